Background: an optimization exercise with open tools, aiming at a short achievable clock period and few clock cycles. Do not read the settings as production practice. The RTL was checked by simulation tests, not by an equivalence proof against the original design. Runs are listed by start time; runs that overlapped did not see each other's results, and the first one shown may already differ from the original design. The series may have gaps, and a smaller design here may also do less where the tests do not look. Power is estimated from default activity; no workload was simulated.

[run.sh]
#!/bin/bash
# synth_recipe.tcl (not shown) runs the flow's synth.tcl, then flattens the netlist and writes it again
# the make line also repeats each setting of config.mk as NAME=value (left out here)
make -C /OpenROAD-flow-scripts/flow DESIGN_CONFIG=/design/flow/config.mk WORK_HOME=/design/flow/orfs CLKGATE_MAP_FILE= SYNTH_SCRIPT=/design/flow/synth_recipe.tcl finish
[config.mk]
export PLATFORM = sky130hd
export DESIGN_NAME = pipeTop
export DESIGN_NICKNAME = pipeTop
export VERILOG_FILES = /design/flow/design.v
export SDC_FILE = /design/flow/constraint.sdc
export NUM_CORES = 4
export LEC_CHECK = 0
export CAP_MARGIN = 20
export CORE_MARGIN = 2
export CORE_UTILIZATION = 40
export SETUP_SLACK_MARGIN = 2.0
export SLEW_MARGIN = 20
[constraint.sdc]
create_clock -name core_clock -period 4.0 [get_ports {CLK}]
set_input_delay 0.8000 -clock core_clock [delete_from_list [all_inputs] [get_ports {CLK}]]
set_output_delay 0.8000 -clock core_clock [all_outputs]
set_load 0.01 [all_outputs]
[design.v]
package pipePkg;
	localparam int DATA_W     = 16;
	localparam int REG_IDX_W  = 4;
	localparam int NREG       = 16;
	localparam int IMEM_DEPTH = 64;
	localparam int OFF_W      = 10;
	localparam int OP_MOV  = 31;
	localparam int OP_SUB3 = 30;
	localparam int OP_ADD4 = 29;
	localparam int OP_ADD1 = 28;
	localparam int RA_LSB  = 4;
	localparam int XA_LSB  = 0;
	localparam int CW_W = 11;
	typedef logic [DATA_W-1:0] dataT;
	typedef logic [OFF_W-1:0]  offT;
endpackage
`timescale 1ns/1ps
module apbHostPort
(
	input  logic        CLK,
	input  logic        RSTB,
	input  logic        PSEL,
	input  logic        PENABLE,
	input  logic        PWRITE,
	input  logic [11:0] PADDR,
	input  logic [31:0] PWDATA,
	output logic [31:0] PRDATA,
	output logic        PREADY,
	output logic        PSLVERR,
	input  logic        busy,        
	input  logic        busyRd,      
	input  logic        pcFlag,      
	input  logic [15:0] rfRdata,     
	output logic [3:0]  rfRaddr,
	output logic        hostImemSetup,
	output logic        imemWe,
	output logic        rfWe,
	output logic        runStart,
	output logic [5:0]  wIdx,
	output logic [31:0] wData
);
	logic setup;
	logic access;
	logic inImem;
	logic inReg;
	logic isCtrl;
	logic isPc;
	logic err;
	logic wImemQ;
	logic wRegQ;
	logic wCtrlQ;
	logic [15:0] rdQ;
	logic [15:0] rdMux;
	assign setup  = PSEL & ~PENABLE;
	assign access = PSEL & PENABLE;
	assign inImem = (PADDR[11:8] == 4'h0);
	assign inReg  = (PADDR[11:6] == 6'b0001_00);
	assign isCtrl = (PADDR[11:2] == 10'h080);
	assign isPc   = (PADDR[11:2] == 10'h081);
	assign err = ~(inImem | inReg | isCtrl | isPc)
		| ((inImem | inReg) & busy)
		| (isPc & PWRITE);
	assign rfRaddr = PADDR[5:2];
	assign hostImemSetup = setup & PWRITE & inImem & ~busy;
	always_comb
	begin
		if (inReg)
			rdMux = rfRdata;
		else if (isCtrl)
			rdMux = {14'b0, busyRd, busyRd};
		else if (isPc)
			rdMux = {9'b0, pcFlag, 6'b0};
		else
			rdMux = '0;
	end
	always_ff @(posedge CLK or negedge RSTB)
	begin
		if (!RSTB)
		begin
			PSLVERR <= 1'b0;
			wImemQ  <= 1'b0;
			wRegQ   <= 1'b0;
			wCtrlQ  <= 1'b0;
		end
		else
		begin
			if (setup)
				PSLVERR <= err;
			wImemQ <= hostImemSetup;
			wRegQ  <= setup & PWRITE & inReg & ~busy;
			wCtrlQ <= setup & PWRITE & isCtrl & PWDATA[0] & ~busy;
		end
	end
	always_ff @(posedge CLK)
	begin
		if (setup)
			rdQ <= rdMux;
		wIdx  <= PADDR[7:2];
		wData <= PWDATA;
	end
	assign PREADY = 1'b1;
	assign PRDATA = {16'b0, rdQ};
	assign imemWe   = wImemQ & access;
	assign rfWe     = wRegQ & access;
	assign runStart = wCtrlQ & access;
endmodule
`timescale 1ns/1ps
module instrFetch
(
	input  logic                 CLK,
	input  logic                 imemWe,
	input  logic [5:0]           wIdx,
	input  logic [pipePkg::CW_W-1:0] wWord,
	input  logic [5:0]           rdIdx,
	output logic [pipePkg::CW_W-1:0] rdWord
);
	logic [pipePkg::CW_W-1:0] imem [64];
	logic [pipePkg::CW_W-1:0] grp  [8];
	always_ff @(posedge CLK)
	begin
		if (imemWe)
			imem[wIdx] <= wWord;
	end
	always_ff @(posedge CLK)
	begin
		for (int j = 0; j < 8; j++)
			grp[j] <= imem[{j[2:0], rdIdx[2:0]}];
	end
	assign rdWord = grp[rdIdx[5:3]];
endmodule
`timescale 1ns/1ps
module decodeRegFile
(
	input  logic                   CLK,
	input  logic                   rfWe,
	input  logic [3:0]             wIdx,
	input  pipePkg::dataT          wData,
	input  logic [3:0]             rfRaddr,
	output pipePkg::dataT          rfRdata,
	input  logic [16*4-1:0]        tSrc,
	input  logic [16*pipePkg::OFF_W-1:0] tOff,
	input  logic                   apply
);
	pipePkg::dataT regs [16];
	pipePkg::dataT mSrc [16];
	pipePkg::dataT sum  [16];
	assign rfRdata = regs[rfRaddr];
	for (genvar i = 0; i < 16; i++)
	begin : g_reg
		addStage u_add (
			.src(mSrc[i]),
			.off(tOff[i*pipePkg::OFF_W +: pipePkg::OFF_W]),
			.sum(sum[i])
		);
		always_ff @(posedge CLK)
		begin
			mSrc[i] <= regs[tSrc[i*4 +: 4]];
			if (apply)
				regs[i] <= sum[i];
			else if (rfWe && wIdx == 4'(i))
				regs[i] <= wData;
		end
	end
endmodule
`timescale 1ns/1ps
module subtractStage
(
	input  logic                     CLK,
	input  logic                     RSTB,
	input  logic                     hostImemSetup,  
	input  logic [5:0]               hostIdx,
	input  logic [pipePkg::CW_W-1:0] hostWord,
	input  logic                     imemWe,         
	input  logic [pipePkg::CW_W-1:0] fetchWord,      
	output logic [5:0]               fetchIdx,
	output logic                     pDone,          
	output logic                     tWrite,         
	output logic [16*4-1:0]          tSrc,
	output logic [16*pipePkg::OFF_W-1:0] tOff
);
	localparam int OW = pipePkg::OFF_W;
	typedef enum logic [2:0] {S_IDLE, S_F1, S_F2, S_BA, S_HOSTW, S_B} stT;
	stT           st;
	logic [6:0]   p;
	logic [pipePkg::CW_W-1:0] cw;
	logic [5:0]   cwIdx;
	logic         cwWr;
	logic         cwSub;
	logic         cwAdd;
	logic [3:0]   cwRa;
	logic [3:0]   cwXa;
	logic         idxZero;
	logic         idxEqP;
	logic         idxLtP;
	logic [3:0]   baseSrc;
	logic [OW-1:0] baseOff;
	logic [OW-1:0] cOff;
	logic [OW-1:0] newOff;
	assign {cwWr, cwSub, cwAdd, cwRa, cwXa} = cw;
	assign idxZero = (cwIdx == 6'd0);
	assign idxEqP  = ({1'b0, cwIdx} == p);
	assign idxLtP  = ({1'b0, cwIdx} < p);
	assign pDone    = p[6];
	assign fetchIdx = p[5:0];
	assign tWrite   = (st == S_B);
	always_comb
	begin
		case ({cwSub, cwAdd})
			2'b10:   cOff = OW'(-3);
			2'b01:   cOff = OW'(4);
			2'b11:   cOff = OW'(1);
			default: cOff = '0;
		endcase
	end
	assign newOff = baseOff + cOff;
	always_ff @(posedge CLK or negedge RSTB)
	begin
		if (!RSTB)
		begin
			st <= S_IDLE;
			p  <= '0;
		end
		else
		begin
			if (st == S_B)
				p <= {1'b0, cwIdx} + 7'd1;
			else if (st == S_HOSTW && imemWe && idxLtP && !idxZero)
				p <= '0;
			if (hostImemSetup)
				st <= S_HOSTW;
			else
			begin
				case (st)
					S_IDLE:  st <= pDone ? S_IDLE : S_F1;
					S_F1:    st <= S_F2;
					S_F2:    st <= S_BA;
					S_BA:    st <= S_B;
					S_HOSTW: st <= (imemWe && (idxEqP || idxZero)) ? S_B : S_IDLE;
					default: st <= (cwIdx == 6'd63) ? S_IDLE : S_F1;
				endcase
			end
		end
	end
	always_ff @(posedge CLK)
	begin
		if (hostImemSetup)
		begin
			cw    <= hostWord;
			cwIdx <= hostIdx;
		end
		else if (st == S_F2)
		begin
			cw    <= fetchWord;
			cwIdx <= p[5:0];
		end
		if (idxZero)
		begin
			baseSrc <= cwXa;
			baseOff <= '0;
		end
		else
		begin
			baseSrc <= tSrc[cwXa*4 +: 4];
			baseOff <= tOff[cwXa*OW +: OW];
		end
		if (st == S_B)
		begin
			for (int i = 0; i < 16; i++)
			begin
				if (cwWr && cwRa == 4'(i))
				begin
					tSrc[i*4 +: 4]   <= baseSrc;
					tOff[i*OW +: OW] <= newOff;
				end
				else if (idxZero)
				begin
					tSrc[i*4 +: 4]   <= 4'(i);
					tOff[i*OW +: OW] <= '0;
				end
			end
		end
	end
endmodule
`timescale 1ns/1ps
module addStage
(
	input  pipePkg::dataT src,
	input  pipePkg::offT  off,
	output pipePkg::dataT sum
);
	assign sum = src + {{(pipePkg::DATA_W - pipePkg::OFF_W){off[pipePkg::OFF_W-1]}}, off};
endmodule
`timescale 1ns/1ps
module pipeTop
(
	input  logic        CLK,
	input  logic        RSTB,
	input  logic        PSEL,
	input  logic        PENABLE,
	input  logic        PWRITE,
	input  logic [11:0] PADDR,
	input  logic [31:0] PWDATA,
	output logic [31:0] PRDATA,
	output logic        PREADY,
	output logic        PSLVERR
);
	logic        busy;
	logic        busyRd;
	logic        pcFlag;
	logic        mOk;
	logic        apply;
	logic [15:0] rfRdata;
	logic [3:0]  rfRaddr;
	logic        hostImemSetup;
	logic        imemWe;
	logic        rfWe;
	logic        runStart;
	logic [5:0]  wIdx;
	logic [31:0] wData;
	logic [pipePkg::CW_W-1:0] hostWord;
	logic [pipePkg::CW_W-1:0] wWord;
	logic [pipePkg::CW_W-1:0] fetchWord;
	logic [5:0]  fetchIdx;
	logic        pDone;
	logic        tWrite;
	logic [16*4-1:0] tSrc;
	logic [16*pipePkg::OFF_W-1:0] tOff;
	assign hostWord = {(|PWDATA[31:28]), PWDATA[30] | PWDATA[28], PWDATA[29] | PWDATA[28], PWDATA[7:0]};
	assign wWord    = {(|wData[31:28]), wData[30] | wData[28], wData[29] | wData[28], wData[7:0]};
	assign apply  = busy & mOk & pDone;
	assign busyRd = busy & ~apply;
	always_ff @(posedge CLK or negedge RSTB)
	begin
		if (!RSTB)
		begin
			busy   <= 1'b0;
			pcFlag <= 1'b0;
			mOk    <= 1'b0;
		end
		else
		begin
			if (runStart)
				busy <= 1'b1;
			else if (apply)
				busy <= 1'b0;
			if (apply)
				pcFlag <= 1'b1;
			mOk <= pDone & ~tWrite & ~rfWe & ~apply;
		end
	end
	apbHostPort u_apbHostPort (
		.CLK, .RSTB, .PSEL, .PENABLE, .PWRITE, .PADDR, .PWDATA,
		.PRDATA, .PREADY, .PSLVERR,
		.busy, .busyRd, .pcFlag, .rfRdata, .rfRaddr,
		.hostImemSetup, .imemWe, .rfWe, .runStart, .wIdx, .wData
	);
	instrFetch u_instrFetch (
		.CLK, .imemWe, .wIdx, .wWord,
		.rdIdx(fetchIdx), .rdWord(fetchWord)
	);
	subtractStage u_compiler (
		.CLK, .RSTB, .hostImemSetup, .hostIdx(PADDR[7:2]), .hostWord,
		.imemWe, .fetchWord, .fetchIdx, .pDone, .tWrite, .tSrc, .tOff
	);
	decodeRegFile u_regFile (
		.CLK, .rfWe, .wIdx(wIdx[3:0]), .wData(wData[15:0]),
		.rfRaddr, .rfRdata, .tSrc, .tOff, .apply
	);
endmodule
==> run notes, run 1 <==
PortBufs: 51
Root Buffer: clkbuf_16
Total CTS buffers: 179
HPWL Detailed: 529 mm
CTS sink count: 1618
Synth cell types: 107
CTS Buffer Depth: 3
Rows: 187
Asr flop ratio synth: 1.05%
Post-synthesis sequential area ratio: 42.7%
H-tree depth: 4
Starting Density: 40.2%
EDFF count, synth: 1217
I/O pins: 83
Gr ovfl total: 2
Synth top cells by count: edfxtp_1, nor2_1, nand2_1
Synth area leaders: edfxtp_1, dfxtp_1, mux4_2, a22oi_1, nor2_1
Compound-cell area share of the yosys netlist: 24.1%
Die height: 515 µm
Status: aborted with a tool error
Yosys warning count: 11
Syn Area/Cell: 9.90 µm²
Largest net degree at the start of global routing: 91
Adder-cell share of the synthesized area: 3.42%
Synth Register Bits: 1618
Cell area after synthesis: 105000 µm²
Syn Inst Count: 10600
GRT Util Overall: 71.4%
Synth area leader: edfxtp_1
XOR/XNOR Fraction of Synth Area: 1.52%
Die width: 515 µm
Mux cell area share after synthesis: 8.80%
Error msg: [ERROR GRT-0232] Routing congestion too high. Check the congestion heatmap in the GUI.
Most numerous cell in the Yosys netlist: edfxtp_1
RePlAce Congestion: 1.31
Synth Flop Type: edfxtp_1
Largest family of logic cells by synthesized area: compound AO/OA/AOI/OAI gates
CTS Hold Buffers Added: 0
Place WS: 0.556 ns
Stop stage: global routing (5_1_grt)
Synth top area share: 34.9%
Simple-Gate Fraction of Synth Area: 13.9%
kinds of logic after synthesis:
family / after synthesis
adder cells (fa/ha/maj): 276
buffers and inverters: 1411
AO/OA/AOI/OAI: 3496
flip-flops: 1618
AND/OR/NAND/NOR: 3007
XOR/XNOR: 181
multiplexers: 579
other: 2
through the flow:
| stage | area (µm²) | cells | hold slack (ns) | power, mW | utilization, % |
|---|---|---|---|---|---|
| 2_1_floorplan | 107000 | 10600 | 0.434 | 26.9 | - |
| 3_3_place_gp | 114000 | 13800 | 0.502 | 32.4 | 43.8 |
| 3_5_place_dp | 114000 | 13800 | 0.504 | 32.6 | 43.9 |
| 4_1_cts | 144000 | 15600 | 0.185 | 53.1 | 55.4 |
routing by layer:
metal / GRT overflow / track usage (%)
met1: 0 / 71.2
met2: 0 / 81.0
met3: 0 / 63.7
met4: 0 / 67.9
met5: 2 / 50.9
worst max path at each step:
stage | cells past startpoint | slack (ns) | from | endpoint
2_1_floorplan | 11 | 1.41 | u_compiler.cw[9] | u_compiler.tOff[38]
3_3_place_gp | 6 | 0.46 | PADDR[2] | u_apbHostPort.rdQ[6]
3_5_place_dp | 6 | 0.56 | PADDR[2] | u_apbHostPort.rdQ[6]
4_1_cts | 12 | 1.12 | u_compiler.cw[9] | u_compiler.tOff[158]
power groups by stage:
stage | Combinational [mW] | Sequential [mW] | Clock (mW)
3_3_place_gp | 11.9 | 20.5 | 0
4_1_cts | 15.4 | 20.0 | 17.7
2_1_floorplan | 7.37 | 19.6 | 0
3_5_place_dp | 12.0 | 20.6 | 0
repair_timing:
action,CTS
setup buffers,1334
pin swaps,894
cloned,59
setup endpoints to repair,2099
gates resized for setup,2390
Testbench counts, summed over its fixed seeds: cycles 10,816.
==> run 2, diff against run 1 <==
--- a/design.v
+++ b/design.v
@@ -41,5 +41,4 @@
 );
 	logic setup;
-	logic access;
 	logic inImem;
 	logic inReg;
@@ -53,5 +52,4 @@
 	logic [15:0] rdMux;
 	assign setup  = PSEL & ~PENABLE;
-	assign access = PSEL & PENABLE;
 	assign inImem = (PADDR[11:8] == 4'h0);
 	assign inReg  = (PADDR[11:6] == 6'b0001_00);
@@ -85,6 +83,5 @@
 		else
 		begin
-			if (setup)
-				PSLVERR <= err;
+			PSLVERR <= err;
 			wImemQ <= hostImemSetup;
 			wRegQ  <= setup & PWRITE & inReg & ~busy;
@@ -94,6 +91,5 @@
 	always_ff @(posedge CLK)
 	begin
-		if (setup)
-			rdQ <= rdMux;
+		rdQ   <= rdMux;
 		wIdx  <= PADDR[7:2];
 		wData <= PWDATA;
@@ -101,7 +97,7 @@
 	assign PREADY = 1'b1;
 	assign PRDATA = {16'b0, rdQ};
-	assign imemWe   = wImemQ & access;
-	assign rfWe     = wRegQ & access;
-	assign runStart = wCtrlQ & access;
+	assign imemWe   = wImemQ;
+	assign rfWe     = wRegQ;
+	assign runStart = wCtrlQ;
 endmodule
 `timescale 1ns/1ps
@@ -140,8 +136,8 @@
 	input  logic [16*4-1:0]        tSrc,
 	input  logic [16*pipePkg::OFF_W-1:0] tOff,
-	input  logic                   apply
+	input  logic                   permute,
+	input  logic                   addStep
 );
 	pipePkg::dataT regs [16];
-	pipePkg::dataT mSrc [16];
 	pipePkg::dataT sum  [16];
 	assign rfRdata = regs[rfRaddr];
@@ -149,5 +145,5 @@
 	begin : g_reg
 		addStage u_add (
-			.src(mSrc[i]),
+			.src(regs[i]),
 			.off(tOff[i*pipePkg::OFF_W +: pipePkg::OFF_W]),
 			.sum(sum[i])
@@ -155,6 +151,7 @@
 		always_ff @(posedge CLK)
 		begin
-			mSrc[i] <= regs[tSrc[i*4 +: 4]];
-			if (apply)
+			if (permute)
+				regs[i] <= regs[tSrc[i*4 +: 4]];
+			else if (addStep)
 				regs[i] <= sum[i];
 			else if (rfWe && wIdx == 4'(i))
@@ -175,10 +172,9 @@
 	output logic [5:0]               fetchIdx,
 	output logic                     pDone,          
-	output logic                     tWrite,         
 	output logic [16*4-1:0]          tSrc,
 	output logic [16*pipePkg::OFF_W-1:0] tOff
 );
 	localparam int OW = pipePkg::OFF_W;
-	typedef enum logic [2:0] {S_IDLE, S_F1, S_F2, S_BA, S_HOSTW, S_B} stT;
+	typedef enum logic [2:0] {S_IDLE, S_F1, S_F2, S_A1, S_HOSTW} stT;
 	stT           st;
 	logic [6:0]   p;
@@ -193,15 +189,29 @@
 	logic         idxEqP;
 	logic         idxLtP;
-	logic [3:0]   baseSrc;
-	logic [OW-1:0] baseOff;
+	logic         accept;
+	logic         restart;
+	logic         a2V;
+	logic [3:0]   a2Src;
+	logic [OW-1:0] a2Off;
+	logic [OW-1:0] a2C;
+	logic         a2Wr;
+	logic [3:0]   a2Ra;
+	logic         a2Zero;
+	logic         bV;
+	logic [3:0]   bSrc;
+	logic [OW-1:0] bOff;
+	logic         bWr;
+	logic [3:0]   bRa;
+	logic         bZero;
 	logic [OW-1:0] cOff;
-	logic [OW-1:0] newOff;
 	assign {cwWr, cwSub, cwAdd, cwRa, cwXa} = cw;
 	assign idxZero = (cwIdx == 6'd0);
 	assign idxEqP  = ({1'b0, cwIdx} == p);
 	assign idxLtP  = ({1'b0, cwIdx} < p);
-	assign pDone    = p[6];
+	assign pDone    = p[6] & ~a2V & ~bV;
 	assign fetchIdx = p[5:0];
-	assign tWrite   = (st == S_B);
+	assign accept  = ((st == S_HOSTW) && imemWe && (idxEqP || idxZero))
+		|| ((st == S_A1) && !hostImemSetup);
+	assign restart = (st == S_HOSTW) && imemWe && idxLtP && !idxZero;
 	always_comb
 	begin
@@ -213,18 +223,21 @@
 		endcase
 	end
-	assign newOff = baseOff + cOff;
 	always_ff @(posedge CLK or negedge RSTB)
 	begin
 		if (!RSTB)
 		begin
-			st <= S_IDLE;
-			p  <= '0;
+			st  <= S_IDLE;
+			p   <= '0;
+			a2V <= 1'b0;
+			bV  <= 1'b0;
 		end
 		else
 		begin
-			if (st == S_B)
+			if (accept)
 				p <= {1'b0, cwIdx} + 7'd1;
-			else if (st == S_HOSTW && imemWe && idxLtP && !idxZero)
+			else if (restart)
 				p <= '0;
+			a2V <= accept;
+			bV  <= a2V;
 			if (hostImemSetup)
 				st <= S_HOSTW;
@@ -232,10 +245,8 @@
 			begin
 				case (st)
-					S_IDLE:  st <= pDone ? S_IDLE : S_F1;
+					S_IDLE:  st <= (!p[6] && !a2V && !bV) ? S_F1 : S_IDLE;
 					S_F1:    st <= S_F2;
-					S_F2:    st <= S_BA;
-					S_BA:    st <= S_B;
-					S_HOSTW: st <= (imemWe && (idxEqP || idxZero)) ? S_B : S_IDLE;
-					default: st <= (cwIdx == 6'd63) ? S_IDLE : S_F1;
+					S_F2:    st <= S_A1;
+					default: st <= S_IDLE;
 				endcase
 			end
@@ -256,22 +267,41 @@
 		if (idxZero)
 		begin
-			baseSrc <= cwXa;
-			baseOff <= '0;
+			a2Src <= cwXa;
+			a2Off <= '0;
+		end
+		else if (bV && bWr && bRa == cwXa)
+		begin
+			a2Src <= bSrc;
+			a2Off <= bOff;
+		end
+		else if (bV && bZero)
+		begin
+			a2Src <= cwXa;
+			a2Off <= '0;
 		end
 		else
 		begin
-			baseSrc <= tSrc[cwXa*4 +: 4];
-			baseOff <= tOff[cwXa*OW +: OW];
+			a2Src <= tSrc[cwXa*4 +: 4];
+			a2Off <= tOff[cwXa*OW +: OW];
 		end
-		if (st == S_B)
+		a2C    <= cOff;
+		a2Wr   <= cwWr;
+		a2Ra   <= cwRa;
+		a2Zero <= idxZero;
+		bSrc  <= a2Src;
+		bOff  <= a2Off + a2C;
+		bWr   <= a2Wr;
+		bRa   <= a2Ra;
+		bZero <= a2Zero;
+		if (bV)
 		begin
 			for (int i = 0; i < 16; i++)
 			begin
-				if (cwWr && cwRa == 4'(i))
+				if (bWr && bRa == 4'(i))
 				begin
-					tSrc[i*4 +: 4]   <= baseSrc;
-					tOff[i*OW +: OW] <= newOff;
+					tSrc[i*4 +: 4]   <= bSrc;
+					tOff[i*OW +: OW] <= bOff;
 				end
-				else if (idxZero)
+				else if (bZero)
 				begin
 					tSrc[i*4 +: 4]   <= 4'(i);
@@ -308,6 +338,6 @@
 	logic        busyRd;
 	logic        pcFlag;
-	logic        mOk;
-	logic        apply;
+	logic        addPh;
+	logic        permute;
 	logic [15:0] rfRdata;
 	logic [3:0]  rfRaddr;
@@ -323,11 +353,10 @@
 	logic [5:0]  fetchIdx;
 	logic        pDone;
-	logic        tWrite;
 	logic [16*4-1:0] tSrc;
 	logic [16*pipePkg::OFF_W-1:0] tOff;
 	assign hostWord = {(|PWDATA[31:28]), PWDATA[30] | PWDATA[28], PWDATA[29] | PWDATA[28], PWDATA[7:0]};
 	assign wWord    = {(|wData[31:28]), wData[30] | wData[28], wData[29] | wData[28], wData[7:0]};
-	assign apply  = busy & mOk & pDone;
-	assign busyRd = busy & ~apply;
+	assign permute = busy & ~addPh & pDone;
+	assign busyRd  = busy & ~permute & ~addPh;
 	always_ff @(posedge CLK or negedge RSTB)
 	begin
@@ -336,5 +365,5 @@
 			busy   <= 1'b0;
 			pcFlag <= 1'b0;
-			mOk    <= 1'b0;
+			addPh  <= 1'b0;
 		end
 		else
@@ -342,9 +371,9 @@
 			if (runStart)
 				busy <= 1'b1;
-			else if (apply)
+			else if (addPh)
 				busy <= 1'b0;
-			if (apply)
+			addPh <= permute;
+			if (addPh)
 				pcFlag <= 1'b1;
-			mOk <= pDone & ~tWrite & ~rfWe & ~apply;
 		end
 	end
@@ -361,9 +390,9 @@
 	subtractStage u_compiler (
 		.CLK, .RSTB, .hostImemSetup, .hostIdx(PADDR[7:2]), .hostWord,
-		.imemWe, .fetchWord, .fetchIdx, .pDone, .tWrite, .tSrc, .tOff
+		.imemWe, .fetchWord, .fetchIdx, .pDone, .tSrc, .tOff
 	);
 	decodeRegFile u_regFile (
 		.CLK, .rfWe, .wIdx(wIdx[3:0]), .wData(wData[15:0]),
-		.rfRaddr, .rfRdata, .tSrc, .tOff, .apply
+		.rfRaddr, .rfRdata, .tSrc, .tOff, .permute, .addStep(addPh)
 	);
 endmodule
--- a/config.mk
+++ b/config.mk
@@ -8,5 +8,6 @@
 export CAP_MARGIN = 20
 export CORE_MARGIN = 2
-export CORE_UTILIZATION = 40
-export SETUP_SLACK_MARGIN = 2.0
+export CORE_UTILIZATION = 60
+export SETUP_SLACK_MARGIN = 1.8
 export SLEW_MARGIN = 20
+export TNS_END_PERCENT = 5
==> run 2 against run 1 <==
Net effect:
- the flow again stops in global routing (5_1_grt)
- synthesized cell count rose by 3.8%
- synthesized area decreased by 0.38%
==> run notes, run 2 <==
Status: aborted with a tool error
Stop stage: global routing (5_1_grt)
Error msg: [ERROR GRT-0116] Global routing finished with congestion. Check the congestion regions in the DRC Viewer.
CTS sink count: 1392 (-14%)
RePlAce Congestion: 1.45 (+10%)
Yosys warning count: 9 (-2)
Syn Area/Cell: 9.49 µm² (-4.1%)
Post-synthesis sequential area ratio: 38.4% (-4.3 points)
Synth cell types: 109 (+1.9%)
Starting Density: 60.5% (+20 points)
Synth Register Bits: 1392 (-14%)
Root Buffer: clkbuf_16
Die width: 421 µm (-18%)
PortBufs: 51 (unchanged)
CTS Hold Buffers Added: 0 (unchanged)
Cell area after synthesis: 104000 µm² (-0.38%)
Synth area leader: edfxtp_1
Syn Inst Count: 11000 (+3.8%)
Synth top area share: 34.6% (-0.33 points)
Place WS: 0.648 ns (+0.0923 ns)
Die height: 421 µm (-18%)
Placement-stage cell area: 110000 µm² (-3.4%)
H-tree depth: 4 (unchanged)
Synth top cells by count: edfxtp_1, nand2_1, a21oi_1
Synth Flop Type: edfxtp_1
Synth area leaders: edfxtp_1, mux4_2, a21oi_1, nand2_1, dfxtp_1
Rows: 152 (-19%)
Total CTS buffers: 143 (-20%)
Gr ovfl total: 8930
CTS Buffer Depth: 3 (unchanged)
EDFF count, synth: 1201 (-1.3%)
Global-route wire length before repair: 1250 mm
Most numerous cell in the Yosys netlist: edfxtp_1
GRT Util Overall: 100%
HPWL Detailed: 488 mm (-7.6%)
Inst Count DP: 13000 (-5.8%)
I/O pins: 83 (unchanged)
Vias in the first global route: 135000
Largest net degree at the start of global routing: 95
Asr flop ratio synth: 1.29% (+0.24 points)
==> run 2: cell count changes after synthesis, sizes merged, moves of 135 or more <==
cell   change
a21oi    +346
a22oi    -330
and2     +190
dfxtp    -211
mux2i    +140
nand2    +215
nor2     -213
o21ai    +149
o22ai    +135
==> run 2: worst min-delay path by stage <==
stage / slack [ns] / to / cells after the start / from
after CTS: 0.33 / u_compiler.bSrc[1] / 0 / u_compiler.a2Src[1]
after detailed placement: 0.31 / u_compiler.bRa[1] / 0 / u_compiler.a2Ra[1]
after global placement: 0.31 / u_compiler.bRa[2] / 0 / u_compiler.a2Ra[2]
after floorplan: 0.31 / u_compiler.bRa[0] / 0 / u_compiler.a2Ra[0]
==> run 2: per-stage QoR <==
| step | power, mW | hold WS, ns |
|---|---|---|
| after floorplan | 24.9 | 0.310 |
| after global placement | 29.7 | 0.311 |
| after detailed placement | 30.3 | 0.313 |
| after CTS | 45.4 | 0.331 |
==> run 2: timing repair <==
item | in CTS
cloned | 25
setup buffers | 341
resized for setup | 394
pin swaps | 113
endpoints found under the setup margin | 1609
==> run 2: power groups by stage <==
stage | clock network [mW] | registers [mW] | logic, mW
4_1_cts | 13.8 | 18.8 | 12.8
3_5_place_dp | 0 | 19.1 | 11.2
3_3_place_gp | 0 | 19.0 | 10.7
2_1_floorplan | 0 | 17.4 | 7.51
==> run 2: kinds of logic after synthesis <==
group                      count (synthesis)  share of synthesized area, %
other                                      2                       0.00721
AOI/OAI and AO/OA                       3970                          26.2
buffers and inverters                   1371                          5.39
and+or+nand+nor                         2979                          13.5
adders and majority gates                275                          3.42
xor gates and xnor gates                 192                          1.61
DFF                                     1392                          38.4
muxes                                    795                          11.6
==> run 2: per-layer routing <==
metal	global-route usage (%)	GRT overflow
met5	86.4	188
met4	101	1897
met3	95.5	1264
met2	108	4139
met1	98.1	1442
Testbench counts for the RTL of run 2, summed over its fixed seeds: cycles 10,816.
==> run 3, diff against run 2 <==
--- a/design.v
+++ b/design.v
@@ -34,6 +34,9 @@
 	output logic [3:0]  rfRaddr,
 	output logic        hostImemSetup,
-	output logic        imemWe,
 	output logic        rfWe,
+	output logic [15:0] rfWeOH,      
+	output logic [7:0]  imemRowHi,   
+	output logic [7:0]  imemRowLo,
+	output logic        imemWe,
 	output logic        runStart,
 	output logic [5:0]  wIdx,
@@ -47,6 +50,7 @@
 	logic err;
 	logic wImemQ;
-	logic wRegQ;
 	logic wCtrlQ;
+	logic wRegQ;
+	logic hostRegSetup;
 	logic [15:0] rdQ;
 	logic [15:0] rdMux;
@@ -61,4 +65,5 @@
 	assign rfRaddr = PADDR[5:2];
 	assign hostImemSetup = setup & PWRITE & inImem & ~busy;
+	assign hostRegSetup  = setup & PWRITE & inReg & ~busy;
 	always_comb
 	begin
@@ -78,6 +83,9 @@
 			PSLVERR <= 1'b0;
 			wImemQ  <= 1'b0;
-			wRegQ   <= 1'b0;
 			wCtrlQ  <= 1'b0;
+			wRegQ   <= 1'b0;
+			rfWeOH  <= '0;
+			imemRowHi <= '0;
+			imemRowLo <= '0;
 		end
 		else
@@ -85,6 +93,13 @@
 			PSLVERR <= err;
 			wImemQ <= hostImemSetup;
-			wRegQ  <= setup & PWRITE & inReg & ~busy;
+			wRegQ  <= hostRegSetup;
 			wCtrlQ <= setup & PWRITE & isCtrl & PWDATA[0] & ~busy;
+			for (int k = 0; k < 16; k++)
+				rfWeOH[k] <= hostRegSetup & (PADDR[5:2] == 4'(k));
+			for (int k = 0; k < 8; k++)
+			begin
+				imemRowHi[k] <= hostImemSetup & (PADDR[7:5] == 3'(k));
+				imemRowLo[k] <= hostImemSetup & (PADDR[4:2] == 3'(k));
+			end
 		end
 	end
@@ -105,6 +120,6 @@
 (
 	input  logic                 CLK,
-	input  logic                 imemWe,
-	input  logic [5:0]           wIdx,
+	input  logic [7:0]           rowHi,
+	input  logic [7:0]           rowLo,
 	input  logic [pipePkg::CW_W-1:0] wWord,
 	input  logic [5:0]           rdIdx,
@@ -115,6 +130,7 @@
 	always_ff @(posedge CLK)
 	begin
-		if (imemWe)
-			imem[wIdx] <= wWord;
+		for (int w = 0; w < 64; w++)
+			if (rowHi[w / 8] && rowLo[w % 8])
+				imem[w] <= wWord;
 	end
 	always_ff @(posedge CLK)
@@ -129,5 +145,7 @@
 (
 	input  logic                   CLK,
-	input  logic                   rfWe,
+	input  logic                   RSTB,
+	input  logic                   rfWe,           
+	input  logic [15:0]            rfWeOH,         
 	input  logic [3:0]             wIdx,
 	input  pipePkg::dataT          wData,
@@ -136,25 +154,114 @@
 	input  logic [16*4-1:0]        tSrc,
 	input  logic [16*pipePkg::OFF_W-1:0] tOff,
-	input  logic                   permute,
-	input  logic                   addStep
+	input  logic                   tChange,        
+	input  logic                   runPending,     
+	input  logic                   tDone,          
+	output logic                   applyNow
 );
+	localparam int OW = pipePkg::OFF_W;
+	localparam int HW = pipePkg::DATA_W - OW;
 	pipePkg::dataT regs [16];
-	pipePkg::dataT sum  [16];
+	pipePkg::dataT shad [16];
+	logic [15:0]   fresh;
+	logic          applyQ;
+	logic          replay;
+	logic [3:0]    rpK;
+	logic          rvV;
+	logic [3:0]    rvK;
+	pipePkg::dataT rvVal;
+	logic          bcV;
+	logic [3:0]    bcK;
+	pipePkg::dataT bcValD;
+	pipePkg::dataT bcVal;
+	logic [HW-1:0] bcHiP1;
+	logic [HW-1:0] bcHiM1;
+	logic          b2V;
+	logic          b2Clean;   
+	logic [3:0]    b2K;
+	pipePkg::dataT b2Val;
+	logic [HW-1:0] b2HiP1;
+	logic [HW-1:0] b2HiM1;
+	logic [15:0]   c5;        
 	assign rfRdata = regs[rfRaddr];
+	always_comb
+	begin
+		rpK = 4'd0;
+		for (int k = 15; k >= 0; k--)
+			if (!fresh[k])
+				rpK = 4'(k);
+	end
+	assign replay   = runPending & tDone & ~(&fresh) & ~rvV & ~bcV & ~b2V;
+	assign applyNow = runPending & tDone & (&fresh) & ~rvV & ~bcV & ~b2V;
+	assign bcValD = rvV ? rvVal : wData;
+	always_ff @(posedge CLK or negedge RSTB)
+	begin
+		if (!RSTB)
+		begin
+			rvV    <= 1'b0;
+			bcV    <= 1'b0;
+			b2V    <= 1'b0;
+			b2Clean <= 1'b0;
+			fresh  <= '0;
+			applyQ <= 1'b0;
+		end
+		else
+		begin
+			rvV    <= replay;
+			bcV    <= rvV | rfWe;
+			b2V    <= bcV;
+			b2Clean <= ~tChange;
+			applyQ <= applyNow;
+			if (tChange || applyQ)
+				fresh <= '0;
+			else if (b2V && b2Clean)
+				fresh[b2K] <= 1'b1;
+		end
+	end
+	always_ff @(posedge CLK)
+	begin
+		rvK    <= rpK;
+		rvVal  <= regs[rpK];
+		bcK    <= rvV ? rvK : wIdx;
+		bcVal  <= bcValD;
+		bcHiP1 <= bcValD[pipePkg::DATA_W-1:OW] + HW'(1);
+		bcHiM1 <= bcValD[pipePkg::DATA_W-1:OW] - HW'(1);
+		b2K    <= bcK;
+		b2Val  <= bcVal;
+		b2HiP1 <= bcHiP1;
+		b2HiM1 <= bcHiM1;
+	end
 	for (genvar i = 0; i < 16; i++)
 	begin : g_reg
-		addStage u_add (
-			.src(regs[i]),
-			.off(tOff[i*pipePkg::OFF_W +: pipePkg::OFF_W]),
-			.sum(sum[i])
+		logic [5:0]    lo5;
+		logic [5:0]    mid5;
+		logic [HW-1:0] hi;
+		logic          sgn;
+		addStage #(.W(6)) u_addLo (
+			.a({1'b0, bcVal[4:0]}),
+			.b({1'b0, tOff[i*OW +: 5]}),
+			.cin(1'b0),
+			.sum(lo5)
 		);
+		addStage #(.W(6)) u_addMid (
+			.a({1'b0, b2Val[9:5]}),
+			.b({1'b0, tOff[i*OW + 5 +: 5]}),
+			.cin(c5[i]),
+			.sum(mid5)
+		);
+		assign sgn = tOff[i*OW + OW - 1];
+		assign hi  = (mid5[5] == sgn) ? b2Val[pipePkg::DATA_W-1:OW] : (mid5[5] ? b2HiP1 : b2HiM1);
 		always_ff @(posedge CLK)
 		begin
-			if (permute)
-				regs[i] <= regs[tSrc[i*4 +: 4]];
-			else if (addStep)
-				regs[i] <= sum[i];
-			else if (rfWe && wIdx == 4'(i))
+			if (applyQ)
+				regs[i] <= shad[i];
+			else if (rfWeOH[i])
 				regs[i] <= wData;
+			if (bcV && tSrc[i*4 +: 4] == bcK)
+			begin
+				shad[i][4:0] <= lo5[4:0];
+				c5[i]        <= lo5[5];
+			end
+			if (b2V && tSrc[i*4 +: 4] == b2K)
+				shad[i][pipePkg::DATA_W-1:5] <= {hi, mid5[4:0]};
 		end
 	end
@@ -172,4 +279,5 @@
 	output logic [5:0]               fetchIdx,
 	output logic                     pDone,          
+	output logic                     tChange,        
 	output logic [16*4-1:0]          tSrc,
 	output logic [16*pipePkg::OFF_W-1:0] tOff
@@ -198,4 +306,5 @@
 	logic [3:0]   a2Ra;
 	logic         a2Zero;
+	logic [15:0]  a2OH;        
 	logic         bV;
 	logic [3:0]   bSrc;
@@ -204,5 +313,7 @@
 	logic [3:0]   bRa;
 	logic         bZero;
+	logic [15:0]  bOH;
 	logic [OW-1:0] cOff;
+	logic [OW-1:0] a2Sum;
 	assign {cwWr, cwSub, cwAdd, cwRa, cwXa} = cw;
 	assign idxZero = (cwIdx == 6'd0);
@@ -210,4 +321,5 @@
 	assign idxLtP  = ({1'b0, cwIdx} < p);
 	assign pDone    = p[6] & ~a2V & ~bV;
+	assign tChange  = bV;
 	assign fetchIdx = p[5:0];
 	assign accept  = ((st == S_HOSTW) && imemWe && (idxEqP || idxZero))
@@ -223,4 +335,5 @@
 		endcase
 	end
+	addStage #(.W(OW)) u_add (.a(a2Off), .b(a2C), .cin(1'b0), .sum(a2Sum));
 	always_ff @(posedge CLK or negedge RSTB)
 	begin
@@ -289,14 +402,17 @@
 		a2Ra   <= cwRa;
 		a2Zero <= idxZero;
+		for (int i = 0; i < 16; i++)
+			a2OH[i] <= cwWr & (cwRa == 4'(i));
 		bSrc  <= a2Src;
-		bOff  <= a2Off + a2C;
+		bOff  <= a2Sum;
 		bWr   <= a2Wr;
 		bRa   <= a2Ra;
 		bZero <= a2Zero;
+		bOH   <= a2OH;
 		if (bV)
 		begin
 			for (int i = 0; i < 16; i++)
 			begin
-				if (bWr && bRa == 4'(i))
+				if (bOH[i])
 				begin
 					tSrc[i*4 +: 4]   <= bSrc;
@@ -314,10 +430,35 @@
 `timescale 1ns/1ps
 module addStage
+#(
+	parameter int W = 16
+)
 (
-	input  pipePkg::dataT src,
-	input  pipePkg::offT  off,
-	output pipePkg::dataT sum
+	input  logic [W-1:0] a,
+	input  logic [W-1:0] b,
+	input  logic         cin,
+	output logic [W-1:0] sum
 );
-	assign sum = src + {{(pipePkg::DATA_W - pipePkg::OFF_W){off[pipePkg::OFF_W-1]}}, off};
+	localparam int L = $clog2(W);
+	logic [W-1:0] g [L+1];
+	logic [W-1:0] p [L+1];
+	assign g[0] = (a & b) | {{(W-1){1'b0}}, cin & (a[0] ^ b[0])};
+	assign p[0] = a ^ b;
+	for (genvar l = 0; l < L; l++)
+	begin : g_lvl
+		for (genvar i = 0; i < W; i++)
+		begin : g_bit
+			if (i >= (1 << l))
+			begin : g_comb
+				assign g[l+1][i] = g[l][i] | (p[l][i] & g[l][i - (1 << l)]);
+				assign p[l+1][i] = p[l][i] & p[l][i - (1 << l)];
+			end
+			else
+			begin : g_pass
+				assign g[l+1][i] = g[l][i];
+				assign p[l+1][i] = p[l][i];
+			end
+		end
+	end
+	assign sum = p[0] ^ {g[L][W-2:0], cin};
 endmodule
 `timescale 1ns/1ps
@@ -338,11 +479,13 @@
 	logic        busyRd;
 	logic        pcFlag;
-	logic        addPh;
-	logic        permute;
+	logic        applyNow;
 	logic [15:0] rfRdata;
 	logic [3:0]  rfRaddr;
 	logic        hostImemSetup;
-	logic        imemWe;
 	logic        rfWe;
+	logic [15:0] rfWeOH;
+	logic [7:0]  imemRowHi;
+	logic [7:0]  imemRowLo;
+	logic        imemWe;
 	logic        runStart;
 	logic [5:0]  wIdx;
@@ -353,10 +496,10 @@
 	logic [5:0]  fetchIdx;
 	logic        pDone;
+	logic        tChange;
 	logic [16*4-1:0] tSrc;
 	logic [16*pipePkg::OFF_W-1:0] tOff;
 	assign hostWord = {(|PWDATA[31:28]), PWDATA[30] | PWDATA[28], PWDATA[29] | PWDATA[28], PWDATA[7:0]};
 	assign wWord    = {(|wData[31:28]), wData[30] | wData[28], wData[29] | wData[28], wData[7:0]};
-	assign permute = busy & ~addPh & pDone;
-	assign busyRd  = busy & ~permute & ~addPh;
+	assign busyRd = busy & ~applyNow;
 	always_ff @(posedge CLK or negedge RSTB)
 	begin
@@ -365,5 +508,4 @@
 			busy   <= 1'b0;
 			pcFlag <= 1'b0;
-			addPh  <= 1'b0;
 		end
 		else
@@ -371,8 +513,7 @@
 			if (runStart)
 				busy <= 1'b1;
-			else if (addPh)
+			else if (applyNow)
 				busy <= 1'b0;
-			addPh <= permute;
-			if (addPh)
+			if (applyNow)
 				pcFlag <= 1'b1;
 		end
@@ -382,17 +523,18 @@
 		.PRDATA, .PREADY, .PSLVERR,
 		.busy, .busyRd, .pcFlag, .rfRdata, .rfRaddr,
-		.hostImemSetup, .imemWe, .rfWe, .runStart, .wIdx, .wData
+		.hostImemSetup, .rfWe, .rfWeOH, .imemRowHi, .imemRowLo, .imemWe, .runStart, .wIdx, .wData
 	);
 	instrFetch u_instrFetch (
-		.CLK, .imemWe, .wIdx, .wWord,
+		.CLK, .rowHi(imemRowHi), .rowLo(imemRowLo), .wWord,
 		.rdIdx(fetchIdx), .rdWord(fetchWord)
 	);
 	subtractStage u_compiler (
 		.CLK, .RSTB, .hostImemSetup, .hostIdx(PADDR[7:2]), .hostWord,
-		.imemWe, .fetchWord, .fetchIdx, .pDone, .tSrc, .tOff
+		.imemWe, .fetchWord, .fetchIdx, .pDone, .tChange, .tSrc, .tOff
 	);
 	decodeRegFile u_regFile (
-		.CLK, .rfWe, .wIdx(wIdx[3:0]), .wData(wData[15:0]),
-		.rfRaddr, .rfRdata, .tSrc, .tOff, .permute, .addStep(addPh)
+		.CLK, .RSTB, .rfWe, .rfWeOH, .wIdx(wIdx[3:0]), .wData(wData[15:0]),
+		.rfRaddr, .rfRdata, .tSrc, .tOff, .tChange,
+		.runPending(busy), .tDone(pDone), .applyNow
 	);
 endmodule
--- a/config.mk
+++ b/config.mk
@@ -6,8 +6,12 @@
 export NUM_CORES = 4
 export LEC_CHECK = 0
+export ABC_CLOCK_PERIOD_IN_PS = 1800
 export CAP_MARGIN = 20
 export CORE_MARGIN = 2
-export CORE_UTILIZATION = 60
+export CORE_UTILIZATION = 62
+export CTS_BUF_LIST = sky130_fd_sc_hd__clkbuf_16
+export CTS_CLUSTER_DIAMETER = 60
+export CTS_CLUSTER_SIZE = 24
 export SETUP_SLACK_MARGIN = 1.8
 export SLEW_MARGIN = 20
-export TNS_END_PERCENT = 5
+export TNS_END_PERCENT = 100
==> run 3 against run 2 <==
Net effect:
- the run now finishes clean
- synthesized cell count down 45%
- synthesized area down 24%
==> run notes, run 3 <==
Unrepaired setup endpoints after global routing: true
Die Area: 131000 µm²
Synth Register Bits: 1823 (+31%)
CTS tree: done
HPWL Detailed: 177 mm (-64%)
Synth area leader: edfxtp_1
Yosys warning count: 15 (+6)
Clk_skew: 0.0450 ns
Clk latency of the worst-skew pair: 0.81 ns
Critical Path Most Common Cell: a21o_1
Worst-path clk slew: 0.08 ns
Gr ovfl total: 0
Vias/cell: 6.71
Post-layout minimum cycle time: 2.61 ns
Hold Path Class: input pin to asynchronous set/reset pin
Fin nets: 6587
Seq pwr share: 45.8%
CP Launch Type: flip-flop
Largest register FFs: 704
Rows: 131 (-14%)
RePlAce Congestion: 1.02 (-30%)
Leak: 33.8 nW
Critical path's top delay family: compound AO/OA/AOI/OAI gates
Post-route clock period utilization: 65.4%
Global-route wire length before repair: 369 mm
Most common library cell in the layout ignoring fill and taps: edfxtp_1
Largest net degree at the start of global routing: 81
Number of max-cap violations: 0
Core ar.: 127000 µm²
Commonest cells after routing, fill and taps aside: edfxtp_1, nand2_1, nor2_1
CP Buf/Inv Count: 1
GRT Util Overall: 40.1%
Syn Area/Cell: 13.1 µm² (+38%)
Largest registers: u_instrFetch.imem: 704 flops, u_regFile.regs: 256 flops, u_regFile.shad: 256 flops
Synth Flop Type: edfxtp_1
Int Power: 34.3 mW
Vias in the first global route: 49900
ANT nets after route: 0
Wire per inst: 33.0 µm
Total CTS buffers: 136 (-4.9%)
Arrival time worst endpoint: 3.14 ns
Crit Path Class: flip-flop to flip-flop
EDFF count, synth: 1473 (+23%)
Setup ws final: 1.39 ns
Fmax: 383 MHz
Starting Density: 62.4% (+1.8 points)
Placement-stage cell area: 82700 µm² (-25%)
Gate power share: 25.8%
Final Hold Viols: 0
PortBufs: 51 (unchanged)
Syn Inst Count: 6068 (-45%)
Final WL: 267 mm
Crit-path max FO: 12
Fillers: 8564
Worst vdd ir: 609 µV
Switching Share: 33.1%
Slew @ Worst Pin: 1.22 ns
CP max stage cell: dfxtp_4
I/O pins: 83 (unchanged)
Setup crit end kind: flip-flop
Worst path required time: 4.53 ns
Reg with most FFs: u_instrFetch.imem
Power density of the placed cells: 560 nW/µm²
Status: timing/DRC/antenna clean
Remaining DRCs: 0
Setup TNS: 0 ns
CTS Buffer Depth: 3 (unchanged)
Synth top cells by count: edfxtp_1, nand2_1, nor2_1
Initial antenna violation count: 19
Synth area leaders: edfxtp_1, dfxtp_1, nand2_1, ha_1, mux4_2
Power share of the clock group: 28.5%
Asr flop ratio synth: 3.84% (+2.5 points)
Slowest cell delay on critical path: 0.45 ns
Crit-path cells: buf_8 > ha_1 > a21o_1 > a21o_1 > a21o_1 > a21o_4 > xnor2_1 > mux2_2
Drt pass-1 iters: 10
Root Buffer: clkbuf_16
Max-slew headroom: 18.5%
Final setup viols: 0
Net switching power: 16.9 mW
Layout Cells excl Fill: 8092
Synth cell types: 93 (-15%)
Post-synthesis sequential area ratio: 65.0% (+27 points)
Cell area after synthesis: 79400 µm² (-24%)
Total power: 51.2 mW
Place WS: 0.471 ns (-0.177 ns)
Most numerous cell in the Yosys netlist: edfxtp_1
Die width: 362 µm (-14%)
Final Cell Area: 91500 µm²
H-tree depth: 4 (unchanged)
DR iter-0 viols: 9389
Layout cell share with drive strength beyond 1: 19.2%
Vias: 54300
Inst Count DP: 7627 (-41%)
CTS sink count: 1823 (+31%)
Die height: 362 µm (-14%)
Area grow syn2layout: 15.2%
Synth top area share: 55.7% (+21 points)
Slew Viols, Final: 0
==> run 3: stage by stage <==
step                utilization [%]  hold WS [ns]
finish                         71.8         0.159
global route                   71.8         0.216
CTS                            70.7         0.168
detailed placement             64.9         0.312
global placement               64.9         0.310
floorplan                         -         0.309
==> run 3: kinds of logic after synthesis <==
| family | synth area share [%] |
|---|---|
| other cells | 0.00946 |
| buf+inv | 3.14 |
| xor+xnor | 2.76 |
| flops | 65.0 |
| fa+ha+maj | 3.90 |
| simple gates | 10.2 |
| mux | 5.98 |
| compound gates | 9.00 |
==> run 3: layout make-up <==
type,count,area [µm²],area share (%)
antenna,5,12.5,0.0137
clock buffer,140,3500,3.83
clock inverter,104,1170,1.28
inverter,251,988,1.08
multi-input combinational,3645,27400,30.0
sequential,1823,51700,56.5
tap,1662,2080,2.27
timing repair buffer,462,4620,5.05
==> run 3: what timing repair did <==
| action | 4_1_cts | 5_1_grt |
|---|---|---|
| hold endpoints to repair | 0 | 0 |
| setup buffers | 145 | 55 |
| hold buffers | 0 | 0 |
| gates resized for setup | 394 | 178 |
| gates cloned | 8 | 8 |
| endpoints found under the setup margin | 670 | 308 |
| pin swaps | 116 | 82 |
==> run 3: routing by layer <==
layer	wire length (µm)	global-route usage (%)	vias up
met3	39300	11.8	588
met2	111000	55.9	3981
met1	106000	60.3	27100
met5	41	0	-
li1	-	-	22700
met4	10900	13.8	6
==> run 3: power by group through the flow <==
stage          registers (mW)  clock network (mW)  logic, mW
6_report                 23.4                14.6       13.2
5_1_grt                  23.5                15.3       13.9
4_1_cts                  23.3                14.6       12.2
3_5_place_dp             23.9                   0       11.0
3_3_place_gp             23.9                   0       10.8
2_1_floorplan            22.6                   0       7.57
==> run 3: path summary, 6_finish.rpt <==
check,startpoint,end,slack [ns],cells after the start
max,u_regFile.b2Val[6],u_regFile.shad[0][10],1.39,8
min,RSTB,u_apbHostPort.rfWeOH[1],0.16,1
max reg2reg,u_regFile.b2Val[6],u_regFile.shad[0][10],1.39,8
min reg2reg,u_compiler.a2OH[5],u_compiler.bOH[5],0.33,0
max in group asynchronous,RSTB,u_compiler.p[4],3.12,1
min in group core_clock,u_compiler.a2OH[5],u_compiler.bOH[5],0.33,0
Testbench counts for the RTL of run 3, summed over its fixed seeds: cycles 10,816.
==> run 4, diff against run 3 <==
--- a/design.v
+++ b/design.v
@@ -167,20 +167,19 @@
 	logic          replay;
 	logic [3:0]    rpK;
+	logic          rkV;
+	logic [3:0]    rkK;
 	logic          rvV;
 	logic [3:0]    rvK;
 	pipePkg::dataT rvVal;
-	logic          bcV;
-	logic [3:0]    bcK;
-	pipePkg::dataT bcValD;
-	pipePkg::dataT bcVal;
-	logic [HW-1:0] bcHiP1;
-	logic [HW-1:0] bcHiM1;
-	logic          b2V;
-	logic          b2Clean;   
-	logic [3:0]    b2K;
-	pipePkg::dataT b2Val;
-	logic [HW-1:0] b2HiP1;
-	logic [HW-1:0] b2HiM1;
+	logic          s1V, s2V, s3V;
+	logic [3:0]    s1K, s2K, s3K;
+	pipePkg::dataT s1ValD;
+	logic [9:0]    s1Val;
+	logic [9:5]    s2Val;
+	logic [HW-1:0] s1Hi, s2Hi, s3Hi;
+	logic [HW-1:0] s2HiP1, s3HiP1;
+	logic [HW-1:0] s2HiM1, s3HiM1;
 	logic [15:0]   c5;        
+	logic [15:0]   c10;       
 	assign rfRdata = regs[rfRaddr];
 	always_comb
@@ -191,15 +190,16 @@
 				rpK = 4'(k);
 	end
-	assign replay   = runPending & tDone & ~(&fresh) & ~rvV & ~bcV & ~b2V;
-	assign applyNow = runPending & tDone & (&fresh) & ~rvV & ~bcV & ~b2V;
-	assign bcValD = rvV ? rvVal : wData;
+	assign replay   = runPending & tDone & ~(&fresh) & ~rkV & ~rvV & ~s1V & ~s2V & ~s3V;
+	assign applyNow = runPending & tDone & (&fresh) & ~rkV & ~rvV & ~s1V & ~s2V;
+	assign s1ValD = rvV ? rvVal : wData;
 	always_ff @(posedge CLK or negedge RSTB)
 	begin
 		if (!RSTB)
 		begin
+			rkV    <= 1'b0;
 			rvV    <= 1'b0;
-			bcV    <= 1'b0;
-			b2V    <= 1'b0;
-			b2Clean <= 1'b0;
+			s1V    <= 1'b0;
+			s2V    <= 1'b0;
+			s3V    <= 1'b0;
 			fresh  <= '0;
 			applyQ <= 1'b0;
@@ -207,48 +207,56 @@
 		else
 		begin
-			rvV    <= replay;
-			bcV    <= rvV | rfWe;
-			b2V    <= bcV;
-			b2Clean <= ~tChange;
+			rkV    <= replay;
+			rvV    <= rkV;
+			s1V    <= rvV | rfWe;
+			s2V    <= s1V;
+			s3V    <= s2V;
 			applyQ <= applyNow;
 			if (tChange || applyQ)
 				fresh <= '0;
-			else if (b2V && b2Clean)
-				fresh[b2K] <= 1'b1;
+			else if (s1V)
+				fresh[s1K] <= 1'b1;
 		end
 	end
 	always_ff @(posedge CLK)
 	begin
-		rvK    <= rpK;
-		rvVal  <= regs[rpK];
-		bcK    <= rvV ? rvK : wIdx;
-		bcVal  <= bcValD;
-		bcHiP1 <= bcValD[pipePkg::DATA_W-1:OW] + HW'(1);
-		bcHiM1 <= bcValD[pipePkg::DATA_W-1:OW] - HW'(1);
-		b2K    <= bcK;
-		b2Val  <= bcVal;
-		b2HiP1 <= bcHiP1;
-		b2HiM1 <= bcHiM1;
+		rkK    <= rpK;
+		rvK    <= rkK;
+		rvVal  <= regs[rkK];
+		s1K    <= rvV ? rvK : wIdx;
+		s1Val  <= s1ValD[9:0];
+		s1Hi   <= s1ValD[pipePkg::DATA_W-1:OW];
+		s2K    <= s1K;
+		s2Val  <= s1Val[9:5];
+		s2Hi   <= s1Hi;
+		s2HiP1 <= s1Hi + HW'(1);
+		s2HiM1 <= s1Hi - HW'(1);
+		s3K    <= s2K;
+		s3Hi   <= s2Hi;
+		s3HiP1 <= s2HiP1;
+		s3HiM1 <= s2HiM1;
 	end
 	for (genvar i = 0; i < 16; i++)
 	begin : g_reg
-		logic [5:0]    lo5;
-		logic [5:0]    mid5;
-		logic [HW-1:0] hi;
-		logic          sgn;
-		addStage #(.W(6)) u_addLo (
-			.a({1'b0, bcVal[4:0]}),
-			.b({1'b0, tOff[i*OW +: 5]}),
+		logic [4:0] lo5;
+		logic       lo5c;
+		logic [4:0] mid5;
+		logic       mid5c;
+		logic       sgn;
+		addStage #(.W(5)) u_addLo (
+			.a(s1Val[4:0]),
+			.b(tOff[i*OW +: 5]),
 			.cin(1'b0),
-			.sum(lo5)
+			.sum(lo5),
+			.cout(lo5c)
 		);
-		addStage #(.W(6)) u_addMid (
-			.a({1'b0, b2Val[9:5]}),
-			.b({1'b0, tOff[i*OW + 5 +: 5]}),
+		addStage #(.W(5)) u_addMid (
+			.a(s2Val[9:5]),
+			.b(tOff[i*OW + 5 +: 5]),
 			.cin(c5[i]),
-			.sum(mid5)
+			.sum(mid5),
+			.cout(mid5c)
 		);
 		assign sgn = tOff[i*OW + OW - 1];
-		assign hi  = (mid5[5] == sgn) ? b2Val[pipePkg::DATA_W-1:OW] : (mid5[5] ? b2HiP1 : b2HiM1);
 		always_ff @(posedge CLK)
 		begin
@@ -257,11 +265,16 @@
 			else if (rfWeOH[i])
 				regs[i] <= wData;
-			if (bcV && tSrc[i*4 +: 4] == bcK)
+			if (s1V && tSrc[i*4 +: 4] == s1K)
 			begin
-				shad[i][4:0] <= lo5[4:0];
-				c5[i]        <= lo5[5];
+				shad[i][4:0] <= lo5;
+				c5[i]        <= lo5c;
 			end
-			if (b2V && tSrc[i*4 +: 4] == b2K)
-				shad[i][pipePkg::DATA_W-1:5] <= {hi, mid5[4:0]};
+			if (s2V && tSrc[i*4 +: 4] == s2K)
+			begin
+				shad[i][9:5] <= mid5;
+				c10[i]       <= mid5c;
+			end
+			if (s3V && tSrc[i*4 +: 4] == s3K)
+				shad[i][pipePkg::DATA_W-1:OW] <= (c10[i] == sgn) ? s3Hi : (c10[i] ? s3HiP1 : s3HiM1);
 		end
 	end
@@ -294,7 +307,9 @@
 	logic [3:0]   cwRa;
 	logic [3:0]   cwXa;
-	logic         idxZero;
+	logic         idxZero;    
 	logic         idxEqP;
 	logic         idxLtP;
+	logic         fwdHit;     
+	logic         fwdZero;    
 	logic         accept;
 	logic         restart;
@@ -317,7 +332,4 @@
 	logic [OW-1:0] a2Sum;
 	assign {cwWr, cwSub, cwAdd, cwRa, cwXa} = cw;
-	assign idxZero = (cwIdx == 6'd0);
-	assign idxEqP  = ({1'b0, cwIdx} == p);
-	assign idxLtP  = ({1'b0, cwIdx} < p);
 	assign pDone    = p[6] & ~a2V & ~bV;
 	assign tChange  = bV;
@@ -335,5 +347,5 @@
 		endcase
 	end
-	addStage #(.W(OW)) u_add (.a(a2Off), .b(a2C), .cin(1'b0), .sum(a2Sum));
+	addStage #(.W(OW)) u_add (.a(a2Off), .b(a2C), .cin(1'b0), .sum(a2Sum), .cout());
 	always_ff @(posedge CLK or negedge RSTB)
 	begin
@@ -370,11 +382,21 @@
 		if (hostImemSetup)
 		begin
-			cw    <= hostWord;
-			cwIdx <= hostIdx;
+			cw      <= hostWord;
+			cwIdx   <= hostIdx;
+			idxZero <= (hostIdx == 6'd0);
+			idxEqP  <= ({1'b0, hostIdx} == p);
+			idxLtP  <= ({1'b0, hostIdx} < p);
+			fwdHit  <= a2V & a2Wr & (a2Ra == hostWord[3:0]);
+			fwdZero <= a2V & a2Zero;
 		end
 		else if (st == S_F2)
 		begin
-			cw    <= fetchWord;
-			cwIdx <= p[5:0];
+			cw      <= fetchWord;
+			cwIdx   <= p[5:0];
+			idxZero <= (p[5:0] == 6'd0);
+			idxEqP  <= 1'b1;
+			idxLtP  <= 1'b0;
+			fwdHit  <= a2V & a2Wr & (a2Ra == fetchWord[3:0]);
+			fwdZero <= a2V & a2Zero;
 		end
 		if (idxZero)
@@ -383,10 +405,10 @@
 			a2Off <= '0;
 		end
-		else if (bV && bWr && bRa == cwXa)
+		else if (fwdHit)
 		begin
 			a2Src <= bSrc;
 			a2Off <= bOff;
 		end
-		else if (bV && bZero)
+		else if (fwdZero)
 		begin
 			a2Src <= cwXa;
@@ -437,10 +459,12 @@
 	input  logic [W-1:0] b,
 	input  logic         cin,
-	output logic [W-1:0] sum
+	output logic [W-1:0] sum,
+	output logic         cout
 );
-	localparam int L = $clog2(W);
+	localparam int L = (W > 1) ? $clog2(W) : 1;
 	logic [W-1:0] g [L+1];
 	logic [W-1:0] p [L+1];
-	assign g[0] = (a & b) | {{(W-1){1'b0}}, cin & (a[0] ^ b[0])};
+	logic [W-1:0] c;
+	assign g[0] = a & b;
 	assign p[0] = a ^ b;
 	for (genvar l = 0; l < L; l++)
@@ -460,5 +484,7 @@
 		end
 	end
-	assign sum = p[0] ^ {g[L][W-2:0], cin};
+	assign c    = g[L] | ({W{cin}} & p[L]);
+	assign sum  = p[0] ^ {c[W-2:0], cin};
+	assign cout = c[W-1];
 endmodule
 `timescale 1ns/1ps
==> run 4 against run 3 <==
Net effect:
- sequential share of layout area is 1.4 points higher
- clock skew down 0.013 ns
- critical path depth is 2 lower
- global-route usage grew 0.62 points
- first-iteration DRC count is 3.1% lower
- non-clock buffer count fell by 137
- synthesized area is 2.1% higher
- via count rose by 0.72%
- wire length grew 2.3%
- synthesized cell count grew 2.7%
- fmax increased by 13%
- highest routed layer unchanged
==> run notes, run 4 <==
Status: timing/DRC/antenna clean
Initial antenna violation count: 13 (-6)
Worst path required time: 4.66 ns (+0.13 ns)
H-tree depth: 4 (unchanged)
Fin nets: 6601 (+0.21%)
Most common library cell in the layout ignoring fill and taps: edfxtp_1
Layout cell share with drive strength beyond 1: 14.3% (-4.9 points)
Gr ovfl total: 0 (unchanged)
Wire per inst: 33.4 µm (+1.1%)
CTS Buffer Depth: 3 (unchanged)
CTS Hold Buffers Added: 0 (unchanged)
Largest register FFs: 704 (unchanged)
Crit-path cells: buf_12 > buf_16 > buf_16 > mux4_2 > mux4_2 > a22o_1
Clk_skew: 0.0325 ns (-0.0125 ns)
Layout Cells excl Fill: 8189 (+1.2%)
Final WL: 273 mm (+2.3%)
FF/Latch Area: 52500 µm² (+1.7%)
Fmax: 432 MHz (+13%)
PortBufs: 51 (unchanged)
Post-route clock period utilization: 57.9% (-7.4 points)
Starting Density: 62.5% (+0.16 points)
Inst Count DP: 7860 (+3.1%)
Power density of the placed cells: 591 nW/µm² (+5.6%)
Leak: 32.7 nW (-3.0%)
Rows: 132 (+0.76%)
Core ar.: 130000 µm² (+1.8%)
CP max stage cell: mux4_2
Vias in the first global route: 50500 (+1.4%)
Post-synthesis sequential area ratio: 64.7% (-0.28 points)
Setup TNS: 0 ns (unchanged)
Most numerous cell in the Yosys netlist: edfxtp_1
Area grow syn2layout: 12.0%
Worst-path clk slew: 0.08 ns (about the same)
Metal2 WL: 115 mm (+3.0%)
Die Area: 134000 µm² (+2.0%)
Drt pass-1 iters: 7 (-3)
Largest registers: u_instrFetch.imem: 704 flops, u_regFile.regs: 256 flops, u_regFile.shad: 256 flops
Vias/cell: 6.68 (-0.48%)
Synth area leader: edfxtp_1
Max-slew headroom: 20.6% (+2.1 points)
Crit Path Class: flip-flop to flip-flop
RePlAce Congestion: 1.03 (+0.63%)
Total power: 53.6 mW (+4.8%)
Setup crit end kind: flip-flop
Arrival time worst endpoint: 2.98 ns (-0.16 ns)
Final setup viols: 0 (unchanged)
Hold Path Class: input pin to asynchronous set/reset pin
Synth Register Bits: 1854 (+1.7%)
Worst vdd ir: 747 µV (+23%)
Hold Slack: 0.0855 ns (-0.0732 ns)
Unrepaired setup endpoints after global routing: true
Root Buffer: clkbuf_16
Vias: 54700 (+0.72%)
Synth top area share: 55.4% (-0.35 points)
CTS sink count: 1854 (+1.7%)
Yosys warning count: 15 (unchanged)
Slowest cell delay on critical path: 0.53 ns (+0.08 ns)
Clk latency of the worst-skew pair: 0.80 ns (about the same)
Reg with most FFs: u_instrFetch.imem
HPWL Detailed: 185 mm (+4.5%)
Place WS: 0.610 ns (+0.139 ns)
Synth top cells by count: edfxtp_1, nand2_1, nor2_1
Top Metal Used: met5
Global-route wire length before repair: 377 mm (+2.2%)
Syn Inst Count: 6229 (+2.7%)
Synth area leaders: edfxtp_1, dfxtp_1, nand2_1, mux4_2, ha_1
Met1 WL: 108 mm (+1.8%)
Die height: 366 µm (+1.0%)
Syn Area/Cell: 13.0 µm² (-0.58%)
Number of max-cap violations: 0 (unchanged)
CP Launch Type: flip-flop
Setup ws final: 1.68 ns (+0.297 ns)
CTS tree: done
EDFF count, synth: 1494 (+1.4%)
Post-layout minimum cycle time: 2.32 ns (-0.297 ns)
Routed length on met3: 38.4 mm (-2.4%)
Commonest cells after routing, fill and taps aside: edfxtp_1, nand2_1, nor2_1
Fillers: 8937 (+4.4%)
DR iter-0 viols: 9095 (-3.1%)
Cell area after synthesis: 81000 µm² (+2.1%)
Multi-input logic area: 27300 µm² (-0.38%)
Synth Flop Type: edfxtp_1
Slew Viols, Final: 0 (unchanged)
Crit-path max FO: 7 (-5)
GRT Util Overall: 40.7% (+0.62 points)
Asr flop ratio synth: 3.83% (-0.010 points)
Remaining DRCs: 0 (unchanged)
Slew @ Worst Pin: 1.19 ns (-0.0305 ns)
Largest net degree at the start of global routing: 93 (+15%)
Synth cell types: 82 (-12%)
Total CTS buffers: 139 (+2.2%)
Die width: 366 µm (+1.0%)
Final Hold Viols: 0 (unchanged)
ANT nets after route: 0 (unchanged)
I/O pins: 83 (unchanged)
## run 4: cell families (layout without fill, tap and decap cells)
group | count (synthesis) | in the layout | share of synthesized area [%]
mux | 332 | 332 | 5.97
flops | 1854 | 1854 | 64.7
other cells | 2 | 21 | 0.00927
fa+ha+maj | 218 | 218 | 3.66
simple gates | 1953 | 1953 | 11.2
buf+inv | 547 | 746 | 2.79
compound gates | 1011 | 1011 | 8.34
xor+xnor | 312 | 312 | 3.37
## run 4: report_power, final
part           total [mW]  switching, mW  leakage [nW]  internal, mW
registers            24.8           2.19          17.1          22.6
clock network        14.7           7.45          2.34          7.28
logic                14.1           8.40          13.2          5.71
total                53.6           18.0          32.7          35.6
## run 4: cell type report
class / instances / area share [%]
Clock inverter: 107 / 1.27
Inverter: 170 / 0.732
Sequential cell: 1854 / 57.9
Multi-Input combinational cell: 3843 / 30.1
Timing Repair Buffer: 325 / 3.71
Timing Repair inverter: 1 / 0.00689
Tap cell: 1742 / 2.40
Antenna cell: 4 / 0.0110
Clock buffer: 143 / 3.94
## run 4: timing repair
action                     4_1_cts  5_1_grt
pin swaps                       13       21
cloned                           3        8
setup buffers                   40       24
resized for setup              199      101
setup endpoints to repair      650      281
## run 4: metrics by stage
step	cell area [µm²]	util, %
2_1_floorplan	81300	-
3_3_place_gp	84300	65.0
3_5_place_dp	84300	65.0
4_1_cts	90000	69.4
5_1_grt	90800	70.0
6_report	90800	70.0
## run 4: worst max-delay path: cells and delay by family, from the launching register on
| family | cells | cell delay (ns) |
|---|---|---|
| compound gates | 1 | 0.25 |
| mux | 2 | 1.06 |
| flops | 1 | 0.38 |
| buf+inv | 3 | 0.49 |
## run 4: final timing paths
check                                     from                   to  slack, ns  cells after the start
max in group asynchronous                 RSTB      u_compiler.p[2]       3.14                      2
min in group core_clock    u_regFile.s2HiM1[1]  u_regFile.s3HiM1[1]       0.33                      0
hold / removal                            RSTB  u_regFile.fresh[12]       0.09                      1
setup reg to reg              u_compiler.cw[0]  u_compiler.a2Off[6]       1.68                      6
setup / recovery              u_compiler.cw[0]  u_compiler.a2Off[6]       1.68                      6
hold reg to reg            u_regFile.s2HiM1[1]  u_regFile.s3HiM1[1]       0.33                      0
## run 4: metal layers
| layer | global-route usage, % | vias to the layer above |
|---|---|---|
| li1 | - | 22900 |
| met1 | 60.2 | 27100 |
| met2 | 57.4 | 4011 |
| met3 | 11.1 | 623 |
| met4 | 16.4 | 2 |
| met5 | 0 | - |
Testbench counts for the RTL of run 4, summed over its fixed seeds: cycles 10,816.
==> run 5, diff against run 4 <==
--- a/design.v
+++ b/design.v
@@ -81,5 +81,4 @@
 		if (!RSTB)
 		begin
-			PSLVERR <= 1'b0;
 			wImemQ  <= 1'b0;
 			wCtrlQ  <= 1'b0;
@@ -91,5 +90,4 @@
 		else
 		begin
-			PSLVERR <= err;
 			wImemQ <= hostImemSetup;
 			wRegQ  <= hostRegSetup;
@@ -106,5 +104,6 @@
 	always_ff @(posedge CLK)
 	begin
-		rdQ   <= rdMux;
+		rdQ     <= rdMux;
+		PSLVERR <= err;
 		wIdx  <= PADDR[7:2];
 		wData <= PWDATA;
==> flow/run.sh (new file) <==
#!/bin/bash
# Layout flow: the standard flow, with two changes after synthesis.
#  - Port buffers are buf_4 cells (buffer_ports otherwise picks a delay cell).
#  - Timing repair may resize a cell into another footprint, so those port
#    buffers and other cells can be swapped for faster ones.
# Synthesis is the standard one, run unchanged.
set -o pipefail

bash standard.sh synth > synth.log 2>&1 || { echo "synthesis failed"; exit 1; }

sed -e 's|"\${@:-finish}"|MATCH_CELL_FOOTPRINT=0 BUFFER_PORTS_ARGS="-buffer_cell sky130_fd_sc_hd__buf_4" "${@:-finish}"|' standard.sh > layout.sh
grep -q 'MATCH_CELL_FOOTPRINT=0' layout.sh || { echo "could not set the layout options"; exit 1; }

bash layout.sh > layout.log 2>&1 || { echo "layout failed"; exit 1; }
==> standard.sh (new file) <==
#!/bin/bash
# synth_recipe.tcl (not shown) runs the flow's synth.tcl, then flattens the netlist and writes it again
# the make line also repeats each setting of config.mk as NAME=value (left out here)
make -C /OpenROAD-flow-scripts/flow DESIGN_CONFIG=/design/flow/config.mk WORK_HOME=/design/flow/orfs CLKGATE_MAP_FILE= SYNTH_SCRIPT=/design/flow/synth_recipe.tcl "${@:-finish}"
removed: run.sh
==> run 5 against run 4 <==
Net effect:
- via count decreased by 0.46%
- worst setup slack got worse by 0.030 ns
- global-route usage decreased by 0.66 points
- first-iteration DRC count increased by 4.6%
- synthesized cell count decreased by 0.42%
- largest power group unchanged
- still clean on timing, DRC and antenna
- synthesized area about the same
- combinational power about the same
- count of clock-buffer cells in the layout increased by 7
- critical path type unchanged
==> run notes, run 5 <==
Status: timing/DRC/antenna clean
Setup ws final: 1.65 ns (-0.0296 ns)
Slew Viols, Final: 0 (unchanged)
Cell area after synthesis: 81100 µm² (about the same)
CTS Hold Buffers Added: 0 (unchanged)
Most common library cell in the layout ignoring fill and taps: edfxtp_1
CTS Buffer Depth: 3 (unchanged)
Power share of the clock group: 27.6% (about the same)
CP Launch Type: flip-flop
HPWL Detailed: 183 mm (-1.3%)
EDFF count, synth: 1494 (unchanged)
Crit-path max FO: 6 (-1)
Net switching power: 17.8 mW (-1.1%)
Setup crit end kind: flip-flop
XOR/XNOR Fraction of Synth Area: 3.37% (about the same)
Power density of the placed cells: 591 nW/µm² (+0.11%)
Place WS: 1.02 ns (+0.411 ns)
Vias in the first global route: 50600 (+0.17%)
Largest net degree at the start of global routing: 66 (-29%)
Arrival time worst endpoint: 2.93 ns (-0.05 ns)
Switching Share: 33.3% (-0.36 points)
Fmax: 426 MHz (-1.3%)
Post-synthesis sequential area ratio: 64.6% (-0.069 points)
Hold Path Class: input pin to asynchronous set/reset pin
Crit Path Class: flip-flop to flip-flop
Root Buffer: clkbuf_16
CP Buf/Inv Count: 1 (-2)
Critical Path Most Common Cell: o221ai_1
PortBufs: 51 (unchanged)
Die Area: 134000 µm² (about the same)
Worst path required time: 4.59 ns (-0.07 ns)
H-tree depth: 4 (unchanged)
Leak: 32.7 nW (-0.11%)
Synth area leaders: edfxtp_1, dfxtp_1, nand2_1, mux4_2, ha_1
Clk_skew: 0.0300 ns (-0.00254 ns)
Final Hold Viols: 0 (unchanged)
Layout cell share with drive strength beyond 1: 14.9% (+0.56 points)
Post-route clock period utilization: 58.7% (+0.74 points)
Final core occ: 69.9% (-0.094 points)
Met1 WL: 108 mm (+0.24%)
Remaining DRCs: 0 (unchanged)
Wire per inst: 33.2 µm (-0.59%)
Vias: 54500 (-0.46%)
Gr ovfl total: 0 (unchanged)
I/O pins: 83 (unchanged)
Die width: 366 µm (about the same)
Critical path's top delay family: compound AO/OA/AOI/OAI gates
Drt pass-1 iters: 9 (+2)
ANT nets after route: 0 (unchanged)
Slowest cell delay on critical path: 0.53 ns (about the same)
Int Power: 35.8 mW (+0.52%)
CP max stage cell: mux2i_1
CTS tree: done
Top Metal Used: met5
Gate power share: 26.1% (-0.2 points)
Synth top cells by count: edfxtp_1, nand2_1, nor2_1
Crit-path cells: buf_4 > mux2i_1 > a211oi_1 > o221ai_1 > o221ai_1 > nor4_1
Synth cell types: 84 (+2.4%)
Most numerous cell in the Yosys netlist: edfxtp_1
Synth area leader: edfxtp_1
Core ar.: 130000 µm² (unchanged)
Syn Area/Cell: 13.1 µm² (+0.52%)
Seq pwr share: 46.3% (about the same)
Adder-cell share of the synthesized area: 3.66% (about the same)
DR iter-0 viols: 9511 (+4.6%)
Setup TNS: 0 ns (unchanged)
Post-layout minimum cycle time: 2.35 ns (+0.0296 ns)
Initial antenna violation count: 13 (unchanged)
Synth top area share: 55.3% (about the same)
Max-slew headroom: 26.2% (+5.5 points)
Compound-cell area share of the yosys netlist: 8.47% (+0.13 points)
Syn Inst Count: 6203 (-0.42%)
Total CTS buffers: 137 (-1.4%)
Largest registers: u_instrFetch.imem: 704 flops, u_regFile.regs: 256 flops, u_regFile.shad: 256 flops
Inst Count DP: 7804 (-0.71%)
Final WL: 271 mm (-1.0%)
Clk latency of the worst-skew pair: 0.80 ns (about the same)
Number of max-cap violations: 0 (unchanged)
Largest family of logic cells by synthesized area: simple AND/OR/NAND/NOR gates
Routed length on met3: 37.0 mm (-3.6%)
Worst-path clk slew: 0.09 ns (about the same)
Largest register FFs: 704 (unchanged)
CTS sink count: 1854 (unchanged)
Worst vdd ir: 554 µV (-26%)
Die height: 366 µm (about the same)
Mux cell area share after synthesis: 6.04% (+0.071 points)
Area grow syn2layout: 11.8%
Yosys warning count: 15 (unchanged)
Vias/cell: 6.68 (about the same)
Metal2 WL: 114 mm (-0.80%)
Rows: 132 (unchanged)
Slew @ Worst Pin: 1.11 ns (-0.0844 ns)
Simple-Gate Fraction of Synth Area: 11.0% (-0.13 points)
RePlAce Congestion: 1.02 (-0.55%)
GRT Util Overall: 40.1% (-0.66 points)
Layout Cells excl Fill: 8155 (-0.42%)
Global-route wire length before repair: 379 mm (+0.44%)
Starting Density: 62.6% (about the same)
Synth Register Bits: 1854 (unchanged)
Commonest cells after routing, fill and taps aside: edfxtp_1, nand2_1, nor2_1
Total power: 53.6 mW (about the same)
Final setup viols: 0 (unchanged)
Asr flop ratio synth: 3.78% (-0.054 points)
Reg with most FFs: u_instrFetch.imem
Synth Flop Type: edfxtp_1
Unrepaired setup endpoints after global routing: true
Fin nets: 6565 (-0.55%)
## run 5: cell count changes in the layout (fill, tap and decap cells not counted), sizes merged, moves of 6 or more
cell | before | now
nand2 | 766 | 750
clkbuf | 150 | 159
nor2 | 459 | 450
clkinv | 44 | 35
a21oi | 228 | 218
a32oi | 8 | 14
a22oi | 110 | 88
a22o | 46 | 54
o21ai | 169 | 158
buf | 283 | 310
clkdlybuf4s50 | 30 | 0
## run 5: timing repair
item / CTS / global route
pin swaps: 24 / 7
hold endpoints to repair: 0 / 0
setup endpoints to repair: 702 / 189
gates cloned: 10 / 3
gates resized for setup: 140 / 84
setup buffers: 50 / 34
## run 5: worst register-to-register path, cell delays in order (launching register included)
cell and delay, ns:
dfrtp_4 0.47, buf_4 0.21, mux2i_1 0.53, a211oi_1 0.17
o221ai_1 0.27, o221ai_1 0.18, nor4_1 0.31
## run 5: layout make-up
| class | instances | area, µm² |
|---|---|---|
| Timing Repair inverter | 1 | 11.3 |
| Tap cell | 1742 | 2180 |
| Antenna cell | 6 | 15.0 |
| Multi-Input combinational cell | 3819 | 27300 |
| Timing Repair Buffer | 319 | 3170 |
| Sequential cell | 1854 | 52500 |
| Fill cell | 8887 | 39000 |
| Inverter | 166 | 662 |
| Clock inverter | 98 | 1030 |
| Clock buffer | 150 | 3750 |
## run 5: power by group through the flow
stage | logic [mW] | registers, mW | clock network (mW)
global route | 14.8 | 24.9 | 15.6
detailed placement | 11.8 | 25.3 | 0
finish | 14.0 | 24.8 | 14.8
global placement | 11.6 | 25.2 | 0
floorplan | 8.57 | 23.6 | 0
CTS | 13.1 | 24.7 | 14.9
## run 5: per-stage QoR
step           hold slack, ns  area, µm²
2_1_floorplan           0.310      81400
3_3_place_gp            0.310      84000
3_5_place_dp            0.312      84000
4_1_cts                0.0616      90000
5_1_grt                0.0757      90700
6_report                0.101      90700
## run 5: cell families after synthesis
kind of cell / count (synthesis)
other cells: 2
compound gates: 1009
buf+inv: 546
fa+ha+maj: 218
mux: 338
flops: 1854
simple gates: 1924
xor+xnor: 312
## run 5: worst paths after layout
| path | from | to | slack (ns) | cells past startpoint |
|---|---|---|---|---|
| max | u_compiler.p[5] | u_compiler.fwdHit | 1.65 | 6 |
| min | RSTB | u_compiler.p[2] | 0.10 | 1 |
| max reg2reg | u_compiler.p[5] | u_compiler.fwdHit | 1.65 | 6 |
| min reg2reg | u_regFile.s2Hi[1] | u_regFile.s3Hi[1] | 0.33 | 0 |
| max in group asynchronous | RSTB | u_regFile.applyQ | 3.18 | 1 |
| min in group core_clock | PWDATA[10] | u_apbHostPort.wData[10] | 0.10 | 1 |
## run 5: layer usage
layer	vias up	track usage, %
met3	608	10.0
met5	-	0
met2	3883	56.4
li1	22900	-
met4	4	15.4
met1	27100	60.3
Testbench counts for the RTL of run 5, summed over its fixed seeds: cycles 10,816.
==> run 6, diff against run 5 <==
--- a/design.v
+++ b/design.v
@@ -36,4 +36,5 @@
 	output logic        rfWe,
 	output logic [15:0] rfWeOH,      
+	output logic [15:0] rfWeOHNext,
 	output logic [7:0]  imemRowHi,   
 	output logic [7:0]  imemRowLo,
@@ -64,4 +65,7 @@
 		| (isPc & PWRITE);
 	assign rfRaddr = PADDR[5:2];
+	always_comb
+		for (int k = 0; k < 16; k++)
+			rfWeOHNext[k] = hostRegSetup & (PADDR[5:2] == 4'(k));
 	assign hostImemSetup = setup & PWRITE & inImem & ~busy;
 	assign hostRegSetup  = setup & PWRITE & inReg & ~busy;
@@ -93,6 +97,5 @@
 			wRegQ  <= hostRegSetup;
 			wCtrlQ <= setup & PWRITE & isCtrl & PWDATA[0] & ~busy;
-			for (int k = 0; k < 16; k++)
-				rfWeOH[k] <= hostRegSetup & (PADDR[5:2] == 4'(k));
+			rfWeOH <= rfWeOHNext;
 			for (int k = 0; k < 8; k++)
 			begin
@@ -147,4 +150,5 @@
 	input  logic                   rfWe,           
 	input  logic [15:0]            rfWeOH,         
+	input  logic [15:0]            rfWeOHNext,     
 	input  logic [3:0]             wIdx,
 	input  pipePkg::dataT          wData,
@@ -168,4 +172,7 @@
 	logic          rkV;
 	logic [3:0]    rkK;
+	logic [15:0]   rkOH;
+	logic [15:0]   regEn;     
+	pipePkg::dataT rkMux;
 	logic          rvV;
 	logic [3:0]    rvK;
@@ -192,4 +199,10 @@
 	assign applyNow = runPending & tDone & (&fresh) & ~rkV & ~rvV & ~s1V & ~s2V;
 	assign s1ValD = rvV ? rvVal : wData;
+	always_comb
+	begin
+		rkMux = '0;
+		for (int k = 0; k < 16; k++)
+			rkMux = rkMux | (regs[k] & {pipePkg::DATA_W{rkOH[k]}});
+	end
 	always_ff @(posedge CLK or negedge RSTB)
 	begin
@@ -203,4 +216,5 @@
 			fresh  <= '0;
 			applyQ <= 1'b0;
+			regEn  <= '0;
 		end
 		else
@@ -212,4 +226,5 @@
 			s3V    <= s2V;
 			applyQ <= applyNow;
+			regEn  <= {16{applyNow}} | rfWeOHNext;
 			if (tChange || applyQ)
 				fresh <= '0;
@@ -221,6 +236,8 @@
 	begin
 		rkK    <= rpK;
+		for (int k = 0; k < 16; k++)
+			rkOH[k] <= (rpK == 4'(k));
 		rvK    <= rkK;
-		rvVal  <= regs[rkK];
+		rvVal  <= rkMux;
 		s1K    <= rvV ? rvK : wIdx;
 		s1Val  <= s1ValD[9:0];
@@ -260,8 +277,6 @@
 		always_ff @(posedge CLK)
 		begin
-			if (applyQ)
-				regs[i] <= shad[i];
-			else if (rfWeOH[i])
-				regs[i] <= wData;
+			if (regEn[i])
+				regs[i] <= rfWeOH[i] ? wData : shad[i];
 			if (s1V && tSrc[i*4 +: 4] == s1K)
 			begin
@@ -296,5 +311,5 @@
 );
 	localparam int OW = pipePkg::OFF_W;
-	typedef enum logic [2:0] {S_IDLE, S_F1, S_F2, S_A1, S_HOSTW} stT;
+	typedef enum logic [2:0] {S_IDLE, S_F1, S_F2, S_F3, S_A1, S_HOSTW} stT;
 	stT           st;
 	logic [6:0]   p;
@@ -311,4 +326,8 @@
 	logic         fwdHit;     
 	logic         fwdZero;    
+	logic [3:0]   rdXa;       
+	logic [3:0]   base0Src;   
+	logic [OW-1:0] base0Off;
+	logic [15:0]  tWe;        
 	logic         accept;
 	logic         restart;
@@ -332,4 +351,5 @@
 	assign {cwWr, cwSub, cwAdd, cwRa, cwXa} = cw;
 	assign pDone    = p[6] & ~a2V & ~bV;
+	assign rdXa     = hostImemSetup ? hostWord[3:0] : cwXa;
 	assign tChange  = bV;
 	assign fetchIdx = p[5:0];
@@ -371,5 +391,6 @@
 					S_IDLE:  st <= (!p[6] && !a2V && !bV) ? S_F1 : S_IDLE;
 					S_F1:    st <= S_F2;
-					S_F2:    st <= S_A1;
+					S_F2:    st <= S_F3;
+					S_F3:    st <= S_A1;
 					default: st <= S_IDLE;
 				endcase
@@ -396,7 +417,25 @@
 			idxEqP  <= 1'b1;
 			idxLtP  <= 1'b0;
-			fwdHit  <= a2V & a2Wr & (a2Ra == fetchWord[3:0]);
+		end
+		else if (st == S_F3)
+		begin
+			fwdHit  <= a2V & a2Wr & (a2Ra == cwXa);
 			fwdZero <= a2V & a2Zero;
 		end
+		if (bV && bOH[rdXa])
+		begin
+			base0Src <= bSrc;
+			base0Off <= bOff;
+		end
+		else if (bV && bZero)
+		begin
+			base0Src <= rdXa;
+			base0Off <= '0;
+		end
+		else
+		begin
+			base0Src <= tSrc[rdXa*4 +: 4];
+			base0Off <= tOff[rdXa*OW +: OW];
+		end
 		if (idxZero)
 		begin
@@ -416,6 +455,6 @@
 		else
 		begin
-			a2Src <= tSrc[cwXa*4 +: 4];
-			a2Off <= tOff[cwXa*OW +: OW];
+			a2Src <= base0Src;
+			a2Off <= base0Off;
 		end
 		a2C    <= cOff;
@@ -431,18 +470,11 @@
 		bZero <= a2Zero;
 		bOH   <= a2OH;
-		if (bV)
+		tWe   <= {16{a2V}} & (a2OH | {16{a2Zero}});
+		for (int i = 0; i < 16; i++)
 		begin
-			for (int i = 0; i < 16; i++)
+			if (tWe[i])
 			begin
-				if (bOH[i])
-				begin
-					tSrc[i*4 +: 4]   <= bSrc;
-					tOff[i*OW +: OW] <= bOff;
-				end
-				else if (bZero)
-				begin
-					tSrc[i*4 +: 4]   <= 4'(i);
-					tOff[i*OW +: OW] <= '0;
-				end
+				tSrc[i*4 +: 4]   <= bOH[i] ? bSrc : 4'(i);
+				tOff[i*OW +: OW] <= bOH[i] ? bOff : '0;
 			end
 		end
@@ -510,4 +542,5 @@
 	logic        rfWe;
 	logic [15:0] rfWeOH;
+	logic [15:0] rfWeOHNext;
 	logic [7:0]  imemRowHi;
 	logic [7:0]  imemRowLo;
@@ -548,5 +581,5 @@
 		.PRDATA, .PREADY, .PSLVERR,
 		.busy, .busyRd, .pcFlag, .rfRdata, .rfRaddr,
-		.hostImemSetup, .rfWe, .rfWeOH, .imemRowHi, .imemRowLo, .imemWe, .runStart, .wIdx, .wData
+		.hostImemSetup, .rfWe, .rfWeOH, .rfWeOHNext, .imemRowHi, .imemRowLo, .imemWe, .runStart, .wIdx, .wData
 	);
 	instrFetch u_instrFetch (
@@ -559,5 +592,5 @@
 	);
 	decodeRegFile u_regFile (
-		.CLK, .RSTB, .rfWe, .rfWeOH, .wIdx(wIdx[3:0]), .wData(wData[15:0]),
+		.CLK, .RSTB, .rfWe, .rfWeOH, .rfWeOHNext, .wIdx(wIdx[3:0]), .wData(wData[15:0]),
 		.rfRaddr, .rfRdata, .tSrc, .tOff, .tChange,
 		.runPending(busy), .tDone(pDone), .applyNow
==> run 6 against run 5 <==
Net effect:
- final cell count down 2.6%
- wire length increased by 2.6%
- design area rose by 2.1%
- clock power is 3% higher
- core utilization down 0.40 points
- largest power group unchanged
- flip-flop and latch count rose by 63
- still clean on timing, DRC and antenna
- global-route usage grew 0.17 points
- count of clock-buffer cells in the layout rose by 4
- combinational power is 16% lower
- via count fell by 0.55%
- clock skew up 0.0057 ns
==> run notes, run 6 <==
Status: timing/DRC/antenna clean
Hold Slack: 0.111 ns (+0.0106 ns)
HPWL Detailed: 188 mm (+2.7%)
Post-synthesis sequential area ratio: 64.9% (+0.27 points)
Global-route wire length before repair: 381 mm (+0.70%)
Synth top cells by count: edfxtp_1, nor2_1, dfxtp_1
Reg with most FFs: u_instrFetch.imem
Commonest cells after routing, fill and taps aside: edfxtp_1, nor2_1, mux2_2
R2R setup slack: 1.22 ns (-0.43 ns)
Inst Count DP: 7618 (-2.4%)
Syn Inst Count: 5944 (-4.2%)
Number of max-cap violations: 0 (unchanged)
Vias: 54200 (-0.55%)
Place WS: 0.169 ns (-0.853 ns)
Die Area: 137000 µm² (+2.1%)
Crit. Startpoint: busy
Final Hold Viols: 0 (unchanged)
Wire per inst: 35.0 µm (+5.3%)
Crit Path Class: flip-flop to flip-flop
Worst-path clk slew: 0.08 ns (about the same)
Crit-path max FO: 8 (+2)
Setup ws final: 1.22 ns (-0.429 ns)
Synth Flop Type: edfxtp_1
Root Buffer: clkbuf_16
Total power: 52.0 mW (-3.1%)
Rows: 134 (+1.5%)
RePlAce Congestion: 1.03 (+1.3%)
Fmax: 360 MHz (-15%)
Gr ovfl total: 0 (unchanged)
H-tree depth: 4 (unchanged)
CTS tree: done
Core ar.: 133000 µm² (+2.7%)
CTS sink count: 1917 (+3.4%)
Final WL: 278 mm (+2.6%)
Hold_sp: PWDATA[31]
Slew Viols, Final: 0 (unchanged)
Max-slew headroom: 10.0% (-16 points)
Die width: 370 µm (+1.1%)
Cells on Worst Hold Path: 1
Synth top area share: 54.1% (-1.2 points)
Slew @ Worst Pin: 1.35 ns (+0.242 ns)
Final core occ: 69.5% (-0.40 points)
Total CTS buffers: 142 (+3.6%)
Area grow syn2layout: 11.7% (about the same)
Starting Density: 62.2% (-0.33 points)
Setup crit end kind: flip-flop
Layout cell share with drive strength beyond 1: 19.6% (+4.7 points)
Most numerous cell in the Yosys netlist: edfxtp_1
Worst R2R End: u_compiler.base0Src[2]
Hold Path Class: input pin to flip-flop
Final setup viols: 0 (unchanged)
Power density of the placed cells: 561 nW/µm² (-5.1%)
Hold EP: u_apbHostPort.wData[31]
Yosys warning count: 15 (unchanged)
Largest registers: u_instrFetch.imem: 704 flops, u_regFile.regs: 256 flops, u_regFile.shad: 256 flops
Worst vdd ir: 591 µV (+6.7%)
Final Cell Area: 92600 µm² (+2.1%)
Largest register FFs: 704 (unchanged)
Arrival time worst endpoint: 3.46 ns (+0.53 ns)
Fillers: 9147 (+2.9%)
Most common library cell in the layout ignoring fill and taps: edfxtp_1
Synth area leaders: edfxtp_1, dfxtp_1, mux2_2, ha_1, dfrtp_1
Die height: 370 µm (+1.1%)
Worst reg-to-reg path cell count: 10 (+4)
Leak: 32.8 nW (+0.43%)
Initial antenna violation count: 15 (+2)
Vias/cell: 6.82 (+2.1%)
ANT nets after route: 0 (unchanged)
EDFF count, synth: 1494 (unchanged)
GRT Util Overall: 40.3% (+0.17 points)
Layout Cells excl Fill: 7946 (-2.6%)
Synth cell types: 80 (-4.8%)
Vias in the first global route: 50300 (-0.71%)
Worst path required time: 4.68 ns (+0.09 ns)
Placement-stage cell area: 86200 µm² (+2.6%)
Drt pass-1 iters: 9 (unchanged)
R2r startpoint: busy
Remaining DRCs: 0 (unchanged)
Unrepaired setup endpoints after global routing: true
Clk latency of the worst-skew pair: 0.81 ns (about the same)
Clk_skew: 0.0357 ns (+0.00572 ns)
DR iter-0 viols: 8806 (-7.4%)
Post-layout minimum cycle time: 2.78 ns (+0.429 ns)
Largest net degree at the start of global routing: 75 (+14%)
Synth Register Bits: 1917 (+3.4%)
Syn Area/Cell: 13.9 µm² (+6.6%)
CTS Buffer Depth: 3 (unchanged)
PortBufs: 51 (unchanged)
CP Launch Type: flip-flop
Asr flop ratio synth: 4.54% (+0.76 points)
Setup TNS: 0 ns (unchanged)
I/O pins: 83 (unchanged)
Cell area after synthesis: 82900 µm² (+2.1%)
Synth area leader: edfxtp_1
Fin nets: 6322 (-3.7%)
Post-route clock period utilization: 69.4% (+11 points)
[run 6: cell types whose count changed in the layout (fill, tap and decap cells not counted), sizes merged, moves of 29 or more]
cell,previous run,this run
mux2,59,336
a21oi,218,189
a211oi,65,27
a221oi,82,169
dfxtp,290,336
a22o,54,96
nand2,750,222
[run 6: critical path, stage by stage (launching register included)]
cell      delay [ns]
dfrtp_1         0.39
and4bb_4        0.36
nand2_8         0.09
clkinv_8        0.12
mux2i_4         0.26
buf_12          0.18
mux4_2          0.54
mux2i_4         0.20
o22ai_4         0.17
buf_6           0.18
a21o_1          0.17
[run 6: cells by family after synthesis]
family | after synthesis | synth area share (%)
AND/OR/NAND/NOR | 1370 | 8.20
AO/OA/AOI/OAI | 1033 | 8.69
XOR/XNOR | 317 | 3.35
buffers and inverters | 522 | 2.54
multiplexers | 565 | 8.73
adder cells (fa/ha/maj) | 218 | 3.58
flip-flops | 1917 | 64.9
other | 2 | 0.00906
[run 6: cell type report]
type | instances | area, µm² | area share (%)
timing repair buffer | 328 | 3000 | 3.24
inverter | 143 | 569 | 0.615
antenna | 2 | 5.00 | 0.00541
clock buffer | 154 | 3850 | 4.16
sequential | 1917 | 53800 | 58.2
tap | 1768 | 2210 | 2.39
multi-input combinational | 3522 | 28000 | 30.3
timing repair inverter | 1 | 8.76 | 0.00946
clock inverter | 111 | 1090 | 1.18
[run 6: per-layer routing]
| metal | wire length (µm) | track usage, % |
|---|---|---|
| met5 | 92 | 0 |
| met4 | 10600 | 13.5 |
| met3 | 38600 | 11.7 |
| met2 | 118000 | 57.1 |
| met1 | 111000 | 59.8 |
[run 6: what timing repair did]
| item | CTS | global route |
|---|---|---|
| hold endpoints to repair | 36 | 0 |
| resized for setup | 96 | 93 |
| cloned | 4 | 6 |
| pin swaps | 8 | 15 |
| setup buffers | 22 | 26 |
| hold buffers | 1 | 0 |
| setup endpoints to repair | 320 | 136 |
[run 6: how the worst max path moves through the flow]
stage	to	slack [ns]	cells after the start
after global routing	u_compiler.base0Src[2]	1.14	10
after detailed placement	u_compiler.base0Src[0]	0.17	10
final	u_compiler.base0Src[2]	1.22	10
after CTS	u_compiler.base0Src[0]	1.24	10
after global placement	u_compiler.base0Src[0]	0.29	10
after floorplan	u_compiler.base0Off[0]	0.94	11
[run 6: power breakdown]
group | internal (mW) | switching (mW) | total (mW)
Clock | 7.65 | 7.62 | 15.3
Sequential | 22.9 | 2.07 | 24.9
Combinational | 4.68 | 7.11 | 11.8
Testbench counts for the RTL of run 6, summed over its fixed seeds: cycles 10,816.
==> run 7, diff against run 6 <==
--- a/design.v
+++ b/design.v
@@ -34,4 +34,5 @@
 	output logic [3:0]  rfRaddr,
 	output logic        hostImemSetup,
+	output logic        imemWrSetup,     
 	output logic        rfWe,
 	output logic [15:0] rfWeOH,      
@@ -68,5 +69,6 @@
 		for (int k = 0; k < 16; k++)
 			rfWeOHNext[k] = hostRegSetup & (PADDR[5:2] == 4'(k));
-	assign hostImemSetup = setup & PWRITE & inImem & ~busy;
+	assign imemWrSetup   = setup & PWRITE & inImem;
+	assign hostImemSetup = imemWrSetup & ~busy;
 	assign hostRegSetup  = setup & PWRITE & inReg & ~busy;
 	always_comb
@@ -155,5 +157,5 @@
 	input  logic [3:0]             rfRaddr,
 	output pipePkg::dataT          rfRdata,
-	input  logic [16*4-1:0]        tSrc,
+	input  logic [16*4-1:0]        tSrcNext,       
 	input  logic [16*pipePkg::OFF_W-1:0] tOff,
 	input  logic                   tChange,        
@@ -186,4 +188,6 @@
 	logic [HW-1:0] s2HiP1, s3HiP1;
 	logic [HW-1:0] s2HiM1, s3HiM1;
+	logic [15:0]   m1, m2, m3;   
+	logic [3:0]    s1KD;
 	logic [15:0]   c5;        
 	logic [15:0]   c10;       
@@ -199,4 +203,5 @@
 	assign applyNow = runPending & tDone & (&fresh) & ~rkV & ~rvV & ~s1V & ~s2V;
 	assign s1ValD = rvV ? rvVal : wData;
+	assign s1KD   = rvV ? rvK : wIdx;
 	always_comb
 	begin
@@ -240,5 +245,9 @@
 		rvK    <= rkK;
 		rvVal  <= rkMux;
-		s1K    <= rvV ? rvK : wIdx;
+		s1K    <= s1KD;
+		for (int i = 0; i < 16; i++)
+			m1[i] <= (rvV | rfWe) & (tSrcNext[i*4 +: 4] == s1KD);
+		m2     <= m1;
+		m3     <= m2;
 		s1Val  <= s1ValD[9:0];
 		s1Hi   <= s1ValD[pipePkg::DATA_W-1:OW];
@@ -279,15 +288,15 @@
 			if (regEn[i])
 				regs[i] <= rfWeOH[i] ? wData : shad[i];
-			if (s1V && tSrc[i*4 +: 4] == s1K)
+			if (m1[i])
 			begin
 				shad[i][4:0] <= lo5;
 				c5[i]        <= lo5c;
 			end
-			if (s2V && tSrc[i*4 +: 4] == s2K)
+			if (m2[i])
 			begin
 				shad[i][9:5] <= mid5;
 				c10[i]       <= mid5c;
 			end
-			if (s3V && tSrc[i*4 +: 4] == s3K)
+			if (m3[i])
 				shad[i][pipePkg::DATA_W-1:OW] <= (c10[i] == sgn) ? s3Hi : (c10[i] ? s3HiP1 : s3HiM1);
 		end
@@ -304,8 +313,9 @@
 	input  logic                     imemWe,         
 	input  logic [pipePkg::CW_W-1:0] fetchWord,      
-	output logic [5:0]               fetchIdx,
+	output logic [5:0]               fetchIdx,       
 	output logic                     pDone,          
 	output logic                     tChange,        
 	output logic [16*4-1:0]          tSrc,
+	output logic [16*4-1:0]          tSrcNext,
 	output logic [16*pipePkg::OFF_W-1:0] tOff
 );
@@ -326,7 +336,8 @@
 	logic         fwdHit;     
 	logic         fwdZero;    
-	logic [3:0]   rdXa;       
-	logic [3:0]   base0Src;   
-	logic [OW-1:0] base0Off;
+	logic [3:0]   baseHSrc;   
+	logic [OW-1:0] baseHOff;  
+	logic [3:0]   baseBSrc;   
+	logic [OW-1:0] baseBOff;
 	logic [15:0]  tWe;        
 	logic         accept;
@@ -351,7 +362,8 @@
 	assign {cwWr, cwSub, cwAdd, cwRa, cwXa} = cw;
 	assign pDone    = p[6] & ~a2V & ~bV;
-	assign rdXa     = hostImemSetup ? hostWord[3:0] : cwXa;
+	always_comb
+		for (int i = 0; i < 16; i++)
+			tSrcNext[i*4 +: 4] = tWe[i] ? (bOH[i] ? bSrc : 4'(i)) : tSrc[i*4 +: 4];
 	assign tChange  = bV;
-	assign fetchIdx = p[5:0];
 	assign accept  = ((st == S_HOSTW) && imemWe && (idxEqP || idxZero))
 		|| ((st == S_A1) && !hostImemSetup);
@@ -400,4 +412,6 @@
 	always_ff @(posedge CLK)
 	begin
+		if (st == S_IDLE)
+			fetchIdx <= p[5:0];
 		if (hostImemSetup)
 		begin
@@ -413,6 +427,6 @@
 		begin
 			cw      <= fetchWord;
-			cwIdx   <= p[5:0];
-			idxZero <= (p[5:0] == 6'd0);
+			cwIdx   <= fetchIdx;
+			idxZero <= (fetchIdx == 6'd0);
 			idxEqP  <= 1'b1;
 			idxLtP  <= 1'b0;
@@ -423,18 +437,33 @@
 			fwdZero <= a2V & a2Zero;
 		end
-		if (bV && bOH[rdXa])
+		if (bV && bOH[hostWord[3:0]])
 		begin
-			base0Src <= bSrc;
-			base0Off <= bOff;
+			baseHSrc <= bSrc;
+			baseHOff <= bOff;
 		end
 		else if (bV && bZero)
 		begin
-			base0Src <= rdXa;
-			base0Off <= '0;
+			baseHSrc <= hostWord[3:0];
+			baseHOff <= '0;
 		end
 		else
 		begin
-			base0Src <= tSrc[rdXa*4 +: 4];
-			base0Off <= tOff[rdXa*OW +: OW];
+			baseHSrc <= tSrc[hostWord[3:0]*4 +: 4];
+			baseHOff <= tOff[hostWord[3:0]*OW +: OW];
+		end
+		if (bV && bOH[cwXa])
+		begin
+			baseBSrc <= bSrc;
+			baseBOff <= bOff;
+		end
+		else if (bV && bZero)
+		begin
+			baseBSrc <= cwXa;
+			baseBOff <= '0;
+		end
+		else
+		begin
+			baseBSrc <= tSrc[cwXa*4 +: 4];
+			baseBOff <= tOff[cwXa*OW +: OW];
 		end
 		if (idxZero)
@@ -453,8 +482,13 @@
 			a2Off <= '0;
 		end
+		else if (st == S_HOSTW)
+		begin
+			a2Src <= baseHSrc;
+			a2Off <= baseHOff;
+		end
 		else
 		begin
-			a2Src <= base0Src;
-			a2Off <= base0Off;
+			a2Src <= baseBSrc;
+			a2Off <= baseBOff;
 		end
 		a2C    <= cOff;
@@ -540,4 +574,5 @@
 	logic [3:0]  rfRaddr;
 	logic        hostImemSetup;
+	logic        imemWrSetup;
 	logic        rfWe;
 	logic [15:0] rfWeOH;
@@ -556,4 +591,5 @@
 	logic        tChange;
 	logic [16*4-1:0] tSrc;
+	logic [16*4-1:0] tSrcNext;
 	logic [16*pipePkg::OFF_W-1:0] tOff;
 	assign hostWord = {(|PWDATA[31:28]), PWDATA[30] | PWDATA[28], PWDATA[29] | PWDATA[28], PWDATA[7:0]};
@@ -581,5 +617,5 @@
 		.PRDATA, .PREADY, .PSLVERR,
 		.busy, .busyRd, .pcFlag, .rfRdata, .rfRaddr,
-		.hostImemSetup, .rfWe, .rfWeOH, .rfWeOHNext, .imemRowHi, .imemRowLo, .imemWe, .runStart, .wIdx, .wData
+		.hostImemSetup, .imemWrSetup, .rfWe, .rfWeOH, .rfWeOHNext, .imemRowHi, .imemRowLo, .imemWe, .runStart, .wIdx, .wData
 	);
 	instrFetch u_instrFetch (
@@ -588,10 +624,10 @@
 	);
 	subtractStage u_compiler (
-		.CLK, .RSTB, .hostImemSetup, .hostIdx(PADDR[7:2]), .hostWord,
-		.imemWe, .fetchWord, .fetchIdx, .pDone, .tChange, .tSrc, .tOff
+		.CLK, .RSTB, .hostImemSetup(imemWrSetup), .hostIdx(PADDR[7:2]), .hostWord,
+		.imemWe, .fetchWord, .fetchIdx, .pDone, .tChange, .tSrc, .tSrcNext, .tOff
 	);
 	decodeRegFile u_regFile (
 		.CLK, .RSTB, .rfWe, .rfWeOH, .rfWeOHNext, .wIdx(wIdx[3:0]), .wData(wData[15:0]),
-		.rfRaddr, .rfRdata, .tSrc, .tOff, .tChange,
+		.rfRaddr, .rfRdata, .tSrcNext, .tOff, .tChange,
 		.runPending(busy), .tDone(pDone), .applyNow
 	);
==> run 7 against run 6 <==
Net effect:
- still clean
- sequential share of layout area about the same
- die area increased by 3.1%
- count of clock-buffer cells in the layout decreased by 8
- worst setup slack improved by 0.53 ns
- clock skew decreased by 0.0040 ns
- design area increased by 1.1%
- register-to-register slack improved by 0.56 ns
- total power increased by 2.1%
- core utilization decreased by 1.3 points
- synthesized cell count increased by 3.3%
- largest power group unchanged
==> run notes, run 7 <==
Compound-cell area share of the yosys netlist: 9.33% (+0.64 points)
Layout Cells excl Fill: 8070 (+1.6%)
Vias: 55400 (+2.3%)
Final WL: 281 mm (+1.3%)
Cell area after synthesis: 85400 µm² (+3.1%)
Crit Path Class: input pin to flip-flop
Asr flop ratio synth: 4.40% (-0.14 points)
EDFF count, synth: 1436 (-3.9%)
Slew Viols, Final: 0 (unchanged)
Most numerous cell in the Yosys netlist: edfxtp_1
Fmax: 446 MHz (+24%)
Largest net degree at the start of global routing: 85 (+13%)
Mux cell area share after synthesis: 11.5% (+2.8 points)
CP Buf/Inv Count: 1 (-2)
Total power: 53.1 mW (+2.1%)
Vias in the first global route: 52400 (+4.3%)
Syn Inst Count: 6140 (+3.3%)
Die height: 375 µm (+1.5%)
Final Hold Viols: 0 (unchanged)
Worst path required time: 4.67 ns (about the same)
Multi-input logic area: 29000 µm² (+3.4%)
Met1 Track Usage GR: 56.3% (-3.5 points)
Crit-path cells: buf_4 > nor2b_1 > nand2_1 > o32ai_1 > a311oi_1 > a21oi_1
Rows: 136 (+1.5%)
Initial antenna violation count: 11 (-4)
CTS sink count: 1977 (+3.1%)
Fin nets: 6429 (+1.7%)
Status: timing/DRC/antenna clean
Critical path's top delay family: simple AND/OR/NAND/NOR gates
Gr ovfl total: 0 (unchanged)
Setup crit end kind: flip-flop
Fillers: 9623 (+5.2%)
R2R setup slack: 1.78 ns (+0.56 ns)
Max-slew headroom: 9.03% (-1.0 points)
Clk latency of the worst-skew pair: 0.80 ns (about the same)
Synth area leaders: edfxtp_1, dfxtp_1, mux4_2, mux2_2, ha_1
Reg with most FFs: u_instrFetch.imem
Post-route clock period utilization: 56.1% (-13 points)
Layout cell share with drive strength beyond 1: 19.1% (-0.55 points)
Global-route wire length before repair: 392 mm (+2.7%)
Slew @ Worst Pin: 1.36 ns (+0.0152 ns)
XOR/XNOR Fraction of Synth Area: 1.69% (-1.7 points)
Core ar.: 137000 µm² (+3.0%)
Hold Path Class: input pin to asynchronous set/reset pin
Vias/cell: 6.86 (+0.70%)
Unrepaired setup endpoints after global routing: true
Power density of the placed cells: 567 nW/µm² (+0.99%)
Commonest cells after routing, fill and taps aside: edfxtp_1, nor2_1, dfxtp_1
Worst-path clk slew: 0.09 ns (about the same)
Place WS: 0.937 ns (+0.768 ns)
CP Launch Type: input pin
RePlAce Congestion: 1.01 (-2.1%)
Crit-path max FO: 19 (+11)
DR iter-0 viols: 8371 (-4.9%)
Synth top area share: 50.5% (-3.7 points)
Inst Count DP: 7767 (+2.0%)
Synth top cells by count: edfxtp_1, nor2_1, dfxtp_1
CTS tree: done
CTS Hold Buffers Added: 0 (-1)
Final core occ: 68.3% (-1.3 points)
GRT Util Overall: 39.8% (-0.44 points)
Remaining DRCs: 0 (unchanged)
FF/Latch Area: 54400 µm² (+1.1%)
PortBufs: 51 (unchanged)
Die width: 375 µm (+1.5%)
Worst vdd ir: 527 µV (-11%)
Synth Flop Type: edfxtp_1
Synth area leader: edfxtp_1
CTS Buffer Depth: 3 (unchanged)
Adder-cell share of the synthesized area: 3.44% (-0.14 points)
Syn Area/Cell: 13.9 µm² (-0.19%)
Met2 Usage GRT: 59.6% (+2.6 points)
Yosys warning count: 15 (unchanged)
Slowest cell delay on critical path: 0.93 ns (+0.39 ns)
Arrival time worst endpoint: 2.91 ns (-0.55 ns)
Starting Density: 62.3% (about the same)
Drt pass-1 iters: 7 (-2)
ANT nets after route: 0 (unchanged)
Post-synthesis sequential area ratio: 63.7% (-1.2 points)
Most common library cell in the layout ignoring fill and taps: edfxtp_1
Clk_skew: 0.0317 ns (-0.00400 ns)
Die Area: 141000 µm² (+3.1%)
Wire per inst: 34.8 µm (-0.31%)
Largest register FFs: 704 (unchanged)
Simple-Gate Fraction of Synth Area: 7.44% (-0.77 points)
Post-layout minimum cycle time: 2.24 ns (-0.533 ns)
GRT busiest layer: met2
Total CTS buffers: 142 (unchanged)
H-tree depth: 4 (unchanged)
Synth Register Bits: 1977 (+3.1%)
Leak: 33.9 nW (+3.1%)
Largest family of logic cells by synthesized area: multiplexers
I/O pins: 83 (unchanged)
HPWL Detailed: 192 mm (+2.1%)
CP max stage cell: nor2b_1
Setup ws final: 1.76 ns (+0.533 ns)
Setup TNS: 0 ns (unchanged)
Synth cell types: 86 (+7.5%)
Final setup viols: 0 (unchanged)
Area grow syn2layout: 9.61%
Root Buffer: clkbuf_16
Met3 Track Usage GR: 10.3% (-1.4 points)
Largest registers: u_instrFetch.imem: 704 flops, u_regFile.regs: 256 flops, u_regFile.shad: 256 flops
Number of max-cap violations: 0 (unchanged)
==> run 7: cell types whose count changed after synthesis, moves of 64 or more <==
cell | before | now
xor2_1 | 153 | 13
dfxtp_1 | 336 | 454
mux4_2 | 92 | 190
nor2_1 | 461 | 546
buf_2 | 7 | 74
a221oi_1 | 169 | 105
==> run 7: cell type report <==
class / count / share of cell area, %
inverters: 212 / 0.869
clock buffers: 146 / 3.90
flip-flops and latches: 1977 / 58.1
diodes: 2 / 0.00534
well taps: 1794 / 2.40
multi-input cells: 3570 / 30.9
clock inverters: 108 / 1.26
repair buffers: 261 / 2.51
==> run 7: repair_timing <==
action	4_1_cts	5_1_grt
cloned	5	0
pin swaps	3	3
gates resized for setup	84	51
setup buffers	29	13
setup endpoints to repair	341	147
==> run 7: cells by family after synthesis <==
| kind of cell | after synthesis |
|---|---|
| adder cells (fa/ha/maj) | 216 |
| multiplexers | 695 |
| XOR/XNOR | 165 |
| flip-flops | 1977 |
| AND/OR/NAND/NOR | 1319 |
| other | 2 |
| AO/OA/AOI/OAI | 1157 |
| buffers and inverters | 609 |
==> run 7: per-layer routing <==
layer / up-vias / part of all wire [%]
met4: 6 / 4.6
met3: 720 / 13
met2: 3858 / 44
met1: 27700 / 38
li1: 23100 / -
met5: - / 0.012
==> run 7: path summary, 6_finish.rpt <==
kind	start	end	depth (start not counted)
worst min register to register	u_compiler.a2Src[1]	u_compiler.bSrc[1]	0
worst max-delay path	PADDR[4]	u_apbHostPort.rdQ[8]	6
worst max register to register	u_compiler.cw[0]	u_compiler.baseBOff[7]	8
worst min-delay path	RSTB	u_compiler.st[2]	1
max in group asynchronous	RSTB	u_regFile.regEn[15]	2
min in group core_clock	PWDATA[9]	u_apbHostPort.wData[9]	1
==> run 7: stage by stage <==
stage	hold WS (ns)	area [µm²]
finish	0.0859	93600
global route	0.0926	93600
CTS	0.0801	93300
detailed placement	0.312	87800
global placement	0.310	87800
floorplan	0.310	85600
==> run 7: power by group <==
part           total, mW  internal [mW]  leakage, nW  switching (mW)
Combinational       12.6           5.08         13.2            7.49
Sequential          25.2           23.6         18.3            1.69
Clock               15.3           7.40         2.38            7.88
Testbench counts for the RTL of run 7, summed over its fixed seeds: cycles 10,816.
==> run 8, diff against run 7 <==
--- a/config.mk
+++ b/config.mk
@@ -13,5 +13,5 @@
 export CTS_CLUSTER_DIAMETER = 60
 export CTS_CLUSTER_SIZE = 24
-export SETUP_SLACK_MARGIN = 1.8
+export SETUP_SLACK_MARGIN = 2.1
 export SLEW_MARGIN = 20
 export TNS_END_PERCENT = 100
==> run 8 against run 7 <==
Net effect:
- count of clock-buffer cells in the layout increased by 12
- sequential share of layout area fell by 3.4 points
- register-to-register slack about the same
- die area unchanged
- design area increased by 6.4%
- synthesized area unchanged
- worst setup slack improved by 0.034 ns
- clock power grew 6%
- highest routed layer unchanged
==> run notes, run 8 <==
Status: timing/DRC/antenna clean
I/O pins: 83 (unchanged)
Leak: 36.2 nW (+7.0%)
R2R setup slack: 1.79 ns (about the same)
CTS Buffer Depth: 3 (unchanged)
Crit-path max FO: 11 (-8)
CTS tree: done
CP Launch Type: flip-flop
Rows: 136 (unchanged)
Vias/cell: 6.90 (+0.58%)
Final core occ: 72.7% (+4.4 points)
Post-layout minimum cycle time: 2.21 ns (-0.0339 ns)
Initial antenna violation count: 5 (-6)
Power density of the placed cells: 578 nW/µm² (+2.0%)
Final setup viols: 0 (unchanged)
Synth top cells by count: edfxtp_1, nor2_1, dfxtp_1
Clk latency of the worst-skew pair: 0.81 ns (about the same)
Synth cell types: 86 (unchanged)
Die height: 375 µm (unchanged)
Arrival time worst endpoint: 2.90 ns (about the same)
Asr flop ratio synth: 4.40% (unchanged)
ANT nets after route: 0 (unchanged)
Area grow syn2layout: 16.7%
RePlAce Congestion: 1.03 (+2.0%)
CTS sink count: 1977 (unchanged)
Drt pass-1 iters: 10 (+3)
Most numerous cell in the Yosys netlist: edfxtp_1
Commonest cells after routing, fill and taps aside: edfxtp_1, nor2_1, dfxtp_1
Fmax: 453 MHz (+1.5%)
Clk_skew: 0.0331 ns (+0.00143 ns)
Yosys warning count: 15 (unchanged)
Synth area leaders: edfxtp_1, dfxtp_1, mux4_2, mux2_2, ha_1
Vias in the first global route: 53700 (+2.4%)
Reg with most FFs: u_instrFetch.imem
Synth Flop Type: edfxtp_1
Slew @ Worst Pin: 1.34 ns (-0.0247 ns)
Final Hold Viols: 0 (unchanged)
Post-route clock period utilization: 55.2% (-0.85 points)
EDFF count, synth: 1436 (unchanged)
Worst vdd ir: 504 µV (-4.4%)
Vias: 57500 (+3.7%)
Setup TNS: 0 ns (unchanged)
HPWL Detailed: 190 mm (-0.68%)
Worst-path clk slew: 0.08 ns (about the same)
Synth Register Bits: 1977 (unchanged)
Worst reg-to-reg path cell count: 7 (-1)
Most common library cell in the layout ignoring fill and taps: edfxtp_1
Fin nets: 6666 (+3.7%)
Worst path required time: 4.69 ns (+0.02 ns)
Max-slew headroom: 10.7% (+1.6 points)
Die Area: 141000 µm² (unchanged)
Setup crit end kind: flip-flop
Largest registers: u_instrFetch.imem: 704 flops, u_regFile.regs: 256 flops, u_regFile.shad: 256 flops
Gr ovfl total: 0 (unchanged)
PortBufs: 51 (unchanged)
Setup ws final: 1.79 ns (+0.0339 ns)
Synth top area share: 50.5% (unchanged)
Syn Area/Cell: 13.9 µm² (unchanged)
Post-synthesis sequential area ratio: 63.7% (unchanged)
DR iter-0 viols: 9120 (+8.9%)
Root Buffer: clkbuf_16
Syn Inst Count: 6140 (unchanged)
Die width: 375 µm (unchanged)
Wire per inst: 35.6 µm (+2.2%)
Final WL: 296 mm (+5.4%)
Synth area leader: edfxtp_1
Unrepaired setup endpoints after global routing: true
Hold Path Class: input pin to asynchronous set/reset pin
Largest net degree at the start of global routing: 82 (-3.5%)
R2r startpoint: u_compiler.cw[0]
Global-route wire length before repair: 402 mm (+2.5%)
Crit Path Class: flip-flop to flip-flop
Starting Density: 62.3% (unchanged)
Total power: 57.6 mW (+8.6%)
Largest register FFs: 704 (unchanged)
GRT Util Overall: 41.0% (+1.2 points)
Cell area after synthesis: 85400 µm² (unchanged)
Slew Viols, Final: 0 (unchanged)
Remaining DRCs: 0 (unchanged)
Place WS: 0.761 ns (-0.176 ns)
Total CTS buffers: 144 (+1.4%)
H-tree depth: 4 (unchanged)
Final Cell Area: 99700 µm² (+6.4%)
Worst R2R End: u_compiler.baseBOff[0]
Number of max-cap violations: 0 (unchanged)
Layout cell share with drive strength beyond 1: 28.2% (+9.1 points)
Placement-stage cell area: 88000 µm² (+0.21%)
Core ar.: 137000 µm² (unchanged)
==> run 8: cell counts after synthesis <==
Identical to the previous run, type by type.
==> run 8: worst max-delay path, cell delays in order, from the launching register on <==
cell and delay (ns):
edfxtp_1 0.39, buf_12 0.19, buf_4 0.14, clkbuf_16 0.19, mux4_2 0.50, mux4_2 0.52, inv_1 0.10, o2bb2ai_2 0.06
==> run 8: cell type report <==
| class | count | area, µm² |
|---|---|---|
| fill | 8895 | 37500 |
| antenna | 3 | 7.51 |
| clock inverter | 112 | 1330 |
| sequential | 1977 | 54500 |
| inverter | 212 | 856 |
| timing repair buffer | 487 | 5370 |
| timing repair inverter | 1 | 8.76 |
| tap | 1794 | 2240 |
| clock buffer | 158 | 3950 |
| multi-input combinational | 3578 | 31400 |
==> run 8: repair_timing <==
action,in CTS,in global routing
cloned,27,16
setup buffers,151,94
resized for setup,425,402
endpoints found under the setup margin,457,399
pin swaps,105,191
hold buffers,0,0
==> run 8: worst max-delay path by stage <==
stage                         startpoint                endpoint  slack (ns)
floorplan                      PWDATA[0]  u_compiler.baseHOff[1]        1.65
global placement                PADDR[3]   u_apbHostPort.PSLVERR        0.78
detailed placement              PADDR[3]      u_compiler.idxZero        0.76
CTS                 u_apbHostPort.rdQ[2]               PRDATA[2]        1.85
global route            u_compiler.cw[0]  u_compiler.baseBSrc[0]        1.74
finish                  u_compiler.cw[0]  u_compiler.baseBOff[0]        1.79
==> run 8: cell families (layout without fill, tap and decap cells) <==
group                    count (synthesis)  in the layout  share of synthesized area, %
AO/OA/AOI/OAI                         1157           1157                          9.33
XOR/XNOR                               165            165                          1.69
adder cells (fa/ha/maj)                216            216                          3.44
buffers and inverters                  609            970                          2.93
flip-flops                            1977           1977                          63.7
multiplexers                           695            695                          11.5
other                                    2             20                       0.00879
AND/OR/NAND/NOR                       1319           1328                          7.44
==> run 8: power breakdown <==
part           internal [mW]  switching [mW]  total [mW]
Clock                   8.12            8.10        16.2
Sequential              23.6            1.69        25.2
Combinational           6.93            9.26        16.2
==> run 8: through the flow <==
step | hold WS [ns] | cells
floorplan | 0.310 | 6155
global placement | 0.310 | 7760
detailed placement | 0.312 | 7761
CTS | 0.00216 | 8209
global route | 0.0466 | 8319
finish | 0.0168 | 8322
==> run 8: per-layer routing <==
metal	global-route usage, %	routed length [µm]	vias up
li1	-	-	23600
met5	0	218	-
met4	15.9	14700	6
met2	61.9	132000	4267
met1	56.6	110000	28800
met3	11.9	39500	805
==> run 9, diff against run 8 <==
--- a/config.mk
+++ b/config.mk
@@ -13,5 +13,5 @@
 export CTS_CLUSTER_DIAMETER = 60
 export CTS_CLUSTER_SIZE = 24
-export SETUP_SLACK_MARGIN = 2.1
+export SETUP_SLACK_MARGIN = 2.3
 export SLEW_MARGIN = 20
 export TNS_END_PERCENT = 100
==> run 9 against run 8 <==
Net effect:
- non-clock buffer count is 193 higher
- worst hold slack better by 0.083 ns
- critical path depth is 2 higher
- combinational power is 23% higher
- core utilization is 3.2 points higher
- still clean on timing, DRC and antenna
- largest cell class unchanged
==> run notes, run 9 <==
Power density of the placed cells: 588 nW/µm² (+1.6%)
CTS Buffer Depth: 3 (unchanged)
Cell area after synthesis: 85400 µm² (unchanged)
Syn Area/Cell: 13.9 µm² (unchanged)
Routed length on met3: 44.3 mm (+12%)
Synth top cells by count: edfxtp_1, nor2_1, dfxtp_1
Worst reg-to-reg path cell count: 9 (+2)
Vias in the first global route: 56300 (+4.9%)
Yosys warning count: 15 (unchanged)
R2R setup slack: 1.77 ns (-0.02 ns)
PortBufs: 51 (unchanged)
Largest net degree at the start of global routing: 67 (-18%)
Inst Count DP: 7752 (-0.12%)
Clk latency of the worst-skew pair: 0.80 ns (about the same)
HPWL Detailed: 192 mm (+0.60%)
Die height: 375 µm (unchanged)
Post-synthesis sequential area ratio: 63.7% (unchanged)
Status: timing/DRC/antenna clean
Largest register FFs: 704 (unchanged)
Gr ovfl total: 0 (unchanged)
Critical Path Most Common Cell: buf_12
Die Area: 141000 µm² (unchanged)
Remaining DRCs: 0 (unchanged)
Synth area leader: edfxtp_1
Core ar.: 137000 µm² (unchanged)
Setup TNS: 0 ns (unchanged)
Slew @ Worst Pin: 1.17 ns (-0.172 ns)
Area grow syn2layout: 21.8%
Critical path's top delay family: multiplexers
Rows: 136 (unchanged)
Met1 WL: 114 mm (+3.9%)
Syn Inst Count: 6140 (unchanged)
Final Hold Viols: 0 (unchanged)
CTS sink count: 1977 (unchanged)
Slew Viols, Final: 0 (unchanged)
Synth top area share: 50.5% (unchanged)
H-tree depth: 4 (unchanged)
Crit. Startpoint: u_compiler.cw[0]
Synth area leaders: edfxtp_1, dfxtp_1, mux4_2, mux2_2, ha_1
Layout cell share with drive strength beyond 1: 35.2% (+7.0 points)
Initial antenna violation count: 13 (+8)
DR iter-0 viols: 9310 (+2.1%)
RePlAce Congestion: 1.01 (-2.5%)
Post-route clock period utilization: 55.8% (+0.52 points)
Fin nets: 6864 (+3.0%)
Crit-path cells: buf_12 > buf_12 > mux4_2 > nor2b_4 > a211oi_2 > a21oi_2 > and2_4 > buf_12 > o2bb2ai_2
Synth Register Bits: 1977 (unchanged)
Starting Density: 62.3% (unchanged)
Crit Path Class: flip-flop to flip-flop
Number of max-cap violations: 0 (unchanged)
Crit-path max FO: 10 (-1)
Worst-path clk slew: 0.08 ns (about the same)
Worst path required time: 4.70 ns (about the same)
Final WL: 319 mm (+7.5%)
Asr flop ratio synth: 4.40% (unchanged)
Setup crit end kind: flip-flop
Most common library cell in the layout ignoring fill and taps: edfxtp_1
Most numerous cell in the Yosys netlist: edfxtp_1
Worst vdd ir: 596 µV (+18%)
Layout Cells excl Fill: 8516 (+2.3%)
R2r startpoint: u_compiler.cw[0]
Slowest cell delay on critical path: 0.50 ns (-0.02 ns)
GRT Util Overall: 43.7% (+2.7 points)
CTS tree: done
Root Buffer: clkbuf_16
EDFF count, synth: 1436 (unchanged)
Synth Flop Type: edfxtp_1
Leak: 37.8 nW (+4.5%)
Setup crit end: u_compiler.baseBOff[8]
Arrival time worst endpoint: 2.93 ns (+0.03 ns)
Top Metal Used: met5
Synth cell types: 86 (unchanged)
Reg with most FFs: u_instrFetch.imem
Vias/cell: 7.05 (+2.1%)
CP Buf/Inv Count: 3 (-1)
Metal2 WL: 138 mm (+4.5%)
Total CTS buffers: 143 (-0.69%)
Max-slew headroom: 22.2% (+11 points)
Clk_skew: 0.0247 ns (-0.00842 ns)
Unrepaired setup endpoints after global routing: true
Worst R2R End: u_compiler.baseBOff[8]
Fmax: 448 MHz (-0.93%)
CP Launch Type: flip-flop
Largest registers: u_instrFetch.imem: 704 flops, u_regFile.regs: 256 flops, u_regFile.shad: 256 flops
Wire per inst: 37.4 µm (+5.1%)
Global-route wire length before repair: 427 mm (+6.3%)
Final setup viols: 0 (unchanged)
Crit. path cell count: 9 (+2)
ANT nets after route: 0 (unchanged)
Vias: 60100 (+4.5%)
Post-layout minimum cycle time: 2.23 ns (+0.0208 ns)
Hold Path Class: input pin to flip-flop
Die width: 375 µm (unchanged)
CP max stage cell: mux4_2
I/O pins: 83 (unchanged)
Commonest cells after routing, fill and taps aside: edfxtp_1, nor2_1, dfxtp_1
Drt pass-1 iters: 7 (-3)
==> run 9: cell count changes in the layout (fill, tap and decap cells not counted), sizes merged, moves of 2 or more <==
cell      previous run  this run
diode                3        13
nand2              171       173
clkinvlp            15        22
or2                  9        13
clkbuf             179       195
inv                252       247
clkinv              50        40
buf                466       634
==> run 9: worst min-delay path by stage <==
stage / from / end / slack [ns] / cells after the start
after floorplan: u_regFile.s1Val[5] / u_regFile.s2Val[5] / 0.31 / 0
after global placement: u_regFile.s2HiM1[4] / u_regFile.s3HiM1[4] / 0.31 / 0
after detailed placement: u_regFile.s1Val[9] / u_regFile.s2Val[9] / 0.31 / 0
after CTS: PWDATA[11] / u_apbHostPort.wData[11] / 0.07 / 1
after global routing: PWDATA[11] / u_apbHostPort.wData[11] / 0.08 / 1
final: PWDATA[11] / u_apbHostPort.wData[11] / 0.10 / 1
==> run 9: power by group <==
part	switching, mW	internal, mW	leakage, nW
registers	1.82	23.6	18.3
clock network	7.99	7.74	2.40
logic	11.0	9.05	17.1
total	20.8	40.4	37.8
==> run 9: logic make-up (layout without fill, tap and decap cells) <==
group                    after synthesis  count (layout)  share of synthesized area (%)
other                                  2              30                        0.00879
adder cells (fa/ha/maj)              216             216                           3.44
buffers and inverters                609            1147                           2.93
flip-flops                          1977            1977                           63.7
AND/OR/NAND/NOR                     1319            1334                           7.44
AO/OA/AOI/OAI                       1157            1158                           9.33
XOR/XNOR                             165             165                           1.69
multiplexers                         695             695                           11.5
==> run 9: layer usage <==
metal	vias up	track usage [%]
met1	29900	59.1
met4	10	23.2
li1	24000	-
met2	4852	64.4
met3	1244	12.8
met5	-	0
==> run 9: repair_timing <==
action,4_1_cts,5_1_grt
endpoints found under the hold margin,0,0
setup buffers,305,110
hold buffers,0,0
pin swaps,329,273
gates cloned,71,10
gates resized for setup,950,426
endpoints found under the setup margin,1528,569
==> run 9: cell type report <==
class | count | area (µm²)
antenna | 13 | 32.5
clock buffer | 149 | 3730
clock inverter | 106 | 1220
fill | 8132 | 33100
inverter | 212 | 863
multi-input combinational | 3585 | 33100
sequential | 1977 | 54600
tap | 1794 | 2240
timing repair buffer | 680 | 8260
==> run 9: stage by stage <==
step	cell area (µm²)	worst slack (ns)	utilization [%]	hold WS [ns]	power (mW)
finish	104000	1.77	75.8	0.100	61.1
global route	104000	1.74	75.8	0.0793	62.2
CTS	101000	1.79	73.7	0.0683	58.3
detailed placement	88100	0.884	64.2	0.312	37.3
global placement	88100	0.965	64.2	0.310	37.1
floorplan	86300	1.65	-	0.309	32.9
==> run 10, diff against run 9 <==
--- a/design.v
+++ b/design.v
@@ -452,19 +452,6 @@
 			baseHOff <= tOff[hostWord[3:0]*OW +: OW];
 		end
-		if (bV && bOH[cwXa])
-		begin
-			baseBSrc <= bSrc;
-			baseBOff <= bOff;
-		end
-		else if (bV && bZero)
-		begin
-			baseBSrc <= cwXa;
-			baseBOff <= '0;
-		end
-		else
-		begin
-			baseBSrc <= tSrc[cwXa*4 +: 4];
-			baseBOff <= tOff[cwXa*OW +: OW];
-		end
+		baseBSrc <= tSrc[cwXa*4 +: 4];
+		baseBOff <= tOff[cwXa*OW +: OW];
 		if (idxZero)
 		begin
--- a/config.mk
+++ b/config.mk
@@ -13,5 +13,5 @@
 export CTS_CLUSTER_DIAMETER = 60
 export CTS_CLUSTER_SIZE = 24
-export SETUP_SLACK_MARGIN = 2.3
+export SETUP_SLACK_MARGIN = 2.1
 export SLEW_MARGIN = 20
 export TNS_END_PERCENT = 100
==> run 10 against run 9 <==
Net effect:
- die area fell by 0.46%
- synthesized area fell by 0.47%
- design area decreased by 5.7%
- critical path depth grew 1
- sequential power about the same
- non-clock buffer count down 237
- clock power down 3%
- synthesized cell count down 0.77%
- core utilization down 3.6 points
==> run notes, run 10 <==
Status: timing/DRC/antenna clean
H-tree depth: 4 (unchanged)
Die width: 374 µm (-0.23%)
Setup TNS: 0 ns (unchanged)
Setup crit end kind: flip-flop
Slew Viols, Final: 0 (unchanged)
Largest net degree at the start of global routing: 82 (+22%)
Initial antenna violation count: 19 (+6)
Power share of the clock group: 27.5% (+1.8 points)
Remaining DRCs: 0 (unchanged)
Cell area after synthesis: 85000 µm² (-0.47%)
I/O pins: 83 (unchanged)
ANT nets after route: 0 (unchanged)
Post-synthesis sequential area ratio: 64.0% (+0.30 points)
Crit-path cells: clkbuf_16 > buf_4 > ha_4 > a21o_1 > a21oi_4 > buf_12 > nor2b_2 > o21a_2 > o21ai_1 > nand2b_1
Adder-cell share of the synthesized area: 3.49% (+0.046 points)
Largest registers: u_instrFetch.imem: 704 flops, u_regFile.regs: 256 flops, u_regFile.shad: 256 flops
Yosys warning count: 15 (unchanged)
Layout cell share with drive strength beyond 1: 27.5% (-7.7 points)
Global-route wire length before repair: 396 mm (-7.3%)
Switching Share: 32.4% (-1.6 points)
Drt pass-1 iters: 8 (+1)
Gr ovfl total: 0 (unchanged)
Synth Register Bits: 1977 (unchanged)
Crit-path max FO: 4 (-6)
Rows: 135 (-0.74%)
Commonest cells after routing, fill and taps aside: edfxtp_1, nor2_1, dfxtp_1
Fillers: 8893 (+9.4%)
Syn Area/Cell: 14.0 µm² (+0.30%)
CTS sink count: 1977 (unchanged)
Hold Path Class: input pin to flip-flop
Vias: 56900 (-5.3%)
CP Launch Type: flip-flop
GRT Util Overall: 40.2% (-3.5 points)
CTS Buffer Depth: 3 (unchanged)
DR iter-0 viols: 9550 (+2.6%)
Fin nets: 6587 (-4.0%)
Synth area leaders: edfxtp_1, dfxtp_1, mux4_2, mux2_2, ha_1
Synth area leader: edfxtp_1
Int Power: 37.7 mW (-6.6%)
Final Hold Viols: 0 (unchanged)
Synth top cells by count: edfxtp_1, nor2_1, dfxtp_1
Max-slew headroom: 5.41% (-17 points)
Area grow syn2layout: 15.4%
Fmax: 460 MHz (+2.5%)
CP max stage cell: dfxtp_4
Net switching power: 18.1 mW (-13%)
Total CTS buffers: 143 (unchanged)
Most numerous cell in the Yosys netlist: edfxtp_1
Crit Path Class: flip-flop to flip-flop
Leak: 35.6 nW (-5.9%)
Worst-path clk slew: 0.08 ns (about the same)
Starting Density: 62.6% (+0.32 points)
Vias in the first global route: 52600 (-6.5%)
HPWL Detailed: 185 mm (-3.6%)
Largest register FFs: 704 (unchanged)
Synth top area share: 50.7% (+0.24 points)
RePlAce Congestion: 0.984 (-2.3%)
Unrepaired setup endpoints after global routing: true
XOR/XNOR Fraction of Synth Area: 1.71% (+0.018 points)
EDFF count, synth: 1436 (unchanged)
Mux cell area share after synthesis: 11.7% (+0.22 points)
Synth Flop Type: edfxtp_1
Die Area: 140000 µm² (-0.46%)
Synth cell types: 77 (-10%)
Largest family of logic cells by synthesized area: multiplexers
Arrival time worst endpoint: 2.73 ns (-0.20 ns)
Worst vdd ir: 512 µV (-14%)
Gate power share: 26.8% (-5.9 points)
CP Buf/Inv Count: 3 (unchanged)
Reg with most FFs: u_instrFetch.imem
Seq pwr share: 45.7% (+4.2 points)
Worst path required time: 4.56 ns (-0.14 ns)
Number of max-cap violations: 0 (unchanged)
PortBufs: 51 (unchanged)
Compound-cell area share of the yosys netlist: 8.72% (-0.61 points)
Post-layout minimum cycle time: 2.18 ns (-0.0549 ns)
Syn Inst Count: 6093 (-0.77%)
CTS tree: done
Core ar.: 136000 µm² (-0.98%)
Slowest cell delay on critical path: 0.40 ns (-0.10 ns)
Asr flop ratio synth: 4.40% (unchanged)
Final setup viols: 0 (unchanged)
Final WL: 291 mm (-8.6%)
Wire per inst: 35.4 µm (-5.4%)
Slew @ Worst Pin: 1.42 ns (+0.251 ns)
Post-route clock period utilization: 54.4% (-1.4 points)
Die height: 374 µm (-0.23%)
Total power: 55.8 mW (-8.8%)
Simple-Gate Fraction of Synth Area: 7.70% (+0.27 points)
Critical path's top delay family: compound AO/OA/AOI/OAI gates
Power density of the placed cells: 569 nW/µm² (-3.2%)
Clk_skew: 0.0420 ns (+0.0173 ns)
Root Buffer: clkbuf_16
Clk latency of the worst-skew pair: 0.81 ns (about the same)
Vias/cell: 6.91 (-2.0%)
Most common library cell in the layout ignoring fill and taps: edfxtp_1
[run 10: cell count changes after synthesis, moves of 11 or more]
| cell | before | now |
|---|---|---|
| nor2_1 | 546 | 581 |
| buf_2 | 74 | 52 |
| o21ai_0 | 149 | 170 |
| o22a_1 | 24 | 9 |
| a21oi_1 | 250 | 228 |
| nand2_1 | 169 | 155 |
| a211oi_1 | 69 | 84 |
| o21ai_1 | 17 | 1 |
| o22ai_1 | 119 | 102 |
| nor3_1 | 47 | 65 |
| o2bb2ai_1 | 12 | 1 |
| inv_1 | 197 | 172 |
[run 10: what timing repair did]
| action | CTS | global route |
|---|---|---|
| pin swaps | 57 | 130 |
| hold endpoints to repair | 25 | 0 |
| cloned | 29 | 16 |
| hold buffers | 1 | 0 |
| gates resized for setup | 398 | 366 |
| setup buffers | 134 | 114 |
| setup endpoints to repair | 980 | 407 |
[run 10: area by class of cell]
cell class	instances	area (µm²)	share of cell area (%)
antenna	6	15.0	0.0153
tap	1781	2230	2.27
multi-input combinational	3573	30500	31.1
sequential	1977	54600	55.7
timing repair inverter	1	5.00	0.00510
clock inverter	114	1050	1.08
inverter	181	732	0.746
clock buffer	152	3800	3.88
timing repair buffer	443	5120	5.22
[run 10: kinds of logic after synthesis]
| family | after synthesis |
|---|---|
| flip-flops | 1977 |
| AND/OR/NAND/NOR | 1362 |
| AO/OA/AOI/OAI | 1095 |
| multiplexers | 706 |
| buffers and inverters | 567 |
| adder cells (fa/ha/maj) | 218 |
| XOR/XNOR | 166 |
| other | 2 |
[run 10: through the flow]
step,hold slack [ns],setup WS (ns),instances,util [%],instance area (µm²)
CTS,0.0615,1.86,8092,70.1,95200
finish,0.0967,1.82,8228,72.2,98100
detailed placement,0.312,0.786,7662,64.3,87300
global placement,0.310,0.886,7662,64.3,87300
global route,0.0840,1.80,8223,72.2,98100
floorplan,0.310,1.58,6108,-,85600
[run 10: routing by layer]
layer	track usage [%]	share of wire, %
met5	0	0.034
met1	58.5	38
met3	12.8	15
met4	13.2	3.9
met2	57.6	43
[run 10: worst paths after layout]
check	cells past startpoint	startpoint	slack, ns	to
setup / recovery	10	u_regFile.s2Val[5]	1.82	u_regFile.c10[11]
hold / removal	1	PWDATA[10]	0.1	u_apbHostPort.wData[10]
setup reg to reg	10	u_regFile.s2Val[5]	1.82	u_regFile.c10[11]
hold reg to reg	0	u_compiler.a2Src[2]	0.32	u_compiler.bSrc[2]
max in group asynchronous	3	RSTB	2.50	u_regFile.regEn[2]
min in group asynchronous	2	RSTB	0.48	u_regFile.rkV
[run 10: power groups by stage]
stage | combinational (mW) | clock [mW] | sequential (mW)
5_1_grt | 15.5 | 16.1 | 25.6
3_3_place_gp | 10.3 | 0 | 26.0
2_1_floorplan | 7.73 | 0 | 24.6
6_report | 15.0 | 15.3 | 25.5
3_5_place_dp | 10.5 | 0 | 26.0
4_1_cts | 12.7 | 15.4 | 25.3
Testbench counts for the RTL of run 10, summed over its fixed seeds: cycles 10,816.
==> run 11, diff against run 10 <==
--- a/config.mk
+++ b/config.mk
@@ -6,5 +6,5 @@
 export NUM_CORES = 4
 export LEC_CHECK = 0
-export ABC_CLOCK_PERIOD_IN_PS = 1800
+export ABC_CLOCK_PERIOD_IN_PS = 1400
 export CAP_MARGIN = 20
 export CORE_MARGIN = 2
==> run 11 against run 10 <==
Net effect:
- final cell count did not move
- critical path depth did not move
- core utilization did not move
- combinational power barely moved
- synthesized area did not move
- non-clock buffer count did not move
- largest cell class unchanged
- highest routed layer unchanged
==> run notes, run 11 <==
Vias/cell: 6.91 (unchanged)
RePlAce Congestion: 0.984 (unchanged)
Fin nets: 6587 (unchanged)
Number of max-cap violations: 0 (unchanged)
Post-route clock period utilization: 54.4% (unchanged)
DR iter-0 viols: 9550 (unchanged)
Crit-path max FO: 4 (unchanged)
Layout cell share with drive strength beyond 1: 27.5% (unchanged)
Worst vdd ir: 512 µV (unchanged)
Inst Count DP: 7662 (unchanged)
EDFF count, synth: 1436 (unchanged)
CTS sink count: 1977 (unchanged)
Reg with most FFs: u_instrFetch.imem
Die Area: 140000 µm² (unchanged)
Setup crit end kind: flip-flop
Vias: 56900 (unchanged)
Hold Path Class: input pin to flip-flop
Final Hold Viols: 0 (unchanged)
CP Launch Type: flip-flop
Die height: 374 µm (unchanged)
Hold Slack: 0.0967 ns (unchanged)
Asr flop ratio synth: 4.40% (unchanged)
Slew @ Worst Pin: 1.42 ns (unchanged)
Gate power share: 26.8% (about the same)
Synth area leaders: edfxtp_1, dfxtp_1, mux4_2, mux2_2, ha_1
Remaining DRCs: 0 (unchanged)
Fmax: 460 MHz (unchanged)
Largest net degree at the start of global routing: 82 (unchanged)
Commonest cells after routing, fill and taps aside: edfxtp_1, nor2_1, dfxtp_1
Setup TNS: 0 ns (unchanged)
Most common library cell in the layout ignoring fill and taps: edfxtp_1
Synth top area share: 50.7% (unchanged)
Area grow syn2layout: 15.4% (unchanged)
Power share of the clock group: 27.5% (about the same)
Setup ws final: 1.82 ns (unchanged)
Worst path required time: 4.56 ns (about the same)
Global-route wire length before repair: 396 mm (unchanged)
Fillers: 8893 (unchanged)
Multi-input logic area: 30500 µm² (unchanged)
ANT nets after route: 0 (unchanged)
Crit Path Class: flip-flop to flip-flop
Clk_skew: 0.0420 ns (unchanged)
Power density of the placed cells: 569 nW/µm² (unchanged)
Leak: 35.6 nW (unchanged)
Final setup viols: 0 (unchanged)
Max-slew headroom: 5.41% (unchanged)
Post-synthesis sequential area ratio: 64.0% (unchanged)
Net switching power: 18.1 mW (unchanged)
Initial antenna violation count: 19 (unchanged)
PortBufs: 51 (unchanged)
Vias in the first global route: 52600 (unchanged)
Final WL: 291 mm (unchanged)
Syn Area/Cell: 14.0 µm² (unchanged)
Largest registers: u_instrFetch.imem: 704 flops, u_regFile.regs: 256 flops, u_regFile.shad: 256 flops
Drt pass-1 iters: 8 (unchanged)
Clk latency of the worst-skew pair: 0.81 ns (about the same)
Synth top cells by count: edfxtp_1, nor2_1, dfxtp_1
GRT Util Overall: 40.2% (unchanged)
HPWL Detailed: 185 mm (unchanged)
Total CTS buffers: 143 (unchanged)
Die width: 374 µm (unchanged)
Layout Cells excl Fill: 8228 (unchanged)
Seq pwr share: 45.7% (about the same)
Starting Density: 62.6% (unchanged)
I/O pins: 83 (unchanged)
Synth area leader: edfxtp_1
Synth Register Bits: 1977 (unchanged)
FF/Latch Area: 54600 µm² (unchanged)
Wire per inst: 35.4 µm (unchanged)
Rows: 135 (unchanged)
CTS tree: done
Cell area after synthesis: 85000 µm² (unchanged)
Post-layout minimum cycle time: 2.18 ns (unchanged)
Slew Viols, Final: 0 (unchanged)
Syn Inst Count: 6093 (unchanged)
H-tree depth: 4 (unchanged)
Gr ovfl total: 0 (unchanged)
Switching Share: 32.4% (unchanged)
Worst-path clk slew: 0.08 ns (about the same)
Root Buffer: clkbuf_16
Synth Flop Type: edfxtp_1
Place WS: 0.786 ns (unchanged)
Int Power: 37.7 mW (unchanged)
Core ar.: 136000 µm² (unchanged)
Final core occ: 72.2% (unchanged)
Unrepaired setup endpoints after global routing: true
CTS Buffer Depth: 3 (unchanged)
Arrival time worst endpoint: 2.73 ns (about the same)
Synth cell types: 77 (unchanged)
Status: timing/DRC/antenna clean
Most numerous cell in the Yosys netlist: edfxtp_1
Largest register FFs: 704 (unchanged)
Yosys warning count: 15 (unchanged)
[run 11: final cells by class]
| class | instances | share of cell area (%) |
|---|---|---|
| timing repair inverter | 1 | 0.00510 |
| inverter | 181 | 0.746 |
| clock buffer | 152 | 3.88 |
| timing repair buffer | 443 | 5.22 |
| antenna | 6 | 0.0153 |
| sequential | 1977 | 55.7 |
| tap | 1781 | 2.27 |
| multi-input combinational | 3573 | 31.1 |
| clock inverter | 114 | 1.08 |
[run 11: metal layers]
| metal | vias up | global-route usage, % | wire, µm |
|---|---|---|---|
| li1 | 23400 | - | - |
| met4 | 10 | 13.2 | 11300 |
| met5 | - | 0 | 98 |
| met3 | 666 | 12.8 | 43300 |
| met1 | 28500 | 58.5 | 112000 |
| met2 | 4271 | 57.6 | 125000 |
[run 11: logic make-up after synthesis]
logic type                 after synthesis  share of synthesized area, %
and+or+nand+nor                       1362                          7.70
xor gates and xnor gates               166                          1.71
DFF                                   1977                          64.0
other                                    2                       0.00883
AOI/OAI and AO/OA                     1095                          8.72
adders and majority gates              218                          3.49
buffers and inverters                  567                          2.69
muxes                                  706                          11.7
[run 11: through the flow]
| stage | instance area, µm² | power [mW] |
|---|---|---|
| floorplan | 85600 | 32.4 |
| CTS | 95200 | 53.4 |
| global route | 98100 | 57.2 |
| finish | 98100 | 55.8 |
| global placement | 87300 | 36.3 |
| detailed placement | 87300 | 36.5 |
[run 11: final timing paths]
| check | cells past startpoint | end | slack (ns) | start |
|---|---|---|---|---|
| min in group asynchronous | 2 | u_regFile.rkV | 0.48 | RSTB |
| worst max-delay path | 10 | u_regFile.c10[11] | 1.82 | u_regFile.s2Val[5] |
| max in group asynchronous | 3 | u_regFile.regEn[2] | 2.50 | RSTB |
| worst min register to register | 0 | u_compiler.bSrc[2] | 0.32 | u_compiler.a2Src[2] |
| worst max register to register | 10 | u_regFile.c10[11] | 1.82 | u_regFile.s2Val[5] |
| worst min-delay path | 1 | u_apbHostPort.wData[10] | 0.1 | PWDATA[10] |
[run 11: power groups by stage]
| stage | combinational [mW] | clock, mW | sequential [mW] |
|---|---|---|---|
| finish | 15.0 | 15.3 | 25.5 |
| global route | 15.5 | 16.1 | 25.6 |
| CTS | 12.7 | 15.4 | 25.3 |
| detailed placement | 10.5 | 0 | 26.0 |
| global placement | 10.3 | 0 | 26.0 |
| floorplan | 7.73 | 0 | 24.6 |
[run 11: what timing repair did]
action / in CTS / in global routing
endpoints found under the setup margin: 980 / 407
gates cloned: 29 / 16
gates resized for setup: 398 / 366
hold buffers: 1 / 0
setup buffers: 134 / 114
hold endpoints to repair: 25 / 0
pin swaps: 57 / 130
[run 11: critical path: stages (launching register included)]
cell       delay (ns)
dfxtp_4          0.40
clkbuf_16        0.17
buf_4            0.14
ha_4             0.20
a21o_1           0.18
a21oi_4          0.17
buf_12           0.14
nor2b_2          0.05
o21a_2           0.24
o21ai_1          0.17
nand2b_1         0.07
==> run 12, diff against run 11 <==
--- a/config.mk
+++ b/config.mk
@@ -6,8 +6,8 @@
 export NUM_CORES = 4
 export LEC_CHECK = 0
-export ABC_CLOCK_PERIOD_IN_PS = 1400
+export ABC_CLOCK_PERIOD_IN_PS = 1800
 export CAP_MARGIN = 20
 export CORE_MARGIN = 2
-export CORE_UTILIZATION = 62
+export CORE_UTILIZATION = 56
 export CTS_BUF_LIST = sky130_fd_sc_hd__clkbuf_16
 export CTS_CLUSTER_DIAMETER = 60
==> run 12 against run 11 <==
Net effect:
- still clean
- sequential share of layout area shrank 1.6 points
- combinational power grew 16%
- critical path depth shrank 4
- synthesized area is the same
- total power grew 5.2%
- worst hold slack lost 0.012 ns
- worst setup slack gained 0.0012 ns
- register-to-register slack gained 0.03 ns
- via count grew 1.5%
- wire length grew 6.6%
- synthesized cell count is the same
- core utilization shrank 5.1 points
- critical path type is now input pin to flip-flop
==> run notes, run 12 <==
Status: timing/DRC/antenna clean
Synth area leaders: edfxtp_1, dfxtp_1, mux4_2, mux2_2, ha_1
Metal2 WL: 132 mm (+6.2%)
Leak: 36.5 nW (+2.7%)
Hold Path Class: input pin to flip-flop
Final setup viols: 0 (unchanged)
Die width: 394 µm (+5.2%)
Final Cell Area: 101000 µm² (+2.9%)
Final Hold Viols: 0 (unchanged)
CP Launch Type: input pin
Power density of the placed cells: 581 nW/µm² (+2.3%)
Synth top area share: 50.7% (unchanged)
Vias/cell: 6.73 (-2.6%)
Slew Viols, Final: 0 (unchanged)
Die Area: 155000 µm² (+11%)
Final WL: 310 mm (+6.6%)
Met1 WL: 124 mm (+11%)
Arrival time worst endpoint: 2.84 ns (+0.11 ns)
Global-route wire length before repair: 418 mm (+5.6%)
PortBufs: 51 (unchanged)
Worst-path clk slew: 0.08 ns (about the same)
Top Metal Used: met5
HPWL Detailed: 196 mm (+6.1%)
Largest net degree at the start of global routing: 82 (unchanged)
CTS tree: done
Synth Flop Type: edfxtp_1
Clk latency of the worst-skew pair: 0.81 ns (about the same)
Vias in the first global route: 53300 (+1.3%)
Root Buffer: clkbuf_16
GRT Util Overall: 38.6% (-1.6 points)
Yosys warning count: 15 (unchanged)
Crit Path Class: input pin to flip-flop
Cell area after synthesis: 85000 µm² (unchanged)
Setup crit end kind: flip-flop
Syn Inst Count: 6093 (unchanged)
Worst path required time: 4.67 ns (+0.11 ns)
Most numerous cell in the Yosys netlist: edfxtp_1
Commonest cells after routing, fill and taps aside: edfxtp_1, nor2_1, dfxtp_1
Largest register FFs: 704 (unchanged)
Max-slew headroom: 10.6% (+5.2 points)
Die height: 394 µm (+5.2%)
Initial antenna violation count: 20 (+1)
Fmax: 460 MHz (about the same)
Synth Register Bits: 1977 (unchanged)
Vias: 57700 (+1.5%)
ANT nets after route: 0 (unchanged)
Post-layout minimum cycle time: 2.17 ns (-0.00118 ns)
FF/Latch Area: 54600 µm² (about the same)
Multi-input logic area: 31700 µm² (+3.7%)
Gr ovfl total: 0 (unchanged)
DR iter-0 viols: 8729 (-8.6%)
Worst vdd ir: 449 µV (-12%)
Clk_skew: 0.0301 ns (-0.0118 ns)
Routed length on met3: 40.5 mm (-6.5%)
Fillers: 10700 (+21%)
CTS sink count: 1977 (unchanged)
Starting Density: 56.6% (-6.0 points)
Total CTS buffers: 146 (+2.1%)
Remaining DRCs: 0 (unchanged)
I/O pins: 83 (unchanged)
H-tree depth: 4 (unchanged)
Unrepaired setup endpoints after global routing: true
Wire per inst: 36.2 µm (+2.3%)
Rows: 142 (+5.2%)
Fin nets: 6686 (+1.5%)
Post-synthesis sequential area ratio: 64.0% (unchanged)
Synth area leader: edfxtp_1
Layout cell share with drive strength beyond 1: 30.8% (+3.3 points)
EDFF count, synth: 1436 (unchanged)
Core ar.: 150000 µm² (+11%)
Largest registers: u_instrFetch.imem: 704 flops, u_regFile.regs: 256 flops, u_regFile.shad: 256 flops
Area grow syn2layout: 18.7%
Most common library cell in the layout ignoring fill and taps: edfxtp_1
Asr flop ratio synth: 4.40% (unchanged)
Placement-stage cell area: 88000 µm² (+0.74%)
Post-route clock period utilization: 54.4% (about the same)
Reg with most FFs: u_instrFetch.imem
Crit-path max FO: 65 (+61)
Synth cell types: 77 (unchanged)
Setup TNS: 0 ns (unchanged)
Synth top cells by count: edfxtp_1, nor2_1, dfxtp_1
Number of max-cap violations: 0 (unchanged)
Syn Area/Cell: 14.0 µm² (unchanged)
Slew @ Worst Pin: 1.34 ns (-0.0780 ns)
RePlAce Congestion: 0.977 (-0.66%)
CTS Buffer Depth: 3 (unchanged)
Drt pass-1 iters: 7 (-1)
==> run 12: cell types whose count changed in the layout (fill, tap and decap cells not counted), moves of 16 or more <==
cell,change
a211oi_1,-36
buf_4,+50
buf_12,+24
a21oi_1,-24
a21oi_4,+24
a211oi_2,+35
mux2i_1,-16
nor2_1,-24
==> run 12: metal layers <==
layer / up-vias / track usage, %
li1: 23600 / -
met1: 29300 / 56.8
met2: 4102 / 55.5
met3: 706 / 10.3
met4: 8 / 13.5
met5: - / 0
==> run 12: worst max-delay path, cell delays in order <==
cell     delay [ns]
buf_4          0.14
buf_12         0.34
mux4_2         0.58
mux2_2         0.29
a21oi_1        0.41
a21oi_2        0.10
==> run 12: cell type report <==
class / instances / share of cell area, %
antenna: 9 / 0.0223
clock buffer: 153 / 3.79
clock inverter: 121 / 1.25
inverter: 181 / 0.729
multi-input combinational: 3571 / 31.4
sequential: 1977 / 54.1
tap: 2016 / 2.50
timing repair buffer: 542 / 6.26
==> run 12: path summary, 6_finish.rpt <==
| check | start | to | slack [ns] | depth (start not counted) |
|---|---|---|---|---|
| max | PWDATA[0] | u_compiler.baseHOff[7] | 1.83 | 6 |
| min | PWDATA[11] | u_apbHostPort.wData[11] | 0.08 | 1 |
| max reg2reg | u_regFile.s2Val[5] | u_regFile.c10[14] | 1.85 | 9 |
| min reg2reg | u_compiler.a2Src[2] | u_compiler.bSrc[2] | 0.33 | 0 |
| max in group asynchronous | RSTB | u_regFile.regEn[14] | 2.49 | 3 |
| min in group asynchronous | RSTB | u_compiler.bV | 0.54 | 2 |
==> run 12: power by group <==
| part | total, mW | leakage, nW | switching (mW) | internal [mW] |
|---|---|---|---|---|
| sequential | 25.4 | 18.3 | 1.83 | 23.5 |
| combinational | 17.4 | 15.7 | 9.56 | 7.85 |
| clock | 15.9 | 2.51 | 8.10 | 7.81 |
| total | 58.7 | 36.5 | 19.5 | 39.2 |
==> run 12: what timing repair did <==
| item | in CTS | in global routing |
|---|---|---|
| pin swaps | 137 | 252 |
| hold buffers | 1 | 0 |
| hold endpoints to repair | 30 | 0 |
| cloned | 33 | 20 |
| setup endpoints to repair | 623 | 485 |
| resized for setup | 533 | 490 |
| setup buffers | 171 | 120 |
==> run 12: logic make-up (layout without fill, tap and decap cells) <==
kind of cell	Yosys count	count (layout)	share of synthesized area, %
muxes	706	706	11.7
and+or+nand+nor	1362	1369	7.70
buffers and inverters	567	997	2.69
xor gates and xnor gates	166	166	1.71
AOI/OAI and AO/OA	1095	1095	8.72
adders and majority gates	218	218	3.49
DFF	1977	1977	64.0
other	2	26	0.00883
==> run 12: metrics by stage <==
step           total power [mW]  setup WS [ns]  hold slack, ns  utilization, %  instances
6_report                   58.7           1.83          0.0849            67.1       8570
5_1_grt                    60.2           1.82          0.0633            67.1       8561
4_1_cts                    55.4           1.84          0.0506            64.8       8421
3_5_place_dp               36.9          0.814           0.312            58.5       7942
3_3_place_gp               36.7          0.846           0.310            58.5       7942
2_1_floorplan              32.4           1.58           0.310               -       6108

what the ideal ports hide:
Ports are ideal in the flow. The routed layouts listed here were re-timed in OpenROAD. Step 1 assumes that a clkbuf_16 drives the clock port and a buf_2 every other input. Step 2 moves the port delays by t, midway between the first and last clock arrival at a register: inputs arrive t later, outputs are due t later. That takes back most of the time a late clock gives input paths. a / b / c = ideal ports / drivers / drivers and shift; a / b = the first two.
| run | t, ns | setup slack, ns | hold slack, ns | worst setup path at the end |
|---|---|---|---|---|
| run 3 | 0.864 | 1.386 / 1.386 / 1.040 | 0.159 / 0.105 / 0.326 | input to register |
| run 4 | 0.867 | 1.683 / 1.683 / 0.998 | 0.085 / 0.146 / 0.328 | input to register |
| run 5 | 0.865 | 1.654 / 1.654 / 0.864 | 0.101 / 0.054 / 0.326 | input to register |
| run 6 | 0.873 | 1.224 / 1.224 / 0.559 | 0.111 / 0.053 / 0.329 | input to register |
| run 7 | 0.867 | 1.757 / 1.727 / 0.954 | 0.086 / 0.020 / 0.322 | input to register |
| run 8 | 0.879 | 1.791 / 1.784 / 1.157 | 0.017 / -0.048 / 0.316 | input to register |
| run 9 | 0.879 | 1.770 / 1.770 / 1.181 | 0.100 / 0.042 / 0.322 | input to register |
| run 10 | 0.867 | 1.825 / 1.811 / 1.118 | 0.097 / 0.054 / 0.321 | input to register |
| run 11 | 0.867 | 1.825 / 1.811 / 1.118 | 0.097 / 0.054 / 0.321 | input to register |
| run 12 | 0.887 | 1.826 / 1.791 / 0.936 | 0.085 / 0.023 / 0.329 | input to register |
After both steps every run listed still meets setup and hold. For run 12, which loses most, drivers alone change the setup slack by -0.035 ns; drivers and shift together by -0.890 ns.
